This is an optimization exercise on Yosys and OpenROAD, whose aim is small area and a short achievable clock period, not a production implementation.
RTL that was checked went through simulation tests only; none was proved equivalent to the original.
The runs stand in the order in which they began. Some may have run side by side, so a run need not build on the results above it, and the first need not be the original design.
Not every run is shown, and edits may drop behaviour that the tests do not exercise.
No functional check of the RTL was part of runs 4 to 8.
No activity file was given, so power comes from the tool's default toggle rates.

==> flow/design.v <==
`timescale 1ns/1ps
module moving_avg_filter (
	input  logic        clk,
	input  logic        rst_n,
	input  logic [15:0] sample,
	input  logic        sample_valid,
	input  logic        hist_clr,
	input  logic [2:0]  win_sel,
	output logic [15:0] avg,
	output logic        avg_valid
);
	localparam int SAMPLE_W   = 16;
	localparam int HIST_DEPTH = 16;
	localparam int SUM_W      = SAMPLE_W + $clog2(HIST_DEPTH);
	logic [SAMPLE_W-1:0] hist [HIST_DEPTH];    
	logic [SUM_W-1:0]    sum_next;
	logic [SUM_W-1:0]    sum_q;
	logic [2:0]          shift_q;
	logic [2:0]          shift_sel;
	logic [4:0]          taps;
	logic                sum_valid;
	assign shift_sel = win_sel[2] ? 3'd4 : {1'b0, win_sel[1:0]};
	always_ff @(posedge clk) begin
		if (!rst_n || hist_clr) begin
			for (int i = 0; i < HIST_DEPTH; i++)
				hist[i] <= '0;
		end else if (sample_valid) begin
			hist[0] <= sample;
			for (int i = 1; i < HIST_DEPTH; i++)
				hist[i] <= hist[i-1];
		end
	end
	assign taps = (5'd1 << shift_sel) - 5'd1;
	always_comb begin
		sum_next = SUM_W'(sample);
		for (int i = 0; i < HIST_DEPTH - 1; i++) begin
			if (i < taps)
				sum_next = sum_next + SUM_W'(hist[i]);
		end
	end
	always_ff @(posedge clk) begin
		if (sample_valid) begin
			sum_q   <= sum_next;
			shift_q <= shift_sel;    
		end
	end
	always_ff @(posedge clk) begin
		if (!rst_n) begin
			sum_valid <= 1'b0;
			avg_valid <= 1'b0;
			avg       <= '0;
		end else begin
			sum_valid <= sample_valid;
			avg_valid <= sum_valid;
			if (sum_valid)
				avg <= SAMPLE_W'(sum_q >> shift_q);    
		end
	end
endmodule
`timescale 1ns/1ps
module pwm_gen (
	input  logic       clk,
	input  logic       rst_n,
	input  logic [7:0] duty,
	input  logic       pwm_en,
	output logic       pwm_out
);
	localparam int PWM_PERIOD = 256;                  
	localparam int PWM_CNT_W  = $clog2(PWM_PERIOD);
	logic [PWM_CNT_W-1:0] cnt;
	logic [7:0]           duty_q;
	logic                 wrap;
	assign wrap = (cnt == PWM_CNT_W'(PWM_PERIOD - 1));
	always_ff @(posedge clk) begin
		if (!rst_n) begin
			cnt     <= '0;
			duty_q  <= '0;
			pwm_out <= 1'b0;
		end else begin
			if (wrap) begin
				cnt    <= '0;
				duty_q <= duty;             
			end else begin
				cnt <= cnt + 1'b1;
			end
			pwm_out <= pwm_en && (cnt < duty_q);
		end
	end
endmodule
`timescale 1ns/1ps
module smoother_ctrl (
	input  logic        clk,
	input  logic        rst_n,
	input  logic        wb_cyc,
	input  logic        wb_stb,
	input  logic        wb_we,
	input  logic [1:0]  wb_adr,
	input  logic [15:0] wb_dat_w,
	output logic [15:0] wb_dat_r,
	output logic        wb_ack,
	input  logic [15:0] avg,
	input  logic        avg_valid,
	output logic [15:0] sample,
	output logic        sample_valid,
	output logic        hist_clr,
	output logic [2:0]  win_sel,
	output logic        pwm_en
);
	localparam int HIST_DEPTH  = 16;
	localparam int FILL_W      = $clog2(HIST_DEPTH) + 1;    
	localparam int CTRL_WIN_W  = 3;
	localparam int CTRL_EN_BIT = 4;
	localparam logic [1:0] REG_CTRL   = 2'd0;    
	localparam logic [1:0] REG_SAMPLE = 2'd1;
	localparam logic [1:0] REG_RESULT = 2'd2;
	localparam logic [1:0] REG_STATUS = 2'd3;    
	localparam logic [2:0] WIN_1 = 3'd0;
	localparam logic [1:0] IDLE     = 2'd0;
	localparam logic [1:0] WAIT_AVG = 2'd1;
	localparam logic [1:0] ACK      = 2'd2;
	logic [1:0]        state;
	logic [FILL_W-1:0] fill;
	logic [1:0]        pending;        
	logic              req;
	logic              wr_sample;
	logic              wr_ctrl;
	logic              rd_result;
	logic              result_wait;
	logic              accept;
	logic              capture;
	logic [15:0]       rd_data;
	assign req       = wb_cyc && wb_stb;
	assign wr_sample = wb_we && (wb_adr == REG_SAMPLE);
	assign wr_ctrl   = wb_we && (wb_adr == REG_CTRL);
	assign rd_result = !wb_we && (wb_adr == REG_RESULT);
	assign result_wait = (pending != 2'd0) && !(avg_valid && (pending == 2'd1));
	assign accept  = (state == IDLE) && req && !(rd_result && result_wait);
	assign capture = accept || ((state == WAIT_AVG) && avg_valid && (pending == 2'd1));
	assign wb_ack = (state == ACK);
	always_comb begin
		rd_data = '0;
		case (wb_adr)
			REG_CTRL: begin
				rd_data[CTRL_WIN_W-1:0] = win_sel;
				rd_data[CTRL_EN_BIT]    = pwm_en;
			end
			REG_SAMPLE: rd_data = sample;
			REG_RESULT: rd_data = avg;
			REG_STATUS: rd_data[FILL_W-1:0] = fill;
		endcase
	end
	always_ff @(posedge clk) begin
		if (!rst_n) begin
			state        <= IDLE;
			sample_valid <= 1'b0;
			hist_clr     <= 1'b0;
			win_sel      <= WIN_1;
			pwm_en       <= 1'b0;
		end else begin
			sample_valid <= 1'b0;
			hist_clr     <= 1'b0;
			case (state)
				IDLE: begin
					if (accept) begin
						state        <= ACK;
						sample_valid <= wr_sample;    
						if (wr_ctrl) begin
							win_sel  <= wb_dat_w[CTRL_WIN_W-1:0];
							pwm_en   <= wb_dat_w[CTRL_EN_BIT];
							hist_clr <= (wb_dat_w[CTRL_WIN_W-1:0] != win_sel);
						end
					end else if (req) begin
						state <= WAIT_AVG;              
					end
				end
				WAIT_AVG: begin
					if (capture)
						state <= ACK;
				end
				ACK: state <= IDLE;
				default: state <= IDLE;
			endcase
		end
	end
	always_ff @(posedge clk) begin
		if (accept && wr_sample)
			sample <= wb_dat_w;
		if (capture)
			wb_dat_r <= rd_data;
	end
	always_ff @(posedge clk) begin
		if (!rst_n)
			pending <= 2'd0;
		else if (sample_valid && !avg_valid)
			pending <= pending + 2'd1;
		else if (!sample_valid && avg_valid)
			pending <= pending - 2'd1;
	end
	always_ff @(posedge clk) begin
		if (!rst_n || hist_clr)
			fill <= '0;
		else if (sample_valid && (fill != FILL_W'(HIST_DEPTH)))
			fill <= fill + 1'b1;           
	end
endmodule
`timescale 1ns/1ps
module pwm_smoother_top (
	input  logic        clk,
	input  logic        rst_n,
	input  logic        wb_cyc,
	input  logic        wb_stb,
	input  logic        wb_we,
	input  logic [1:0]  wb_adr,
	input  logic [15:0] wb_dat_w,
	output logic [15:0] wb_dat_r,
	output logic        wb_ack,
	output logic        pwm_out
);
	logic [15:0] sample;
	logic [15:0] avg;
	logic        sample_valid;
	logic        hist_clr;
	logic        avg_valid;
	logic        pwm_en;
	logic [2:0]  win_sel;
	logic [7:0]  duty;
	assign duty = avg[15:8];
	smoother_ctrl smoother_ctrl_inst (
		.clk          (clk),
		.rst_n        (rst_n),
		.wb_cyc       (wb_cyc),
		.wb_stb       (wb_stb),
		.wb_we        (wb_we),
		.wb_adr       (wb_adr),
		.wb_dat_w     (wb_dat_w),
		.wb_dat_r     (wb_dat_r),
		.wb_ack       (wb_ack),
		.avg          (avg),
		.avg_valid    (avg_valid),
		.sample       (sample),
		.sample_valid (sample_valid),
		.hist_clr     (hist_clr),
		.win_sel      (win_sel),
		.pwm_en       (pwm_en)
	);
	moving_avg_filter moving_avg_filter_inst (
		.clk          (clk),
		.rst_n        (rst_n),
		.sample       (sample),
		.sample_valid (sample_valid),
		.hist_clr     (hist_clr),
		.win_sel      (win_sel),
		.avg          (avg),
		.avg_valid    (avg_valid)
	);
	pwm_gen pwm_gen_inst (
		.clk     (clk),
		.rst_n   (rst_n),
		.duty    (duty),
		.pwm_en  (pwm_en),
		.pwm_out (pwm_out)
	);
endmodule
==> flow/run.sh <==
#!/bin/bash
# synth_recipe.tcl (not shown) runs the flow's synth.tcl, then flattens the netlist and writes it again
# the make line also repeats each setting of config.mk as NAME=value (left out here)
make -C /OpenROAD-flow-scripts/flow DESIGN_CONFIG=/design/flow/config.mk WORK_HOME=/design/flow/orfs CLKGATE_MAP_FILE= SYNTH_SCRIPT=/design/flow/synth_recipe.tcl finish
==> flow/config.mk <==
export PLATFORM = sky130hd
export DESIGN_NAME = pwm_smoother_top
export DESIGN_NICKNAME = pwm_smoother_top
export VERILOG_FILES = /design/flow/design.v
export SDC_FILE = /design/flow/constraint.sdc
export NUM_CORES = 4
export LEC_CHECK = 0
export CAP_MARGIN = 20
export CORE_MARGIN = 2
export CORE_UTILIZATION = 40
export SLEW_MARGIN = 20
==> flow/constraint.sdc <==
create_clock -name core_clock -period 18.0 [get_ports {clk}]
set_input_delay 3.6000 -clock core_clock [delete_from_list [all_inputs] [get_ports {clk}]]
set_output_delay 3.6000 -clock core_clock [all_outputs]
set_load 0.01 [all_outputs]
==> metrics.md, run 1 <==
| Metric | Value |
|---|---|
| First-pass GRT wire length | `between 100,000 and 150,000 um` |
| Gr busiest metal | `met2` |
| Register bit count reported by yosys | `345` |
| Syn nets | `~3,500` |
| Post-DRT Antenna Nets | `0` |
| Detail Placement HPWL | `approximately 51,000 um` |
| Worst path required time | `18.32 ns` |
| Mean Syn Cell Area | `approximately 8.5 um^2` |
| Final hold vios | `0` |
| WP data arrival | `17.50 ns` |
| Initial DRT Pass Iterations | `5` |
| Final number of max-transition violations | `0` |
| Vias in the first global route | `around 21,000` |
| Unique masters post-synth | `93` |
| Via count | `22,000` |
| Worst path max stage delay | `between 0.6 and 0.7 ns` |
| Status | `complete, no violations` |
| Leakage | `between 10 and 15 nW` |
| Inserted Clock Buffers | `42` |
| Worst path slowest cell | `or4b_2` |
| Met3 usage | `under 10%` |
| Endpoints failing setup | `0` |
| Combinational Power Share | `a little under a tenth` |
| HP Class | `reg2reg` |
| CTS clk-pin slew, worst paths | `around 0.060 ns` |
| Final period demand of the worst path | `around 17 ns` |
| Most frequent cells in the layout | `nor2_1 (426), dfxtp_1 (288), mux2i_1 (286)` |
| RD Place Congestion | `around 0.86` |
| Power per cell area | `around 63 nW/um^2` |
| Post-synth top flop | `dfxtp_1` |
| Top Ports | `between 40 and 50` |
| CP max FO | `6` |
| IO buf count | `40` |
| FP Rows | `between 90 and 100` |
| Largest net degree at the start of global routing | `about 200` |
| Sink Count | `about 350` |
| Hold Crit Depth | `1` |
| Switch Pwr | `roughly 480 uW` |
| Area of the die | `between 60,000 and 70,000 um^2` |
| Root buffer cell | `clkbuf_16` |
| Critical path endpoint category | `flip-flop` |
| Async SR Flop Fraction | `0%` |
| Core ar. | `about 67,000 um^2` |
| Share of layout cells above drive strength 1 | `around 7.3%` |
| Cell-internal power | `~1.4 mW` |
| Worst Skew | `roughly 0.024 ns` |
| Sequential power share | `around 41%` |
| Number of synthesized flops with an enable pin | `55` |
| Met2 GRT Util | `approximately a third` |
| Filler cell count | `roughly 6,600` |
| Starting DRT DRC Count | `1,375` |
| Die W | `about 260 um` |
| Synth-to-Final Area Change | `11.9%` |
| Final period util | `about 95%` |
| Sequential area share after synthesis | `~28%` |
| Wire length per cell | `roughly 17 um` |
| Initial antenna violation count | `2` |
| Layout net count | `between 3,000 and 4,000` |
| Worst Path Class, Setup | `reg2reg` |
| Actual slew at the worst max-slew pin | `approximately 1.2 ns` |
| CP Launch Type | `flip-flop` |
| Max Fclk | `slightly below 0.06 GHz` |
| Synth warn | `4` |
| Clock network fraction of design power | `about half` |
| Maximum VDD drop | `0.0689 mV` |
| Setup TNS Final | `0 ns` |
| Synth Cell Area | `approximately 27,000 um^2` |
| Die Span Y | `264 um` |
| DRT Wirelength | `between 70,000 and 80,000 um` |
| DRC violation count after routing | `0` |
| Htree depth | `2` |
| Global Route Usage Sum | `around 20%` |
| Commonest non-fill, non-tap cell in the layout | `nor2_1` |
| Clock latency (worst-skew pair) | `~0.6 ns` |
| Initial Util | `between 40% and 50%` |
| CTS tree | `done` |
| Vias per cell | `about 5.4` |
| Final hold slack | `0.499 ns` |
| Buffer depth of the longest clock path | `3` |
| Met1 Track Usage GR | `27.7%` |
| Switching portion of total power | `between 20% and 30%` |
| Worst relative slew slack | `a little over a fifth` |
| Worst r2r path cells | `85` |
| Max-cap violations | `0` |
| Gr ovfl total | `0` |
| Synth Instances | `between 3,000 and 4,000` |
layout make-up:
cell class	count	area, um^2	area share, %
repair buffers	84	759	2.51
inverters	158	593	1.96
diodes	2	5.00	0.0165
flip-flops and latches	345	7460	24.7
well taps	873	1090	3.61
clock inverters	19	344	1.14
clock buffers	58	1160	3.84
multi-input cells	2545	18800	62.3
cell families (layout without fill, tap and decap cells):
| kind of cell | Yosys count | count (layout) | share of synthesized area [%] |
|---|---|---|---|
| other | 0 | 2 | 0 |
| buffers and inverters | 286 | 319 | 4.02 |
| adders and majority gates | 272 | 272 | 13.0 |
| DFF | 345 | 345 | 27.6 |
| xor gates and xnor gates | 224 | 224 | 7.64 |
| AOI/OAI and AO/OA | 879 | 879 | 21.8 |
| and+or+nand+nor | 867 | 867 | 14.4 |
| muxes | 303 | 303 | 11.6 |
worst max-delay path, delay by kind of cell, from the launching register on:
family          cells  cell delay [ns]
compound gates     38             6.23
xor+xnor           11             1.69
fa+ha+maj          15             4.70
buf+inv             1             0.07
flops               1             0.44
mux                 1             0.21
simple gates       19             3.55
state kept, by name (all words and copies together) (netlist names), 2 cells and up:
| name | cells |
|---|---|
| smoother_ctrl_inst.state | 2 |
| smoother_ctrl_inst.fill | 5 |
| moving_avg_filter_inst.shift_q | 3 |
| moving_avg_filter_inst.avg | 16 |
| moving_avg_filter_inst.sum_q | 20 |
| pwm_gen_inst.duty_q | 8 |
| pwm_gen_inst.cnt | 8 |
| smoother_ctrl_inst.sample | 16 |
| smoother_ctrl_inst.win_sel | 3 |
| smoother_ctrl_inst.pending | 2 |
| smoother_ctrl_inst.wb_dat_r | 16 |
| moving_avg_filter_inst.hist | 240 |
Yosys cell counts, drive strengths merged, types with 17 or more instances:
library cell | number | share of area, %
a211oi | 37 | 1.1
a21o | 204 | 5.7
a21oi | 216 | 4.0
and2 | 36 | 0.83
and3 | 23 | 0.53
buf | 27 | 0.43
clkbuf | 101 | 1.4
dfxtp | 290 | 21
edfxtp | 55 | 6.1
ha | 257 | 12
inv | 157 | 2.2
mux2i | 287 | 11
nand2 | 163 | 2.3
nand2b | 38 | 0.88
nand3 | 42 | 0.78
nor2 | 429 | 6.0
nor2b | 35 | 0.81
nor3 | 30 | 0.55
o211ai | 17 | 0.49
o21a | 35 | 0.97
o21ai | 165 | 3.1
o21bai | 45 | 1.2
o31ai | 20 | 0.57
or3 | 21 | 0.49
xnor2 | 156 | 5.2
xor2 | 64 | 2.1
what timing repair did:
item,4_1_cts,5_1_grt
endpoints found under the setup margin,0,7
setup buffers,0,19
gates resized for setup,0,76
hold buffers,0,0
power by group through the flow:
stage / clock, mW / sequential (mW) / combinational (mW)
5_1_grt: 0.992 / 0.790 / 0.202
2_1_floorplan: 0 / 0.806 / 0.131
3_3_place_gp: 0 / 0.807 / 0.174
6_report: 0.938 / 0.790 / 0.182
4_1_cts: 0.960 / 0.790 / 0.176
3_5_place_dp: 0 / 0.807 / 0.175
routing by layer:
layer	vias to the layer above	wire (um)
li1	11400	-
met1	10200	35000
met2	310	30600
met3	102	2370
met4	0	2220
met5	-	0
path summary, 6_finish.rpt:
kind                                                   start                                to  slack (ns)
worst min-delay path                     pwm_gen_inst.cnt[0]               pwm_gen_inst.cnt[0]        0.50
worst max-delay path            smoother_ctrl_inst.sample[0]  moving_avg_filter_inst.sum_q[19]        0.82
worst max register to register  smoother_ctrl_inst.sample[0]  moving_avg_filter_inst.sum_q[19]        0.82
worst min register to register           pwm_gen_inst.cnt[0]               pwm_gen_inst.cnt[0]        0.50
through the flow:
| stage | instance area, um^2 | power, mW | setup slack (ns) | std cells | util, % |
|---|---|---|---|---|---|
| after global routing | 30300 | 1.98 | -0.156 | 4083 | 45.1 |
| after detailed placement | 28300 | 0.982 | 0.162 | 3986 | 42.2 |
| after floorplan | 27100 | 0.937 | 1.17 | 3176 | - |
| after global placement | 28300 | 0.981 | 0.413 | 3986 | 42.2 |
| after CTS | 29800 | 1.93 | 0.0902 | 4063 | 44.5 |
| final | 30300 | 1.91 | 0.818 | 4084 | 45.2 |
==> run 2: changes to the inputs <==
==> flow/design.v (replaced) <==
`timescale 1ns/1ps
module pwm_smoother_top (
	input  logic        clk,
	input  logic        rst_n,
	input  logic        wb_cyc,
	input  logic        wb_stb,
	input  logic        wb_we,
	input  logic [1:0]  wb_adr,
	input  logic [15:0] wb_dat_w,
	output logic [15:0] wb_dat_r,
	output logic        wb_ack,
	output logic        pwm_out
);
	logic        wait_q;        
	logic        sv0;           
	logic        sv1;           
	logic        hist_clr;
	logic [2:0]  win_sel;
	logic        pwm_en;
	logic [4:0]  fill;
	logic [15:0] hist [16];     
	logic [19:0] part;          
	logic [15:0] avg;
	logic req, idle, rd_result, wr_sample, wr_ctrl, accept;
	assign req       = wb_cyc && wb_stb;
	assign idle      = !wb_ack && !wait_q;
	assign rd_result = !wb_we && (wb_adr == 2'd2);
	assign wr_sample = wb_we && (wb_adr == 2'd1);
	assign wr_ctrl   = wb_we && (wb_adr == 2'd0);
	assign accept    = idle && req && !(rd_result && sv1);
	always_ff @(posedge clk) begin
		if (!rst_n) begin
			wb_ack   <= 1'b0;
			wait_q   <= 1'b0;
			sv0      <= 1'b0;
			sv1      <= 1'b0;
			hist_clr <= 1'b0;
			win_sel  <= 3'd0;
			pwm_en   <= 1'b0;
		end else begin
			wb_ack   <= accept || wait_q;
			wait_q   <= idle && req && rd_result && sv1;
			sv0      <= accept && wr_sample;
			sv1      <= sv0;
			hist_clr <= accept && wr_ctrl && (wb_dat_w[2:0] != win_sel);
			if (accept && wr_ctrl) begin
				win_sel <= wb_dat_w[2:0];
				pwm_en  <= wb_dat_w[4];
			end
		end
	end
	always_ff @(posedge clk) begin
		case (wb_adr)
			2'd0:    wb_dat_r <= {11'd0, pwm_en, 1'b0, win_sel};
			2'd1:    wb_dat_r <= hist[0];
			2'd2:    wb_dat_r <= avg;
			default: wb_dat_r <= {11'd0, fill};
		endcase
	end
	always_ff @(posedge clk) begin
		if (accept && wr_sample) begin
			hist[0] <= wb_dat_w;
			for (int i = 1; i < 16; i++)
				hist[i] <= hist[i-1];
		end
	end
	always_ff @(posedge clk) begin
		if (!rst_n || hist_clr)
			fill <= 5'd0;
		else if (sv0 && !fill[4])
			fill <= fill + 5'd1;
	end
	logic [15:0] drop;
	always_comb begin
		case (win_sel[2] ? 3'd4 : {1'b0, win_sel[1:0]})
			3'd0:    drop = hist[0];
			3'd1:    drop = (fill >= 5'd2)  ? hist[1]  : 16'd0;
			3'd2:    drop = (fill >= 5'd4)  ? hist[3]  : 16'd0;
			3'd3:    drop = (fill >= 5'd8)  ? hist[7]  : 16'd0;
			default: drop = fill[4]         ? hist[15] : 16'd0;
		endcase
	end
	logic [19:0] sum;
	assign sum = part + {4'd0, hist[0]};
	always_ff @(posedge clk) begin
		if (!rst_n || hist_clr)
			part <= 20'd0;
		else if (sv1)
			part <= sum - {4'd0, drop};
	end
	always_ff @(posedge clk) begin
		if (!rst_n)
			avg <= 16'd0;
		else if (sv1) begin
			case (win_sel[2] ? 3'd4 : {1'b0, win_sel[1:0]})
				3'd0:    avg <= sum[15:0];
				3'd1:    avg <= sum[16:1];
				3'd2:    avg <= sum[17:2];
				3'd3:    avg <= sum[18:3];
				default: avg <= sum[19:4];
			endcase
		end
	end
	logic [7:0] cnt;
	logic [7:0] duty_q;
	always_ff @(posedge clk) begin
		if (!rst_n) begin
			cnt     <= 8'd0;
			duty_q  <= 8'd0;
			pwm_out <= 1'b0;
		end else begin
			cnt <= cnt + 8'd1;
			if (cnt == 8'd255)
				duty_q <= avg[15:8];
			pwm_out <= pwm_en && (cnt < duty_q);
		end
	end
endmodule
==> run 2 against run 1 <==
Still clean. Register-to-register slack gained 12 ns. Fmax grew 140%. Clock power shrank 27%. Sequential power grew 7.0%. Clock skew shrank 0.00088 ns. Global-route usage shrank 4.5 points. Die area shrank 49%. First-iteration DRC count shrank 47%. Routed wire length shrank 61%. Combinational power shrank 74%. Sequential share of layout area grew 35 points. Synthesized cell count shrank 70%. Critical endpoint is now hist[14][8]. Largest cell class is now registers.
==> metrics.md, run 2 <==
| Metric | Value |
|---|---|
| Status | `complete, no violations (unchanged)` |
| DRT Wirelength | `27,100 um (was 70,200 um)` |
| Largest registers | `hist: 256 flops, part: 20 flops (was moving_avg_filter_inst.hist: 240 flops, moving_avg_filter_inst.sum_q: 20 flops)` |
| Share of layout cells above drive strength 1 | `8.31% (was 7.29%)` |
| Post-synth top flop | `edfxtp_1 (was dfxtp_1)` |
| CTS clk-pin slew, worst paths | `0.06 ns (about the same)` |
| Endpoints failing setup | `0 (unchanged)` |
| Sequential area share after synthesis | `68.6% (was 27.6%)` |
| Clock latency (worst-skew pair) | `0.53 ns (was 0.59 ns)` |
| Layout net count | `1,086 (was 3,471)` |
| Register Area | `9350 um^2 (was 7460 um^2)` |
| Largest net degree at the start of global routing | `85 (was 201)` |
| Number of synthesized flops with an enable pin | `256 (was 55)` |
| Reg2Reg Setup Slack | `13.28 ns (was 0.82 ns)` |
| Async SR Flop Fraction | `0% (unchanged)` |
| Mux contribution to synthesized area | `3.98% (was 11.6%)` |
| Buffer depth of the longest clock path | `3 (unchanged)` |
| Root buffer cell | `clkbuf_16 (unchanged)` |
| Final period util | `39.7% (was 95.5%)` |
| Area share of and/or/nand/nor cells after synthesis | `8.34% (was 14.4%)` |
| Starting DRT DRC Count | `724 (was 1,375)` |
| WP data arrival | `7.29 ns (was 17.50 ns)` |
| Hold path startpoint | `hist[10][5] (was pwm_gen_inst.cnt[0])` |
| Vias in the first global route | `7,524 (was 21,100)` |
| Vias per cell | `5.24 (was 5.38)` |
| Post-CTS Repair Setup Buffers | `0 (unchanged)` |
| Number of flip-flops in the largest register | `256 (was 240)` |
| Area leader, netlist | `edfxtp_1 (was dfxtp_1)` |
| Commonest non-fill, non-tap cell in the layout | `edfxtp_1 (was nor2_1)` |
| Xor/xnor cell area share of the yosys netlist | `2.74% (was 7.64%)` |
| Synth Instances | `968 (was 3,176)` |
| Maximum VDD drop | `0.0645 mV (was 0.0689 mV)` |
| Core ar. | `33,500 um^2 (was 67,000 um^2)` |
| HP Class | `reg2reg (unchanged)` |
| Initial antenna violation count | `1 (was 2)` |
| Gr ovfl total | `0 (unchanged)` |
| Largest Register | `hist (was moving_avg_filter_inst.hist)` |
| Most common cell in the netlist | `edfxtp_1 (was nor2_1)` |
| Number of diodes | `0 (was 2)` |
| Filler cell count | `3,028 (was 6,602)` |
| Synth Cell Area | `13,600 um^2 (was 27,100 um^2)` |
| Wire length per cell | `18.1 um (was 17.2 um)` |
| DRC violation count after routing | `0 (unchanged)` |
| Final hold slack | `0.414 ns (was 0.499 ns)` |
| CP Launch Type | `input pin (was flip-flop)` |
| Sink Count | `339 (was 345)` |
| Hold EP | `hist[11][5] (was pwm_gen_inst.cnt[0])` |
| Synth warn | `2 (was 4)` |
| CP max FO | `82 (was 6)` |
| Synth-to-Final Area Change | `14.8% (was 11.9%)` |
| Max Fclk | `0.140 GHz (was 0.0582 GHz)` |
| Detail Placement HPWL | `17,400 um (was 50,700 um)` |
| Multi-input logic area | `4070 um^2 (was 18,800 um^2)` |
| Resized cells post-CTS | `0 (unchanged)` |
| First-pass GRT wire length | `42,800 um (was 113,000 um)` |
| Critical Path Start | `wb_adr[0] (was smoother_ctrl_inst.sample[0])` |
| Actual slew at the worst max-slew pin | `1.01 ns (was 1.18 ns)` |
| Final period demand of the worst path | `7.15 ns (was 17.18 ns)` |
| Worst relative slew slack | `32.4% (was 21.3%)` |
| Area of the die | `35,600 um^2 (was 69,700 um^2)` |
| Power per cell area | `101 nW/um^2 (was 63.1 nW/um^2)` |
| RD Place Congestion | `0.794 (was 0.863)` |
| Max-cap violations | `0 (unchanged)` |
| Final hold vios | `0 (unchanged)` |
| Synth top cells by count | `edfxtp_1 (256), dfxtp_1 (83), nor2_1 (67) (was nor2_1 (428), dfxtp_1 (290), mux2i_1 (286))` |
| Worst r2r path cells | `16 (was 85)` |
| Die W | `189 um (was 264 um)` |
| CTS tree | `done (unchanged)` |
| Inserted Clock Buffers | `36 (was 42)` |
| Final number of max-transition violations | `0 (unchanged)` |
| Hold-fix buffers, CTS | `0 (unchanged)` |
| FP Rows | `67 (was 95)` |
| Register bit count reported by yosys | `339 (was 345)` |
| Post-synth top area share | `56.4% (was 21.5%)` |
| Critical path endpoint category | `flip-flop (unchanged)` |
| IO buf count | `40 (unchanged)` |
| Mean Syn Cell Area | `14.1 um^2 (was 8.52 um^2)` |
| Die Span Y | `189 um (was 264 um)` |
| Syn nets | `1,035 (was 3,471)` |
| Worst Skew | `0.0232 ns (was 0.0241 ns)` |
| Initial Util | `40.7% (was 40.4%)` |
| Setup TNS Final | `0 ns (unchanged)` |
| Largest cells by area after synthesis | `edfxtp_1 (56%), dfxtp_1 (12%), ha_1 (3.9%), mux2i_1 (2.5%), a21oi_1 (1.9%) (was dfxtp_1 (21%), ha_1 (12%), mux2i_1 (11%), edfxtp_1 (6.1%), nor2_1 (5.9%))` |
| Unique masters post-synth | `73 (was 93)` |
| Via count | `7,828 (was 22,000)` |
| Worst Path Class, Setup | `in2reg (was reg2reg)` |
| Most frequent cells in the layout | `edfxtp_1 (256), dfxtp_1 (82), nor2_1 (67) (was nor2_1 (426), dfxtp_1 (288), mux2i_1 (286))` |
| Worst path required time | `18.14 ns (was 18.32 ns)` |
| Post-synthesis compound-gate area fraction | `10.4% (was 21.8%)` |
| Post-DRT Antenna Nets | `0 (unchanged)` |
| Reg-to-reg critical path startpoint | `hist[0][7] (was smoother_ctrl_inst.sample[0])` |
| Htree depth | `2 (unchanged)` |
| Global Route Usage Sum | `15.3% (was 19.8%)` |
| Top Ports | `41 (unchanged)` |
| Initial DRT Pass Iterations | `5 (unchanged)` |
| Leakage | `5.38 nW (was 12.8 nW)` |
| RSZ-0062 raised after global routing | `no` |
| Main combinational cell family by area after synthesis | `compound AO/OA/AOI/OAI gates (unchanged)` |
| Adder-Cell Fraction of Synth Area | `4.15% (was 13.0%)` |
| R2R Path End | `part[17] (was moving_avg_filter_inst.sum_q[19])` |
| Hold Crit Depth | `0 (was 1)` |
## run 2: how the worst max path moves through the flow
| stage | end | slack, ns | cells after the start |
|---|---|---|---|
| 2_1_floorplan | hist[0][0] | 7.32 | 3 |
| 3_3_place_gp | hist[14][6] | 10.36 | 5 |
| 3_5_place_dp | hist[15][8] | 10.23 | 5 |
| 4_1_cts | hist[13][6] | 10.81 | 5 |
| 5_1_grt | hist[14][8] | 10.50 | 5 |
| 6_report | hist[14][8] | 10.85 | 5 |
## run 2: worst max-delay path: stages
cell and delay [ns]:
clkdlybuf4s50_1 0.65, nor2b_1 0.74, and3_4 0.73, buf_4 0.59, buf_4 0.85
## run 2: cell families after synthesis
group | count (synthesis)
AOI/OAI and AO/OA | 198
xor gates and xnor gates | 41
adders and majority gates | 44
buffers and inverters | 62
DFF | 339
muxes | 47
and+or+nand+nor | 237
## run 2: metal layers
metal / wire length [um] / global-route usage, % / vias to the layer above
met5: 0 / 0 / -
met4: 630 / 4.81 / 0
met3: 1350 / 2.89 / 40
met2: 11600 / 22.1 / 195
met1: 13500 / 23.3 / 3800
li1: - / - / 3793
## run 2: power breakdown
part | leakage [nW] | internal [mW] | total [mW] | switching, mW
clock network | 0.530 | 0.392 | 0.688 | 0.296
logic | 1.87 | 0.0212 | 0.0470 | 0.0257
registers | 2.98 | 0.841 | 0.845 | 0.00430
total | 5.38 | 1.25 | 1.58 | 0.326
## run 2: area by class of cell
class,count,share of cell area (%)
clock buffers,50,6.16
clock inverters,16,0.847
inverters,23,0.552
multi-input cells,567,26.0
flip-flops and latches,339,59.7
well taps,448,3.58
repair buffers,52,3.13
## run 2: stage by stage
step	util, %	instance area, um^2	total power, mW	worst slack [ns]	instances
detailed placement	43.4	14600	0.909	10.23	1429
CTS	46.7	15700	1.60	10.81	1495
global placement	43.4	14600	0.909	10.36	1429
finish	46.7	15700	1.58	10.85	1495
global route	46.7	15700	1.64	10.50	1495
floorplan	-	13600	0.893	7.32	968
==> run 3: changes to the inputs <==
--- a/flow/design.v
+++ b/flow/design.v
@@ -57,10 +57,14 @@
 			default: wb_dat_r <= {11'd0, fill};
 		endcase
 	end
+	logic [15:0] prev;
 	always_ff @(posedge clk) begin
-		if (accept && wr_sample) begin
+		if (accept && wr_sample)
 			hist[0] <= wb_dat_w;
-			for (int i = 1; i < 16; i++)
+		prev <= hist[0];
+		if (sv0) begin
+			hist[1] <= prev;
+			for (int i = 2; i < 16; i++)
 				hist[i] <= hist[i-1];
 		end
 	end
==> run 3 against run 2 <==
Synthesized cell count rose by 1.7%. Sequential power is 3.8% higher. Global-route usage up 0.37 points. Clock power is 21% higher. Highest routed layer unchanged. Die area grew 2.3%. Fmax rose by 20%. Critical path type unchanged. Still clean on timing, DRC and antenna.
==> metrics.md, run 3 <==
| Metric | Value |
|---|---|
| Number of synthesized flops with an enable pin | `256 (unchanged)` |
| Synth warn | `2 (unchanged)` |
| Post-CTS Repair Setup Buffers | `0 (unchanged)` |
| Vias per cell | `5.25 (was 5.24)` |
| IO buf count | `40 (unchanged)` |
| Synth top cells by count | `edfxtp_1 (256), dfxtp_1 (99), nor2_1 (67) (was edfxtp_1 (256), dfxtp_1 (83), nor2_1 (67))` |
| Synth-to-Final Area Change | `16.5% (was 14.8%)` |
| Mean Syn Cell Area | `14.2 um^2 (was 14.1 um^2)` |
| Most frequent cells in the layout | `edfxtp_1 (256), dfxtp_1 (97), nor2_1 (67) (was edfxtp_1 (256), dfxtp_1 (82), nor2_1 (67))` |
| Area leader, netlist | `edfxtp_1 (unchanged)` |
| Worst relative slew slack | `28.9% (was 32.4%)` |
| Hold-fix buffers, CTS | `0 (unchanged)` |
| Status | `complete, no violations (unchanged)` |
| Initial antenna violation count | `0 (was 1)` |
| Final period demand of the worst path | `5.95 ns (was 7.15 ns)` |
| Endpoints failing setup | `0 (unchanged)` |
| Synth Instances | `984 (was 968)` |
| Via count | `7,997 (was 7,828)` |
| Wire length per cell | `18.5 um (was 18.1 um)` |
| Die Span Y | `191 um (was 189 um)` |
| Share of layout cells above drive strength 1 | `9.93% (was 8.31%)` |
| Max Fclk | `0.168 GHz (was 0.140 GHz)` |
| Die W | `191 um (was 189 um)` |
| Critical Path Start | `wb_adr[0] (unchanged)` |
| Clock latency (worst-skew pair) | `0.52 ns (was 0.53 ns)` |
| Detail Placement HPWL | `18,100 um (was 17,400 um)` |
| Critical path endpoint category | `flip-flop (unchanged)` |
| Power per cell area | `108 nW/um^2 (was 101 nW/um^2)` |
| Final period util | `33.1% (was 39.7%)` |
| Cell-internal power | `1.41 mW (was 1.25 mW)` |
| Actual slew at the worst max-slew pin | `1.06 ns (was 1.01 ns)` |
| Largest registers | `hist: 256 flops, part: 20 flops (unchanged)` |
| Sequential power share | `49.9% (was 53.5%)` |
| CTS tree | `done (unchanged)` |
| Post-DRT Antenna Nets | `0 (unchanged)` |
| Largest net degree at the start of global routing | `87 (was 85)` |
| Number of flip-flops in the largest register | `256 (unchanged)` |
| Vias in the first global route | `7,834 (was 7,524)` |
| Power consumption | `1.76 mW (was 1.58 mW)` |
| Worst path required time | `18.13 ns (was 18.14 ns)` |
| Htree depth | `2 (unchanged)` |
| Async SR Flop Fraction | `0% (unchanged)` |
| Starting DRT DRC Count | `716 (was 724)` |
| Combinational Power Share | `2.6% (was 3.0%)` |
| Worst Skew | `0.0205 ns (was 0.0232 ns)` |
| Post-synth top flop | `edfxtp_1 (unchanged)` |
| Largest Register | `hist (unchanged)` |
| Post-synth top area share | `55.1% (was 56.4%)` |
| Switch Pwr | `346 uW (was 326 uW)` |
| Sink Count | `355 (was 339)` |
| CTS clk-pin slew, worst paths | `0.06 ns (about the same)` |
| Max-cap violations | `0 (unchanged)` |
| Setup TNS Final | `0 ns (unchanged)` |
| Core ar. | `34,500 um^2 (was 33,500 um^2)` |
| Maximum VDD drop | `0.0805 mV (was 0.0645 mV)` |
| Top Ports | `41 (unchanged)` |
| Leakage | `5.66 nW (was 5.38 nW)` |
| FP Rows | `68 (was 67)` |
| HP Class | `reg2reg (unchanged)` |
| CP Launch Type | `input pin (unchanged)` |
| Initial Util | `40.5% (was 40.7%)` |
| Largest cells by area after synthesis | `edfxtp_1 (55%), dfxtp_1 (14%), ha_1 (3.8%), mux2i_1 (2.4%), a21oi_1 (1.8%) (was edfxtp_1 (56%), dfxtp_1 (12%), ha_1 (3.9%), mux2i_1 (2.5%), a21oi_1 (1.9%))` |
| Initial DRT Pass Iterations | `5 (unchanged)` |
| Syn nets | `1,051 (was 1,035)` |
| Final hold slack | `0.403 ns (was 0.414 ns)` |
| Root buffer cell | `clkbuf_16 (unchanged)` |
| Global Route Usage Sum | `15.7% (was 15.3%)` |
| DRC violation count after routing | `0 (unchanged)` |
| Buffer depth of the longest clock path | `3 (unchanged)` |
| First-pass GRT wire length | `44,100 um (was 42,800 um)` |
| Clock network fraction of design power | `47.5% (was 43.5%)` |
| RD Place Congestion | `0.826 (was 0.794)` |
| DRT Wirelength | `28,200 um (was 27,100 um)` |
| Switching portion of total power | `19.7% (was 20.6%)` |
| Commonest non-fill, non-tap cell in the layout | `edfxtp_1 (unchanged)` |
| Unique masters post-synth | `73 (unchanged)` |
| Filler cell count | `3,019 (was 3,028)` |
| Gr ovfl total | `0 (unchanged)` |
| RSZ-0062 raised after global routing | `no (unchanged)` |
| Reg-to-reg critical path startpoint | `win_sel[0] (was hist[0][7])` |
| WP data arrival | `6.08 ns (was 7.29 ns)` |
| Worst Path Class, Setup | `in2reg (unchanged)` |
| Final hold vios | `0 (unchanged)` |
| Register bit count reported by yosys | `355 (was 339)` |
| Number of diodes | `0 (unchanged)` |
| Layout net count | `1,105 (was 1,086)` |
| Final number of max-transition violations | `0 (unchanged)` |
| Sequential area share after synthesis | `69.3% (was 68.6%)` |
| Hold path startpoint | `prev[9] (was hist[10][5])` |
| Resized cells post-CTS | `0 (unchanged)` |
| Area of the die | `36,400 um^2 (was 35,600 um^2)` |
| Final core occ | `47.2% (was 46.7%)` |
| Inserted Clock Buffers | `39 (was 36)` |
| Synth Cell Area | `14,000 um^2 (was 13,600 um^2)` |
| Most common cell in the netlist | `edfxtp_1 (unchanged)` |
| CP max FO | `17 (was 82)` |
run 3: layout make-up:
cell class | instances | area [um^2] | area share [%]
flip-flops and latches | 355 | 9670 | 59.5
clock buffers | 52 | 1140 | 6.99
inverters | 23 | 86.3 | 0.531
well taps | 455 | 569 | 3.50
multi-input cells | 567 | 4060 | 25.0
repair buffers | 52 | 490 | 3.02
clock inverters | 19 | 243 | 1.49
run 3: worst paths after layout:
kind	endpoint	slack [ns]	depth (start not counted)
min	hist[1][9]	0.40	0
max	hist[0][7]	12.05	3
max reg2reg	part[17]	13.14	16
min reg2reg	hist[1][9]	0.40	0
run 3: power groups by stage:
| stage | logic [mW] | clock network, mW | registers [mW] |
|---|---|---|---|
| finish | 0.0463 | 0.835 | 0.877 |
| global route | 0.0513 | 0.891 | 0.877 |
| CTS | 0.0468 | 0.858 | 0.877 |
| detailed placement | 0.0464 | 0 | 0.895 |
| global placement | 0.0459 | 0 | 0.895 |
| floorplan | 0.0282 | 0 | 0.896 |
run 3: cell families after synthesis:
kind of cell               share of synthesized area (%)
DFF                                                 69.3
and+or+nand+nor                                     8.15
AOI/OAI and AO/OA                                   10.2
buffers and inverters                               1.75
muxes                                               3.89
adders and majority gates                           4.05
xor gates and xnor gates                            2.68
run 3: layer usage:
metal / vias up / track usage (%) / routed length, um
met5: - / 0 / 0
met1: 3931 / 23.4 / 14000
met3: 40 / 2.74 / 1190
li1: 3846 / - / -
met2: 180 / 23.8 / 12400
met4: 0 / 3.91 / 531
run 3: through the flow:
stage	cell area, um^2	worst slack, ns	instances
detailed placement	14900	11.46	1452
CTS	16300	11.97	1523
finish	16300	12.05	1523
floorplan	14000	11.40	984
global route	16300	11.91	1523
global placement	14900	11.62	1452
run 3: worst max-delay path, stage by stage:
cell	delay, ns
clkdlybuf4s50_1	0.68
nor2b_1	0.80
and3_1	0.98
==> run 4: changes to the inputs <==
--- a/flow/design.v
+++ b/flow/design.v
@@ -57,13 +57,11 @@
 			default: wb_dat_r <= {11'd0, fill};
 		endcase
 	end
-	logic [15:0] prev;
 	always_ff @(posedge clk) begin
-		if (accept && wr_sample)
+		if (idle && req && wr_sample)
 			hist[0] <= wb_dat_w;
-		prev <= hist[0];
 		if (sv0) begin
-			hist[1] <= prev;
+			hist[1] <= wb_dat_r;
 			for (int i = 2; i < 16; i++)
 				hist[i] <= hist[i-1];
 		end
==> run 4 against run 3 <==
Fmax is 2.6% lower. Routed wire length is 1.8% lower. Register-to-register slack worse by 0.13 ns. Cell area is 3.9% lower. Utilization is 0.60 points lower. Critical endpoint is now part[19]. First-iteration DRC count is 14% lower. Worst hold slack worse by 0.0016 ns. Clock skew is 0.0018 ns lower. Still clean. Combinational power hardly changed. Synthesized cell count is 3.9% lower. Clock power is 14% lower. Clock-buffer cell count is 3 lower.
==> metrics.md, run 4 <==
| Metric | Value |
|---|---|
| Worst path max stage delay | `0.99 ns (was 0.98 ns)` |
| Htree depth | `2 (unchanged)` |
| Wire length per cell | `18.8 um (was 18.5 um)` |
| Largest registers | `hist: 256 flops, part: 20 flops (unchanged)` |
| Final core occ | `46.6% (was 47.2%)` |
| Post-synth top flop | `edfxtp_1 (unchanged)` |
| Hold Crit Depth | `0 (unchanged)` |
| Die W | `188 um (was 191 um)` |
| Worst Path Class, Setup | `in2reg (unchanged)` |
| Clock latency (worst-skew pair) | `0.53 ns (was 0.52 ns)` |
| Filler cell count | `2,989 (was 3,019)` |
| Mean Syn Cell Area | `14.4 um^2 (was 14.2 um^2)` |
| Final number of max-transition violations | `0 (unchanged)` |
| Via count | `7,782 (was 7,997)` |
| Number of diodes | `0 (unchanged)` |
| Die Span Y | `188 um (was 191 um)` |
| Leakage | `5.38 nW (was 5.66 nW)` |
| Vias in the first global route | `7,427 (was 7,834)` |
| Initial antenna violation count | `0 (unchanged)` |
| Worst path slowest cell | `clkdlybuf4s50_1 (was and3_1)` |
| Worst path required time | `18.42 ns (was 18.13 ns)` |
| Worst r2r path cells | `15 (was 16)` |
| Most common cell in the netlist | `edfxtp_1 (unchanged)` |
| Buf+Inv Stages, Crit Path | `2 (was 1)` |
| Synth-to-Final Area Change | `14.9% (was 16.5%)` |
| RSZ-0062 raised after global routing | `no (unchanged)` |
| DRC violation count after routing | `0 (unchanged)` |
| Synth top cells by count | `edfxtp_1 (256), dfxtp_1 (83), nor2_1 (75) (was edfxtp_1 (256), dfxtp_1 (99), nor2_1 (67))` |
| Worst relative slew slack | `27.4% (was 28.9%)` |
| Initial DRT Pass Iterations | `5 (unchanged)` |
| Top Ports | `41 (unchanged)` |
| Non-Filler Instances | `1,472 (was 1,523)` |
| FP Rows | `67 (was 68)` |
| Register bit count reported by yosys | `339 (was 355)` |
| Placed Instances | `1,405 (was 1,452)` |
| First-pass GRT wire length | `43,000 um (was 44,100 um)` |
| Syn nets | `1,013 (was 1,051)` |
| Actual slew at the worst max-slew pin | `1.09 ns (was 1.06 ns)` |
| Buffer depth of the longest clock path | `3 (unchanged)` |
| Largest Register | `hist (unchanged)` |
| Largest net degree at the start of global routing | `88 (was 87)` |
| DRT Wirelength | `27,700 um (was 28,200 um)` |
| Post-DRT Antenna Nets | `0 (unchanged)` |
| Layout net count | `1,063 (was 1,105)` |
| IO buf count | `40 (unchanged)` |
| Critical path endpoint category | `flip-flop (unchanged)` |
| Reg-to-reg critical path startpoint | `hist[0][0] (was win_sel[0])` |
| Delay-heaviest family, CP | `buffers and inverters (was simple AND/OR/NAND/NOR gates)` |
| Final Cell Area | `15,600 um^2 (was 16,300 um^2)` |
| Critical-path cell list | `clkdlybuf4s50_1 -> clkinv_1 -> nor2_1 -> nand2_1 -> and4b_1 -> mux2i_1 -> o31ai_1 (was clkdlybuf4s50_1 -> nor2b_1 -> and3_1)` |
| Reg2Reg Setup Slack | `13.01 ns (was 13.14 ns)` |
| Number of flip-flops in the largest register | `256 (unchanged)` |
| CTS clk-pin slew, worst paths | `0.06 ns (about the same)` |
| Async SR Flop Fraction | `0% (unchanged)` |
| Global Route Usage Sum | `15.6% (was 15.7%)` |
| Unique masters post-synth | `68 (was 73)` |
| Hold path startpoint | `hist[13][15] (was prev[9])` |
| Max-cap violations | `0 (unchanged)` |
| Most frequent cells in the layout | `edfxtp_1 (256), dfxtp_1 (81), nor2_1 (75) (was edfxtp_1 (256), dfxtp_1 (97), nor2_1 (67))` |
| Placed inst area | `14,500 um^2 (was 14,900 um^2)` |
| Core ar. | `33,500 um^2 (was 34,500 um^2)` |
| CTS tree | `done (unchanged)` |
| WP data arrival | `6.53 ns (was 6.08 ns)` |
| Area leader, netlist | `edfxtp_1 (unchanged)` |
| R2R Path End | `part[17] (unchanged)` |
| Hold EP | `hist[14][15] (was hist[1][9])` |
| Power consumption | `1.60 mW (was 1.76 mW)` |
| Share of layout cells above drive strength 1 | `9.38% (was 9.93%)` |
| RD Place Congestion | `0.829 (was 0.826)` |
| Initial Util | `40.5% (about the same)` |
| Worst Skew | `0.0187 ns (was 0.0205 ns)` |
| Synth warn | `2 (unchanged)` |
| Final period util | `33.9% (was 33.1%)` |
| Synth Cell Area | `13,600 um^2 (was 14,000 um^2)` |
| Detail Placement HPWL | `18,000 um (was 18,100 um)` |
| Commonest non-fill, non-tap cell in the layout | `edfxtp_1 (unchanged)` |
| CP max FO | `26 (was 17)` |
| HP Class | `reg2reg (unchanged)` |
| Status | `complete, no violations (unchanged)` |
| Number of synthesized flops with an enable pin | `256 (unchanged)` |
| Post-CTS Repair Setup Buffers | `0 (unchanged)` |
| Post-synth top area share | `56.5% (was 55.1%)` |
| Root buffer cell | `clkbuf_16 (unchanged)` |
| Power per cell area | `103 nW/um^2 (was 108 nW/um^2)` |
| Starting DRT DRC Count | `618 (was 716)` |
| Inserted Clock Buffers | `37 (was 39)` |
| Sequential area share after synthesis | `68.8% (was 69.3%)` |
| Gr ovfl total | `0 (unchanged)` |
| Maximum VDD drop | `0.0703 mV (was 0.0805 mV)` |
| Area of the die | `35,500 um^2 (was 36,400 um^2)` |
| Final period demand of the worst path | `6.11 ns (was 5.95 ns)` |
| Vias per cell | `5.29 (was 5.25)` |
| Max Fclk | `0.164 GHz (was 0.168 GHz)` |
| Resized cells post-CTS | `0 (unchanged)` |
| CP Launch Type | `input pin (unchanged)` |
| Setup TNS Final | `0 ns (unchanged)` |
| Sink Count | `339 (was 355)` |
| Endpoints failing setup | `0 (unchanged)` |
| Largest cells by area after synthesis | `edfxtp_1 (57%), dfxtp_1 (12%), ha_1 (3.9%), mux2i_1 (2.5%), mux4_2 (2.5%) (was edfxtp_1 (55%), dfxtp_1 (14%), ha_1 (3.8%), mux2i_1 (2.4%), a21oi_1 (1.8%))` |
| Final hold vios | `0 (unchanged)` |
| Hold-fix buffers, CTS | `0 (unchanged)` |
| Synth Instances | `946 (was 984)` |
## run 4: changes by cell type in the layout (fill, tap and decap cells not counted), sizes merged, moves of 7 or more
cell and change:
xnor2 -8, nor2 +8, nand2 +8, mux4 +10, nand3 -7, a21oi -7, nand2b -9, nor3 -11
dfxtp -16
## run 4: per-stage QoR
stage	worst slack [ns]	hold WS (ns)
after CTS	11.86	0.399
final	11.89	0.402
after global routing	11.53	0.415
after detailed placement	11.29	0.405
after global placement	11.40	0.400
after floorplan	11.40	0.400
## run 4: kinds of logic after synthesis
logic type                 share of synthesized area [%]
DFF                                                 68.8
and+or+nand+nor                                     7.82
AOI/OAI and AO/OA                                   9.86
buffers and inverters                               1.67
muxes                                               5.40
adders and majority gates                           4.16
xor gates and xnor gates                            2.32
## run 4: layout make-up
| type | instances | area [um^2] | area share [%] |
|---|---|---|---|
| sequential | 339 | 9350 | 59.9 |
| clock buffer | 49 | 992 | 6.35 |
| timing repair buffer | 48 | 460 | 2.95 |
| multi-input combinational | 550 | 4040 | 25.8 |
| inverter | 20 | 75.1 | 0.480 |
| clock inverter | 18 | 148 | 0.945 |
| tap | 448 | 561 | 3.59 |
## run 4: where the power goes
| group | internal (mW) | switching [mW] | leakage, nW |
|---|---|---|---|
| registers | 0.838 | 0.00419 | 2.98 |
| logic | 0.0211 | 0.0251 | 1.84 |
| clock network | 0.418 | 0.296 | 0.558 |
## run 4: how the worst max path moves through the flow
| stage | from | endpoint | slack, ns | cells past startpoint |
|---|---|---|---|---|
| global route | rst_n | part[19] | 11.53 | 7 |
| floorplan | sv0 | fill[3] | 11.40 | 4 |
| detailed placement | wb_adr[0] | hist[0][13] | 11.29 | 3 |
| finish | rst_n | part[19] | 11.89 | 7 |
| CTS | wb_adr[0] | hist[0][15] | 11.86 | 3 |
| global placement | wb_adr[0] | hist[0][12] | 11.40 | 3 |
## run 4: worst register-to-register path, stage by stage (launching register included)
cell	delay (ns)
edfxtp_1	0.45
ha_1	0.26
fa_1	0.45
a211oi_2	0.29
o21ai_2	0.15
a311o_1	0.44
xor2_1	0.55
ha_1	0.41
a21o_1	0.18
a21o_1	0.17
a21oi_1	0.29
o21ai_0	0.18
a311o_1	0.41
or3_1	0.33
a21boi_1	0.19
mux2i_1	0.19
## run 4: per-layer routing
| layer | wire, um | share of wire [%] | vias to the layer above | GRT usage [%] |
|---|---|---|---|---|
| met5 | 0 | 0 | - | 0 |
| met4 | 644 | 2.3 | 0 | 5.23 |
| met3 | 1570 | 5.7 | 42 | 2.89 |
| met2 | 12100 | 44 | 190 | 22.9 |
| met1 | 13300 | 48 | 3837 | 23.5 |
| li1 | - | - | 3713 | - |
==> run 5: changes to the inputs <==
--- a/flow/config.mk
+++ b/flow/config.mk
@@ -5,6 +5,7 @@
 export SDC_FILE = /design/flow/constraint.sdc
 export NUM_CORES = 4
 export LEC_CHECK = 0
+export ABC_AREA = 1
 export CAP_MARGIN = 20
 export CORE_MARGIN = 2
 export CORE_UTILIZATION = 40
==> run 5 against run 4 <==
Synthesized cell count up 30%. Still clean. Combinational power up 18%. Via count rose by 16%. Non-clock buffer count increased by 1. Clock-buffer cell count down 1. Power up 1.8%. Flip-flop and latch count unchanged. Cell count is 21% higher. Die area rose by 2.1%.
==> metrics.md, run 5 <==
| Metric | Value |
|---|---|
| Status | `complete, no violations (unchanged)` |
| Final period util | `36.7% (was 33.9%)` |
| Synth top cells by count | `nand2_1 (263), edfxtp_1 (256), inv_1 (141) (was edfxtp_1 (256), dfxtp_1 (83), nor2_1 (75))` |
| Actual slew at the worst max-slew pin | `1.11 ns (was 1.09 ns)` |
| Max Fclk | `0.151 GHz (was 0.164 GHz)` |
| Most common cell in the netlist | `nand2_1 (was edfxtp_1)` |
| Largest Register | `hist (unchanged)` |
| Worst r2r path cells | `18 (was 15)` |
| Largest net degree at the start of global routing | `87 (was 88)` |
| Synth Instances | `1,230 (was 946)` |
| Resized cells post-CTS | `0 (unchanged)` |
| Die W | `190 um (was 188 um)` |
| Number of flip-flops in the largest register | `256 (unchanged)` |
| Clock latency (worst-skew pair) | `0.52 ns (was 0.53 ns)` |
| Hold Crit Depth | `0 (unchanged)` |
| DRC violation count after routing | `0 (unchanged)` |
| CTS clk-pin slew, worst paths | `0.06 ns (about the same)` |
| Share of layout cells above drive strength 1 | `6.59% (was 9.38%)` |
| Starting DRT DRC Count | `825 (was 618)` |
| Global Route Usage Sum | `17.4% (was 15.6%)` |
| Wire length per cell | `17.7 um (was 18.8 um)` |
| Inserted Clock Buffers | `38 (was 37)` |
| Final period demand of the worst path | `6.61 ns (was 6.11 ns)` |
| Worst relative slew slack | `25.6% (was 27.4%)` |
| Filler cell count | `3,195 (was 2,989)` |
| Largest registers | `hist: 256 flops, part: 20 flops (unchanged)` |
| Buffer depth of the longest clock path | `3 (unchanged)` |
| Final number of max-transition violations | `0 (unchanged)` |
| HP Class | `reg2reg (unchanged)` |
| Hold path startpoint | `hist[8][3] (was hist[13][15])` |
| R2R Path End | `part[13] (was part[17])` |
| WP data arrival | `7.07 ns (was 6.53 ns)` |
| Critical path endpoint category | `flip-flop (unchanged)` |
| Endpoints failing setup | `0 (unchanged)` |
| RSZ-0062 raised after global routing | `no (unchanged)` |
| Sink Count | `339 (unchanged)` |
| Layout net count | `1,358 (was 1,063)` |
| Hold-fix buffers, CTS | `0 (unchanged)` |
| Initial antenna violation count | `0 (unchanged)` |
| CTS tree | `done (unchanged)` |
| Htree depth | `2 (unchanged)` |
| Register Area | `9350 um^2 (about the same)` |
| Worst Skew | `0.0142 ns (was 0.0187 ns)` |
| Syn nets | `1,297 (was 1,013)` |
| Power per cell area | `102 nW/um^2 (was 103 nW/um^2)` |
| Via count | `9,027 (was 7,782)` |
| Final Cell Area | `16,000 um^2 (was 15,600 um^2)` |
| Number of synthesized flops with an enable pin | `256 (unchanged)` |
| Max-cap violations | `0 (unchanged)` |
| Worst Path Class, Setup | `in2reg (unchanged)` |
| Unique masters post-synth | `46 (was 68)` |
| Setup TNS Final | `0 ns (unchanged)` |
| Synth Cell Area | `13,900 um^2 (was 13,600 um^2)` |
| Number of diodes | `0 (unchanged)` |
| Placed inst area | `14,800 um^2 (was 14,500 um^2)` |
| Root buffer cell | `clkbuf_16 (unchanged)` |
| Synth warn | `2 (unchanged)` |
| FP Rows | `68 (was 67)` |
| Area leader, netlist | `edfxtp_1 (unchanged)` |
| Multi-input logic area | `3880 um^2 (was 4040 um^2)` |
| Mean Syn Cell Area | `11.3 um^2 (was 14.4 um^2)` |
| Worst path required time | `18.47 ns (was 18.42 ns)` |
| Vias per cell | `5.09 (was 5.29)` |
| Largest cells by area after synthesis | `edfxtp_1 (55%), dfxtp_1 (12%), nand2_1 (7.1%), inv_1 (3.8%), ha_1 (3.8%) (was edfxtp_1 (57%), dfxtp_1 (12%), ha_1 (3.9%), mux2i_1 (2.5%), mux4_2 (2.5%))` |
| Maximum VDD drop | `0.0637 mV (was 0.0703 mV)` |
| Gr ovfl total | `0 (unchanged)` |
| CP max FO | `24 (was 26)` |
| Sequential area share after synthesis | `67.3% (was 68.8%)` |
| DRT Wirelength | `31,400 um (was 27,700 um)` |
| Hold EP | `hist[9][3] (was hist[14][15])` |
| Commonest non-fill, non-tap cell in the layout | `nand2_1 (was edfxtp_1)` |
| CP Launch Type | `input pin (unchanged)` |
| Post-synth top flop | `edfxtp_1 (unchanged)` |
| Final hold vios | `0 (unchanged)` |
| Vias in the first global route | `8,537 (was 7,427)` |
| Post-CTS Repair Setup Buffers | `0 (unchanged)` |
| IO buf count | `40 (unchanged)` |
| Register bit count reported by yosys | `339 (unchanged)` |
| Core ar. | `34,400 um^2 (was 33,500 um^2)` |
| Top Ports | `41 (unchanged)` |
| Initial Util | `40.4% (was 40.5%)` |
| Leakage | `6.12 nW (was 5.38 nW)` |
| Reg2Reg Setup Slack | `12.74 ns (was 13.01 ns)` |
| Area of the die | `36,200 um^2 (was 35,500 um^2)` |
| Initial DRT Pass Iterations | `7 (was 5)` |
| Post-DRT Antenna Nets | `0 (unchanged)` |
| Reg-to-reg critical path startpoint | `win_sel[2] (was hist[0][0])` |
| Synth-to-Final Area Change | `15.2% (was 14.9%)` |
| Async SR Flop Fraction | `0% (unchanged)` |
| Detail Placement HPWL | `21,000 um (was 18,000 um)` |
| First-pass GRT wire length | `48,000 um (was 43,000 um)` |
| Die Span Y | `190 um (was 188 um)` |
| Post-synth top area share | `55.4% (was 56.5%)` |
| Final core occ | `46.5% (was 46.6%)` |
| Most frequent cells in the layout | `nand2_1 (263), edfxtp_1 (256), inv_1 (141) (was edfxtp_1 (256), dfxtp_1 (81), nor2_1 (75))` |
| RD Place Congestion | `0.872 (was 0.829)` |
-- run 5: cell types whose count changed after synthesis, moves of 34 or more --
| cell | change |
|---|---|
| a21oi_1 | +36 |
| inv_1 | +124 |
| mux2i_1 | -34 |
| nand2_1 | +192 |
| nand3_1 | +35 |
| o21ai_0 | +37 |
-- run 5: routing by layer --
layer	routed length [um]	vias to the layer above	global-route usage [%]
li1	-	4392	-
met1	14800	4325	25.5
met2	14300	263	27.2
met3	1670	47	2.82
met4	559	0	4.41
met5	0	-	0
-- run 5: cell families after synthesis --
kind of cell	after synthesis	share of synthesized area, %
DFF	339	67.3
and+or+nand+nor	435	13.1
AOI/OAI and AO/OA	222	9.54
adders and majority gates	44	4.07
buffers and inverters	171	4.71
xor gates and xnor gates	19	1.25
-- run 5: per-stage QoR --
step	hold slack (ns)	setup WS, ns	total power, mW	std cells
final	0.411	11.39	1.63	1775
after global routing	0.418	11.00	1.69	1775
after CTS	0.415	11.40	1.65	1775
after detailed placement	0.405	10.87	0.913	1706
after global placement	0.400	10.98	0.913	1706
after floorplan	0.400	11.07	0.892	1230
-- run 5: critical path, stage by stage --
cell             delay, ns
clkdlybuf4s50_1       0.83
inv_1                 0.51
nor2_1                0.83
clkinv_1              0.79
a21oi_1               0.29
o21ai_0               0.11
inv_1                 0.08
-- run 5: worst max path at each step --
| stage | from | to | slack (ns) | cells past startpoint |
|---|---|---|---|---|
| CTS | rst_n | part[16] | 11.40 | 7 |
| detailed placement | rst_n | part[16] | 10.87 | 7 |
| global route | rst_n | part[13] | 11.00 | 7 |
| global placement | rst_n | part[16] | 10.98 | 7 |
| finish | rst_n | part[16] | 11.39 | 7 |
| floorplan | sv0 | fill[3] | 11.07 | 5 |
-- run 5: area by class of cell --
type / instances / share of cell area, %
inverter: 143 / 3.36
tap: 455 / 3.56
multi-input combinational: 720 / 24.3
clock inverter: 21 / 1.09
sequential: 339 / 58.5
clock buffer: 48 / 6.31
timing repair buffer: 49 / 2.93
-- run 5: report_power, final --
part / total (mW) / switching [mW] / internal (mW)
sequential: 0.842 / 0.00431 / 0.838
combinational: 0.0544 / 0.0336 / 0.0209
clock: 0.734 / 0.305 / 0.429
==> run 6: changes to the inputs <==
==> flow/design.v (replaced) <==
`timescale 1ns/1ps
module pwm_smoother_top (
	input  logic        clk,
	input  logic        rst_n,
	input  logic        wb_cyc,
	input  logic        wb_stb,
	input  logic        wb_we,
	input  logic [1:0]  wb_adr,
	input  logic [15:0] wb_dat_w,
	output logic [15:0] wb_dat_r,
	output logic        wb_ack,
	output logic        pwm_out
);
	logic        wait_q;        
	logic        sv0;           
	logic        sv1;           
	logic        rst_q;         
	logic        hist_clr;
	logic [2:0]  win_sel;
	logic        pwm_en;
	logic [4:0]  fill;
	logic [15:0] hist [16];     
	logic [19:0] acc;           
	logic [15:0] avg;
	logic [7:0]  cnt;
	logic [7:0]  duty_q;
	logic req, idle, rd_result, wr_sample, wr_ctrl, accept;
	assign req       = wb_cyc && wb_stb;
	assign idle      = !wb_ack && !wait_q;
	assign rd_result = !wb_we && (wb_adr == 2'd2);
	assign wr_sample = wb_we && (wb_adr == 2'd1);
	assign wr_ctrl   = wb_we && (wb_adr == 2'd0);
	assign accept    = idle && req && !(rd_result && sv1);
	always_ff @(posedge clk) begin
		wb_ack   <= accept || (wait_q && rst_n);
		wait_q   <= idle && req && rd_result && sv1;
		sv0      <= accept && wr_sample;
		sv1      <= sv0 && rst_n;
		rst_q    <= !rst_n;
		hist_clr <= accept && wr_ctrl && (wb_dat_w[2:0] != win_sel);
		if (!rst_n) begin
			win_sel <= 3'd0;
			pwm_en  <= 1'b0;
		end else if (accept && wr_ctrl) begin
			win_sel <= wb_dat_w[2:0];
			pwm_en  <= wb_dat_w[4];
		end
	end
	always_ff @(posedge clk) begin
		case (wb_adr)
			2'd0:    wb_dat_r <= {11'd0, pwm_en, 1'b0, win_sel};
			2'd1:    wb_dat_r <= hist[0];
			2'd2:    wb_dat_r <= rst_q ? 16'd0 : avg;
			default: wb_dat_r <= rst_q ? 16'd0 : {11'd0, fill};
		endcase
	end
	always_ff @(posedge clk) begin
		if (idle && req && wr_sample)
			hist[0] <= wb_dat_w;
		if (sv0) begin
			hist[1] <= wb_dat_r;
			for (int i = 2; i < 16; i++)
				hist[i] <= hist[i-1];
		end
	end
	always_ff @(posedge clk) begin
		if (rst_q || hist_clr)
			fill <= 5'd0;
		else if (sv0 && !fill[4])
			fill <= fill + 5'd1;
	end
	logic [2:0]  shift;
	logic [15:0] drop;
	assign shift = win_sel[2] ? 3'd4 : {1'b0, win_sel[1:0]};
	always_comb begin
		case (shift)
			3'd0:    drop = hist[0];
			3'd1:    drop = (fill >= 5'd2) ? hist[1]  : 16'd0;
			3'd2:    drop = (fill >= 5'd4) ? hist[3]  : 16'd0;
			3'd3:    drop = (fill >= 5'd8) ? hist[7]  : 16'd0;
			default: drop = fill[4]        ? hist[15] : 16'd0;
		endcase
	end
	logic [19:0] addend;
	assign addend = sv0 ? {4'd0, hist[0]} : ~{4'd0, drop};
	always_ff @(posedge clk) begin
		if (rst_q || hist_clr)
			acc <= 20'd0;
		else if (sv0 || sv1)
			acc <= acc + addend + {19'd0, !sv0};
	end
	always_ff @(posedge clk) begin
		if (rst_q)
			avg <= 16'd0;
		else if (sv1) begin
			case (shift)
				3'd0:    avg <= acc[15:0];
				3'd1:    avg <= acc[16:1];
				3'd2:    avg <= acc[17:2];
				3'd3:    avg <= acc[18:3];
				default: avg <= acc[19:4];
			endcase
		end
	end
	always_ff @(posedge clk) begin
		if (rst_q) begin
			cnt    <= 8'd1;
			duty_q <= 8'd0;
		end else begin
			cnt <= cnt + 8'd1;
			if (cnt == 8'd255)
				duty_q <= avg[15:8];
		end
		pwm_out <= rst_n && pwm_en && (cnt < duty_q);
	end
endmodule
--- a/flow/config.mk
+++ b/flow/config.mk
@@ -5,7 +5,6 @@
 export SDC_FILE = /design/flow/constraint.sdc
 export NUM_CORES = 4
 export LEC_CHECK = 0
-export ABC_AREA = 1
 export CAP_MARGIN = 20
 export CORE_MARGIN = 2
 export CORE_UTILIZATION = 40
==> run 6 against run 5 <==
Power rose by 0.91%. Setup slack improved by 1.5 ns. Cell count fell by 22%. Clock-buffer cell count rose by 1. Combinational power decreased by 9.7%.
==> metrics.md, run 6 <==
| Metric | Value |
|---|---|
| Final number of max-transition violations | `0 (unchanged)` |
| Worst path required time | `18.45 ns (was 18.47 ns)` |
| Starting DRT DRC Count | `711 (was 825)` |
| Inserted Clock Buffers | `36 (was 38)` |
| Post-synth top area share | `58.3% (was 55.4%)` |
| Maximum VDD drop | `0.0600 mV (was 0.0637 mV)` |
| CP Launch Type | `input pin (unchanged)` |
| Final hold vios | `0 (unchanged)` |
| Setup TNS Final | `0 ns (unchanged)` |
| Top Ports | `41 (unchanged)` |
| Hold-fix buffers, CTS | `0 (unchanged)` |
| Vias in the first global route | `6,998 (was 8,537)` |
| FP Rows | `66 (was 68)` |
| Commonest non-fill, non-tap cell in the layout | `edfxtp_1 (was nand2_1)` |
| Leakage | `5.05 nW (was 6.12 nW)` |
| Switch Pwr | `330 uW (was 343 uW)` |
| Global Route Usage Sum | `15.3% (was 17.4%)` |
| Core ar. | `32,500 um^2 (was 34,400 um^2)` |
| Clock network fraction of design power | `45.3% (was 45.0%)` |
| Final hold slack | `0.414 ns (was 0.411 ns)` |
| Die Span Y | `186 um (was 190 um)` |
| Worst relative slew slack | `30.2% (was 25.6%)` |
| Status | `complete, no violations (unchanged)` |
| Max-cap violations | `0 (unchanged)` |
| Critical path endpoint category | `flip-flop (unchanged)` |
| Worst path slowest cell | `nor2_1 (was clkdlybuf4s50_1)` |
| Synth-to-Final Area Change | `15.5% (was 15.2%)` |
| Area share of and/or/nand/nor cells after synthesis | `6.86% (was 13.1%)` |
| Switching portion of total power | `20.0% (was 21.0%)` |
| WP data arrival | `5.59 ns (was 7.07 ns)` |
| Resized cells post-CTS | `0 (unchanged)` |
| Adder-Cell Fraction of Synth Area | `2.96% (was 4.07%)` |
| Final period util | `28.5% (was 36.7%)` |
| Synth top cells by count | `edfxtp_1 (256), dfxtp_1 (84), nor2_1 (72) (was nand2_1 (263), edfxtp_1 (256), inv_1 (141))` |
| Hold path startpoint | `hist[14][9] (was hist[8][3])` |
| Non-Filler Instances | `1,386 (was 1,775)` |
| DRT Wirelength | `25,600 um (was 31,400 um)` |
| Synth Instances | `869 (was 1,230)` |
| Layout net count | `969 (was 1,358)` |
| RSZ-0062 raised after global routing | `no (unchanged)` |
| First-pass GRT wire length | `40,300 um (was 48,000 um)` |
| Synth warn | `2 (unchanged)` |
| Placed Instances | `1,320 (was 1,706)` |
| Wire length per cell | `18.5 um (was 17.7 um)` |
| Mean Syn Cell Area | `15.2 um^2 (was 11.3 um^2)` |
| Worst Skew | `0.0198 ns (was 0.0142 ns)` |
| Post-DRT Antenna Nets | `0 (unchanged)` |
| Power consumption | `1.65 mW (was 1.63 mW)` |
| CP Depth | `4 (was 7)` |
| Combinational Power Share | `3.0% (was 3.3%)` |
| Final period demand of the worst path | `5.14 ns (was 6.61 ns)` |
| Xor/xnor cell area share of the yosys netlist | `0.996% (was 1.25%)` |
| Critical-path cell list | `clkdlybuf4s50_1 -> nand2b_1 -> nor2_1 -> a22o_1 (was clkdlybuf4s50_1 -> inv_1 -> nor2_1 -> clkinv_1 -> a21oi_1 -> o21ai_0 -> inv_1)` |
| Main combinational cell family by area after synthesis | `compound AO/OA/AOI/OAI gates (was simple AND/OR/NAND/NOR gates)` |
| Endpoints failing setup | `0 (unchanged)` |
| Register bit count reported by yosys | `340 (was 339)` |
| Via count | `7,348 (was 9,027)` |
| Post-CTS Repair Setup Buffers | `0 (unchanged)` |
| CTS tree | `done (unchanged)` |
| Post-synthesis compound-gate area fraction | `10.9% (was 9.54%)` |
| Root buffer cell | `clkbuf_16 (unchanged)` |
| Number of synthesized flops with an enable pin | `256 (unchanged)` |
| Number of diodes | `0 (unchanged)` |
| Mux contribution to synthesized area | `5.34% (was 0%)` |
| Worst r2r path cells | `12 (was 18)` |
| Power per cell area | `108 nW/um^2 (was 102 nW/um^2)` |
| CTS clk-pin slew, worst paths | `0.06 ns (about the same)` |
| Buffer depth of the longest clock path | `3 (unchanged)` |
| Share of layout cells above drive strength 1 | `11.5% (was 6.59%)` |
| Buf+Inv Stages, Crit Path | `1 (was 4)` |
| Number of flip-flops in the largest register | `256 (unchanged)` |
| Largest net degree at the start of global routing | `88 (was 87)` |
| CP max FO | `11 (was 24)` |
| Die W | `186 um (was 190 um)` |
| Gr ovfl total | `0 (unchanged)` |
| Actual slew at the worst max-slew pin | `1.05 ns (was 1.11 ns)` |
| Largest Register | `hist (unchanged)` |
| Worst Path Class, Setup | `in2reg (unchanged)` |
| Syn nets | `922 (was 1,297)` |
| Area leader, netlist | `edfxtp_1 (unchanged)` |
| Clock latency (worst-skew pair) | `0.52 ns (about the same)` |
| Post-synth top flop | `edfxtp_1 (unchanged)` |
| Max Fclk | `0.195 GHz (was 0.151 GHz)` |
| Most frequent cells in the layout | `edfxtp_1 (256), dfxtp_1 (83), nor2_1 (72) (was nand2_1 (263), edfxtp_1 (256), inv_1 (141))` |
| Most common cell in the netlist | `edfxtp_1 (was nand2_1)` |
| Largest cells by area after synthesis | `edfxtp_1 (58%), dfxtp_1 (13%), mux2i_1 (3.0%), ha_1 (2.7%), mux4_2 (2.2%) (was edfxtp_1 (55%), dfxtp_1 (12%), nand2_1 (7.1%), inv_1 (3.8%), ha_1 (3.8%))` |
| Area of the die | `34,400 um^2 (was 36,200 um^2)` |
| Detail Placement HPWL | `16,400 um (was 21,000 um)` |
| Critical Path Start | `wb_adr[1] (was rst_n)` |
| Vias per cell | `5.30 (was 5.09)` |
| Sequential power share | `51.7% (about the same)` |
| DRC violation count after routing | `0 (unchanged)` |
| Delay-heaviest family, CP | `simple AND/OR/NAND/NOR gates (was buffers and inverters)` |
| RD Place Congestion | `0.854 (was 0.872)` |
| Synth Cell Area | `13,200 um^2 (was 13,900 um^2)` |
| Hold Crit Depth | `0 (unchanged)` |
| Reg-to-reg critical path startpoint | `sv0 (was win_sel[2])` |
| Initial DRT Pass Iterations | `5 (was 7)` |
| Sink Count | `340 (was 339)` |
| Sequential area share after synthesis | `71.0% (was 67.3%)` |
| Largest registers | `hist: 256 flops, acc: 20 flops (was hist: 256 flops, part: 20 flops)` |
| Htree depth | `2 (unchanged)` |
| HP Class | `reg2reg (unchanged)` |
| Worst path max stage delay | `0.77 ns (was 0.83 ns)` |
| IO buf count | `40 (unchanged)` |
| Initial antenna violation count | `0 (unchanged)` |
| Unique masters post-synth | `62 (was 46)` |
| Async SR Flop Fraction | `0% (unchanged)` |
| Initial Util | `40.5% (was 40.4%)` |
| Cell-internal power | `1.32 mW (was 1.29 mW)` |
-- run 6: cell count changes after synthesis, sizes merged, moves of 21 or more --
| cell | previous run | this run |
|---|---|---|
| nand3 | 50 | 17 |
| inv | 142 | 13 |
| a211oi | 2 | 28 |
| mux2i | 0 | 40 |
| a21oi | 82 | 29 |
| a22oi | 23 | 2 |
| o21ai | 67 | 20 |
| nand2 | 269 | 56 |
-- run 6: worst paths after layout --
kind                  end  slack (ns)
min           hist[15][9]        0.41
max reg2reg       acc[19]       13.22
min reg2reg   hist[15][9]        0.41
max          wb_dat_r[10]       12.86
-- run 6: layout make-up --
class	instances	area, um^2
Clock buffer	49	1000
Clock inverter	17	195
Fill cell	2871	17300
Inverter	13	48.8
Multi-Input combinational cell	472	3570
Sequential cell	340	9370
Tap cell	442	553
Timing Repair Buffer	53	498
-- run 6: kinds of logic after synthesis --
logic type / count (synthesis)
and+or+nand+nor: 193
muxes: 54
AOI/OAI and AO/OA: 180
xor gates and xnor gates: 15
adders and majority gates: 30
buffers and inverters: 57
DFF: 340
-- run 6: power by group through the flow --
stage	combinational (mW)	clock (mW)	sequential (mW)
2_1_floorplan	0.0306	0	0.869
5_1_grt	0.0544	0.799	0.852
3_3_place_gp	0.0485	0	0.868
3_5_place_dp	0.0491	0	0.868
4_1_cts	0.0494	0.766	0.852
6_report	0.0491	0.745	0.852
-- run 6: worst register-to-register path, cell delays in order, from the launching register on --
cell      delay, ns
dfxtp_4        0.56
buf_4          0.86
buf_4          0.97
a221o_1        0.28
a221oi_2       0.04
a22o_1         0.21
ha_1           0.45
nand4_1        0.22
nor4_1         0.42
o211ai_1       0.18
nand2_1        0.16
nor2_1         0.06
a211o_1        0.26
-- run 6: per-layer routing --
layer | share of wire [%] | GRT usage, % | vias to the layer above
met4 | 2.6 | 5.17 | 0
li1 | - | - | 3479
met1 | 50 | 23.4 | 3630
met2 | 43 | 21.8 | 191
met3 | 5.3 | 2.72 | 48
met5 | 0 | 0 | -
-- run 6: stage by stage --
step                      utilization, %  instance area, um^2  worst slack, ns
after floorplan                        -                13200             9.17
after global placement              43.2                14000            12.29
after detailed placement            43.2                14000            12.23
after CTS                           46.8                15200            12.76
after global routing                46.8                15200            12.70
final                               46.8                15200            12.86
==> run 7: changes to the inputs <==
--- a/flow/config.mk
+++ b/flow/config.mk
@@ -8,4 +8,4 @@
 export CAP_MARGIN = 20
 export CORE_MARGIN = 2
 export CORE_UTILIZATION = 40
-export SLEW_MARGIN = 20
+export SLEW_MARGIN = 70
==> run 7 against run 6 <==
Register-to-register slack better by 0.48 ns. Utilization increased by 0.52 points. Flip-flop and latch count unchanged. Combinational power grew 4.3%. Non-clock buffer count up 6. Die area did not move. Power down 0.70%. Routed wire length rose by 0.74%. Critical endpoint is now wb_dat_r[3]. Highest routed layer unchanged.
==> metrics.md, run 7 <==
| Metric | Value |
|---|---|
| Max Fclk | `0.197 GHz (was 0.195 GHz)` |
| Htree depth | `2 (unchanged)` |
| Worst path slowest cell | `clkdlybuf4s50_1 (was nor2_1)` |
| Largest registers | `hist: 256 flops, acc: 20 flops (unchanged)` |
| Mean Syn Cell Area | `15.2 um^2 (unchanged)` |
| Commonest non-fill, non-tap cell in the layout | `edfxtp_1 (unchanged)` |
| Largest cells by area after synthesis | `edfxtp_1 (58%), dfxtp_1 (13%), mux2i_1 (3.0%), ha_1 (2.7%), mux4_2 (2.2%) (unchanged)` |
| Synth Cell Area | `13,200 um^2 (unchanged)` |
| Worst Skew | `0.0111 ns (was 0.0198 ns)` |
| Gr busiest metal | `met1 (unchanged)` |
| Unique masters post-synth | `62 (unchanged)` |
| Endpoints failing setup | `0 (unchanged)` |
| Number of synthesized flops with an enable pin | `256 (unchanged)` |
| Final number of max-transition violations | `0 (unchanged)` |
| Worst Path Class, Setup | `reg2out (was in2reg)` |
| Wire length per cell | `18.5 um (about the same)` |
| Vias per cell | `5.35 (was 5.30)` |
| Clock latency (worst-skew pair) | `0.52 ns (about the same)` |
| Buffer depth of the longest clock path | `3 (unchanged)` |
| Layout net count | `975 (was 969)` |
| Sink Count | `340 (unchanged)` |
| Filler cell count | `2,872 (was 2,871)` |
| Worst relative slew slack | `73.6% (was 30.2%)` |
| CP max FO | `2 (was 11)` |
| Syn nets | `922 (unchanged)` |
| Die W | `186 um (unchanged)` |
| Share of layout cells above drive strength 1 | `12.9% (was 11.5%)` |
| Post-synth top flop | `edfxtp_1 (unchanged)` |
| Leakage | `5.11 nW (was 5.05 nW)` |
| Async SR Flop Fraction | `0% (unchanged)` |
| R2R Path End | `acc[16] (was acc[19])` |
| CP Launch Type | `flip-flop (was input pin)` |
| Delay-heaviest family, CP | `buffers and inverters (was simple AND/OR/NAND/NOR gates)` |
| RD Place Congestion | `0.854 (unchanged)` |
| Critical-path cell list | `clkdlybuf4s50_1 (was clkdlybuf4s50_1 -> nand2b_1 -> nor2_1 -> a22o_1)` |
| Initial Util | `40.5% (unchanged)` |
| Post-CTS Repair Setup Buffers | `0 (unchanged)` |
| CTS tree | `done (unchanged)` |
| CP Depth | `1 (was 4)` |
| Buf+Inv Stages, Crit Path | `1 (unchanged)` |
| Final hold vios | `0 (unchanged)` |
| Global Route Usage Sum | `15.2% (was 15.3%)` |
| Final core occ | `47.4% (was 46.8%)` |
| Post-DRT Antenna Nets | `0 (unchanged)` |
| Gr ovfl total | `0 (unchanged)` |
| Final period demand of the worst path | `5.08 ns (was 5.14 ns)` |
| Initial antenna violation count | `0 (unchanged)` |
| DRC violation count after routing | `0 (unchanged)` |
| Largest Register | `hist (unchanged)` |
| First-pass GRT wire length | `40,300 um (about the same)` |
| Synth warn | `2 (unchanged)` |
| Hold-fix buffers, CTS | `0 (unchanged)` |
| Synth Instances | `869 (unchanged)` |
| Reg2Reg Setup Slack | `13.70 ns (was 13.22 ns)` |
| Number of flip-flops in the largest register | `256 (unchanged)` |
| Initial DRT Pass Iterations | `7 (was 5)` |
| Met1 Track Usage GR | `23.3% (was 23.4%)` |
| Via count | `7,447 (was 7,348)` |
| Inserted Clock Buffers | `36 (unchanged)` |
| Register Area | `9380 um^2 (was 9370 um^2)` |
| Maximum VDD drop | `0.0641 mV (was 0.0600 mV)` |
| Worst path max stage delay | `0.56 ns (was 0.77 ns)` |
| Max-cap violations | `0 (unchanged)` |
| Critical Path End | `wb_dat_r[3] (was wb_dat_r[10])` |
| RSZ-0062 raised after global routing | `no (unchanged)` |
| Met3 usage | `2.41% (was 2.72%)` |
| Top Ports | `41 (unchanged)` |
| Synth top cells by count | `edfxtp_1 (256), dfxtp_1 (84), nor2_1 (72) (unchanged)` |
| FP Rows | `66 (unchanged)` |
| HP Class | `reg2reg (unchanged)` |
| Area leader, netlist | `edfxtp_1 (unchanged)` |
| Reg-to-reg critical path startpoint | `win_sel[0] (was sv0)` |
| Most frequent cells in the layout | `edfxtp_1 (256), dfxtp_1 (81), nor2_1 (68) (was edfxtp_1 (256), dfxtp_1 (83), nor2_1 (72))` |
| Post-synth top area share | `58.3% (unchanged)` |
| Critical Path Start | `wb_dat_r[3] (was wb_adr[1])` |
| Most common cell in the netlist | `edfxtp_1 (unchanged)` |
| Starting DRT DRC Count | `680 (was 711)` |
| Sequential area share after synthesis | `71.0% (unchanged)` |
| Setup TNS Final | `0 ns (unchanged)` |
| Area of the die | `34,400 um^2 (unchanged)` |
| Final period util | `28.2% (was 28.5%)` |
| Vias in the first global route | `7,031 (was 6,998)` |
| Met2 GRT Util | `21.8% (unchanged)` |
| Synth-to-Final Area Change | `16.8% (was 15.5%)` |
| Final hold slack | `0.417 ns (was 0.414 ns)` |
| Detail Placement HPWL | `16,800 um (was 16,400 um)` |
| Root buffer cell | `clkbuf_16 (unchanged)` |
| Largest net degree at the start of global routing | `44 (was 88)` |
| DRT Wirelength | `25,800 um (was 25,600 um)` |
| Actual slew at the worst max-slew pin | `0.394 ns (was 1.05 ns)` |
| Status | `complete, no violations (unchanged)` |
| WP data arrival | `1.48 ns (was 5.59 ns)` |
| Critical path endpoint category | `output pin (was flip-flop)` |
| IO buf count | `40 (unchanged)` |
| Resized cells post-CTS | `0 (unchanged)` |
| Die Span Y | `186 um (unchanged)` |
| Worst path required time | `14.40 ns (was 18.45 ns)` |
| Worst r2r path cells | `14 (was 12)` |
| Number of diodes | `0 (unchanged)` |
| Multi-input logic area | `3610 um^2 (was 3570 um^2)` |
| CTS clk-pin slew, worst paths | `0.06 ns (about the same)` |
| Power per cell area | `106 nW/um^2 (was 108 nW/um^2)` |
| Core ar. | `32,500 um^2 (unchanged)` |
| Register bit count reported by yosys | `340 (unchanged)` |
run 7: kinds of logic after synthesis:
family,Yosys count,share of synthesized area (%)
buf+inv,57,1.97
xor+xnor,15,0.996
flops,340,71.0
simple gates,193,6.86
fa+ha+maj,30,2.96
compound gates,180,10.9
mux,54,5.34
run 7: final cells by class:
type                    instances  share of cell area, %
flip-flops and latches        340                   60.8
multi-input cells             472                   23.5
clock buffers                  52                   6.50
repair buffers                 59                   4.17
well taps                     442                   3.59
clock inverters                14                   1.12
inverters                      13                  0.317
run 7: per-layer routing:
metal | vias to the layer above | share of wire [%]
met5 | - | 0
met4 | 0 | 2.8
met3 | 55 | 5.4
met2 | 197 | 42
met1 | 3694 | 49
li1 | 3501 | -
run 7: where the power goes:
| group | switching (mW) | internal, mW | total (mW) |
|---|---|---|---|
| sequential | 0.00721 | 0.844 | 0.852 |
| combinational | 0.0280 | 0.0231 | 0.0512 |
| clock | 0.298 | 0.434 | 0.732 |
| total | 0.333 | 1.30 | 1.63 |
run 7: worst min-delay path by stage:
stage | cells after the start | to | startpoint | slack, ns
after floorplan | 1 | cnt[0] | cnt[0] | 0.40
after global placement | 0 | hist[3][4] | hist[2][4] | 0.40
after detailed placement | 0 | hist[5][12] | hist[4][12] | 0.40
after CTS | 0 | hist[9][8] | hist[8][8] | 0.42
after global routing | 0 | hist[6][2] | hist[5][2] | 0.42
final | 0 | hist[15][9] | hist[14][9] | 0.42
run 7: per-stage QoR:
| stage | std cells | setup WS (ns) | area (um^2) | total power [mW] |
|---|---|---|---|---|
| floorplan | 869 | 9.17 | 13200 | 0.900 |
| global placement | 1320 | 12.29 | 14000 | 0.917 |
| detailed placement | 1326 | 12.76 | 14200 | 0.919 |
| CTS | 1392 | 12.89 | 15400 | 1.65 |
| global route | 1392 | 12.87 | 15400 | 1.69 |
| finish | 1392 | 12.92 | 15400 | 1.63 |
==> run 8: changes to the inputs <==
--- a/flow/config.mk
+++ b/flow/config.mk
@@ -8,4 +8,4 @@
 export CAP_MARGIN = 20
 export CORE_MARGIN = 2
 export CORE_UTILIZATION = 40
-export SLEW_MARGIN = 70
+export SLEW_MARGIN = 85
==> run 8 against run 7 <==
Clock power grew 5.3%. Register-to-register slack lost 3.5 ns. Setup slack lost 2.7 ns. Largest cell class unchanged. First-iteration DRC count shrank 16%. Global-route usage grew 0.62 points. Fmax shrank 35%. Still clean. Synthesized cell count is the same. Routed wire length grew 4.2%.
==> metrics.md, run 8 <==
| Metric | Value |
|---|---|
| Status | `complete, no violations (unchanged)` |
| CTS tree | `done (unchanged)` |
| Leakage | `5.48 nW (was 5.11 nW)` |
| Mux contribution to synthesized area | `5.34% (unchanged)` |
| Power consumption | `1.69 mW (was 1.63 mW)` |
| Hold-fix buffers, CTS | `0 (unchanged)` |
| Cell mode on critical path | `clkdlybuf4s50_1` |
| Die W | `186 um (unchanged)` |
| Share of layout cells above drive strength 1 | `24.9% (was 12.9%)` |
| Number of diodes | `0 (unchanged)` |
| Endpoints failing setup | `0 (unchanged)` |
| Wire length per cell | `18.7 um (was 18.5 um)` |
| Area of the die | `34,400 um^2 (unchanged)` |
| IO buf count | `40 (unchanged)` |
| Synth top cells by count | `edfxtp_1 (256), dfxtp_1 (84), nor2_1 (72) (unchanged)` |
| Worst Skew | `0.0171 ns (was 0.0111 ns)` |
| Vias per cell | `5.31 (was 5.35)` |
| Max Fclk | `0.129 GHz (was 0.197 GHz)` |
| Post-synth top flop | `edfxtp_1 (unchanged)` |
| Final period demand of the worst path | `7.76 ns (was 5.08 ns)` |
| Synth warn | `2 (unchanged)` |
| WP data arrival | `8.21 ns (was 1.48 ns)` |
| Post-DRT Antenna Nets | `0 (unchanged)` |
| Die Span Y | `186 um (unchanged)` |
| Worst Path Class, Setup | `reg2reg (was reg2out)` |
| Layout net count | `1,022 (was 975)` |
| Resized cells post-CTS | `0 (unchanged)` |
| Pre-CTS setup slack | `11.60 ns (was 12.76 ns)` |
| Mean Syn Cell Area | `15.2 um^2 (unchanged)` |
| Largest net degree at the start of global routing | `27 (was 44)` |
| Area leader, netlist | `edfxtp_1 (unchanged)` |
| Actual slew at the worst max-slew pin | `0.239 ns (was 0.394 ns)` |
| Initial DRT Pass Iterations | `4 (was 7)` |
| Synth Cell Area | `13,200 um^2 (unchanged)` |
| Adder-Cell Fraction of Synth Area | `2.96% (unchanged)` |
| Number of flip-flops in the largest register | `256 (unchanged)` |
| Final period util | `43.1% (was 28.2%)` |
| Initial Util | `40.5% (unchanged)` |
| Worst path required time | `18.44 ns (was 14.40 ns)` |
| Number of synthesized flops with an enable pin | `256 (unchanged)` |
| Most frequent cells in the layout | `edfxtp_1 (256), nor2_1 (61), dfxtp_1 (61) (was edfxtp_1 (256), dfxtp_1 (81), nor2_1 (68))` |
| Post-CTS Repair Setup Buffers | `0 (unchanged)` |
| Htree depth | `2 (unchanged)` |
| Max-cap violations | `0 (unchanged)` |
| RSZ-0062 raised after global routing | `no (unchanged)` |
| Worst relative slew slack | `84.0% (was 73.6%)` |
| First-pass GRT wire length | `41,800 um (was 40,300 um)` |
| Largest cells by area after synthesis | `edfxtp_1 (58%), dfxtp_1 (13%), mux2i_1 (3.0%), ha_1 (2.7%), mux4_2 (2.2%) (unchanged)` |
| HP Class | `reg2reg (unchanged)` |
| Most common cell in the netlist | `edfxtp_1 (unchanged)` |
| DRT Wirelength | `26,900 um (was 25,800 um)` |
| FP Rows | `66 (unchanged)` |
| DRC violation count after routing | `0 (unchanged)` |
| RD Place Congestion | `0.854 (unchanged)` |
| Async SR Flop Fraction | `0% (unchanged)` |
| CP max FO | `16 (was 2)` |
| Detail Placement HPWL | `18,100 um (was 16,800 um)` |
| Core ar. | `32,500 um^2 (unchanged)` |
| Initial antenna violation count | `0 (unchanged)` |
| Commonest non-fill, non-tap cell in the layout | `edfxtp_1 (unchanged)` |
| Register bit count reported by yosys | `340 (unchanged)` |
| Setup TNS Final | `0 ns (unchanged)` |
| Worst path slowest cell | `clkdlybuf4s50_1 (unchanged)` |
| Area share of and/or/nand/nor cells after synthesis | `6.86% (unchanged)` |
| Final number of max-transition violations | `0 (unchanged)` |
| Vias in the first global route | `7,323 (was 7,031)` |
| Largest registers | `hist: 256 flops, acc: 20 flops (unchanged)` |
| Power per cell area | `102 nW/um^2 (was 106 nW/um^2)` |
| Largest Register | `hist (unchanged)` |
| Synth Instances | `869 (unchanged)` |
| Final hold vios | `0 (unchanged)` |
| Starting DRT DRC Count | `568 (was 680)` |
| CTS clk-pin slew, worst paths | `0.06 ns (about the same)` |
| Clock latency (worst-skew pair) | `0.52 ns (about the same)` |
| Maximum VDD drop | `0.0549 mV (was 0.0641 mV)` |
| Main combinational cell family by area after synthesis | `compound AO/OA/AOI/OAI gates (unchanged)` |
| Sink Count | `340 (unchanged)` |
| Critical path endpoint category | `flip-flop (was output pin)` |
| Inserted Clock Buffers | `36 (unchanged)` |
| Via count | `7,648 (was 7,447)` |
| Root buffer cell | `clkbuf_16 (unchanged)` |
| Post-synth top area share | `58.3% (unchanged)` |
| Synth-to-Final Area Change | `25.3% (was 16.8%)` |
| Gr ovfl total | `0 (unchanged)` |
| Worst path max stage delay | `0.54 ns (was 0.56 ns)` |
| Top Ports | `41 (unchanged)` |
| Syn nets | `922 (unchanged)` |
| Fin worst setup slack | `10.24 ns (was 12.92 ns)` |
| CP Launch Type | `flip-flop (unchanged)` |
| Critical-path cell list | `nor3_4 -> dlymetal6s2s_1 -> buf_1 -> a2111oi_4 -> clkdlybuf4s50_1 -> clkdlybuf4s50_1 -> clkdlybuf4s50_1 -> clkdlybuf4s50_1 -> clkdlybuf4s50_1 -> buf_6 -> nand2_1 -> a22o_1 -> ha_2 -> a21o_2 -> a211oi_4 -> o311ai_2 -> clkdlybuf4s50_1 -> clkdlybuf4s50_1 -> clkdlybuf4s50_1 -> clkdlybuf4s50_1 -> clkdlybuf4s50_1 -> nand4_1 -> nand3_1 (was clkdlybuf4s50_1)` |
| Sequential area share after synthesis | `71.0% (unchanged)` |
| Xor/xnor cell area share of the yosys netlist | `0.996% (unchanged)` |
| Global Route Usage Sum | `15.8% (was 15.2%)` |
| Buffer depth of the longest clock path | `3 (unchanged)` |
| Post-synthesis compound-gate area fraction | `10.9% (unchanged)` |
| Unique masters post-synth | `62 (unchanged)` |
## run 8: cell counts after synthesis
Identical to the previous run, type by type.
## run 8: cell families (layout without fill, tap and decap cells)
kind of cell	count (synthesis)	after routing
buffers and inverters	57	185
adder cells (fa/ha/maj)	30	30
AND/OR/NAND/NOR	193	193
multiplexers	54	54
AO/OA/AOI/OAI	180	180
flip-flops	340	340
XOR/XNOR	15	15
## run 8: per-stage QoR
step                      hold WS [ns]  instance area (um^2)  utilization, %  cells
after global placement           0.401                 14000            43.2   1320
after CTS                        0.415                 16300            50.0   1430
after floorplan                  0.395                 13200               -    869
final                            0.412                 16500            50.8   1439
after global routing             0.421                 16500            50.8   1439
after detailed placement         0.405                 15000            46.1   1364
## run 8: layout make-up
| type | instances | area (um^2) |
|---|---|---|
| clock buffer | 53 | 1050 |
| inverter | 13 | 53.8 |
| fill | 2780 | 16000 |
| clock inverter | 13 | 199 |
| tap | 442 | 553 |
| sequential | 340 | 9410 |
| timing repair buffer | 106 | 1170 |
| multi-input combinational | 472 | 4090 |
## run 8: final timing paths
| kind | startpoint | to | slack [ns] | cells past startpoint |
|---|---|---|---|---|
| worst max-delay path | fill[4] | acc[16] | 10.24 | 23 |
| worst min-delay path | hist[5][0] | hist[6][0] | 0.41 | 0 |
| worst max register to register | fill[4] | acc[16] | 10.24 | 23 |
| worst min register to register | hist[5][0] | hist[6][0] | 0.41 | 0 |
## run 8: layer usage
| metal | track usage (%) | part of all wire [%] | wire length, um | vias to the layer above |
|---|---|---|---|---|
| met5 | 0 | 0 | 0 | - |
| met4 | 4.44 | 2.0 | 544 | 0 |
| met3 | 2.78 | 4.4 | 1180 | 41 |
| met2 | 23.4 | 44 | 11800 | 164 |
| met1 | 23.9 | 50 | 13300 | 3847 |
| li1 | - | - | - | 3596 |
## run 8: worst max-delay path: cells and delay by family, from the launching register on
family | cells | cell delay [ns]
AOI/OAI and AO/OA | 5 | 1.01
adders and majority gates | 1 | 0.43
buffers and inverters | 13 | 5.49
DFF | 1 | 0.44
and+or+nand+nor | 4 | 0.30
## run 8: where the power goes
| group | switching, mW | internal [mW] | leakage (nW) |
|---|---|---|---|
| registers | 0.00713 | 0.844 | 3.00 |
| clock network | 0.294 | 0.478 | 0.611 |
| logic | 0.0336 | 0.0304 | 1.87 |
==> run 9: changes to the inputs <==
--- a/flow/design.v
+++ b/flow/design.v
@@ -13,6 +13,7 @@
 );
 	logic        wait_q;        
 	logic        sv0;           
+	logic        sv0_n;         
 	logic        sv1;           
 	logic        rst_q;         
 	logic        hist_clr;
@@ -35,6 +36,7 @@
 		wb_ack   <= accept || (wait_q && rst_n);
 		wait_q   <= idle && req && rd_result && sv1;
 		sv0      <= accept && wr_sample;
+		sv0_n    <= !(accept && wr_sample);
 		sv1      <= sv0 && rst_n;
 		rst_q    <= !rst_n;
 		hist_clr <= accept && wr_ctrl && (wb_dat_w[2:0] != win_sel);
@@ -57,11 +59,11 @@
 	always_ff @(posedge clk) begin
 		if (idle && req && wr_sample)
 			hist[0] <= wb_dat_w;
-		if (sv0) begin
-			hist[1] <= wb_dat_r;
-			for (int i = 2; i < 16; i++)
-				hist[i] <= hist[i-1];
-		end
+	end
+	always_ff @(posedge clk) begin
+		hist[1] <= (wb_dat_r & {16{sv0}}) | (hist[1] & {16{sv0_n}});
+		for (int i = 2; i < 16; i++)
+			hist[i] <= (hist[i-1] & {16{sv0}}) | (hist[i] & {16{sv0_n}});
 	end
 	always_ff @(posedge clk) begin
 		if (rst_q || hist_clr)
==> flow/flow/run.sh (new file) <==
#!/bin/bash
set -e
bash standard.sh SETUP_SLACK_MARGIN=13.2 BUFFER_PORTS_ARGS="-buffer_cell sky130_fd_sc_hd__buf_2" finish > standard.log 2>&1
==> flow/standard.sh (new file) <==
#!/bin/bash
# synth_recipe.tcl (not shown) runs the flow's synth.tcl, then flattens the netlist and writes it again
# the make line also repeats each setting of config.mk as NAME=value (left out here)
make -C /OpenROAD-flow-scripts/flow DESIGN_CONFIG=/design/flow/config.mk WORK_HOME=/design/flow/orfs CLKGATE_MAP_FILE= SYNTH_SCRIPT=/design/flow/synth_recipe.tcl "${@:-finish}"
--- a/flow/config.mk
+++ b/flow/config.mk
@@ -8,4 +8,4 @@
 export CAP_MARGIN = 20
 export CORE_MARGIN = 2
 export CORE_UTILIZATION = 40
-export SLEW_MARGIN = 85
+export SLEW_MARGIN = 20
removed: flow/run.sh
==> run 9 against run 8 <==
Utilization shrank 5.0 points. Critical path depth shrank 22. Synthesized cell count grew 33%. Register-to-register slack gained 3.4 ns. First-iteration DRC count grew 6.2%. Routed wire length grew 8.1%. Clock power shrank about 10%. Cell count grew 9.9%. Via count grew 18%. Combinational power shrank 15%.
==> metrics.md, run 9 <==
| Metric | Value |
|---|---|
| Status | `complete, no violations (unchanged)` |
| Endpoints failing setup | `0 (unchanged)` |
| Hold Crit Depth | `1 (was 0)` |
| Actual slew at the worst max-slew pin | `1.17 ns (was 0.239 ns)` |
| Final Cell Area | `14,500 um^2 (was 16,500 um^2)` |
| Reg2Reg Setup Slack | `13.66 ns (was 10.24 ns)` |
| Hold EP | `cnt[0] (was hist[6][0])` |
| Layout net count | `1,206 (was 1,022)` |
| Max Fclk | `0.211 GHz (was 0.129 GHz)` |
| Most frequent cells in the layout | `dfxtp_1 (321), a22o_1 (267), mux2i_1 (65) (was edfxtp_1 (256), nor2_1 (61), dfxtp_1 (61))` |
| Number of diodes | `0 (unchanged)` |
| Syn nets | `1,207 (was 922)` |
| Worst r2r path cells | `14 (was 23)` |
| Number of flip-flops in the largest register | `256 (unchanged)` |
| HP Class | `reg2reg (unchanged)` |
| Critical Path Start | `wb_dat_r[15] (was fill[4])` |
| Clock latency (worst-skew pair) | `0.52 ns (about the same)` |
| Placed inst area | `13,400 um^2 (was 15,000 um^2)` |
| Number of synthesized flops with an enable pin | `16 (was 256)` |
| Critical-path cell list | `buf_2 (was nor3_4 -> dlymetal6s2s_1 -> buf_1 -> a2111oi_4 -> clkdlybuf4s50_1 -> clkdlybuf4s50_1 -> clkdlybuf4s50_1 -> clkdlybuf4s50_1 -> clkdlybuf4s50_1 -> buf_6 -> nand2_1 -> a22o_1 -> ha_2 -> a21o_2 -> a211oi_4 -> o311ai_2 -> clkdlybuf4s50_1 -> clkdlybuf4s50_1 -> clkdlybuf4s50_1 -> clkdlybuf4s50_1 -> clkdlybuf4s50_1 -> nand4_1 -> nand3_1)` |
| Leakage | `5.63 nW (was 5.48 nW)` |
| Sequential power share | `51.2% (was 50.5%)` |
| Combinational Power Share | `3.6% (was 3.8%)` |
| Synth Cell Area | `12,900 um^2 (was 13,200 um^2)` |
| Switching portion of total power | `21.7% (was 19.8%)` |
| CP Launch Type | `flip-flop (unchanged)` |
| Synth-to-Final Area Change | `12.8% (was 25.3%)` |
| Worst path max stage delay | `0.44 ns (was 0.54 ns)` |
| Critical path endpoint category | `output pin (was flip-flop)` |
| Area leader, netlist | `dfxtp_1 (was edfxtp_1)` |
| FP Rows | `65 (was 66)` |
| Setup TNS Final | `0 ns (unchanged)` |
| Die W | `183 um (was 186 um)` |
| Initial Util | `40.7% (was 40.5%)` |
| Commonest non-fill, non-tap cell in the layout | `dfxtp_1 (was edfxtp_1)` |
| Synth Instances | `1,154 (was 869)` |
| DRC violation count after routing | `0 (unchanged)` |
| Largest registers | `hist: 256 flops, acc: 20 flops (unchanged)` |
| Post-synth top flop | `dfxtp_1 (was edfxtp_1)` |
| R2R Path End | `acc[16] (unchanged)` |
| Htree depth | `2 (unchanged)` |
| Worst path slowest cell | `dfxtp_1 (was clkdlybuf4s50_1)` |
| Worst Path Class, Setup | `reg2out (was reg2reg)` |
| Starting DRT DRC Count | `603 (was 568)` |
| Delay-heaviest family, CP | `flip-flops (was buffers and inverters)` |
| Unique masters post-synth | `61 (was 62)` |
| WP data arrival | `1.15 ns (was 8.21 ns)` |
| Async SR Flop Fraction | `0% (unchanged)` |
| Largest Register | `hist (unchanged)` |
| Cell-internal power | `1.20 mW (was 1.35 mW)` |
| Switch Pwr | `333 uW (was 334 uW)` |
| RSZ-0062 raised after global routing | `no (unchanged)` |
| Reg-to-reg critical path startpoint | `win_sel[0] (was fill[4])` |
| CTS tree | `done (unchanged)` |
| Hold path startpoint | `cnt[0] (was hist[5][0])` |
| Max-cap violations | `0 (unchanged)` |
| Filler cell count | `2,956 (was 2,780)` |
| Buffer depth of the longest clock path | `3 (unchanged)` |
| Final period util | `26.4% (was 43.1%)` |
| Sink Count | `341 (was 340)` |
| Synth warn | `2 (unchanged)` |
| RD Place Congestion | `0.817 (was 0.854)` |
| Maximum VDD drop | `0.0596 mV (was 0.0549 mV)` |
| Final hold vios | `0 (unchanged)` |
| Global Route Usage Sum | `17.3% (was 15.8%)` |
| Largest cells by area after synthesis | `dfxtp_1 (51%), a22o_1 (18%), mux2i_1 (5.1%), edfxtp_1 (3.7%), ha_1 (2.7%) (was edfxtp_1 (58%), dfxtp_1 (13%), mux2i_1 (3.0%), ha_1 (2.7%), mux4_2 (2.2%))` |
| Power consumption | `1.53 mW (was 1.69 mW)` |
| Initial DRT Pass Iterations | `4 (unchanged)` |
| Buf+Inv Stages, Crit Path | `1 (was 13)` |
| Initial antenna violation count | `1 (was 0)` |
| Final period demand of the worst path | `4.75 ns (was 7.76 ns)` |
| Largest net degree at the start of global routing | `229 (was 27)` |
| Pre-CTS setup slack | `12.58 ns (was 11.60 ns)` |
| Die Span Y | `183 um (was 186 um)` |
| Sequential area share after synthesis | `54.3% (was 71.0%)` |
| Area of the die | `33,600 um^2 (was 34,400 um^2)` |
| Worst relative slew slack | `22.0% (was 84.0%)` |
| Post-DRT Antenna Nets | `0 (unchanged)` |
| CP max FO | `2 (was 16)` |
| Power per cell area | `106 nW/um^2 (was 102 nW/um^2)` |
| DRT Wirelength | `29,100 um (was 26,900 um)` |
| Clock network fraction of design power | `45.2% (was 45.7%)` |
| Post-synth top area share | `50.6% (was 58.3%)` |
| Placed Instances | `1,516 (was 1,364)` |
| Register bit count reported by yosys | `341 (was 340)` |
| Top Ports | `41 (unchanged)` |
| Share of layout cells above drive strength 1 | `11.2% (was 24.9%)` |
| Root buffer cell | `clkbuf_16 (unchanged)` |
| Synth top cells by count | `dfxtp_1 (325), a22o_1 (267), clkbuf_1 (77) (was edfxtp_1 (256), dfxtp_1 (84), nor2_1 (72))` |
| Worst Skew | `0.0201 ns (was 0.0171 ns)` |
| Final number of max-transition violations | `0 (unchanged)` |
| Gr ovfl total | `0 (unchanged)` |
| Vias in the first global route | `8,495 (was 7,323)` |
| IO buf count | `40 (unchanged)` |
| Non-Filler Instances | `1,581 (was 1,439)` |
| Core ar. | `31,600 um^2 (was 32,500 um^2)` |
| Detail Placement HPWL | `18,400 um (was 18,100 um)` |
| Worst path required time | `14.40 ns (was 18.44 ns)` |
| Fin worst setup slack | `13.25 ns (was 10.24 ns)` |
| First-pass GRT wire length | `46,700 um (was 41,800 um)` |
| Mean Syn Cell Area | `11.1 um^2 (was 15.2 um^2)` |
| Vias per cell | `5.69 (was 5.31)` |
| Inserted Clock Buffers | `35 (was 36)` |
| Via count | `8,996 (was 7,648)` |
| CTS clk-pin slew, worst paths | `0.06 ns (about the same)` |
| Most common cell in the netlist | `dfxtp_1 (was edfxtp_1)` |
| Wire length per cell | `18.4 um (was 18.7 um)` |
-- run 9: changes by cell type in the layout (fill, tap and decap cells not counted), moves of 13 or more --
| cell | previous run | this run |
|---|---|---|
| ha_2 | 14 | 0 |
| a221oi_2 | 17 | 0 |
| a22o_1 | 27 | 267 |
| buf_2 | 8 | 40 |
| edfxtp_1 | 256 | 16 |
| a221oi_1 | 0 | 16 |
| ha_1 | 12 | 28 |
| mux4_2 | 13 | 0 |
| buf_8 | 15 | 0 |
| clkdlybuf4s50_1 | 54 | 0 |
| mux2i_1 | 40 | 65 |
| dfxtp_1 | 61 | 321 |
| dfxtp_2 | 19 | 2 |
-- run 9: layout make-up --
| class | count | area [um^2] | share of cell area [%] |
|---|---|---|---|
| Clock buffer | 53 | 1040 | 7.20 |
| Clock inverter | 10 | 65.1 | 0.449 |
| Inverter | 13 | 48.8 | 0.336 |
| Multi-Input combinational cell | 708 | 5530 | 38.1 |
| Sequential cell | 341 | 7000 | 48.2 |
| Tap cell | 402 | 503 | 3.47 |
| Timing Repair Buffer | 54 | 318 | 2.19 |
-- run 9: worst max path at each step --
stage	to	slack, ns	cells after the start
2_1_floorplan	hist[0][0]	13.23	4
5_1_grt	wb_dat_r[15]	13.24	1
4_1_cts	acc[16]	13.16	13
3_3_place_gp	hist[0][8]	12.64	3
6_report	wb_dat_r[15]	13.25	1
3_5_place_dp	hist[0][8]	12.58	3
-- run 9: power by group through the flow --
stage                     Sequential, mW  Clock, mW  Combinational [mW]
after global placement             0.801          0              0.0530
after detailed placement           0.801          0              0.0537
final                              0.784      0.693              0.0544
after floorplan                    0.797          0              0.0403
after CTS                          0.784      0.713              0.0545
after global routing               0.785      0.744              0.0604
-- run 9: repair_timing --
action                                  CTS  global route
setup buffers                             0             2
resized for setup                         1             2
endpoints found under the setup margin   17             6
hold buffers                              0             0
cloned                                    0             0
pin swaps                                 1             1
-- run 9: per-layer routing --
metal / share of wire [%] / vias up / global-route usage [%] / wire [um]
met3: 4.6 / 50 / 3.06 / 1330
met4: 2.7 / 0 / 6.43 / 772
met5: 0 / - / 0 / 0
li1: - / 4398 / - / -
met1: 50 / 4354 / 24.7 / 14400
met2: 43 / 194 / 26.2 / 12600
-- run 9: stage by stage --
| stage | util [%] | hold WS (ns) |
|---|---|---|
| after CTS | 45.8 | 0.450 |
| final | 45.8 | 0.450 |
| after global placement | 42.3 | 0.415 |
| after global routing | 45.8 | 0.479 |
| after floorplan | - | 0.395 |
| after detailed placement | 42.3 | 0.428 |
-- run 9: cell families after synthesis --
| family | synth area share, % |
|---|---|
| fa+ha+maj | 3.04 |
| mux | 5.15 |
| simple gates | 6.59 |
| flops | 54.3 |
| buf+inv | 3.11 |
| xor+xnor | 1.43 |
| compound gates | 26.4 |
==> run 10: changes to the inputs <==
==> flow/flow/run.sh (replaced) <==
#!/bin/bash
set -e
bash standard.sh SETUP_SLACK_MARGIN=14.3 BUFFER_PORTS_ARGS="-buffer_cell sky130_fd_sc_hd__buf_2" finish > standard.log 2>&1
==> run 10 against run 9 <==
Utilization is 3.3 points higher. Combinational power up 24%. Clock-buffer cell count decreased by 6. First-iteration DRC count is 1.2% higher. Via count rose by 1.6%. Non-clock buffer count up 40. Sequential share of layout area is 2.8 points lower. Routed wire length increased by 3.8%. Flip-flop and latch count is the same. Sequential power hardly changed. Largest power group unchanged. Die area unchanged.
==> metrics.md, run 10 <==
| Metric | Value |
|---|---|
| Via count | `9,142 (was 8,996)` |
| DRC violation count after routing | `0 (unchanged)` |
| Post-synth top flop | `dfxtp_1 (unchanged)` |
| Gr ovfl total | `0 (unchanged)` |
| Endpoints failing setup | `0 (unchanged)` |
| Worst path max stage delay | `0.39 ns (was 0.44 ns)` |
| Synth top cells by count | `dfxtp_1 (325), a22o_1 (267), clkbuf_1 (77) (unchanged)` |
| Area of the die | `33,600 um^2 (unchanged)` |
| Commonest non-fill, non-tap cell in the layout | `dfxtp_1 (unchanged)` |
| Largest registers | `hist: 256 flops, acc: 20 flops (unchanged)` |
| Global Route Usage Sum | `17.8% (was 17.3%)` |
| Critical path endpoint category | `output pin (unchanged)` |
| First-pass GRT wire length | `47,900 um (was 46,700 um)` |
| Final number of max-transition violations | `0 (unchanged)` |
| Synth Cell Area | `12,900 um^2 (unchanged)` |
| Mean Syn Cell Area | `11.1 um^2 (unchanged)` |
| IO buf count | `40 (unchanged)` |
| Initial antenna violation count | `0 (was 1)` |
| Share of layout cells above drive strength 1 | `18.8% (was 11.2%)` |
| CTS tree | `done (unchanged)` |
| CP max FO | `2 (unchanged)` |
| RSZ-0062 raised after global routing | `yes (was no)` |
| Placed inst area | `13,400 um^2 (about the same)` |
| Wire length per cell | `18.6 um (was 18.4 um)` |
| Syn nets | `1,207 (unchanged)` |
| Switch Pwr | `344 uW (was 333 uW)` |
| WP data arrival | `1.01 ns (was 1.15 ns)` |
| Vias per cell | `5.63 (was 5.69)` |
| Initial Util | `40.7% (unchanged)` |
| Root buffer cell | `clkbuf_16 (unchanged)` |
| Worst path required time | `14.40 ns (about the same)` |
| Sequential power share | `49.7% (was 51.2%)` |
| Core ar. | `31,600 um^2 (unchanged)` |
| Async SR Flop Fraction | `0% (unchanged)` |
| Post-DRT Antenna Nets | `0 (unchanged)` |
| Clock latency (worst-skew pair) | `0.52 ns (about the same)` |
| Largest cells by area after synthesis | `dfxtp_1 (51%), a22o_1 (18%), mux2i_1 (5.1%), edfxtp_1 (3.7%), ha_1 (2.7%) (unchanged)` |
| Worst Skew | `0.0145 ns (was 0.0201 ns)` |
| Power per cell area | `101 nW/um^2 (was 106 nW/um^2)` |
| Switching portion of total power | `21.8% (was 21.7%)` |
| Largest Register | `hist (unchanged)` |
| Status | `complete, no violations (unchanged)` |
| Final hold vios | `0 (unchanged)` |
| Die Span Y | `183 um (unchanged)` |
| Vias in the first global route | `8,720 (was 8,495)` |
| Final period util | `25.6% (was 26.4%)` |
| Largest net degree at the start of global routing | `114 (was 229)` |
| Maximum VDD drop | `0.0604 mV (was 0.0596 mV)` |
| Number of synthesized flops with an enable pin | `16 (unchanged)` |
| Synth warn | `2 (unchanged)` |
| Max-cap violations | `0 (unchanged)` |
| Detail Placement HPWL | `18,600 um (was 18,400 um)` |
| Combinational Power Share | `4.3% (was 3.6%)` |
| Synth Instances | `1,154 (unchanged)` |
| Number of diodes | `0 (unchanged)` |
| Initial DRT Pass Iterations | `5 (was 4)` |
| Unique masters post-synth | `61 (unchanged)` |
| RD Place Congestion | `0.827 (was 0.817)` |
| Final Cell Area | `15,500 um^2 (was 14,500 um^2)` |
| Sequential area share after synthesis | `54.3% (unchanged)` |
| Power consumption | `1.58 mW (was 1.53 mW)` |
| Register bit count reported by yosys | `341 (unchanged)` |
| Filler cell count | `2,770 (was 2,956)` |
| Inserted Clock Buffers | `36 (was 35)` |
| Critical-path cell list | `buf_6 (was buf_2)` |
| Buf+Inv Stages, Crit Path | `1 (unchanged)` |
| Cell-internal power | `1.23 mW (was 1.20 mW)` |
| Worst relative slew slack | `34.4% (was 22.0%)` |
| Sink Count | `341 (unchanged)` |
| Delay-heaviest family, CP | `flip-flops (unchanged)` |
| Final core occ | `49.1% (was 45.8%)` |
| Starting DRT DRC Count | `610 (was 603)` |
| HP Class | `reg2reg (unchanged)` |
| Layout net count | `1,247 (was 1,206)` |
| Htree depth | `2 (unchanged)` |
| Setup TNS Final | `0 ns (unchanged)` |
| Leakage | `6.01 nW (was 5.63 nW)` |
| Most common cell in the netlist | `dfxtp_1 (unchanged)` |
| Post-synth top area share | `50.6% (unchanged)` |
| Most frequent cells in the layout | `dfxtp_1 (299), a22o_1 (267), mux2i_1 (64) (was dfxtp_1 (321), a22o_1 (267), mux2i_1 (65))` |
| Buffer depth of the longest clock path | `3 (unchanged)` |
| FP Rows | `65 (unchanged)` |
| Number of flip-flops in the largest register | `256 (unchanged)` |
| Final period demand of the worst path | `4.61 ns (was 4.75 ns)` |
| CP Launch Type | `flip-flop (unchanged)` |
| CTS clk-pin slew, worst paths | `0.06 ns (about the same)` |
| Actual slew at the worst max-slew pin | `0.984 ns (was 1.17 ns)` |
| Clock network fraction of design power | `46.0% (was 45.2%)` |
| Worst path slowest cell | `dfxtp_4 (was dfxtp_1)` |
| Synth-to-Final Area Change | `20.8% (was 12.8%)` |
| Die W | `183 um (unchanged)` |
| Max Fclk | `0.217 GHz (was 0.211 GHz)` |
| Worst Path Class, Setup | `reg2out (unchanged)` |
| Area leader, netlist | `dfxtp_1 (unchanged)` |
| Top Ports | `41 (unchanged)` |
| DRT Wirelength | `30,200 um (was 29,100 um)` |
| Final hold slack | `0.427 ns (was 0.450 ns)` |
run 10: power by group through the flow:
| stage | Combinational (mW) | Sequential [mW] | Clock, mW |
|---|---|---|---|
| 2_1_floorplan | 0.0416 | 0.797 | 0 |
| 3_3_place_gp | 0.0530 | 0.801 | 0 |
| 3_5_place_dp | 0.0536 | 0.801 | 0 |
| 4_1_cts | 0.0633 | 0.783 | 0.742 |
| 5_1_grt | 0.0734 | 0.784 | 0.775 |
| 6_report | 0.0677 | 0.783 | 0.726 |
run 10: final timing paths:
kind / start / endpoint / slack [ns] / cells after the start
worst max register to register: win_sel[0] / acc[17] / 14.47 / 14
worst max-delay path: wb_dat_r[8] / wb_dat_r[8] / 13.39 / 1
worst min-delay path: cnt[0] / cnt[0] / 0.43 / 1
worst min register to register: cnt[0] / cnt[0] / 0.43 / 1
run 10: final cells by class:
type	count	area, um^2	area share [%]
Clock buffer	47	1010	6.52
Clock inverter	18	153	0.982
Inverter	13	63.8	0.411
Multi-Input combinational cell	708	5740	36.9
Sequential cell	341	7070	45.5
Tap cell	402	503	3.24
Timing Repair Buffer	94	1000	6.43
run 10: timing repair:
action | CTS | global route
cloned | 2 | 1
pin swaps | 13 | 25
hold buffers | 0 | 0
gates resized for setup | 95 | 33
setup endpoints to repair | 76 | 67
setup buffers | 27 | 11
run 10: through the flow:
stage	instances	worst slack [ns]
final	1623	13.39
after global routing	1623	13.37
after CTS	1611	13.38
after detailed placement	1517	12.83
after global placement	1517	12.86
after floorplan	1154	13.37
run 10: layer usage:
metal / vias to the layer above / GRT usage (%) / part of all wire [%] / wire [um]
li1: 4472 / - / - / -
met1: 4442 / 25.7 / 50 / 15100
met2: 183 / 27.5 / 44 / 13300
met3: 45 / 2.78 / 4.1 / 1230
met4: 0 / 4.99 / 1.9 / 567
met5: - / 0 / 0 / 0
run 10: cell families (layout without fill, tap and decap cells):
family | after synthesis | count (layout) | synth area share, %
xor gates and xnor gates | 21 | 21 | 1.43
DFF | 341 | 341 | 54.3
and+or+nand+nor | 182 | 182 | 6.59
AOI/OAI and AO/OA | 409 | 409 | 26.4
muxes | 66 | 66 | 5.15
adders and majority gates | 30 | 30 | 3.04
buffers and inverters | 105 | 172 | 3.11
==> run 11: changes to the inputs <==
==> flow/flow/run.sh (replaced) <==
#!/bin/bash
set -e
bash standard.sh SETUP_SLACK_MARGIN=13.8 BUFFER_PORTS_ARGS="-buffer_cell sky130_fd_sc_hd__buf_2" finish > standard.log 2>&1
--- a/flow/config.mk
+++ b/flow/config.mk
@@ -8,4 +8,7 @@
 export CAP_MARGIN = 20
 export CORE_MARGIN = 2
 export CORE_UTILIZATION = 40
+export CTS_BUF_LIST = sky130_fd_sc_hd__clkbuf_16
+export CTS_CLUSTER_DIAMETER = 120
+export CTS_CLUSTER_SIZE = 30
 export SLEW_MARGIN = 20
==> run 11 against run 10 <==
Critical path depth is the same. Die area unchanged. Flip-flop and latch count did not move. Sequential share of layout area is 4.5 points higher. Fmax is 0.37% lower. Cell area fell by 9.2%. Combinational power decreased by 16%. Via count decreased by 3.1%. Synthesized cell count is the same. Area after synthesis unchanged. Largest power group unchanged.
==> metrics.md, run 11 <==
| Metric | Value |
|---|---|
| Status | `complete, no violations (unchanged)` |
| Syn nets | `1,207 (unchanged)` |
| Clock latency (worst-skew pair) | `0.52 ns (about the same)` |
| Max Fclk | `0.216 GHz (was 0.217 GHz)` |
| Critical-path cell list | `buf_6 (unchanged)` |
| CP Launch Type | `flip-flop (unchanged)` |
| Post-synth top flop | `dfxtp_1 (unchanged)` |
| Starting DRT DRC Count | `604 (was 610)` |
| Most frequent cells in the layout | `dfxtp_1 (304), a22o_1 (267), mux2i_1 (65) (was dfxtp_1 (299), a22o_1 (267), mux2i_1 (64))` |
| Global Route Usage Sum | `16.7% (was 17.8%)` |
| FP Rows | `65 (unchanged)` |
| IO buf count | `40 (unchanged)` |
| Switching portion of total power | `22.5% (was 21.8%)` |
| Worst path max stage delay | `0.41 ns (was 0.39 ns)` |
| Max-cap violations | `0 (unchanged)` |
| RSZ-0062 raised after global routing | `yes (unchanged)` |
| Initial DRT Pass Iterations | `5 (unchanged)` |
| Largest Register | `hist (unchanged)` |
| Worst Skew | `0.0319 ns (was 0.0145 ns)` |
| Die Span Y | `183 um (unchanged)` |
| Multi-input logic area | `5550 um^2 (was 5740 um^2)` |
| Filler cell count | `2,968 (was 2,770)` |
| Final number of max-transition violations | `0 (unchanged)` |
| Hold Crit Depth | `1 (unchanged)` |
| Htree depth | `1 (was 2)` |
| CP Depth | `1 (unchanged)` |
| Vias in the first global route | `8,245 (was 8,720)` |
| Detail Placement HPWL | `18,500 um (was 18,600 um)` |
| Power consumption | `1.23 mW (was 1.58 mW)` |
| Final period demand of the worst path | `4.63 ns (was 4.61 ns)` |
| Final hold vios | `0 (unchanged)` |
| Inserted Clock Buffers | `15 (was 36)` |
| Die W | `183 um (unchanged)` |
| Largest net degree at the start of global routing | `109 (was 114)` |
| Power per cell area | `87.2 nW/um^2 (was 101 nW/um^2)` |
| Placed Instances | `1,518 (was 1,517)` |
| First-pass GRT wire length | `45,400 um (was 47,900 um)` |
| Placed inst area | `13,400 um^2 (about the same)` |
| Top Ports | `41 (unchanged)` |
| Final Cell Area | `14,100 um^2 (was 15,500 um^2)` |
| Critical path endpoint category | `output pin (unchanged)` |
| Cell-internal power | `954 uW (was 1.23 mW)` |
| Endpoints failing setup | `0 (unchanged)` |
| Worst path required time | `14.40 ns (about the same)` |
| Actual slew at the worst max-slew pin | `0.936 ns (was 0.984 ns)` |
| Final period util | `25.7% (was 25.6%)` |
| Mean Syn Cell Area | `11.1 um^2 (unchanged)` |
| Number of diodes | `0 (unchanged)` |
| DRC violation count after routing | `0 (unchanged)` |
| Switch Pwr | `277 uW (was 344 uW)` |
| Maximum VDD drop | `0.0820 mV (was 0.0604 mV)` |
| HP Class | `reg2reg (unchanged)` |
| Post-synth top area share | `50.6% (unchanged)` |
| Number of flip-flops in the largest register | `256 (unchanged)` |
| Share of layout cells above drive strength 1 | `11.0% (was 18.8%)` |
| Sink Count | `341 (unchanged)` |
| Gr ovfl total | `0 (unchanged)` |
| Initial Util | `40.7% (unchanged)` |
| Register bit count reported by yosys | `341 (unchanged)` |
| Area leader, netlist | `dfxtp_1 (unchanged)` |
| Area of the die | `33,600 um^2 (unchanged)` |
| Hold-fix buffers, CTS | `0 (unchanged)` |
| Synth warn | `2 (unchanged)` |
| Buffer depth of the longest clock path | `3 (unchanged)` |
| CTS clk-pin slew, worst paths | `0.12 ns (was 0.06 ns)` |
| Synth Cell Area | `12,900 um^2 (unchanged)` |
| Register Area | `7050 um^2 (was 7070 um^2)` |
| CTS tree | `done (unchanged)` |
| Delay-heaviest family, CP | `flip-flops (unchanged)` |
| DRT Wirelength | `28,400 um (was 30,200 um)` |
| Synth Instances | `1,154 (unchanged)` |
| Via count | `8,863 (was 9,142)` |
| Number of synthesized flops with an enable pin | `16 (unchanged)` |
| Buf+Inv Stages, Crit Path | `1 (unchanged)` |
| Async SR Flop Fraction | `0% (unchanged)` |
| Worst r2r path cells | `13 (was 14)` |
| Setup TNS Final | `0 ns (unchanged)` |
| Most common cell in the netlist | `dfxtp_1 (unchanged)` |
| Root buffer cell | `clkbuf_16 (unchanged)` |
| Largest registers | `hist: 256 flops, acc: 20 flops (unchanged)` |
| Synth-to-Final Area Change | `9.74% (was 20.8%)` |
| Combinational Power Share | `4.6% (was 4.3%)` |
| Largest cells by area after synthesis | `dfxtp_1 (51%), a22o_1 (18%), mux2i_1 (5.1%), edfxtp_1 (3.7%), ha_1 (2.7%) (unchanged)` |
| Vias per cell | `5.70 (was 5.63)` |
| Critical Path Start | `wb_dat_r[8] (unchanged)` |
| Hold path startpoint | `hist[5][14] (was cnt[0])` |
| Worst path slowest cell | `dfxtp_4 (unchanged)` |
| WP data arrival | `1.03 ns (was 1.01 ns)` |
| Non-Filler Instances | `1,554 (was 1,623)` |
| CP max FO | `2 (unchanged)` |
| Reg-to-reg critical path startpoint | `fill[1] (was win_sel[0])` |
| Layout net count | `1,199 (was 1,247)` |
| Core ar. | `31,600 um^2 (unchanged)` |
| Wire length per cell | `18.2 um (was 18.6 um)` |
| Clock network fraction of design power | `31.8% (was 46.0%)` |
| RD Place Congestion | `0.828 (was 0.827)` |
| Leakage | `5.41 nW (was 6.01 nW)` |
| Unique masters post-synth | `61 (unchanged)` |
| Worst Path Class, Setup | `reg2out (unchanged)` |
| Commonest non-fill, non-tap cell in the layout | `dfxtp_1 (unchanged)` |
| Sequential power share | `63.5% (was 49.7%)` |
| Post-DRT Antenna Nets | `0 (unchanged)` |
| Synth top cells by count | `dfxtp_1 (325), a22o_1 (267), clkbuf_1 (77) (unchanged)` |
| Initial antenna violation count | `0 (unchanged)` |
| Final hold slack | `0.447 ns (was 0.427 ns)` |
| Sequential area share after synthesis | `54.3% (unchanged)` |
| Worst relative slew slack | `37.6% (was 34.4%)` |
[run 11: cell counts after synthesis]
No cell type changed its count.
[run 11: kinds of logic (layout without fill, tap and decap cells)]
group | Yosys count | count (layout) | share of synthesized area, %
buf+inv | 105 | 103 | 3.11
flops | 341 | 341 | 54.3
xor+xnor | 21 | 21 | 1.43
simple gates | 182 | 182 | 6.59
mux | 66 | 66 | 5.15
fa+ha+maj | 30 | 30 | 3.04
compound gates | 409 | 409 | 26.4
[run 11: stage by stage]
stage / setup WS (ns) / util, %
after detailed placement: 12.87 / 42.3
after floorplan: 13.37 / -
final: 13.37 / 44.6
after global placement: 12.89 / 42.3
after CTS: 13.34 / 44.5
after global routing: 13.33 / 44.6
[run 11: final timing paths]
path / endpoint / slack, ns
min: hist[6][14] / 0.45
min reg2reg: hist[6][14] / 0.45
max reg2reg: acc[18] / 14.08
max: wb_dat_r[8] / 13.37
[run 11: final cells by class]
| type | count | area share, % |
|---|---|---|
| clock buffer | 15 | 2.66 |
| tap | 402 | 3.56 |
| clock inverter | 8 | 0.328 |
| timing repair buffer | 67 | 3.81 |
| inverter | 13 | 0.346 |
| sequential | 341 | 50.0 |
| multi-input combinational | 708 | 39.3 |
[run 11: timing repair]
item	CTS	global route
pin swaps	2	1
gates cloned	0	0
endpoints found under the hold margin	0	0
setup endpoints to repair	58	24
resized for setup	56	10
setup buffers	13	0
[run 11: metal layers]
layer | share of wire (%) | track usage [%] | up-vias | wire [um]
met1 | 51 | 25.0 | 4315 | 14400
met4 | 2.2 | 4.35 | 0 | 623
met3 | 4.2 | 2.26 | 38 | 1180
met2 | 43 | 25.3 | 155 | 12200
li1 | - | - | 4355 | -
met5 | 0 | 0 | - | 0
[run 11: power by group through the flow]
stage / Combinational (mW) / Sequential (mW) / Clock [mW]
floorplan: 0.0412 / 0.797 / 0
global placement: 0.0530 / 0.800 / 0
detailed placement: 0.0536 / 0.800 / 0
CTS: 0.0570 / 0.782 / 0.407
global route: 0.0632 / 0.784 / 0.432
finish: 0.0571 / 0.782 / 0.392
==> run 12: changes to the inputs <==
--- a/flow/config.mk
+++ b/flow/config.mk
@@ -8,7 +8,4 @@
 export CAP_MARGIN = 20
 export CORE_MARGIN = 2
 export CORE_UTILIZATION = 40
-export CTS_BUF_LIST = sky130_fd_sc_hd__clkbuf_16
-export CTS_CLUSTER_DIAMETER = 120
-export CTS_CLUSTER_SIZE = 30
 export SLEW_MARGIN = 20
==> run 12 against run 11 <==
Cell count grew 2.7%. Routed wire length is 2.6% higher. Cell area increased by 5.8%. Register-to-register slack got worse by 0.02 ns. Still clean. Critical endpoint is now wb_dat_r[3].
==> metrics.md, run 12 <==
| Metric | Value |
|---|---|
| Status | `complete, no violations (unchanged)` |
| CTS tree | `done (unchanged)` |
| Area of the die | `33,600 um^2 (unchanged)` |
| Number of synthesized flops with an enable pin | `16 (unchanged)` |
| Hold-fix buffers, CTS | `0 (unchanged)` |
| Number of flip-flops in the largest register | `256 (unchanged)` |
| Most common cell in the netlist | `dfxtp_1 (unchanged)` |
| Endpoints failing setup | `0 (unchanged)` |
| Max Fclk | `0.217 GHz (was 0.216 GHz)` |
| Register bit count reported by yosys | `341 (unchanged)` |
| R2R Path End | `acc[16] (was acc[18])` |
| Clock latency (worst-skew pair) | `0.52 ns (about the same)` |
| Worst Path Class, Setup | `reg2out (unchanged)` |
| Pre-CTS setup slack | `12.87 ns (unchanged)` |
| CP Launch Type | `flip-flop (unchanged)` |
| Sequential area share after synthesis | `54.3% (unchanged)` |
| Async SR Flop Fraction | `0% (unchanged)` |
| Synth Cell Area | `12,900 um^2 (unchanged)` |
| Sink Count | `341 (unchanged)` |
| Critical path endpoint category | `output pin (unchanged)` |
| Final number of max-transition violations | `0 (unchanged)` |
| RSZ-0062 raised after global routing | `yes (unchanged)` |
| Hold path startpoint | `cnt[0] (was hist[5][14])` |
| Layout net count | `1,220 (was 1,199)` |
| Gr ovfl total | `0 (unchanged)` |
| Largest cells by area after synthesis | `dfxtp_1 (51%), a22o_1 (18%), mux2i_1 (5.1%), edfxtp_1 (3.7%), ha_1 (2.7%) (unchanged)` |
| RD Place Congestion | `0.828 (unchanged)` |
| Leakage | `5.79 nW (was 5.41 nW)` |
| CP max FO | `2 (unchanged)` |
| Largest registers | `hist: 256 flops, acc: 20 flops (unchanged)` |
| Hold EP | `cnt[0] (was hist[6][14])` |
| Synth Instances | `1,154 (unchanged)` |
| Hold Crit Depth | `1 (unchanged)` |
| Post-DRT Antenna Nets | `0 (unchanged)` |
| Post-synth top area share | `50.6% (unchanged)` |
| Final hold vios | `0 (unchanged)` |
| Die W | `183 um (unchanged)` |
| Vias per cell | `5.66 (was 5.70)` |
| Vias in the first global route | `8,499 (was 8,245)` |
| Setup TNS Final | `0 ns (unchanged)` |
| Most frequent cells in the layout | `dfxtp_1 (304), a22o_1 (267), mux2i_1 (65) (unchanged)` |
| Worst Skew | `0.0219 ns (was 0.0319 ns)` |
| Maximum VDD drop | `0.0725 mV (was 0.0820 mV)` |
| Initial antenna violation count | `0 (unchanged)` |
| Core ar. | `31,600 um^2 (unchanged)` |
| Largest net degree at the start of global routing | `109 (unchanged)` |
| Buf+Inv Stages, Crit Path | `1 (unchanged)` |
| Synth top cells by count | `dfxtp_1 (325), a22o_1 (267), clkbuf_1 (77) (unchanged)` |
| First-pass GRT wire length | `46,800 um (was 45,400 um)` |
| Starting DRT DRC Count | `579 (was 604)` |
| Final period demand of the worst path | `4.60 ns (was 4.63 ns)` |
| Wire length per cell | `18.2 um (about the same)` |
| Share of layout cells above drive strength 1 | `14.1% (was 11.0%)` |
| DRC violation count after routing | `0 (unchanged)` |
| CTS clk-pin slew, worst paths | `0.06 ns (was 0.12 ns)` |
| Global Route Usage Sum | `17.3% (was 16.7%)` |
| Max-cap violations | `0 (unchanged)` |
| Number of diodes | `0 (unchanged)` |
| Final period util | `25.5% (was 25.7%)` |
| Worst r2r path cells | `15 (was 13)` |
| Htree depth | `2 (was 1)` |
| Worst path slowest cell | `dfxtp_4 (unchanged)` |
| Unique masters post-synth | `61 (unchanged)` |
| Reg-to-reg critical path startpoint | `fill[1] (unchanged)` |
| Syn nets | `1,207 (unchanged)` |
| IO buf count | `40 (unchanged)` |
| Post-synth top flop | `dfxtp_1 (unchanged)` |
| Initial DRT Pass Iterations | `5 (unchanged)` |
| Delay-heaviest family, CP | `flip-flops (unchanged)` |
| Buffer depth of the longest clock path | `3 (unchanged)` |
| Power per cell area | `107 nW/um^2 (was 87.2 nW/um^2)` |
| Area leader, netlist | `dfxtp_1 (unchanged)` |
| Synth-to-Final Area Change | `16.1% (was 9.74%)` |
| Top Ports | `41 (unchanged)` |
| Largest Register | `hist (unchanged)` |
| WP data arrival | `1.00 ns (was 1.03 ns)` |
| Worst relative slew slack | `36.2% (was 37.6%)` |
| Worst path required time | `14.40 ns (about the same)` |
| Critical-path cell list | `buf_6 (unchanged)` |
| FP Rows | `65 (unchanged)` |
| HP Class | `reg2reg (unchanged)` |
| Root buffer cell | `clkbuf_16 (unchanged)` |
| Via count | `9,038 (was 8,863)` |
| Mean Syn Cell Area | `11.1 um^2 (unchanged)` |
| Die Span Y | `183 um (unchanged)` |
| Synth warn | `2 (unchanged)` |
| Actual slew at the worst max-slew pin | `0.957 ns (was 0.936 ns)` |
| Worst path max stage delay | `0.36 ns (was 0.41 ns)` |
| Commonest non-fill, non-tap cell in the layout | `dfxtp_1 (unchanged)` |
| Initial Util | `40.7% (unchanged)` |
| DRT Wirelength | `29,100 um (was 28,400 um)` |
| Inserted Clock Buffers | `36 (was 15)` |
| Fin worst setup slack | `13.40 ns (was 13.37 ns)` |
| Reg2Reg Setup Slack | `14.06 ns (was 14.08 ns)` |
| Detail Placement HPWL | `18,500 um (unchanged)` |
[run 12: layout make-up]
| type | instances | area, um^2 |
|---|---|---|
| clock buffers | 54 | 1090 |
| clock inverters | 11 | 143 |
| fillers | 2910 | 16700 |
| inverters | 13 | 48.8 |
| multi-input cells | 708 | 5550 |
| flip-flops and latches | 341 | 7050 |
| well taps | 402 | 503 |
| repair buffers | 67 | 538 |
[run 12: metal layers]
layer / wire length (um) / GRT usage, % / part of all wire, % / up-vias
li1: - / - / - / 4427
met1: 14600 / 25.3 / 50 / 4398
met2: 12600 / 26.0 / 43 / 165
met3: 1210 / 2.86 / 4.2 / 48
met4: 642 / 5.28 / 2.2 / 0
met5: 0 / 0 / 0 / -
[run 12: power breakdown]
group          internal (mW)  switching, mW
clock                  0.464          0.296
sequential             0.771         0.0116
combinational         0.0265         0.0307
total                   1.26          0.339
[run 12: cell families after synthesis]
logic type,Yosys count,synth area share (%)
AO/OA/AOI/OAI,409,26.4
XOR/XNOR,21,1.43
adder cells (fa/ha/maj),30,3.04
buffers and inverters,105,3.11
flip-flops,341,54.3
multiplexers,66,5.15
AND/OR/NAND/NOR,182,6.59
[run 12: what timing repair did]
item,in CTS,in global routing
pin swaps,2,1
gates resized for setup,57,9
setup buffers,13,0
setup endpoints to repair,57,24
[run 12: how the worst max path moves through the flow]
| stage | start | endpoint | slack (ns) | depth (start not counted) |
|---|---|---|---|---|
| after floorplan | wb_adr[1] | hist[0][0] | 13.37 | 4 |
| after global placement | wb_adr[0] | hist[0][8] | 12.89 | 3 |
| after detailed placement | wb_adr[0] | hist[0][9] | 12.87 | 3 |
| after CTS | wb_dat_r[3] | wb_dat_r[3] | 13.39 | 1 |
| after global routing | wb_dat_r[8] | wb_dat_r[8] | 13.38 | 1 |
| final | wb_dat_r[3] | wb_dat_r[3] | 13.40 | 1 |
[run 12: stage by stage]
| stage | std cells | cell area [um^2] | utilization [%] | total power [mW] | hold slack [ns] |
|---|---|---|---|---|---|
| 3_3_place_gp | 1518 | 13400 | 42.3 | 0.853 | 0.415 |
| 2_1_floorplan | 1154 | 12900 | - | 0.838 | 0.395 |
| 6_report | 1596 | 14900 | 47.2 | 1.60 | 0.437 |
| 4_1_cts | 1596 | 14900 | 47.1 | 1.62 | 0.436 |
| 5_1_grt | 1596 | 14900 | 47.2 | 1.66 | 0.452 |
| 3_5_place_dp | 1518 | 13400 | 42.3 | 0.854 | 0.421 |
==> run 13: changes to the inputs <==
--- a/flow/config.mk
+++ b/flow/config.mk
@@ -8,4 +8,7 @@
 export CAP_MARGIN = 20
 export CORE_MARGIN = 2
 export CORE_UTILIZATION = 40
+export CTS_BUF_LIST = sky130_fd_sc_hd__clkbuf_16
+export CTS_CLUSTER_DIAMETER = 100
+export CTS_CLUSTER_SIZE = 24
 export SLEW_MARGIN = 20
==> run 13 against run 12 <==
Still clean on timing, DRC and antenna. Combinational power barely moved. Clock skew up 0.0096 ns. Flip-flop and latch count stayed put. Critical path type unchanged. Critical endpoint is now wb_dat_r[8]. Largest cell class unchanged.
==> metrics.md, run 13 <==
| Metric | Value |
|---|---|
| Status | `complete, no violations (unchanged)` |
| Maximum VDD drop | `0.0830 mV (was 0.0725 mV)` |
| CP Launch Type | `flip-flop (unchanged)` |
| DRT Wirelength | `28,600 um (was 29,100 um)` |
| Vias per cell | `5.71 (was 5.66)` |
| Adder-Cell Fraction of Synth Area | `3.04% (unchanged)` |
| WP data arrival | `1.05 ns (was 1.00 ns)` |
| Final period util | `25.8% (was 25.5%)` |
| RD Place Congestion | `0.828 (unchanged)` |
| Worst path required time | `14.40 ns (about the same)` |
| Unique masters post-synth | `61 (unchanged)` |
| Post-synth top flop | `dfxtp_1 (unchanged)` |
| Post-synth top area share | `50.6% (unchanged)` |
| RSZ-0062 raised after global routing | `yes (unchanged)` |
| Largest registers | `hist: 256 flops, acc: 20 flops (unchanged)` |
| Number of flip-flops in the largest register | `256 (unchanged)` |
| Largest net degree at the start of global routing | `109 (unchanged)` |
| Buf+Inv Stages, Crit Path | `1 (unchanged)` |
| Critical path endpoint category | `output pin (unchanged)` |
| Critical-path cell list | `buf_6 (unchanged)` |
| Final hold vios | `0 (unchanged)` |
| Area of the die | `33,600 um^2 (unchanged)` |
| Post-DRT Antenna Nets | `0 (unchanged)` |
| Leakage | `5.47 nW (was 5.79 nW)` |
| Final period demand of the worst path | `4.65 ns (was 4.60 ns)` |
| Power consumption | `1.28 mW (was 1.60 mW)` |
| Max-cap violations | `0 (unchanged)` |
| Synth warn | `2 (unchanged)` |
| Root buffer cell | `clkbuf_16 (unchanged)` |
| Commonest non-fill, non-tap cell in the layout | `dfxtp_1 (unchanged)` |
| Most common cell in the netlist | `dfxtp_1 (unchanged)` |
| DRC violation count after routing | `0 (unchanged)` |
| Hold path startpoint | `cnt[0] (unchanged)` |
| Most frequent cells in the layout | `dfxtp_1 (304), a22o_1 (267), mux2i_1 (65) (unchanged)` |
| CP max FO | `2 (unchanged)` |
| Initial Util | `40.7% (unchanged)` |
| Worst path max stage delay | `0.40 ns (was 0.36 ns)` |
| Worst path slowest cell | `dfxtp_4 (unchanged)` |
| Sequential area share after synthesis | `54.3% (unchanged)` |
| FP Rows | `65 (unchanged)` |
| Die W | `183 um (unchanged)` |
| Setup TNS Final | `0 ns (unchanged)` |
| Core ar. | `31,600 um^2 (unchanged)` |
| Synth-to-Final Area Change | `10.6% (was 16.1%)` |
| Clock latency (worst-skew pair) | `0.53 ns (was 0.52 ns)` |
| Power per cell area | `90.1 nW/um^2 (was 107 nW/um^2)` |
| Hold-fix buffers, CTS | `0 (unchanged)` |
| Main combinational cell family by area after synthesis | `compound AO/OA/AOI/OAI gates (unchanged)` |
| Sink Count | `341 (unchanged)` |
| Final number of max-transition violations | `0 (unchanged)` |
| Inserted Clock Buffers | `18 (was 36)` |
| Initial antenna violation count | `0 (unchanged)` |
| Async SR Flop Fraction | `0% (unchanged)` |
| IO buf count | `40 (unchanged)` |
| Gr ovfl total | `0 (unchanged)` |
| Synth Cell Area | `12,900 um^2 (unchanged)` |
| Layout net count | `1,202 (was 1,220)` |
| Number of synthesized flops with an enable pin | `16 (unchanged)` |
| Syn nets | `1,207 (unchanged)` |
| Detail Placement HPWL | `18,500 um (unchanged)` |
| Worst Path Class, Setup | `reg2out (unchanged)` |
| Top Ports | `41 (unchanged)` |
| Post-synthesis compound-gate area fraction | `26.4% (unchanged)` |
| Critical Path Start | `wb_dat_r[8] (was wb_dat_r[3])` |
| Largest cells by area after synthesis | `dfxtp_1 (51%), a22o_1 (18%), mux2i_1 (5.1%), edfxtp_1 (3.7%), ha_1 (2.7%) (unchanged)` |
| Worst Skew | `0.0315 ns (was 0.0219 ns)` |
| Mux contribution to synthesized area | `5.15% (unchanged)` |
| Register bit count reported by yosys | `341 (unchanged)` |
| Xor/xnor cell area share of the yosys netlist | `1.43% (unchanged)` |
| Max Fclk | `0.215 GHz (was 0.217 GHz)` |
| HP Class | `reg2reg (unchanged)` |
| Starting DRT DRC Count | `627 (was 579)` |
| Number of diodes | `0 (unchanged)` |
| Share of layout cells above drive strength 1 | `11.3% (was 14.1%)` |
| Worst relative slew slack | `37.3% (was 36.2%)` |
| CTS clk-pin slew, worst paths | `0.10 ns (was 0.06 ns)` |
| CTS tree | `done (unchanged)` |
| Initial DRT Pass Iterations | `5 (unchanged)` |
| Htree depth | `1 (was 2)` |
| Actual slew at the worst max-slew pin | `0.940 ns (was 0.957 ns)` |
| Synth Instances | `1,154 (unchanged)` |
| Wire length per cell | `18.3 um (was 18.2 um)` |
| Delay-heaviest family, CP | `flip-flops (unchanged)` |
| Synth top cells by count | `dfxtp_1 (325), a22o_1 (267), clkbuf_1 (77) (unchanged)` |
| Global Route Usage Sum | `16.8% (was 17.3%)` |
| Mean Syn Cell Area | `11.1 um^2 (unchanged)` |
| Buffer depth of the longest clock path | `3 (unchanged)` |
| Area share of and/or/nand/nor cells after synthesis | `6.59% (unchanged)` |
| Die Span Y | `183 um (unchanged)` |
| Vias in the first global route | `8,224 (was 8,499)` |
| Largest Register | `hist (unchanged)` |
| Area leader, netlist | `dfxtp_1 (unchanged)` |
| Via count | `8,907 (was 9,038)` |
| Endpoints failing setup | `0 (unchanged)` |
| Reg-to-reg critical path startpoint | `win_sel[0] (was fill[1])` |
| First-pass GRT wire length | `45,500 um (was 46,800 um)` |
## run 13: changes by cell type in the layout (fill, tap and decap cells not counted), sizes merged
cell / previous run / this run
bufinv: 3 / 0
clkbuf: 54 / 19
clkinv: 5 / 1
inv: 16 / 22
## run 13: layout make-up
cell class / instances / area (um^2)
sequential: 341 / 7050
timing repair buffer: 67 / 538
clock inverter: 10 / 53.8
inverter: 13 / 48.8
fill: 2956 / 17400
clock buffer: 19 / 475
tap: 402 / 503
multi-input combinational: 708 / 5550
## run 13: final timing paths
path | to | slack [ns] | cells after the start
hold reg to reg | cnt[0] | 0.45 | 1
setup / recovery | wb_dat_r[8] | 13.35 | 1
setup reg to reg | acc[18] | 14.06 | 12
hold / removal | cnt[0] | 0.45 | 1
## run 13: logic make-up (layout without fill, tap and decap cells)
logic type	Yosys count	after routing
adders and majority gates	30	30
buffers and inverters	105	109
xor gates and xnor gates	21	21
muxes	66	66
and+or+nand+nor	182	182
DFF	341	341
AOI/OAI and AO/OA	409	409
## run 13: per-layer routing
layer / vias up / track usage (%) / share of wire (%)
met5: - / 0 / 0
met3: 36 / 2.36 / 3.9
met4: 0 / 4.54 / 2.4
li1: 4375 / - / -
met2: 154 / 25.4 / 43
met1: 4342 / 25.1 / 51
## run 13: power breakdown
part           internal [mW]  leakage, nW  switching [mW]
combinational         0.0265         2.40          0.0307
sequential             0.770         2.78          0.0115
clock                  0.195        0.288           0.247
total                  0.992         5.47           0.289
## run 13: repair_timing
action	CTS	global route
cloned	0	0
endpoints found under the setup margin	57	34
gates resized for setup	56	9
pin swaps	2	1
setup buffers	13	0
## run 13: per-stage QoR
| stage | area [um^2] | hold slack (ns) | utilization, % | setup WS, ns | instances |
|---|---|---|---|---|---|
| after floorplan | 12900 | 0.395 | - | 13.37 | 1154 |
| after global placement | 13400 | 0.415 | 42.3 | 12.89 | 1518 |
| after detailed placement | 13400 | 0.421 | 42.3 | 12.87 | 1518 |
| after CTS | 14200 | 0.444 | 44.8 | 13.34 | 1560 |
| after global routing | 14200 | 0.461 | 44.9 | 13.32 | 1560 |
| final | 14200 | 0.447 | 44.9 | 13.35 | 1560 |
==> run 14: changes to the inputs <==
==> flow/flow/run.sh (replaced) <==
#!/bin/bash
set -e
bash standard.sh SETUP_SLACK_MARGIN=13.4 BUFFER_PORTS_ARGS="-buffer_cell sky130_fd_sc_hd__buf_2" finish > standard.log 2>&1
--- a/flow/config.mk
+++ b/flow/config.mk
@@ -7,7 +7,7 @@
 export LEC_CHECK = 0
 export CAP_MARGIN = 20
 export CORE_MARGIN = 2
-export CORE_UTILIZATION = 40
+export CORE_UTILIZATION = 60
 export CTS_BUF_LIST = sky130_fd_sc_hd__clkbuf_16
 export CTS_CLUSTER_DIAMETER = 100
 export CTS_CLUSTER_SIZE = 24
==> run 14 against run 13 <==
Critical path depth stayed put. Cell area is 1.6% lower. Fmax is 0.62% higher. Power is 0.63% lower. First-iteration DRC count is 1.9% lower. Non-clock buffer count is 2 lower. Sequential share of layout area is 0.70 points higher. Setup slack better by 0.029 ns. Clock power is 2% lower. Critical endpoint is now wb_dat_r[15].
==> metrics.md, run 14 <==
| Metric | Value |
|---|---|
| Gr ovfl total | `0 (unchanged)` |
| Worst Path Class, Setup | `reg2out (unchanged)` |
| R2R Path End | `acc[16] (was acc[18])` |
| Htree depth | `1 (unchanged)` |
| Largest registers | `hist: 256 flops, acc: 20 flops (unchanged)` |
| Initial Util | `61.2% (was 40.7%)` |
| WP data arrival | `1.02 ns (was 1.05 ns)` |
| Synth warn | `2 (unchanged)` |
| Buf+Inv Stages, Crit Path | `1 (unchanged)` |
| Final period util | `25.7% (was 25.8%)` |
| Max Fclk | `0.217 GHz (was 0.215 GHz)` |
| Worst relative slew slack | `28.4% (was 37.3%)` |
| Maximum VDD drop | `0.0798 mV (was 0.0830 mV)` |
| Largest net degree at the start of global routing | `199 (was 109)` |
| Detail Placement HPWL | `17,900 um (was 18,500 um)` |
| First-pass GRT wire length | `44,300 um (was 45,500 um)` |
| DRC violation count after routing | `0 (unchanged)` |
| Critical-path cell list | `buf_6 (unchanged)` |
| Reg2Reg Setup Slack | `13.59 ns (was 14.06 ns)` |
| Delay-heaviest family, CP | `flip-flops (unchanged)` |
| Final number of max-transition violations | `0 (unchanged)` |
| Die Span Y | `150 um (was 183 um)` |
| Post-synth top area share | `50.6% (unchanged)` |
| Reg-to-reg critical path startpoint | `sv0 (was win_sel[0])` |
| Worst path required time | `14.40 ns (about the same)` |
| Final hold vios | `0 (unchanged)` |
| Synth Instances | `1,154 (unchanged)` |
| Max-cap violations | `0 (unchanged)` |
| IO buf count | `40 (unchanged)` |
| Inserted Clock Buffers | `18 (unchanged)` |
| Largest cells by area after synthesis | `dfxtp_1 (51%), a22o_1 (18%), mux2i_1 (5.1%), edfxtp_1 (3.7%), ha_1 (2.7%) (unchanged)` |
| Post-DRT Antenna Nets | `0 (unchanged)` |
| Unique masters post-synth | `61 (unchanged)` |
| Top Ports | `41 (unchanged)` |
| Sink Count | `341 (unchanged)` |
| CP Depth | `1 (unchanged)` |
| Global Route Usage Sum | `24.5% (was 16.8%)` |
| Actual slew at the worst max-slew pin | `1.07 ns (was 0.940 ns)` |
| Critical path endpoint category | `output pin (unchanged)` |
| CP max FO | `2 (unchanged)` |
| Commonest non-fill, non-tap cell in the layout | `dfxtp_1 (unchanged)` |
| Power per cell area | `91.0 nW/um^2 (was 90.1 nW/um^2)` |
| Starting DRT DRC Count | `615 (was 627)` |
| Register bit count reported by yosys | `341 (unchanged)` |
| Largest Register | `hist (unchanged)` |
| Initial antenna violation count | `1 (was 0)` |
| DRT Wirelength | `28,100 um (was 28,600 um)` |
| Status | `complete, no violations (unchanged)` |
| RSZ-0062 raised after global routing | `yes (unchanged)` |
| HP Class | `reg2reg (unchanged)` |
| Wire length per cell | `19.7 um (was 18.3 um)` |
| Async SR Flop Fraction | `0% (unchanged)` |
| Critical Path End | `wb_dat_r[15] (was wb_dat_r[8])` |
| Number of synthesized flops with an enable pin | `16 (unchanged)` |
| FP Rows | `53 (was 65)` |
| Vias per cell | `6.28 (was 5.71)` |
| Synth Cell Area | `12,900 um^2 (unchanged)` |
| Root buffer cell | `clkbuf_16 (unchanged)` |
| Setup TNS Final | `0 ns (unchanged)` |
| Worst Skew | `0.0184 ns (was 0.0315 ns)` |
| Sequential area share after synthesis | `54.3% (unchanged)` |
| Core ar. | `21,000 um^2 (was 31,600 um^2)` |
| Final hold slack | `0.431 ns (was 0.447 ns)` |
| Via count | `8,972 (was 8,907)` |
| Most frequent cells in the layout | `dfxtp_1 (304), a22o_1 (267), mux2i_1 (65) (unchanged)` |
| Endpoints failing setup | `0 (unchanged)` |
| Worst r2r path cells | `13 (was 12)` |
| Share of layout cells above drive strength 1 | `10.9% (was 11.3%)` |
| Initial DRT Pass Iterations | `4 (was 5)` |
| Area of the die | `22,600 um^2 (was 33,600 um^2)` |
| Critical Path Start | `wb_dat_r[15] (was wb_dat_r[8])` |
| Worst path max stage delay | `0.40 ns (about the same)` |
| Number of flip-flops in the largest register | `256 (unchanged)` |
| Die W | `150 um (was 183 um)` |
| Worst path slowest cell | `dfxtp_4 (unchanged)` |
| CTS clk-pin slew, worst paths | `0.10 ns (about the same)` |
| Syn nets | `1,207 (unchanged)` |
| Buffer depth of the longest clock path | `3 (unchanged)` |
| Synth-to-Final Area Change | `8.74% (was 10.6%)` |
| Area leader, netlist | `dfxtp_1 (unchanged)` |
| Mean Syn Cell Area | `11.1 um^2 (unchanged)` |
| Layout net count | `1,200 (was 1,202)` |
| Synth top cells by count | `dfxtp_1 (325), a22o_1 (267), clkbuf_1 (77) (unchanged)` |
| Number of diodes | `0 (unchanged)` |
| Hold-fix buffers, CTS | `0 (unchanged)` |
| Most common cell in the netlist | `dfxtp_1 (unchanged)` |
| Post-synth top flop | `dfxtp_1 (unchanged)` |
| RD Place Congestion | `0.873 (was 0.828)` |
| Leakage | `5.45 nW (was 5.47 nW)` |
| CP Launch Type | `flip-flop (unchanged)` |
| Final period demand of the worst path | `4.62 ns (was 4.65 ns)` |
| CTS tree | `done (unchanged)` |
| Vias in the first global route | `8,209 (was 8,224)` |
| Clock latency (worst-skew pair) | `0.51 ns (was 0.53 ns)` |
## run 14: worst min path at each step
stage | startpoint | endpoint | slack, ns | depth (start not counted)
finish | cnt[0] | cnt[0] | 0.43 | 1
global route | cnt[0] | cnt[0] | 0.45 | 1
global placement | cnt[0] | cnt[0] | 0.42 | 1
floorplan | cnt[0] | cnt[0] | 0.40 | 1
CTS | cnt[0] | cnt[0] | 0.43 | 1
detailed placement | cnt[0] | cnt[0] | 0.42 | 1
## run 14: per-stage QoR
stage          setup slack [ns]  std cells  utilization, %  area (um^2)  total power [mW]
2_1_floorplan             13.37       1154               -        12900             0.838
3_3_place_gp              12.94       1389            62.8        13200             0.853
6_report                  13.38       1429            66.5        14000              1.27
5_1_grt                   13.35       1429            66.5        14000              1.32
3_5_place_dp              12.90       1389            62.8        13200             0.853
4_1_cts                   13.36       1425            66.3        13900              1.28
## run 14: layer usage
layer	global-route usage [%]	up-vias	wire length [um]
met5	0	-	11
met4	6.32	2	669
met3	3.67	48	1590
met2	38.3	196	12400
met1	35.6	4365	13400
li1	-	4361	-
## run 14: cell families (layout without fill, tap and decap cells)
group                      Yosys count  after routing  share of synthesized area (%)
buffers and inverters              105            105                           3.11
and+or+nand+nor                    182            182                           6.59
muxes                               66             66                           5.15
DFF                                341            341                           54.3
adders and majority gates           30             30                           3.04
xor gates and xnor gates            21             21                           1.43
AOI/OAI and AO/OA                  409            409                           26.4
## run 14: power breakdown
part	total [mW]	switching, mW	internal, mW
logic	0.0561	0.0295	0.0266
registers	0.784	0.0125	0.771
clock network	0.433	0.239	0.194
## run 14: cell type report
cell class	instances	area [um^2]
clock buffers	19	475
clock inverters	8	46.3
fillers	1623	7040
inverters	13	48.8
multi-input cells	708	5510
flip-flops and latches	341	7030
well taps	275	344
repair buffers	65	527
## run 14: timing repair
item / in CTS / in global routing
endpoints found under the setup margin: 18 / 37
resized for setup: 40 / 3
setup buffers: 9 / 4
endpoints found under the hold margin: 0 / 0
==> run 15: changes to the inputs <==
==> flow/flow/run.sh (replaced) <==
#!/bin/bash
set -e
bash standard.sh SETUP_SLACK_MARGIN=13.5 BUFFER_PORTS_ARGS="-buffer_cell sky130_fd_sc_hd__buf_2" finish > standard.log 2>&1
--- a/flow/config.mk
+++ b/flow/config.mk
@@ -7,8 +7,9 @@
 export LEC_CHECK = 0
 export CAP_MARGIN = 20
 export CORE_MARGIN = 2
-export CORE_UTILIZATION = 60
+export CORE_UTILIZATION = 40
 export CTS_BUF_LIST = sky130_fd_sc_hd__clkbuf_16
 export CTS_CLUSTER_DIAMETER = 100
 export CTS_CLUSTER_SIZE = 24
 export SLEW_MARGIN = 20
+export TNS_END_PERCENT = 5
==> run 15 against run 14 <==
Die area up 49%. Cell area up 0.38%. Area after synthesis unchanged. Setup slack worse by 0.016 ns. Non-clock buffer count down 2. Clock-buffer cell count unchanged. Utilization down 22 points. Power up 0.27%. Via count down 1.9%. Worst hold slack better by 0.018 ns. Clock skew up 0.0016 ns. Register-to-register slack better by 0.03 ns.
==> metrics.md, run 15 <==
| Metric | Value |
|---|---|
| Combinational Power Share | `4.3% (was 4.4%)` |
| Most common cell in the netlist | `dfxtp_1 (unchanged)` |
| Worst path required time | `14.40 ns (about the same)` |
| Via count | `8,803 (was 8,972)` |
| Largest cells by area after synthesis | `dfxtp_1 (51%), a22o_1 (18%), mux2i_1 (5.1%), edfxtp_1 (3.7%), ha_1 (2.7%) (unchanged)` |
| Switching portion of total power | `22.4% (was 22.1%)` |
| Endpoints failing setup | `0 (unchanged)` |
| Number of synthesized flops with an enable pin | `16 (unchanged)` |
| Die W | `183 um (was 150 um)` |
| Placed Instances | `1,518 (was 1,389)` |
| Share of layout cells above drive strength 1 | `10.7% (was 10.9%)` |
| Starting DRT DRC Count | `737 (was 615)` |
| Actual slew at the worst max-slew pin | `1.12 ns (was 1.07 ns)` |
| Largest registers | `hist: 256 flops, acc: 20 flops (unchanged)` |
| Top Ports | `41 (unchanged)` |
| Worst path slowest cell | `dfxtp_2 (was dfxtp_4)` |
| Sequential power share | `61.3% (was 61.6%)` |
| Setup TNS Final | `0 ns (unchanged)` |
| Synth Cell Area | `12,900 um^2 (unchanged)` |
| Placed inst area | `13,400 um^2 (was 13,200 um^2)` |
| Synth top cells by count | `dfxtp_1 (325), a22o_1 (267), clkbuf_1 (77) (unchanged)` |
| Sequential area share after synthesis | `54.3% (unchanged)` |
| DRT Wirelength | `28,400 um (was 28,100 um)` |
| FP Rows | `65 (was 53)` |
| CTS tree | `done (unchanged)` |
| Hold path startpoint | `hist[2][10] (was cnt[0])` |
| Power per cell area | `90.9 nW/um^2 (was 91.0 nW/um^2)` |
| Wire length per cell | `18.3 um (was 19.7 um)` |
| Worst Path Class, Setup | `reg2out (unchanged)` |
| R2R Path End | `acc[16] (unchanged)` |
| Initial Util | `40.7% (was 61.2%)` |
| Commonest non-fill, non-tap cell in the layout | `dfxtp_1 (unchanged)` |
| Register bit count reported by yosys | `341 (unchanged)` |
| Core ar. | `31,600 um^2 (was 21,000 um^2)` |
| Number of flip-flops in the largest register | `256 (unchanged)` |
| Register Area | `7030 um^2 (about the same)` |
| Final period util | `25.7% (about the same)` |
| Maximum VDD drop | `0.0606 mV (was 0.0798 mV)` |
| Initial DRT Pass Iterations | `5 (was 4)` |
| Unique masters post-synth | `61 (unchanged)` |
| Post-DRT Antenna Nets | `0 (unchanged)` |
| Layout net count | `1,198 (was 1,200)` |
| RSZ-0062 raised after global routing | `yes (unchanged)` |
| IO buf count | `40 (unchanged)` |
| Area of the die | `33,600 um^2 (was 22,600 um^2)` |
| Synth-to-Final Area Change | `9.15% (was 8.74%)` |
| Clock network fraction of design power | `34.3% (was 34.0%)` |
| Number of diodes | `0 (unchanged)` |
| Sink Count | `341 (unchanged)` |
| Syn nets | `1,207 (unchanged)` |
| Vias per cell | `5.66 (was 6.28)` |
| Filler cell count | `2,966 (was 1,623)` |
| Multi-input logic area | `5520 um^2 (was 5510 um^2)` |
| Worst r2r path cells | `14 (was 13)` |
| Detail Placement HPWL | `18,400 um (was 17,900 um)` |
| WP data arrival | `1.03 ns (was 1.02 ns)` |
| Critical-path cell list | `buf_2 (was buf_6)` |
| Switch Pwr | `286 uW (was 281 uW)` |
| CP max FO | `2 (unchanged)` |
| Cell-internal power | `990 uW (was 992 uW)` |
| Reg-to-reg critical path startpoint | `win_sel[0] (was sv0)` |
| Post-synth top flop | `dfxtp_1 (unchanged)` |
| CP Launch Type | `flip-flop (unchanged)` |
| Synth Instances | `1,154 (unchanged)` |
| Final hold vios | `0 (unchanged)` |
| Post-synth top area share | `50.6% (unchanged)` |
| Root buffer cell | `clkbuf_16 (unchanged)` |
| Hold-fix buffers, CTS | `0 (unchanged)` |
| Worst Skew | `0.0200 ns (was 0.0184 ns)` |
| Final Cell Area | `14,000 um^2 (about the same)` |
| RD Place Congestion | `0.834 (was 0.873)` |
| Gr ovfl total | `0 (unchanged)` |
| Final period demand of the worst path | `4.63 ns (was 4.62 ns)` |
| CTS clk-pin slew, worst paths | `0.10 ns (about the same)` |
| Reg2Reg Setup Slack | `13.62 ns (was 13.59 ns)` |
| Clock latency (worst-skew pair) | `0.52 ns (was 0.51 ns)` |
| Max Fclk | `0.216 GHz (was 0.217 GHz)` |
| Area leader, netlist | `dfxtp_1 (unchanged)` |
| Largest net degree at the start of global routing | `109 (was 199)` |
| Hold EP | `hist[3][10] (was cnt[0])` |
| Hold Crit Depth | `1 (unchanged)` |
| Final number of max-transition violations | `0 (unchanged)` |
| First-pass GRT wire length | `45,900 um (was 44,300 um)` |
| Vias in the first global route | `8,307 (was 8,209)` |
| Htree depth | `1 (unchanged)` |
| Delay-heaviest family, CP | `flip-flops (unchanged)` |
| Largest Register | `hist (unchanged)` |
| Status | `complete, no violations (unchanged)` |
| Mean Syn Cell Area | `11.1 um^2 (unchanged)` |
| Worst relative slew slack | `25.3% (was 28.4%)` |
| Die Span Y | `183 um (was 150 um)` |
| Leakage | `5.41 nW (was 5.45 nW)` |
| Max-cap violations | `0 (unchanged)` |
| Inserted Clock Buffers | `18 (unchanged)` |
| HP Class | `reg2reg (unchanged)` |
| Non-Filler Instances | `1,554 (was 1,429)` |
| Buf+Inv Stages, Crit Path | `1 (unchanged)` |
| DRC violation count after routing | `0 (unchanged)` |
| Global Route Usage Sum | `16.7% (was 24.5%)` |
| Worst path max stage delay | `0.38 ns (was 0.40 ns)` |
| Buffer depth of the longest clock path | `3 (unchanged)` |
| Async SR Flop Fraction | `0% (unchanged)` |
| Synth warn | `2 (unchanged)` |
| Critical path endpoint category | `output pin (unchanged)` |
| Initial antenna violation count | `0 (was 1)` |
| Most frequent cells in the layout | `dfxtp_1 (305), a22o_1 (267), mux2i_1 (65) (was dfxtp_1 (304), a22o_1 (267), mux2i_1 (65))` |
run 15: cell types whose count changed in the layout (fill, tap and decap cells not counted), moves of 2 or more:
cell and change:
buf_4 -2, buf_6 -10, nor4b_4 +2, nor4b_2 -2, buf_2 +12
run 15: what timing repair did:
item                                    4_1_cts  5_1_grt
resized for setup                            26        5
endpoints found under the setup margin       35       52
setup buffers                                 7        2
run 15: layer usage:
layer | share of wire [%] | global-route usage [%] | wire length, um | up-vias
li1 | - | - | - | 4357
met1 | 51 | 24.8 | 14600 | 4263
met2 | 43 | 25.5 | 12200 | 148
met3 | 3.3 | 2.16 | 946 | 35
met4 | 2.6 | 4.64 | 737 | 0
met5 | 0 | 0 | 0 | -
run 15: power by group through the flow:
stage                     Clock [mW]  Combinational [mW]  Sequential, mW
after CTS                      0.453              0.0551           0.783
after global routing           0.480              0.0614           0.785
after floorplan                    0              0.0411           0.797
final                          0.438              0.0555           0.783
after global placement             0              0.0531           0.801
after detailed placement           0              0.0536           0.801
run 15: metrics by stage:
step                util (%)  total power, mW  setup slack (ns)  hold WS (ns)
floorplan                  -            0.838             13.37         0.395
finish                  44.4             1.28             13.37         0.449
detailed placement      42.3            0.854             12.87         0.433
global placement        42.3            0.854             12.89         0.416
CTS                     44.3             1.29             13.35         0.452
global route            44.4             1.33             13.33         0.453
run 15: area by class of cell:
| cell class | count | area share, % |
|---|---|---|
| clock buffer | 19 | 3.39 |
| clock inverter | 8 | 0.330 |
| inverter | 13 | 0.348 |
| multi-input combinational | 708 | 39.3 |
| sequential | 341 | 50.1 |
| tap | 402 | 3.58 |
| timing repair buffer | 63 | 2.93 |
run 15: worst max path at each step:
stage | endpoint | slack, ns | from | depth (start not counted)
after floorplan | hist[0][0] | 13.37 | wb_adr[1] | 4
after global routing | wb_dat_r[9] | 13.33 | wb_dat_r[9] | 1
after detailed placement | hist[0][8] | 12.87 | wb_adr[0] | 3
after global placement | hist[0][12] | 12.89 | wb_adr[0] | 3
after CTS | wb_dat_r[8] | 13.35 | wb_dat_r[8] | 1
final | wb_dat_r[12] | 13.37 | wb_dat_r[12] | 1
run 15: logic make-up after synthesis:
family | count (synthesis) | share of synthesized area [%]
AOI/OAI and AO/OA | 409 | 26.4
xor gates and xnor gates | 21 | 1.43
adders and majority gates | 30 | 3.04
buffers and inverters | 105 | 3.11
DFF | 341 | 54.3
muxes | 66 | 5.15
and+or+nand+nor | 182 | 6.59
==> run 16: changes to the inputs <==
==> flow/flow/run.sh (replaced) <==
#!/bin/bash
set -e
bash standard.sh SETUP_SLACK_MARGIN=13.4 BUFFER_PORTS_ARGS="-buffer_cell sky130_fd_sc_hd__buf_2" finish > standard.log 2>&1
--- a/flow/config.mk
+++ b/flow/config.mk
@@ -7,9 +7,8 @@
 export LEC_CHECK = 0
 export CAP_MARGIN = 20
 export CORE_MARGIN = 2
-export CORE_UTILIZATION = 40
+export CORE_UTILIZATION = 75
 export CTS_BUF_LIST = sky130_fd_sc_hd__clkbuf_16
 export CTS_CLUSTER_DIAMETER = 100
 export CTS_CLUSTER_SIZE = 24
 export SLEW_MARGIN = 20
-export TNS_END_PERCENT = 5
==> run 16 against run 15 <==
Still clean on timing, DRC and antenna. Flip-flop and latch count is the same. Global-route usage grew 14 points. Utilization grew 39 points.
==> metrics.md, run 16 <==
| Metric | Value |
|---|---|
| Initial DRT Pass Iterations | `5 (unchanged)` |
| DRC violation count after routing | `0 (unchanged)` |
| Sequential area share after synthesis | `54.3% (unchanged)` |
| CTS tree | `done (unchanged)` |
| RSZ-0062 raised after global routing | `yes (unchanged)` |
| FP Rows | `47 (was 65)` |
| Synth Instances | `1,154 (unchanged)` |
| Starting DRT DRC Count | `913 (was 737)` |
| Root buffer cell | `clkbuf_16 (unchanged)` |
| Vias in the first global route | `8,725 (was 8,307)` |
| Async SR Flop Fraction | `0% (unchanged)` |
| IO buf count | `40 (unchanged)` |
| Largest cells by area after synthesis | `dfxtp_1 (51%), a22o_1 (18%), mux2i_1 (5.1%), edfxtp_1 (3.7%), ha_1 (2.7%) (unchanged)` |
| Synth top cells by count | `dfxtp_1 (325), a22o_1 (267), clkbuf_1 (77) (unchanged)` |
| Gr ovfl total | `0 (unchanged)` |
| DRT Wirelength | `28,200 um (was 28,400 um)` |
| Delay-heaviest family, CP | `flip-flops (unchanged)` |
| Core ar. | `16,700 um^2 (was 31,600 um^2)` |
| Largest registers | `hist: 256 flops, acc: 20 flops (unchanged)` |
| Max Fclk | `0.216 GHz (about the same)` |
| Syn nets | `1,207 (unchanged)` |
| Initial Util | `77.0% (was 40.7%)` |
| Maximum VDD drop | `0.0919 mV (was 0.0606 mV)` |
| Post-synth top area share | `50.6% (unchanged)` |
| Via count | `9,312 (was 8,803)` |
| Worst relative slew slack | `35.5% (was 25.3%)` |
| Layout net count | `1,200 (was 1,198)` |
| Actual slew at the worst max-slew pin | `0.967 ns (was 1.12 ns)` |
| Multi-input logic area | `5510 um^2 (was 5520 um^2)` |
| Setup TNS Final | `0 ns (unchanged)` |
| Inserted Clock Buffers | `18 (unchanged)` |
| Switch Pwr | `277 uW (was 286 uW)` |
| CP Launch Type | `flip-flop (unchanged)` |
| Synth warn | `2 (unchanged)` |
| Final number of max-transition violations | `0 (unchanged)` |
| Sink Count | `341 (unchanged)` |
| Critical path endpoint category | `output pin (unchanged)` |
| Initial antenna violation count | `0 (unchanged)` |
| Placed Instances | `1,335 (was 1,518)` |
| Worst Skew | `0.0281 ns (was 0.0200 ns)` |
| Die W | `135 um (was 183 um)` |
| Number of flip-flops in the largest register | `256 (unchanged)` |
| Largest Register | `hist (unchanged)` |
| Die Span Y | `135 um (was 183 um)` |
| CP max FO | `2 (unchanged)` |
| Synth-to-Final Area Change | `7.98% (was 9.15%)` |
| Global Route Usage Sum | `30.5% (was 16.7%)` |
| Share of layout cells above drive strength 1 | `10.9% (was 10.7%)` |
| First-pass GRT wire length | `45,100 um (was 45,900 um)` |
| Worst path required time | `14.40 ns (about the same)` |
| Register bit count reported by yosys | `341 (unchanged)` |
| Clock network fraction of design power | `33.7% (was 34.3%)` |
| Final period util | `25.7% (about the same)` |
| Top Ports | `41 (unchanged)` |
| Number of diodes | `0 (unchanged)` |
| Buffer depth of the longest clock path | `3 (unchanged)` |
| Leakage | `5.42 nW (was 5.41 nW)` |
| Max-cap violations | `0 (unchanged)` |
| Switching portion of total power | `21.8% (was 22.4%)` |
| Mean Syn Cell Area | `11.1 um^2 (unchanged)` |
| Htree depth | `1 (unchanged)` |
| Filler cell count | `972 (was 2,966)` |
| HP Class | `reg2reg (unchanged)` |
| Worst path slowest cell | `dfxtp_4 (was dfxtp_2)` |
| Buf+Inv Stages, Crit Path | `1 (unchanged)` |
| Power per cell area | `91.2 nW/um^2 (was 90.9 nW/um^2)` |
| Sequential power share | `61.8% (was 61.3%)` |
| Post-DRT Antenna Nets | `0 (unchanged)` |
| Cell-internal power | `990 uW (about the same)` |
| CTS clk-pin slew, worst paths | `0.10 ns (about the same)` |
| Combinational Power Share | `4.5% (was 4.3%)` |
| Area leader, netlist | `dfxtp_1 (unchanged)` |
| Register Area | `7030 um^2 (about the same)` |
| Detail Placement HPWL | `17,800 um (was 18,400 um)` |
| Number of synthesized flops with an enable pin | `16 (unchanged)` |
| Status | `complete, no violations (unchanged)` |
| Unique masters post-synth | `61 (unchanged)` |
| Largest net degree at the start of global routing | `121 (was 109)` |
| Non-Filler Instances | `1,370 (was 1,554)` |
| Commonest non-fill, non-tap cell in the layout | `dfxtp_1 (unchanged)` |
| Endpoints failing setup | `0 (unchanged)` |
| WP data arrival | `1.02 ns (was 1.03 ns)` |
| RD Place Congestion | `0.936 (was 0.834)` |
| Most frequent cells in the layout | `dfxtp_1 (305), a22o_1 (267), mux2i_1 (65) (unchanged)` |
| Critical-path cell list | `buf_6 (was buf_2)` |
| Most common cell in the netlist | `dfxtp_1 (unchanged)` |
| Final period demand of the worst path | `4.62 ns (was 4.63 ns)` |
| Post-synth top flop | `dfxtp_1 (unchanged)` |
| Synth Cell Area | `12,900 um^2 (unchanged)` |
| Clock latency (worst-skew pair) | `0.52 ns (about the same)` |
| Worst path max stage delay | `0.38 ns (about the same)` |
| Area of the die | `18,200 um^2 (was 33,600 um^2)` |
| Vias per cell | `6.80 (was 5.66)` |
| Wire length per cell | `20.6 um (was 18.3 um)` |
| Final hold vios | `0 (unchanged)` |
| Worst Path Class, Setup | `reg2out (unchanged)` |
## run 16: power groups by stage
stage | Combinational [mW] | Sequential (mW) | Clock (mW)
final | 0.0571 | 0.783 | 0.427
after global routing | 0.0621 | 0.785 | 0.456
after CTS | 0.0550 | 0.783 | 0.429
after detailed placement | 0.0525 | 0.801 | 0
after global placement | 0.0508 | 0.800 | 0
after floorplan | 0.0411 | 0.797 | 0
## run 16: cells by family after synthesis
family	share of synthesized area, %
compound gates	26.4
flops	54.3
simple gates	6.59
buf+inv	3.11
mux	5.15
fa+ha+maj	3.04
xor+xnor	1.43
## run 16: metrics by stage
stage	setup WS (ns)	util [%]	total power [mW]	hold slack, ns	area (um^2)
2_1_floorplan	13.37	-	0.838	0.395	12900
3_3_place_gp	12.97	78.6	0.851	0.413	13100
3_5_place_dp	12.94	78.6	0.853	0.425	13100
4_1_cts	13.38	82.6	1.27	0.449	13800
5_1_grt	13.36	83.2	1.30	0.462	13900
6_report	13.38	83.2	1.27	0.446	13900
## run 16: final cells by class
cell class | instances | share of cell area (%)
flip-flops and latches | 341 | 50.6
inverters | 13 | 0.351
well taps | 220 | 1.98
clock inverters | 4 | 0.225
repair buffers | 65 | 3.70
clock buffers | 19 | 3.42
multi-input cells | 708 | 39.7
## run 16: path summary, 6_finish.rpt
check	cells past startpoint	slack, ns	start	end
worst max register to register	14	13.64	win_sel[0]	acc[16]
worst min-delay path	1	0.45	cnt[0]	cnt[0]
worst min register to register	1	0.45	cnt[0]	cnt[0]
worst max-delay path	1	13.38	wb_dat_r[9]	wb_dat_r[9]
## run 16: what timing repair did
| item | CTS | global route |
|---|---|---|
| pin swaps | 0 | 1 |
| setup buffers | 9 | 3 |
| gates resized for setup | 33 | 9 |
| endpoints found under the setup margin | 21 | 22 |
| hold buffers | 0 | 0 |
## run 16: layer usage
layer  GRT usage [%]  wire (um)  vias to the layer above  part of all wire [%]
met5               0          0                        -                     0
met4            8.80        799                        0                   2.8
met3            3.57       1710                       70                   6.1
met2            50.4      13400                      353                    48
met1            42.5      12300                     4532                    44
li1                -          -                     4357                     -
==> run 17: changes to the inputs <==
--- a/flow/config.mk
+++ b/flow/config.mk
@@ -7,8 +7,9 @@
 export LEC_CHECK = 0
 export CAP_MARGIN = 20
 export CORE_MARGIN = 2
-export CORE_UTILIZATION = 75
+export CORE_UTILIZATION = 60
 export CTS_BUF_LIST = sky130_fd_sc_hd__clkbuf_16
 export CTS_CLUSTER_DIAMETER = 100
 export CTS_CLUSTER_SIZE = 24
 export SLEW_MARGIN = 20
+export TNS_END_PERCENT = 5
==> run 17 against run 16 <==
Still clean. Utilization decreased by 17 points. Flip-flop and latch count unchanged. Worst hold slack got worse by 0.015 ns. Routed wire length decreased by 0.38%. Clock power increased by 2%. First-iteration DRC count decreased by 30%. Largest power group unchanged.
==> metrics.md, run 17 <==
| Metric | Value |
|---|---|
| RSZ-0062 raised after global routing | `yes (unchanged)` |
| Synth warn | `2 (unchanged)` |
| Final period demand of the worst path | `4.63 ns (was 4.62 ns)` |
| Status | `complete, no violations (unchanged)` |
| Area of the die | `22,600 um^2 (was 18,200 um^2)` |
| Final number of max-transition violations | `0 (unchanged)` |
| Layout net count | `1,195 (was 1,200)` |
| First-pass GRT wire length | `44,200 um (was 45,100 um)` |
| Wire length per cell | `19.7 um (was 20.6 um)` |
| Setup TNS Final | `0 ns (unchanged)` |
| Critical path endpoint category | `output pin (unchanged)` |
| Worst path required time | `14.40 ns (about the same)` |
| Reg2Reg Setup Slack | `13.61 ns (was 13.64 ns)` |
| Final hold vios | `0 (unchanged)` |
| WP data arrival | `1.03 ns (was 1.02 ns)` |
| Hold path startpoint | `cnt[0] (unchanged)` |
| Mean Syn Cell Area | `11.1 um^2 (unchanged)` |
| Vias per cell | `6.26 (was 6.80)` |
| CP Launch Type | `flip-flop (unchanged)` |
| Async SR Flop Fraction | `0% (unchanged)` |
| Critical-path cell list | `buf_2 (was buf_6)` |
| Most common cell in the netlist | `dfxtp_1 (unchanged)` |
| CP max FO | `2 (unchanged)` |
| R2R Path End | `acc[16] (unchanged)` |
| Die W | `150 um (was 135 um)` |
| Unique masters post-synth | `61 (unchanged)` |
| Buffer depth of the longest clock path | `3 (unchanged)` |
| Commonest non-fill, non-tap cell in the layout | `dfxtp_1 (unchanged)` |
| Sink Count | `341 (unchanged)` |
| Inserted Clock Buffers | `18 (unchanged)` |
| Worst r2r path cells | `13 (was 14)` |
| Max-cap violations | `0 (unchanged)` |
| Global Route Usage Sum | `24.4% (was 30.5%)` |
| Largest cells by area after synthesis | `dfxtp_1 (51%), a22o_1 (18%), mux2i_1 (5.1%), edfxtp_1 (3.7%), ha_1 (2.7%) (unchanged)` |
| Synth Instances | `1,154 (unchanged)` |
| Post-synth top area share | `50.6% (unchanged)` |
| Largest registers | `hist: 256 flops, acc: 20 flops (unchanged)` |
| Synth Cell Area | `12,900 um^2 (unchanged)` |
| Hold Crit Depth | `1 (unchanged)` |
| Reg-to-reg critical path startpoint | `sv0 (was win_sel[0])` |
| Die Span Y | `150 um (was 135 um)` |
| Largest net degree at the start of global routing | `199 (was 121)` |
| Actual slew at the worst max-slew pin | `1.07 ns (was 0.967 ns)` |
| Largest Register | `hist (unchanged)` |
| Maximum VDD drop | `0.0807 mV (was 0.0919 mV)` |
| Initial antenna violation count | `1 (was 0)` |
| Power consumption | `1.27 mW (about the same)` |
| Htree depth | `1 (unchanged)` |
| Most frequent cells in the layout | `dfxtp_1 (307), a22o_1 (267), mux2i_1 (65) (was dfxtp_1 (305), a22o_1 (267), mux2i_1 (65))` |
| Starting DRT DRC Count | `637 (was 913)` |
| Core ar. | `21,000 um^2 (was 16,700 um^2)` |
| IO buf count | `40 (unchanged)` |
| Number of synthesized flops with an enable pin | `16 (unchanged)` |
| RD Place Congestion | `0.873 (was 0.936)` |
| Final period util | `25.7% (about the same)` |
| Buf+Inv Stages, Crit Path | `1 (unchanged)` |
| Endpoints failing setup | `0 (unchanged)` |
| Post-synth top flop | `dfxtp_1 (unchanged)` |
| FP Rows | `53 (was 47)` |
| Worst Skew | `0.0180 ns (was 0.0281 ns)` |
| Max Fclk | `0.216 GHz (about the same)` |
| Post-DRT Antenna Nets | `0 (unchanged)` |
| Detail Placement HPWL | `17,900 um (was 17,800 um)` |
| Synth-to-Final Area Change | `7.76% (was 7.98%)` |
| DRC violation count after routing | `0 (unchanged)` |
| Syn nets | `1,207 (unchanged)` |
| Share of layout cells above drive strength 1 | `10.3% (was 10.9%)` |
| Delay-heaviest family, CP | `flip-flops (unchanged)` |
| Worst path slowest cell | `dfxtp_2 (was dfxtp_4)` |
| Area leader, netlist | `dfxtp_1 (unchanged)` |
| Worst Path Class, Setup | `reg2out (unchanged)` |
| Top Ports | `41 (unchanged)` |
| HP Class | `reg2reg (unchanged)` |
| Leakage | `5.40 nW (was 5.42 nW)` |
| DRT Wirelength | `28,100 um (was 28,200 um)` |
| Initial Util | `61.2% (was 77.0%)` |
| Gr ovfl total | `0 (unchanged)` |
| Hold EP | `cnt[0] (unchanged)` |
| Initial DRT Pass Iterations | `4 (was 5)` |
| Via count | `8,911 (was 9,312)` |
| Worst relative slew slack | `28.6% (was 35.5%)` |
| Sequential area share after synthesis | `54.3% (unchanged)` |
| Root buffer cell | `clkbuf_16 (unchanged)` |
| Synth top cells by count | `dfxtp_1 (325), a22o_1 (267), clkbuf_1 (77) (unchanged)` |
| CTS tree | `done (unchanged)` |
| Worst path max stage delay | `0.38 ns (about the same)` |
| Power per cell area | `91.7 nW/um^2 (was 91.2 nW/um^2)` |
| Register bit count reported by yosys | `341 (unchanged)` |
| Number of flip-flops in the largest register | `256 (unchanged)` |
| CTS clk-pin slew, worst paths | `0.10 ns (about the same)` |
| Clock latency (worst-skew pair) | `0.51 ns (was 0.52 ns)` |
| Vias in the first global route | `8,161 (was 8,725)` |
| Number of diodes | `0 (unchanged)` |
[run 17: cell counts after synthesis]
No cell type changed its count.
[run 17: how the worst max path moves through the flow]
| stage | to | startpoint | slack [ns] | cells past startpoint |
|---|---|---|---|---|
| after floorplan | hist[0][0] | wb_adr[1] | 13.37 | 4 |
| after global placement | hist[0][3] | wb_adr[0] | 12.94 | 3 |
| after detailed placement | hist[0][6] | wb_adr[0] | 12.90 | 3 |
| after CTS | wb_dat_r[15] | wb_dat_r[15] | 13.36 | 1 |
| after global routing | wb_dat_r[1] | wb_dat_r[1] | 13.33 | 1 |
| final | wb_dat_r[0] | wb_dat_r[0] | 13.37 | 1 |
[run 17: stage by stage]
stage / cells / util (%) / area [um^2] / hold WS (ns) / setup slack, ns
after floorplan: 1154 / - / 12900 / 0.395 / 13.37
after global placement: 1389 / 62.8 / 13200 / 0.417 / 12.94
after detailed placement: 1389 / 62.8 / 13200 / 0.419 / 12.90
after CTS: 1423 / 65.8 / 13800 / 0.435 / 13.36
after global routing: 1424 / 65.9 / 13900 / 0.448 / 13.33
final: 1424 / 65.9 / 13900 / 0.431 / 13.37
[run 17: final cells by class]
class / count / area, um^2
Fill cell: 1637 / 7160
Sequential cell: 341 / 7030
Multi-Input combinational cell: 708 / 5510
Clock buffer: 19 / 475
Timing Repair Buffer: 60 / 408
Tap cell: 275 / 344
Inverter: 13 / 48.8
Clock inverter: 8 / 46.3
[run 17: power breakdown]
group	total [mW]	switching, mW	internal (mW)
sequential	0.783	0.0123	0.771
combinational	0.0542	0.0293	0.0250
clock	0.434	0.240	0.194
total	1.27	0.281	0.990
[run 17: per-layer routing]
layer,up-vias,track usage (%),wire length (um)
li1,4342,-,-
met4,2,6.27,681
met5,-,0,11
met2,209,38.1,12200
met3,49,3.70,1800
met1,4309,35.5,13300
[run 17: logic make-up (layout without fill, tap and decap cells)]
group | count (synthesis) | count (layout) | synth area share [%]
compound gates | 409 | 409 | 26.4
xor+xnor | 21 | 21 | 1.43
fa+ha+maj | 30 | 30 | 3.04
buf+inv | 105 | 100 | 3.11
flops | 341 | 341 | 54.3
mux | 66 | 66 | 5.15
simple gates | 182 | 182 | 6.59
[run 17: timing repair]
item / 4_1_cts / 5_1_grt
setup buffers: 7 / 1
setup endpoints to repair: 18 / 39
hold buffers: 0 / 0
gates resized for setup: 24 / 2
==> run 18: changes to the inputs <==
--- a/flow/config.mk
+++ b/flow/config.mk
@@ -11,5 +11,6 @@
 export CTS_BUF_LIST = sky130_fd_sc_hd__clkbuf_16
 export CTS_CLUSTER_DIAMETER = 100
 export CTS_CLUSTER_SIZE = 24
+export GPL_TIMING_DRIVEN = 1
 export SLEW_MARGIN = 20
 export TNS_END_PERCENT = 5
==> run 18 against run 17 <==
Cell count unchanged. Critical endpoint unchanged. Clock skew unchanged. Non-clock buffer count unchanged. Sequential share of layout area unchanged. Sequential power about the same. Register-to-register slack about the same. Area after synthesis unchanged.
==> metrics.md, run 18 <==
| Metric | Value |
|---|---|
| Most common cell in the netlist | `dfxtp_1 (unchanged)` |
| Switch Pwr | `281 uW (unchanged)` |
| Delay-heaviest family, CP | `flip-flops (unchanged)` |
| Detail Placement HPWL | `17,900 um (unchanged)` |
| Post-synth top area share | `50.6% (unchanged)` |
| Actual slew at the worst max-slew pin | `1.07 ns (unchanged)` |
| Most frequent cells in the layout | `dfxtp_1 (307), a22o_1 (267), mux2i_1 (65) (unchanged)` |
| Hold Crit Depth | `1 (unchanged)` |
| CTS tree | `done (unchanged)` |
| First-pass GRT wire length | `44,200 um (unchanged)` |
| R2R Path End | `acc[16] (unchanged)` |
| Starting DRT DRC Count | `637 (unchanged)` |
| Worst path max stage delay | `0.38 ns (about the same)` |
| FP Rows | `53 (unchanged)` |
| Inserted Clock Buffers | `18 (unchanged)` |
| HP Class | `reg2reg (unchanged)` |
| Leakage | `5.40 nW (unchanged)` |
| Critical-path cell list | `buf_2 (unchanged)` |
| RSZ-0062 raised after global routing | `yes (unchanged)` |
| Area of the die | `22,600 um^2 (unchanged)` |
| Worst path slowest cell | `dfxtp_2 (unchanged)` |
| Number of synthesized flops with an enable pin | `16 (unchanged)` |
| Clock network fraction of design power | `34.1% (about the same)` |
| Die Span Y | `150 um (unchanged)` |
| Final period demand of the worst path | `4.63 ns (unchanged)` |
| Worst Skew | `0.0180 ns (unchanged)` |
| Switching portion of total power | `22.1% (unchanged)` |
| Maximum VDD drop | `0.0807 mV (unchanged)` |
| Synth Cell Area | `12,900 um^2 (unchanged)` |
| Synth-to-Final Area Change | `7.76% (unchanged)` |
| Worst path required time | `14.40 ns (about the same)` |
| Final hold slack | `0.431 ns (unchanged)` |
| Largest net degree at the start of global routing | `199 (unchanged)` |
| Sequential area share after synthesis | `54.3% (unchanged)` |
| Worst r2r path cells | `13 (unchanged)` |
| Vias in the first global route | `8,161 (unchanged)` |
| Buf+Inv Stages, Crit Path | `1 (unchanged)` |
| CP max FO | `2 (unchanged)` |
| Die W | `150 um (unchanged)` |
| Worst relative slew slack | `28.6% (unchanged)` |
| Critical path endpoint category | `output pin (unchanged)` |
| Setup TNS Final | `0 ns (unchanged)` |
| Register bit count reported by yosys | `341 (unchanged)` |
| Share of layout cells above drive strength 1 | `10.3% (unchanged)` |
| Post-DRT Antenna Nets | `0 (unchanged)` |
| Final period util | `25.7% (unchanged)` |
| Core ar. | `21,000 um^2 (unchanged)` |
| Vias per cell | `6.26 (unchanged)` |
| Number of diodes | `0 (unchanged)` |
| IO buf count | `40 (unchanged)` |
| Synth Instances | `1,154 (unchanged)` |
| Hold EP | `cnt[0] (unchanged)` |
| Initial Util | `61.2% (unchanged)` |
| Unique masters post-synth | `61 (unchanged)` |
| Mean Syn Cell Area | `11.1 um^2 (unchanged)` |
| DRT Wirelength | `28,100 um (unchanged)` |
| Power per cell area | `91.7 nW/um^2 (unchanged)` |
| Largest Register | `hist (unchanged)` |
| Buffer depth of the longest clock path | `3 (unchanged)` |
| Endpoints failing setup | `0 (unchanged)` |
| Largest cells by area after synthesis | `dfxtp_1 (51%), a22o_1 (18%), mux2i_1 (5.1%), edfxtp_1 (3.7%), ha_1 (2.7%) (unchanged)` |
| Clock latency (worst-skew pair) | `0.51 ns (about the same)` |
| Post-synth top flop | `dfxtp_1 (unchanged)` |
| Reg2Reg Setup Slack | `13.61 ns (about the same)` |
| Sequential power share | `61.6% (about the same)` |
| Sink Count | `341 (unchanged)` |
| Async SR Flop Fraction | `0% (unchanged)` |
| WP data arrival | `1.03 ns (about the same)` |
| Gr ovfl total | `0 (unchanged)` |
| Top Ports | `41 (unchanged)` |
| Hold path startpoint | `cnt[0] (unchanged)` |
| Reg-to-reg critical path startpoint | `sv0 (unchanged)` |
| DRC violation count after routing | `0 (unchanged)` |
| Layout net count | `1,195 (unchanged)` |
| CP Launch Type | `flip-flop (unchanged)` |
| Max-cap violations | `0 (unchanged)` |
| Cell-internal power | `990 uW (unchanged)` |
| Max Fclk | `0.216 GHz (unchanged)` |
| Worst Path Class, Setup | `reg2out (unchanged)` |
| Initial antenna violation count | `1 (unchanged)` |
| Area leader, netlist | `dfxtp_1 (unchanged)` |
| Synth warn | `2 (unchanged)` |
| Htree depth | `1 (unchanged)` |
| Largest registers | `hist: 256 flops, acc: 20 flops (unchanged)` |
| Final number of max-transition violations | `0 (unchanged)` |
| RD Place Congestion | `0.873 (unchanged)` |
| Initial DRT Pass Iterations | `4 (unchanged)` |
| Hold-fix buffers, CTS | `0 (unchanged)` |
| Commonest non-fill, non-tap cell in the layout | `dfxtp_1 (unchanged)` |
| Power consumption | `1.27 mW (unchanged)` |
| Combinational Power Share | `4.3% (about the same)` |
| Final hold vios | `0 (unchanged)` |
| Wire length per cell | `19.7 um (unchanged)` |
| Status | `complete, no violations (unchanged)` |
| Syn nets | `1,207 (unchanged)` |
| Filler cell count | `1,637 (unchanged)` |
| Number of flip-flops in the largest register | `256 (unchanged)` |
| Via count | `8,911 (unchanged)` |
| Root buffer cell | `clkbuf_16 (unchanged)` |
| Synth top cells by count | `dfxtp_1 (325), a22o_1 (267), clkbuf_1 (77) (unchanged)` |
| Global Route Usage Sum | `24.4% (unchanged)` |
| CTS clk-pin slew, worst paths | `0.10 ns (about the same)` |
run 18: cell counts after synthesis:
Identical to the previous run, type by type.
run 18: repair_timing:
action,in CTS,in global routing
resized for setup,24,2
setup endpoints to repair,18,39
pin swaps,0,0
setup buffers,7,1
run 18: per-layer routing:
metal / up-vias / part of all wire (%) / GRT usage, % / wire length [um]
met5: - / 0.039 / 0 / 11
met4: 2 / 2.4 / 6.27 / 681
met3: 49 / 6.4 / 3.70 / 1800
met2: 209 / 44 / 38.1 / 12200
met1: 4309 / 48 / 35.5 / 13300
li1: 4342 / - / - / -
run 18: final cells by class:
| class | count | area [um^2] | share of cell area, % |
|---|---|---|---|
| tap | 275 | 344 | 2.48 |
| inverter | 13 | 48.8 | 0.352 |
| clock inverter | 8 | 46.3 | 0.334 |
| sequential | 341 | 7030 | 50.7 |
| multi-input combinational | 708 | 5510 | 39.8 |
| timing repair buffer | 60 | 408 | 2.94 |
| clock buffer | 19 | 475 | 3.43 |
run 18: power groups by stage:
stage | Sequential, mW | Combinational [mW] | Clock [mW]
floorplan | 0.797 | 0.0411 | 0
global placement | 0.802 | 0.0510 | 0
detailed placement | 0.802 | 0.0518 | 0
CTS | 0.784 | 0.0535 | 0.446
global route | 0.786 | 0.0595 | 0.469
finish | 0.783 | 0.0542 | 0.434
run 18: worst max-delay path by stage:
stage                      start           end  slack, ns  depth (start not counted)
finish               wb_dat_r[0]   wb_dat_r[0]      13.37                          1
global route         wb_dat_r[1]   wb_dat_r[1]      13.33                          1
CTS                 wb_dat_r[15]  wb_dat_r[15]      13.36                          1
detailed placement     wb_adr[0]    hist[0][6]      12.90                          3
global placement       wb_adr[0]    hist[0][3]      12.94                          3
floorplan              wb_adr[1]    hist[0][0]      13.37                          4
run 18: cell families (layout without fill, tap and decap cells):
family | count (synthesis) | in the layout | share of synthesized area [%]
multiplexers | 66 | 66 | 5.15
flip-flops | 341 | 341 | 54.3
adder cells (fa/ha/maj) | 30 | 30 | 3.04
AO/OA/AOI/OAI | 409 | 409 | 26.4
buffers and inverters | 105 | 100 | 3.11
XOR/XNOR | 21 | 21 | 1.43
AND/OR/NAND/NOR | 182 | 182 | 6.59
run 18: stage by stage:
step                instance area [um^2]  instances  util [%]  setup WS, ns
global placement                   13200       1389      62.8         12.94
global route                       13900       1424      65.9         13.33
CTS                                13800       1423      65.8         13.36
floorplan                          12900       1154         -         13.37
detailed placement                 13200       1389      62.8         12.90
finish                             13900       1424      65.9         13.37
==> run 19: changes to the inputs <==
--- a/flow/config.mk
+++ b/flow/config.mk
@@ -7,10 +7,10 @@
 export LEC_CHECK = 0
 export CAP_MARGIN = 20
 export CORE_MARGIN = 2
-export CORE_UTILIZATION = 60
+export CORE_UTILIZATION = 70
 export CTS_BUF_LIST = sky130_fd_sc_hd__clkbuf_16
 export CTS_CLUSTER_DIAMETER = 100
 export CTS_CLUSTER_SIZE = 24
-export GPL_TIMING_DRIVEN = 1
+export PLACE_DENSITY = 0.75
 export SLEW_MARGIN = 20
 export TNS_END_PERCENT = 5
==> run 19 against run 18 <==
Still clean. Setup slack worse by 0.013 ns. Clock-buffer cell count stayed put. Utilization is 11 points higher. Via count is 1.4% higher. Area after synthesis stayed put. Register-to-register slack better by 0.14 ns. Worst hold slack better by 0.0087 ns. Routed wire length is 0.86% lower. Cell area is 0.58% lower. Power is 0.28% lower. Critical endpoint is now wb_dat_r[11].
==> metrics.md, run 19 <==
| Metric | Value |
|---|---|
| Final core occ | `76.4% (was 65.9%)` |
| Met3 usage | `3.23% (was 3.70%)` |
| Gr ovfl total | `0 (unchanged)` |
| Top Ports | `41 (unchanged)` |
| Detail Placement HPWL | `18,000 um (was 17,900 um)` |
| Multi-input logic area | `5500 um^2 (was 5510 um^2)` |
| Root buffer cell | `clkbuf_16 (unchanged)` |
| CTS tree | `done (unchanged)` |
| Met2 GRT Util | `44.5% (was 38.1%)` |
| Met1 Track Usage GR | `41.4% (was 35.5%)` |
| Die Span Y | `140 um (was 150 um)` |
| HP Class | `reg2reg (unchanged)` |
| RD Place Congestion | `0.959 (was 0.873)` |
| Largest Register | `hist (unchanged)` |
| Area of the die | `19,500 um^2 (was 22,600 um^2)` |
| Share of layout cells above drive strength 1 | `10.4% (was 10.3%)` |
| FP Rows | `49 (was 53)` |
| Final Cell Area | `13,800 um^2 (was 13,900 um^2)` |
| Global Route Usage Sum | `28.1% (was 24.4%)` |
| First-pass GRT wire length | `45,000 um (was 44,200 um)` |
| Final number of max-transition violations | `0 (unchanged)` |
| Mean Syn Cell Area | `11.1 um^2 (unchanged)` |
| Sink Count | `341 (unchanged)` |
| CTS clk-pin slew, worst paths | `0.09 ns (was 0.10 ns)` |
| Setup TNS Final | `0 ns (unchanged)` |
| Status | `complete, no violations (unchanged)` |
| Synth Instances | `1,154 (unchanged)` |
| IO buf count | `40 (unchanged)` |
| Hold EP | `cnt[0] (unchanged)` |
| Worst Skew | `0.0321 ns (was 0.0180 ns)` |
| Power per cell area | `92.0 nW/um^2 (was 91.7 nW/um^2)` |
| Post-synth top area share | `50.6% (unchanged)` |
| Initial antenna violation count | `0 (was 1)` |
| Final period demand of the worst path | `4.65 ns (was 4.63 ns)` |
| Vias per cell | `6.57 (was 6.26)` |
| Worst r2r path cells | `15 (was 13)` |
| Register bit count reported by yosys | `341 (unchanged)` |
| Reg2Reg Setup Slack | `13.75 ns (was 13.61 ns)` |
| Critical path endpoint category | `output pin (unchanged)` |
| CP max FO | `2 (unchanged)` |
| Placed Instances | `1,344 (was 1,389)` |
| R2R Path End | `acc[16] (unchanged)` |
| CP Launch Type | `flip-flop (unchanged)` |
| Initial Util | `71.4% (was 61.2%)` |
| Worst path slowest cell | `dfxtp_2 (unchanged)` |
| Reg-to-reg critical path startpoint | `fill[1] (was sv0)` |
| Synth warn | `2 (unchanged)` |
| Synth top cells by count | `dfxtp_1 (325), a22o_1 (267), clkbuf_1 (77) (unchanged)` |
| Final period util | `25.8% (was 25.7%)` |
| Register Area | `7030 um^2 (about the same)` |
| Layout net count | `1,195 (unchanged)` |
| DRT Wirelength | `27,800 um (was 28,100 um)` |
| Core ar. | `18,000 um^2 (was 21,000 um^2)` |
| Critical-path cell list | `buf_2 (unchanged)` |
| Async SR Flop Fraction | `0% (unchanged)` |
| Largest registers | `hist: 256 flops, acc: 20 flops (unchanged)` |
| Buffer depth of the longest clock path | `3 (unchanged)` |
| Largest net degree at the start of global routing | `111 (was 199)` |
| Die W | `140 um (was 150 um)` |
| Number of diodes | `0 (unchanged)` |
| Inserted Clock Buffers | `18 (unchanged)` |
| Synth Cell Area | `12,900 um^2 (unchanged)` |
| Final hold vios | `0 (unchanged)` |
| Wire length per cell | `20.2 um (was 19.7 um)` |
| Area leader, netlist | `dfxtp_1 (unchanged)` |
| Vias in the first global route | `8,357 (was 8,161)` |
| Syn nets | `1,207 (unchanged)` |
| Starting DRT DRC Count | `745 (was 637)` |
| Hold Crit Depth | `1 (unchanged)` |
| Post-synth top flop | `dfxtp_1 (unchanged)` |
| Post-DRT Antenna Nets | `0 (unchanged)` |
| Worst Path Class, Setup | `reg2out (unchanged)` |
| Placed inst area | `13,100 um^2 (was 13,200 um^2)` |
| Worst path max stage delay | `0.39 ns (was 0.38 ns)` |
| Commonest non-fill, non-tap cell in the layout | `dfxtp_1 (unchanged)` |
| Gr busiest metal | `met2 (unchanged)` |
| Buf+Inv Stages, Crit Path | `1 (unchanged)` |
| Endpoints failing setup | `0 (unchanged)` |
| Most common cell in the netlist | `dfxtp_1 (unchanged)` |
| RSZ-0062 raised after global routing | `yes (unchanged)` |
| Largest cells by area after synthesis | `dfxtp_1 (51%), a22o_1 (18%), mux2i_1 (5.1%), edfxtp_1 (3.7%), ha_1 (2.7%) (unchanged)` |
| Most frequent cells in the layout | `dfxtp_1 (306), a22o_1 (267), mux2i_1 (65) (was dfxtp_1 (307), a22o_1 (267), mux2i_1 (65))` |
| Number of synthesized flops with an enable pin | `16 (unchanged)` |
| Htree depth | `1 (unchanged)` |
| DRC violation count after routing | `0 (unchanged)` |
| Number of flip-flops in the largest register | `256 (unchanged)` |
| Final hold slack | `0.440 ns (was 0.431 ns)` |
| Synth-to-Final Area Change | `7.14% (was 7.76%)` |
| Max Fclk | `0.215 GHz (was 0.216 GHz)` |
| Worst relative slew slack | `32.1% (was 28.6%)` |
| Non-Filler Instances | `1,375 (was 1,424)` |
| WP data arrival | `1.05 ns (was 1.03 ns)` |
| Actual slew at the worst max-slew pin | `1.02 ns (was 1.07 ns)` |
| Filler cell count | `1,213 (was 1,637)` |
| Sequential area share after synthesis | `54.3% (unchanged)` |
| Unique masters post-synth | `61 (unchanged)` |
| Clock latency (worst-skew pair) | `0.52 ns (was 0.51 ns)` |
| Via count | `9,035 (was 8,911)` |
| Maximum VDD drop | `0.125 mV (was 0.0807 mV)` |
| Delay-heaviest family, CP | `flip-flops (unchanged)` |
| Worst path required time | `14.40 ns (about the same)` |
| Leakage | `5.38 nW (was 5.40 nW)` |
| Max-cap violations | `0 (unchanged)` |
| Hold path startpoint | `cnt[0] (unchanged)` |
| Initial DRT Pass Iterations | `7 (was 4)` |
[run 19: per-layer routing]
layer | wire, um | part of all wire [%] | up-vias
met4 | 765 | 2.7 | 0
met3 | 1570 | 5.7 | 55
met5 | 0 | 0 | -
met1 | 13000 | 47 | 4356
met2 | 12500 | 45 | 277
li1 | - | - | 4347
[run 19: metrics by stage]
step | setup slack, ns | total power, mW
floorplan | 13.37 | 0.838
global placement | 12.94 | 0.852
CTS | 13.36 | 1.27
global route | 13.34 | 1.30
detailed placement | 12.90 | 0.853
finish | 13.35 | 1.27
[run 19: worst max-delay path by stage]
| stage | startpoint | end | slack [ns] | cells after the start |
|---|---|---|---|---|
| detailed placement | wb_adr[0] | hist[0][5] | 12.90 | 3 |
| global route | wb_dat_r[11] | wb_dat_r[11] | 13.34 | 1 |
| floorplan | wb_adr[1] | hist[0][0] | 13.37 | 4 |
| finish | wb_dat_r[11] | wb_dat_r[11] | 13.35 | 1 |
| global placement | wb_adr[0] | hist[0][5] | 12.94 | 3 |
| CTS | wb_dat_r[15] | wb_dat_r[15] | 13.36 | 1 |
[run 19: area by class of cell]
cell class	instances	area share [%]
Timing Repair Buffer	60	2.91
Inverter	13	0.372
Tap cell	229	2.08
Multi-Input combinational cell	708	39.9
Clock buffer	19	3.45
Clock inverter	5	0.254
Sequential cell	341	51.0
[run 19: where the power goes]
part / total (mW) / switching, mW / internal, mW
clock network: 0.430 / 0.237 / 0.193
registers: 0.783 / 0.0117 / 0.771
logic: 0.0549 / 0.0301 / 0.0248
total: 1.27 / 0.279 / 0.989
[run 19: cells by family after synthesis]
group                      count (synthesis)  synth area share (%)
AOI/OAI and AO/OA                        409                  26.4
DFF                                      341                  54.3
and+or+nand+nor                          182                  6.59
buffers and inverters                    105                  3.11
muxes                                     66                  5.15
adders and majority gates                 30                  3.04
xor gates and xnor gates                  21                  1.43
[run 19: worst reg2reg max path, delay by kind of cell (launching register included)]
family                     cells  cell delay [ns]
and+or+nand+nor                3             0.23
DFF                            1             0.46
buffers and inverters          1             0.31
adders and majority gates      3             1.17
AOI/OAI and AO/OA              7             1.82
xor gates and xnor gates       1             0.16
[run 19: repair_timing]
action	4_1_cts	5_1_grt
setup buffers	6	1
gates resized for setup	25	8
hold buffers	0	0
setup endpoints to repair	25	40
==> run 20: changes to the inputs <==
--- a/flow/design.v
+++ b/flow/design.v
@@ -18,6 +18,7 @@
 	logic        rst_q;         
 	logic        hist_clr;
 	logic [2:0]  win_sel;
+	logic [4:0]  win;           
 	logic        pwm_en;
 	logic [4:0]  fill;
 	logic [15:0] hist [16];     
@@ -42,9 +43,11 @@
 		hist_clr <= accept && wr_ctrl && (wb_dat_w[2:0] != win_sel);
 		if (!rst_n) begin
 			win_sel <= 3'd0;
+			win     <= 5'd1;
 			pwm_en  <= 1'b0;
 		end else if (accept && wr_ctrl) begin
 			win_sel <= wb_dat_w[2:0];
+			win     <= wb_dat_w[2] ? 5'd16 : (5'd1 << wb_dat_w[1:0]);
 			pwm_en  <= wb_dat_w[4];
 		end
 	end
@@ -71,18 +74,12 @@
 		else if (sv0 && !fill[4])
 			fill <= fill + 5'd1;
 	end
-	logic [2:0]  shift;
 	logic [15:0] drop;
-	assign shift = win_sel[2] ? 3'd4 : {1'b0, win_sel[1:0]};
-	always_comb begin
-		case (shift)
-			3'd0:    drop = hist[0];
-			3'd1:    drop = (fill >= 5'd2) ? hist[1]  : 16'd0;
-			3'd2:    drop = (fill >= 5'd4) ? hist[3]  : 16'd0;
-			3'd3:    drop = (fill >= 5'd8) ? hist[7]  : 16'd0;
-			default: drop = fill[4]        ? hist[15] : 16'd0;
-		endcase
-	end
+	logic [4:0] take;
+	assign take = win & {fill[4], |fill[4:3], |fill[4:2], |fill[4:1], 1'b1};
+	assign drop = (hist[0] & {16{take[0]}}) | (hist[1] & {16{take[1]}})
+	            | (hist[3] & {16{take[2]}}) | (hist[7] & {16{take[3]}})
+	            | (hist[15] & {16{take[4]}});
 	logic [19:0] addend;
 	assign addend = sv0 ? {4'd0, hist[0]} : ~{4'd0, drop};
 	always_ff @(posedge clk) begin
@@ -95,13 +92,9 @@
 		if (rst_q)
 			avg <= 16'd0;
 		else if (sv1) begin
-			case (shift)
-				3'd0:    avg <= acc[15:0];
-				3'd1:    avg <= acc[16:1];
-				3'd2:    avg <= acc[17:2];
-				3'd3:    avg <= acc[18:3];
-				default: avg <= acc[19:4];
-			endcase
+			avg <= (acc[15:0] & {16{win[0]}}) | (acc[16:1] & {16{win[1]}})
+			     | (acc[17:2] & {16{win[2]}}) | (acc[18:3] & {16{win[3]}})
+			     | (acc[19:4] & {16{win[4]}});
 		end
 	end
 	always_ff @(posedge clk) begin
--- a/flow/config.mk
+++ b/flow/config.mk
@@ -7,10 +7,9 @@
 export LEC_CHECK = 0
 export CAP_MARGIN = 20
 export CORE_MARGIN = 2
-export CORE_UTILIZATION = 70
+export CORE_UTILIZATION = 60
 export CTS_BUF_LIST = sky130_fd_sc_hd__clkbuf_16
 export CTS_CLUSTER_DIAMETER = 100
 export CTS_CLUSTER_SIZE = 24
-export PLACE_DENSITY = 0.75
 export SLEW_MARGIN = 20
 export TNS_END_PERCENT = 5
==> run 20 against run 19 <==
Global-route usage fell by 3.3 points. Flip-flop and latch count rose by 4. Register-to-register slack got worse by 0.19 ns. Combinational power fell by 11%. Critical endpoint is now wb_dat_r[3]. First-iteration DRC count rose by 2.6%. Setup slack got worse by 0.021 ns.
==> metrics.md, run 20 <==
| Metric | Value |
|---|---|
| Status | `complete, no violations (unchanged)` |
| Leakage | `5.24 nW (was 5.38 nW)` |
| Synth top cells by count | `dfxtp_1 (329), a22o_1 (268), clkbuf_1 (81) (was dfxtp_1 (325), a22o_1 (267), clkbuf_1 (77))` |
| Vias per cell | `6.40 (was 6.57)` |
| Filler cell count | `1,660 (was 1,213)` |
| Worst Path Class, Setup | `reg2out (unchanged)` |
| Largest registers | `hist: 256 flops, acc: 20 flops (unchanged)` |
| Critical path endpoint category | `output pin (unchanged)` |
| Met3 usage | `3.39% (was 3.23%)` |
| Endpoints failing setup | `0 (unchanged)` |
| Wire length per cell | `20.0 um (was 20.2 um)` |
| Final number of max-transition violations | `0 (unchanged)` |
| Largest Register | `hist (unchanged)` |
| CP max FO | `2 (unchanged)` |
| Setup TNS Final | `0 ns (unchanged)` |
| Final hold vios | `0 (unchanged)` |
| Synth Instances | `1,147 (was 1,154)` |
| Worst path slowest cell | `dfxtp_4 (was dfxtp_2)` |
| Number of diodes | `0 (unchanged)` |
| Top Ports | `41 (unchanged)` |
| Largest cells by area after synthesis | `dfxtp_1 (51%), a22o_1 (18%), edfxtp_1 (3.7%), ha_1 (2.6%), clkbuf_1 (2.4%) (was dfxtp_1 (51%), a22o_1 (18%), mux2i_1 (5.1%), edfxtp_1 (3.7%), ha_1 (2.7%))` |
| Register Area | `7090 um^2 (was 7030 um^2)` |
| Adder-Cell Fraction of Synth Area | `2.95% (was 3.04%)` |
| Initial DRT Pass Iterations | `8 (was 7)` |
| Post-DRT Antenna Nets | `0 (unchanged)` |
| WP data arrival | `1.07 ns (was 1.05 ns)` |
| Area of the die | `22,500 um^2 (was 19,500 um^2)` |
| Synth-to-Final Area Change | `6.54% (was 7.14%)` |
| Sequential area share after synthesis | `55.1% (was 54.3%)` |
| Area leader, netlist | `dfxtp_1 (unchanged)` |
| Core ar. | `21,000 um^2 (was 18,000 um^2)` |
| Largest net degree at the start of global routing | `102 (was 111)` |
| DRC violation count after routing | `0 (unchanged)` |
| Detail Placement HPWL | `18,400 um (was 18,000 um)` |
| CTS tree | `done (unchanged)` |
| Htree depth | `1 (unchanged)` |
| Worst path required time | `14.40 ns (about the same)` |
| Layout net count | `1,179 (was 1,195)` |
| DRT Wirelength | `28,200 um (was 27,800 um)` |
| Async SR Flop Fraction | `0% (unchanged)` |
| Worst Skew | `0.0262 ns (was 0.0321 ns)` |
| Post-synthesis compound-gate area fraction | `29.0% (was 26.4%)` |
| Via count | `9,016 (was 9,035)` |
| Die Span Y | `150 um (was 140 um)` |
| Unique masters post-synth | `66 (was 61)` |
| CP Depth | `1 (unchanged)` |
| Final period util | `25.9% (was 25.8%)` |
| Final period demand of the worst path | `4.67 ns (was 4.65 ns)` |
| Starting DRT DRC Count | `764 (was 745)` |
| Mean Syn Cell Area | `11.2 um^2 (was 11.1 um^2)` |
| RD Place Congestion | `0.904 (was 0.959)` |
| Met1 Track Usage GR | `37.3% (was 41.4%)` |
| Most frequent cells in the layout | `dfxtp_1 (319), a22o_1 (268), nor2_1 (57) (was dfxtp_1 (306), a22o_1 (267), mux2i_1 (65))` |
| Vias in the first global route | `8,121 (was 8,357)` |
| Worst r2r path cells | `12 (was 15)` |
| FP Rows | `53 (was 49)` |
| Xor/xnor cell area share of the yosys netlist | `1.30% (was 1.43%)` |
| Gr busiest metal | `met2 (unchanged)` |
| Most common cell in the netlist | `dfxtp_1 (unchanged)` |
| Met2 GRT Util | `38.0% (was 44.5%)` |
| Delay-heaviest family, CP | `flip-flops (unchanged)` |
| Final hold slack | `0.439 ns (was 0.440 ns)` |
| RSZ-0062 raised after global routing | `yes (unchanged)` |
| Hold Crit Depth | `1 (unchanged)` |
| Mux contribution to synthesized area | `1.72% (was 5.15%)` |
| Power per cell area | `92.8 nW/um^2 (was 92.0 nW/um^2)` |
| Post-synth top flop | `dfxtp_1 (unchanged)` |
| Initial Util | `61.0% (was 71.4%)` |
| Worst path max stage delay | `0.41 ns (was 0.39 ns)` |
| CTS clk-pin slew, worst paths | `0.10 ns (was 0.09 ns)` |
| Die W | `150 um (was 140 um)` |
| Number of flip-flops in the largest register | `256 (unchanged)` |
| Synth Cell Area | `12,800 um^2 (was 12,900 um^2)` |
| Actual slew at the worst max-slew pin | `1.00 ns (was 1.02 ns)` |
| Post-synth top area share | `51.4% (was 50.6%)` |
| Power consumption | `1.27 mW (about the same)` |
| Syn nets | `1,199 (was 1,207)` |
| Initial antenna violation count | `0 (unchanged)` |
| Main combinational cell family by area after synthesis | `compound AO/OA/AOI/OAI gates (unchanged)` |
| First-pass GRT wire length | `44,900 um (was 45,000 um)` |
| Buffer depth of the longest clock path | `3 (unchanged)` |
| HP Class | `reg2reg (unchanged)` |
| Sink Count | `345 (was 341)` |
| Gr ovfl total | `0 (unchanged)` |
| Max Fclk | `0.214 GHz (was 0.215 GHz)` |
| Max-cap violations | `0 (unchanged)` |
| Buf+Inv Stages, Crit Path | `1 (unchanged)` |
| Commonest non-fill, non-tap cell in the layout | `dfxtp_1 (unchanged)` |
| Share of layout cells above drive strength 1 | `9.00% (was 10.4%)` |
| Inserted Clock Buffers | `18 (unchanged)` |
| Clock latency (worst-skew pair) | `0.53 ns (was 0.52 ns)` |
| IO buf count | `40 (unchanged)` |
| Area share of and/or/nand/nor cells after synthesis | `6.67% (was 6.59%)` |
| Register bit count reported by yosys | `345 (was 341)` |
| Number of synthesized flops with an enable pin | `16 (unchanged)` |
| CP Launch Type | `flip-flop (unchanged)` |
| Multi-input logic area | `5350 um^2 (was 5500 um^2)` |
| Global Route Usage Sum | `24.8% (was 28.1%)` |
| Maximum VDD drop | `0.0869 mV (was 0.125 mV)` |
| Synth warn | `2 (unchanged)` |
| Critical-path cell list | `buf_2 (unchanged)` |
| Root buffer cell | `clkbuf_16 (unchanged)` |
| Worst relative slew slack | `32.8% (was 32.1%)` |
==> run 20: cell count changes in the layout (fill, tap and decap cells not counted), moves of 5 or more <==
| cell | change |
|---|---|
| nor2_1 | -7 |
| a22oi_1 | +15 |
| mux2i_1 | -43 |
| dfxtp_2 | -7 |
| a311oi_1 | +16 |
| a21oi_1 | +7 |
| a211oi_1 | -18 |
| dfxtp_1 | +13 |
| a21o_1 | +5 |
| o21ai_0 | -10 |
| a222oi_1 | +16 |
==> run 20: layout make-up <==
cell class,count,share of cell area [%]
clock buffers,18,3.30
clock inverters,8,0.403
inverters,14,0.385
multi-input cells,693,39.2
flip-flops and latches,345,51.9
well taps,275,2.52
repair buffers,55,2.29
==> run 20: path summary, 6_finish.rpt <==
path	slack [ns]	endpoint	from
max reg2reg	13.56	acc[12]	win[1]
min	0.44	cnt[0]	cnt[0]
max	13.33	wb_dat_r[3]	wb_dat_r[3]
min reg2reg	0.44	cnt[0]	cnt[0]
==> run 20: where the power goes <==
part,total [mW],leakage (nW),internal (mW),switching [mW]
Combinational,0.0491,2.17,0.0222,0.0270
Sequential,0.794,2.81,0.780,0.0136
Clock,0.425,0.268,0.186,0.239
==> run 20: cell families (layout without fill, tap and decap cells) <==
logic type                 Yosys count  in the layout
AOI/OAI and AO/OA                  443            443
DFF                                345            345
and+or+nand+nor                    180            180
buffers and inverters              109             95
adders and majority gates           29             29
muxes                               22             22
xor gates and xnor gates            19             19
==> run 20: what timing repair did <==
item                       in CTS  in global routing
gates resized for setup        11                  0
gates cloned                    0                  0
pin swaps                       0                  1
hold buffers                    0                  0
setup endpoints to repair      18                 26
setup buffers                   0                  3
==> run 20: metal layers <==
| metal | up-vias | share of wire (%) |
|---|---|---|
| met1 | 4379 | 49 |
| li1 | 4396 | - |
| met4 | 0 | 2.0 |
| met3 | 40 | 4.9 |
| met2 | 201 | 44 |
| met5 | - | 0 |
==> run 20: metrics by stage <==
step                cells  area [um^2]  setup slack [ns]  utilization [%]
floorplan            1147        12900             13.37                -
detailed placement   1379        13100             12.75             62.3
global route         1408        13700             13.31             64.9
global placement     1379        13100             12.84             62.3
CTS                  1405        13600             13.33             64.8
finish               1408        13700             13.33             64.9
==> run 21: changes to the inputs <==
==> flow/flow/run.sh (replaced) <==
#!/bin/bash
set -e
bash standard.sh SETUP_SLACK_MARGIN=13.25 BUFFER_PORTS_ARGS="-buffer_cell sky130_fd_sc_hd__buf_2" finish > standard.log 2>&1
==> run 21 against run 20 <==
Largest power group unchanged. Power is essentially flat. Utilization shrank 0.15 points. Register-to-register slack lost 0.05 ns. Sequential share of layout area is essentially flat. Die area is the same. Global-route usage grew 0.13 points. Critical path depth is the same. Routed wire length shrank 1.3%.
==> metrics.md, run 21 <==
| Metric | Value |
|---|---|
| Global Route Usage Sum | `24.9% (was 24.8%)` |
| Post-synth top area share | `51.4% (unchanged)` |
| Synth-to-Final Area Change | `6.29% (was 6.54%)` |
| CP max FO | `2 (unchanged)` |
| Vias per cell | `6.40 (about the same)` |
| Wire length per cell | `19.9 um (was 20.0 um)` |
| Post-synth top flop | `dfxtp_1 (unchanged)` |
| Via count | `8,978 (was 9,016)` |
| Htree depth | `1 (unchanged)` |
| Worst Skew | `0.0173 ns (was 0.0262 ns)` |
| Inserted Clock Buffers | `18 (unchanged)` |
| Root buffer cell | `clkbuf_16 (unchanged)` |
| Pre-CTS setup slack | `12.66 ns (was 12.75 ns)` |
| RD Place Congestion | `0.927 (was 0.904)` |
| Status | `complete, no violations (unchanged)` |
| Post-DRT Antenna Nets | `0 (unchanged)` |
| Post-CTS Repair Setup Buffers | `0 (unchanged)` |
| Synth Cell Area | `12,800 um^2 (unchanged)` |
| Setup TNS Final | `0 ns (unchanged)` |
| Register bit count reported by yosys | `345 (unchanged)` |
| Area leader, netlist | `dfxtp_1 (unchanged)` |
| RSZ-0062 raised after global routing | `yes (unchanged)` |
| Initial Util | `61.0% (unchanged)` |
| Synth warn | `2 (unchanged)` |
| Top Ports | `41 (unchanged)` |
| Die W | `150 um (unchanged)` |
| Worst relative slew slack | `31.8% (was 32.8%)` |
| Number of synthesized flops with an enable pin | `16 (unchanged)` |
| Critical path endpoint category | `output pin (unchanged)` |
| Async SR Flop Fraction | `0% (unchanged)` |
| Actual slew at the worst max-slew pin | `1.02 ns (was 1.00 ns)` |
| Initial DRT Pass Iterations | `6 (was 8)` |
| Vias in the first global route | `8,142 (was 8,121)` |
| HP Class | `reg2reg (unchanged)` |
| Resized cells post-CTS | `1 (was 11)` |
| Worst Path Class, Setup | `reg2out (unchanged)` |
| Buffer depth of the longest clock path | `3 (unchanged)` |
| DRC violation count after routing | `0 (unchanged)` |
| Synth Instances | `1,147 (unchanged)` |
| First-pass GRT wire length | `45,200 um (was 44,900 um)` |
| Worst path required time | `14.40 ns (about the same)` |
| IO buf count | `40 (unchanged)` |
| Leakage | `5.22 nW (was 5.24 nW)` |
| CP Launch Type | `flip-flop (unchanged)` |
| Most common cell in the netlist | `dfxtp_1 (unchanged)` |
| Max Fclk | `0.208 GHz (was 0.214 GHz)` |
| Largest cells by area after synthesis | `dfxtp_1 (51%), a22o_1 (18%), edfxtp_1 (3.7%), ha_1 (2.6%), clkbuf_1 (2.4%) (unchanged)` |
| Starting DRT DRC Count | `734 (was 764)` |
| Syn nets | `1,199 (unchanged)` |
| Unique masters post-synth | `66 (unchanged)` |
| Reg2Reg Setup Slack | `13.51 ns (was 13.56 ns)` |
| Layout net count | `1,175 (was 1,179)` |
| Commonest non-fill, non-tap cell in the layout | `dfxtp_1 (unchanged)` |
| Final period demand of the worst path | `4.80 ns (was 4.67 ns)` |
| CTS clk-pin slew, worst paths | `0.09 ns (was 0.10 ns)` |
| Largest registers | `hist: 256 flops, acc: 20 flops (unchanged)` |
| Endpoints failing setup | `0 (unchanged)` |
| Clock latency (worst-skew pair) | `0.51 ns (was 0.53 ns)` |
| Gr ovfl total | `0 (unchanged)` |
| Final hold vios | `0 (unchanged)` |
| DRT Wirelength | `27,900 um (was 28,200 um)` |
| WP data arrival | `1.20 ns (was 1.07 ns)` |
| Synth top cells by count | `dfxtp_1 (329), a22o_1 (268), clkbuf_1 (81) (unchanged)` |
| Maximum VDD drop | `0.0746 mV (was 0.0869 mV)` |
| Number of diodes | `0 (unchanged)` |
| Number of flip-flops in the largest register | `256 (unchanged)` |
| Max-cap violations | `0 (unchanged)` |
| Sequential area share after synthesis | `55.1% (unchanged)` |
| Sink Count | `345 (unchanged)` |
| Mean Syn Cell Area | `11.2 um^2 (unchanged)` |
| CTS tree | `done (unchanged)` |
| Detail Placement HPWL | `18,100 um (was 18,400 um)` |
| Largest Register | `hist (unchanged)` |
| Worst path max stage delay | `0.50 ns (was 0.41 ns)` |
| Final number of max-transition violations | `0 (unchanged)` |
| Buf+Inv Stages, Crit Path | `1 (unchanged)` |
| Delay-heaviest family, CP | `flip-flops (unchanged)` |
| Worst path slowest cell | `dfxtp_1 (was dfxtp_4)` |
| Core ar. | `21,000 um^2 (unchanged)` |
| Most frequent cells in the layout | `dfxtp_1 (327), a22o_1 (268), nor2_1 (57) (was dfxtp_1 (319), a22o_1 (268), nor2_1 (57))` |
| Initial antenna violation count | `0 (unchanged)` |
| Largest net degree at the start of global routing | `112 (was 102)` |
| Final period util | `26.7% (was 25.9%)` |
| Area of the die | `22,500 um^2 (unchanged)` |
| Hold-fix buffers, CTS | `0 (unchanged)` |
| Power per cell area | `93.1 nW/um^2 (was 92.8 nW/um^2)` |
| FP Rows | `53 (unchanged)` |
| Critical-path cell list | `buf_2 (unchanged)` |
| Share of layout cells above drive strength 1 | `7.98% (was 9.00%)` |
| Die Span Y | `150 um (unchanged)` |
| Fin worst setup slack | `13.20 ns (was 13.33 ns)` |
==> run 21: changes by cell type in the layout (fill, tap and decap cells not counted) <==
| cell | previous run | this run |
|---|---|---|
| dfxtp_1 | 319 | 327 |
| buf_4 | 15 | 9 |
| dfxtp_2 | 6 | 0 |
| buf_6 | 0 | 2 |
| dfxtp_4 | 4 | 2 |
| clkbuf_16 | 18 | 19 |
| clkinv_8 | 1 | 0 |
| inv_1 | 19 | 18 |
==> run 21: layout make-up <==
class                           instances  area (um^2)
Clock inverter                          6         35.0
Multi-Input combinational cell        693         5350
Clock buffer                           19          475
Timing Repair Buffer                   51          290
Fill cell                            1673         7400
Inverter                               14         52.6
Tap cell                              275          344
Sequential cell                       345         7070
==> run 21: kinds of logic (layout without fill, tap and decap cells) <==
| family | Yosys count | in the layout | synth area share (%) |
|---|---|---|---|
| muxes | 22 | 22 | 1.72 |
| xor gates and xnor gates | 19 | 19 | 1.30 |
| adders and majority gates | 29 | 29 | 2.95 |
| DFF | 345 | 345 | 55.1 |
| and+or+nand+nor | 180 | 180 | 6.67 |
| buffers and inverters | 109 | 90 | 3.25 |
| AOI/OAI and AO/OA | 443 | 443 | 29.0 |
==> run 21: worst paths after layout <==
kind                             startpoint           to  depth (start not counted)
worst max register to register       win[1]      acc[12]                         12
worst min-delay path            hist[14][5]  hist[15][5]                          1
worst max-delay path            wb_dat_r[7]  wb_dat_r[7]                          1
worst min register to register  hist[14][5]  hist[15][5]                          1
==> run 21: metal layers <==
metal	wire length, um	share of wire (%)	GRT usage [%]
met1	13500	48	36.8
met4	348	1.2	5.00
met2	12700	46	39.8
met5	0	0	0
met3	1350	4.8	2.67
==> run 21: where the power goes <==
group	internal, mW	switching (mW)	total [mW]
combinational	0.0221	0.0270	0.0492
sequential	0.780	0.0132	0.794
clock	0.193	0.233	0.426
==> run 21: stage by stage <==
stage / power (mW) / util (%) / instance area, um^2 / hold WS (ns) / instances
final: 1.27 / 64.8 / 13600 / 0.455 / 1403
after global routing: 1.32 / 64.8 / 13600 / 0.470 / 1403
after CTS: 1.28 / 64.7 / 13600 / 0.458 / 1403
after detailed placement: 0.859 / 62.3 / 13100 / 0.419 / 1378
after global placement: 0.859 / 62.3 / 13100 / 0.419 / 1378
after floorplan: 0.843 / - / 12800 / 0.396 / 1147
==> run 22: changes to the inputs <==
==> flow/flow/run.sh (replaced) <==
#!/bin/bash
set -e
bash standard.sh SETUP_SLACK_MARGIN=13.5 BUFFER_PORTS_ARGS="-buffer_cell sky130_fd_sc_hd__buf_2" finish > standard.log 2>&1
--- a/flow/config.mk
+++ b/flow/config.mk
@@ -7,7 +7,7 @@
 export LEC_CHECK = 0
 export CAP_MARGIN = 20
 export CORE_MARGIN = 2
-export CORE_UTILIZATION = 60
+export CORE_UTILIZATION = 70
 export CTS_BUF_LIST = sky130_fd_sc_hd__clkbuf_16
 export CTS_CLUSTER_DIAMETER = 100
 export CTS_CLUSTER_SIZE = 24
==> run 22 against run 21 <==
Non-clock buffer count is 8 higher. Sequential share of layout area is 0.12 points lower. First-iteration DRC count is 52% higher. Clock skew is 0.0087 ns higher. Sequential power hardly changed. Worst hold slack worse by 0.0081 ns. Die area is 14% lower. Critical path depth stayed put. Critical path type unchanged. Largest cell class unchanged. Largest power group unchanged.
==> metrics.md, run 22 <==
| Metric | Value |
|---|---|
| First-pass GRT wire length | `44,900 um (was 45,200 um)` |
| DRC violation count after routing | `0 (unchanged)` |
| Post-DRT Antenna Nets | `0 (unchanged)` |
| Power per cell area | `92.0 nW/um^2 (was 93.1 nW/um^2)` |
| Initial antenna violation count | `0 (unchanged)` |
| Final hold vios | `0 (unchanged)` |
| Area of the die | `19,400 um^2 (was 22,500 um^2)` |
| Initial Util | `71.3% (was 61.0%)` |
| Largest registers | `hist: 256 flops, acc: 20 flops (unchanged)` |
| Hold-fix buffers, CTS | `0 (unchanged)` |
| Worst path max stage delay | `0.37 ns (was 0.50 ns)` |
| Critical path endpoint category | `output pin (unchanged)` |
| Root buffer cell | `clkbuf_16 (unchanged)` |
| Power consumption | `1.26 mW (was 1.27 mW)` |
| Critical-path cell list | `buf_6 (was buf_2)` |
| Core ar. | `18,000 um^2 (was 21,000 um^2)` |
| Leakage | `5.30 nW (was 5.22 nW)` |
| Synth top cells by count | `dfxtp_1 (329), a22o_1 (268), clkbuf_1 (81) (unchanged)` |
| CTS tree | `done (unchanged)` |
| Register bit count reported by yosys | `345 (unchanged)` |
| Via count | `9,212 (was 8,978)` |
| Buf+Inv Stages, Crit Path | `1 (unchanged)` |
| CTS clk-pin slew, worst paths | `0.09 ns (about the same)` |
| Async SR Flop Fraction | `0% (unchanged)` |
| Most common cell in the netlist | `dfxtp_1 (unchanged)` |
| DRT Wirelength | `28,000 um (was 27,900 um)` |
| Detail Placement HPWL | `17,700 um (was 18,100 um)` |
| Die W | `139 um (was 150 um)` |
| Endpoints failing setup | `0 (unchanged)` |
| IO buf count | `40 (unchanged)` |
| Die Span Y | `139 um (was 150 um)` |
| Max-cap violations | `0 (unchanged)` |
| CP Launch Type | `flip-flop (unchanged)` |
| CP max FO | `2 (unchanged)` |
| Global Route Usage Sum | `28.0% (was 24.9%)` |
| Worst path slowest cell | `dfxtp_4 (was dfxtp_1)` |
| Final period demand of the worst path | `4.61 ns (was 4.80 ns)` |
| Gr ovfl total | `0 (unchanged)` |
| Buffer depth of the longest clock path | `3 (unchanged)` |
| Synth warn | `2 (unchanged)` |
| Final number of max-transition violations | `0 (unchanged)` |
| Largest Register | `hist (unchanged)` |
| Wire length per cell | `20.5 um (was 19.9 um)` |
| Commonest non-fill, non-tap cell in the layout | `dfxtp_1 (unchanged)` |
| Syn nets | `1,199 (unchanged)` |
| Worst path required time | `14.40 ns (about the same)` |
| Placed Instances | `1,330 (was 1,378)` |
| Htree depth | `1 (unchanged)` |
| Worst Skew | `0.0260 ns (was 0.0173 ns)` |
| Worst relative slew slack | `34.5% (was 31.8%)` |
| Max Fclk | `0.217 GHz (was 0.208 GHz)` |
| Inserted Clock Buffers | `18 (unchanged)` |
| Starting DRT DRC Count | `1,117 (was 734)` |
| Status | `complete, no violations (unchanged)` |
| WP data arrival | `1.01 ns (was 1.20 ns)` |
| Non-Filler Instances | `1,365 (was 1,403)` |
| Post-synth top area share | `51.4% (unchanged)` |
| Synth Instances | `1,147 (unchanged)` |
| Vias per cell | `6.75 (was 6.40)` |
| Layout net count | `1,183 (was 1,175)` |
| Final period util | `25.6% (was 26.7%)` |
| Initial DRT Pass Iterations | `9 (was 6)` |
| Vias in the first global route | `8,518 (was 8,142)` |
| Worst Path Class, Setup | `reg2out (unchanged)` |
| Largest cells by area after synthesis | `dfxtp_1 (51%), a22o_1 (18%), edfxtp_1 (3.7%), ha_1 (2.6%), clkbuf_1 (2.4%) (unchanged)` |
| Actual slew at the worst max-slew pin | `0.979 ns (was 1.02 ns)` |
| Delay-heaviest family, CP | `flip-flops (unchanged)` |
| Most frequent cells in the layout | `dfxtp_1 (312), a22o_1 (268), nor2_1 (57) (was dfxtp_1 (327), a22o_1 (268), nor2_1 (57))` |
| Sequential area share after synthesis | `55.1% (unchanged)` |
| Share of layout cells above drive strength 1 | `10.2% (was 7.98%)` |
| Largest net degree at the start of global routing | `235 (was 112)` |
| Number of flip-flops in the largest register | `256 (unchanged)` |
| Sink Count | `345 (unchanged)` |
| FP Rows | `49 (was 53)` |
| RD Place Congestion | `0.968 (was 0.927)` |
| Post-synth top flop | `dfxtp_1 (unchanged)` |
| Clock latency (worst-skew pair) | `0.52 ns (was 0.51 ns)` |
| RSZ-0062 raised after global routing | `yes (unchanged)` |
| Maximum VDD drop | `0.113 mV (was 0.0746 mV)` |
| Area leader, netlist | `dfxtp_1 (unchanged)` |
| Unique masters post-synth | `66 (unchanged)` |
| HP Class | `reg2reg (unchanged)` |
| Filler cell count | `1,200 (was 1,673)` |
| Synth Cell Area | `12,800 um^2 (unchanged)` |
| Number of diodes | `0 (unchanged)` |
| Final hold slack | `0.446 ns (was 0.455 ns)` |
| Number of synthesized flops with an enable pin | `16 (unchanged)` |
| Top Ports | `41 (unchanged)` |
| Mean Syn Cell Area | `11.2 um^2 (unchanged)` |
| Synth-to-Final Area Change | `7.09% (was 6.29%)` |
| Setup TNS Final | `0 ns (unchanged)` |
## run 22: cell count changes in the layout (fill, tap and decap cells not counted), sizes merged
cell / before / now
buf: 51 / 58
clkinv: 1 / 2
## run 22: layout make-up
class / count / area [um^2] / area share, %
sequential: 345 / 7110 / 51.8
multi-input combinational: 693 / 5360 / 39.1
clock buffer: 18 / 450 / 3.28
timing repair buffer: 59 / 408 / 2.97
tap: 229 / 287 / 2.09
inverter: 14 / 52.6 / 0.383
clock inverter: 7 / 51.3 / 0.374
## run 22: routing by layer
metal	vias up	track usage (%)	wire [um]
li1	4395	-	-
met1	4463	41.2	13000
met2	300	42.8	12500
met3	54	4.85	1770
met4	0	8.08	711
met5	-	0	0
## run 22: metrics by stage
stage	setup WS, ns	cell area, um^2	utilization [%]
floorplan	13.37	12900	-
global placement	12.85	13000	72.6
detailed placement	12.78	13000	72.6
CTS	13.38	13700	76.1
global route	13.36	13700	76.4
finish	13.39	13700	76.4
## run 22: cells by family after synthesis
family	count (synthesis)	share of synthesized area (%)
buf+inv	109	3.25
flops	345	55.1
compound gates	443	29.0
xor+xnor	19	1.30
simple gates	180	6.67
mux	22	1.72
fa+ha+maj	29	2.95
## run 22: where the power goes
part	switching [mW]	leakage [nW]	total (mW)	internal, mW
clock	0.234	0.263	0.419	0.185
combinational	0.0280	2.22	0.0514	0.0234
sequential	0.0128	2.81	0.793	0.780
## run 22: timing repair
item | CTS | global route
setup buffers | 9 | 0
resized for setup | 29 | 5
setup endpoints to repair | 37 | 46
cloned | 0 | 1
## run 22: final timing paths
| check | startpoint | endpoint | slack, ns | cells after the start |
|---|---|---|---|---|
| worst max-delay path | wb_dat_r[3] | wb_dat_r[3] | 13.39 | 1 |
| worst min-delay path | wb_ack | wait_q | 0.45 | 1 |
| worst max register to register | win[3] | acc[14] | 13.81 | 12 |
| worst min register to register | wb_ack | wait_q | 0.45 | 1 |

[port drivers added, routing unchanged]
No port has a modelled driver above. Below, the same layouts with a new extraction and two added sets of constraints.
Step 1 sets driving cells, clkbuf_16 on the clock port and buf_2 on the other inputs (assumed; they add their load-dependent delay and slew).
Step 2 moves the port delays by t, midway between the first and last clock arrival at a register: inputs arrive t later, outputs are due t later. That takes back most of the time a late clock gives input paths.
Slacks: ideal ports / drivers / drivers and shift; pairs: ideal ports / drivers.
run | t (ns) | slack for setup (ns) | worst register clock-pin slew, ns | worst slew at a driven data input, ns
run 1 | 0.641 | 0.818 / 0.818 / 0.818 | 0.07 / 0.07 | 0.09
run 2 | 0.568 | 10.851 / 10.878 / 10.310 | 0.06 / 0.06 | 0.04
run 3 | 0.564 | 12.051 / 12.079 / 11.515 | 0.07 / 0.07 | 0.04
run 4 | 0.565 | 11.894 / 11.920 / 11.356 | 0.06 / 0.06 | 0.04
run 5 | 0.559 | 11.391 / 11.414 / 10.855 | 0.06 / 0.06 | 0.04
run 6 | 0.559 | 12.862 / 12.875 / 12.327 | 0.07 / 0.07 | 0.04
run 7 | 0.561 | 12.920 / 12.873 / 12.906 | 0.06 / 0.06 | 0.03
run 8 | 0.560 | 10.236 / 10.236 / 10.236 | 0.06 / 0.06 | 0.04
run 9 | 0.564 | 13.253 / 13.204 / 12.812 | 0.06 / 0.06 | 0.04
run 10 | 0.562 | 13.387 / 13.336 / 13.370 | 0.06 / 0.06 | 0.06
run 11 | 0.554 | 13.370 / 13.319 / 13.298 | 0.12 / 0.12 | 0.05
run 12 | 0.551 | 13.402 / 13.354 / 13.281 | 0.06 / 0.06 | 0.05
run 13 | 0.567 | 13.352 / 13.303 / 13.290 | 0.10 / 0.10 | 0.05
run 14 | 0.551 | 13.381 / 13.333 / 12.990 | 0.10 / 0.10 | 0.06
run 15 | 0.557 | 13.365 / 13.314 / 13.017 | 0.10 / 0.10 | 0.05
run 16 | 0.553 | 13.380 / 13.333 / 12.895 | 0.10 / 0.10 | 0.04
run 17 | 0.551 | 13.367 / 13.319 / 12.861 | 0.10 / 0.10 | 0.06
run 18 | 0.551 | 13.367 / 13.319 / 12.861 | 0.10 / 0.10 | 0.06
run 19 | 0.553 | 13.354 / 13.308 / 12.864 | 0.11 / 0.11 | 0.04
run 20 | 0.562 | 13.332 / 13.285 / 12.882 | 0.10 / 0.10 | 0.03
run 21 | 0.550 | 13.198 / 13.150 / 12.900 | 0.10 / 0.10 | 0.04
run 22 | 0.559 | 13.394 / 13.345 / 12.872 | 0.10 / 0.10 | 0.04
After both steps setup and hold are still met in every run listed. For run 2, which loses most, drivers alone change the setup slack by +0.027 ns; drivers and shift together by -0.541 ns.
